Background: an optimization exercise with open tools, aiming at a short achievable clock period and few clock cycles. Do not read the settings as production practice.
RTL that was checked went through simulation tests only; none was proved equivalent to the original.
The runs stand in the order in which they began. Some may have run side by side, so a run need not build on the results above it, and the first need not be the original design.
The series may have gaps, and a smaller design here may also do less where the tests do not look.
For runs 1 to 9 and 11 to 14, only the layout was checked, not whether the RTL still works.
No driver is modelled on the clock port, so clocking that relies on it looks cheaper here than on a real chip.

### flow/design.v
`default_nettype none
package pio_pkg;
   typedef struct packed {
      logic [5-1:0]  thr_id;
      logic [2-1:0]  buf_id;
      logic [3-1:0] size;
      logic [40-1:0] addr;
      logic [64-1:0] data;
   } ucb_req_t;
   typedef struct packed {
      logic [64-43-1:0] pad;
      logic [43-1:0]             map_addr;
   } pio_hdr_t;
   typedef union packed {
      pio_hdr_t                hdr;
      logic [64-1:0]  raw;
   } pio_payload_u;
   typedef struct packed {
      logic                   is_data;
      logic                   rw;         
      logic [1:0]             dest;
      logic [5-1:0]  thr_id;
      logic [2-1:0]  buf_id;
      logic [3-1:0] size;
      logic                   dword;      
      logic                   word_sel;   
      pio_payload_u           payload;
   } queue_word_t;
   typedef struct packed {
      logic                   rw;
      logic [1:0]             dest;
      logic [15:0]            be;
      logic [64-1:0] ad;
      logic [5-1:0]  thr_id;
      logic [2-1:0]  buf_id;
   } pio_out_t;
   typedef struct packed {
      logic [16-1:0] addr;
      logic [32-1:0]      data;
   } csr_wr_t;
endpackage
`default_nettype wire
`timescale 1ns/1ps
`default_nettype none
module pio_req_unit (
   input  wire logic        clk,
   input  wire logic        rst,
   input  wire logic [3:0]  max_pio,
   input  wire logic        rd_vld,
   input  wire logic        wr_vld,
   input  wire logic [4:0]  req_thr_id,
   input  wire logic [1:0]  req_buf_id,
   input  wire logic [2:0]  req_size,
   input  wire logic [39:0] req_addr,
   input  wire logic [63:0] req_data,
   output logic             req_accepted,
   output logic             csr_wr,
   output logic [15:0]      csr_wr_addr,
   output logic [31:0]      csr_wr_data,
   output logic [15:0]      csr_rd_addr,
   output logic             csr_rd_ack,
   output logic [4:0]       csr_ack_thr,
   output logic [1:0]       csr_ack_buf,
   input  wire logic        pio_pop,
   input  wire logic        rd_done,
   output logic             pio_req,
   output logic             pio_data_vld,
   output logic             pio_out_rw,
   output logic [1:0]       pio_out_dest,
   output logic [15:0]      pio_out_be,
   output logic [63:0]      pio_out_ad,
   output logic [4:0]       pio_out_thr_id,
   output logic [1:0]       pio_out_buf_id
);
   localparam int DEPTH = 16;
   localparam int AW    = 4;
   localparam int EW    = 1 + 2 + 16 + 43 + 5 + 2 + 64;
   logic        acc_q;
   logic        q_rd, q_wr, q_hit;
   logic [4:0]  q_thr;
   logic [1:0]  q_buf;
   logic [2:0]  q_size;
   logic [39:0] q_addr;
   logic [63:0] q_data;
   logic        space;
   logic        hit;
   assign hit = req_addr[39:24] == 16'h8000;
   always_ff @(posedge clk) begin
      q_rd   <= rd_vld;
      q_wr   <= wr_vld;
      q_hit  <= hit;
      q_thr  <= req_thr_id;
      q_buf  <= req_buf_id;
      q_size <= req_size;
      q_addr <= req_addr;
      q_data <= req_data;
   end
   always_ff @(posedge clk) begin
      if (rst)
         acc_q <= 1'b0;
      else
         acc_q <= (rd_vld | wr_vld) & ~hit & space;
   end
   assign req_accepted = (rd_vld | wr_vld) & (hit | space);
   assign csr_wr       = wr_vld & hit;
   assign csr_rd_ack   = rd_vld & hit;
   assign csr_wr_addr  = req_addr[15:0];
   assign csr_wr_data  = req_data[31:0];
   assign csr_rd_addr  = req_addr[15:0];
   assign csr_ack_thr  = req_thr_id;
   assign csr_ack_buf  = req_buf_id;
   logic [42:0] map;
   logic [1:0]  dest;
   logic [7:0]  lane;
   logic [15:0] be;
   always_comb begin
      if (q_addr[39:32] == 8'h80) begin
         if (q_addr[31:28] == 4'h0) begin
            map = {15'h4000, q_addr[27:0]};
            if (q_addr[27:24] == 4'hE)      dest = 2'd2;
            else if (q_addr[27:24] == 4'hF) dest = 2'd3;
            else                            dest = 2'd1;
         end else begin
            map  = {11'h600, q_addr[31:0]};
            dest = 2'd0;
         end
      end else begin
         map = {3'h7, q_addr};
         if (q_addr[39:38] == 2'b11) dest = q_addr[37] ? 2'd3 : 2'd2;
         else                        dest = 2'd1;
      end
      case (q_size)
         3'd0:    lane = 8'h01;
         3'd1:    lane = 8'h03;
         3'd2:    lane = 8'h0f;
         default: lane = 8'hff;
      endcase
      lane = lane << q_addr[2:0];
      if (q_size == 3'd4)  be = 16'hffff;
      else if (q_addr[3])  be = {lane, 8'h00};
      else                 be = {8'h00, lane};
   end
   logic          push;
   logic [EW-1:0] push_e;
   logic [EW-1:0] mem [0:DEPTH-1];
   logic [AW-1:0] wptr, rptr;
   logic [AW:0]   cnt;
   logic          take;
   logic [EW-1:0] head_e;
   assign push   = acc_q;
   assign push_e = {q_rd, dest, be, map, q_thr, q_buf, q_data};
   assign head_e = mem[rptr];
   always_ff @(posedge clk) begin
      if (push)
         mem[wptr] <= push_e;
   end
   always_ff @(posedge clk) begin
      if (rst) begin
         wptr <= '0;
         rptr <= '0;
         cnt  <= '0;
      end else begin
         if (push) wptr <= wptr + 1'b1;
         if (take) rptr <= rptr + 1'b1;
         cnt <= cnt + {{AW{1'b0}}, push} - {{AW{1'b0}}, take};
      end
   end
   assign space = cnt + {{AW{1'b0}}, acc_q} < (AW+1)'(DEPTH);
   logic        o_hdr, o_dat, o_wr;
   logic        o_rw;
   logic [1:0]  o_dest;
   logic [15:0] o_be;
   logic [63:0] o_ad;
   logic [4:0]  o_thr;
   logic [1:0]  o_buf;
   logic [63:0] o_data;
   logic        pop, free;
   logic [4:0]  pend;
   logic        rd_pop;
   assign pop  = pio_pop & (o_hdr | o_dat);
   assign free = ~(o_hdr | o_dat) | pop;
   assign take = free & ~(o_hdr & o_wr) & (cnt != '0);
   assign rd_pop = pop & o_hdr & o_rw;
   always_ff @(posedge clk) begin
      if (rst) begin
         o_hdr <= 1'b0;
         o_dat <= 1'b0;
      end else if (free) begin
         o_hdr <= take;
         o_dat <= o_hdr & o_wr;
      end
   end
   always_ff @(posedge clk) begin
      if (free) begin
         if (o_hdr & o_wr) begin
            o_ad <= o_data;
         end else begin
            {o_rw, o_dest, o_be, o_ad[42:0], o_thr, o_buf, o_data} <= head_e;
            o_ad[63:43] <= '0;
            o_wr <= ~head_e[EW-1];
         end
      end
   end
   always_ff @(posedge clk) begin
      if (rst)
         pend <= '0;
      else if (rd_pop & ~rd_done)
         pend <= pend + 1'b1;
      else if (~rd_pop & rd_done & (pend != '0))
         pend <= pend - 1'b1;
   end
   assign pio_data_vld   = o_dat;
   assign pio_req        = o_hdr & ~(o_rw & (pend > {1'b0, max_pio}));
   assign pio_out_rw     = o_rw;
   assign pio_out_dest   = o_dest;
   assign pio_out_be     = o_be;
   assign pio_out_ad     = o_ad;
   assign pio_out_thr_id = o_thr;
   assign pio_out_buf_id = o_buf;
endmodule
`default_nettype wire
### flow/run.sh
#!/bin/bash
# synth_recipe.tcl (not shown) runs the flow's synth.tcl, then flattens the netlist and writes it again
# the make line also repeats each setting of config.mk as NAME=value (left out here)
make -C /OpenROAD-flow-scripts/flow DESIGN_CONFIG=/design/flow/config.mk WORK_HOME=/design/flow/orfs CLKGATE_MAP_FILE= SYNTH_SCRIPT=/design/flow/synth_recipe.tcl finish
### flow/config.mk
export PLATFORM = sky130hd
export DESIGN_NAME = pio_req_unit
export DESIGN_NICKNAME = pio_req_unit
export VERILOG_FILES = /design/flow/design.v
export SDC_FILE = /design/flow/constraint.sdc
export NUM_CORES = 4
export LEC_CHECK = 0
export CAP_MARGIN = 20
export CORE_MARGIN = 2
export CORE_UTILIZATION = 40
export SLEW_MARGIN = 20
### flow/constraint.sdc
create_clock -name core_clock -period 5.0 [get_ports {clk}]
set_input_delay 1.0000 -clock core_clock [delete_from_list [all_inputs] [get_ports {clk}]]
set_output_delay 1.0000 -clock core_clock [all_outputs]
set_load 0.01 [all_outputs]
==> summary.md, run 1 <==
| Metric | Value |
|---|---|
| Cells after synthesis | 4,213 |
| Crit path DAT | 2.96 ns |
| Most used DFF post-synth | edfxtp_1 |
| Vias in the first global route | 43.24k |
| Xor and xnor area share after synthesis | 0.001463 |
| Achievable Freq | 0.2528 GHz |
| Final setup fails | 0 |
| Fin. Hold Viols | 0 |
| Final TNS setup | 0 ns |
| CP Max Fanout | 4 |
| Register clock-pin slew on the reported worst setup and hold paths | 0.06 ns |
| Area fraction in compound gates after synthesis | 0.01988 |
| Mux cell area share after synthesis | 0.1454 |
| Period utilization | 0.7910 |
| Synthesized area per cell | 21.32 um^2 |
| Vias/cell | 5.497 |
| CTS tree | built |
| Post-CTS Setup Repair Bufs | 0 |
| Status | no timing/DRC/antenna violations |
| Total CTS buffers | 240 |
| CTS sink cnt | 2,407 |
| CTS root buffer | clkbuf_16 |
| Max_slew headroom | 0.2448 |
| Seq cells post-synth | 2,407 |
| Total grt overflow | 0 |
| YS warnings | 1 |
| Layout Nets | 4,689 |
| First-pass GRT wire length | 315,400 um |
| Max Root-Sink Buffers | 3 |
| Die Span Y | 477.9 um |
| Tot GR Track Use | 0.1907 |
| IO buf count | 289 |
| Setup crit end kind | output pin |
| H-tree depth | 4 |
| Synthesized cell area | 89,820 um^2 |
| Core area | 222,700 um^2 |
| Post-synthesis adder-cell area fraction | 0.002452 |
| Post-synthesis simple-gate area fraction | 0.02225 |
| Die extent in x | 477.9 um |
| Worst setup SP type | primary input |
| Post-synth EDFFs | 2,267 |
| Site Rows | 173 |
| PostCTS Resize Cnt | 0 |
| Skew final | 0.05010 ns |
| Die ar. | 228,300 um^2 |
| Routed WL per cell | 28.50 um |
| Maxcap violations | 0 |
| Main combinational cell family by area after synthesis | multiplexers |
| Worst path required time | 4.00 ns |
| Worst min-delay path category | reg -> reg |
| Worst-Margin Slew | 1.133 ns |
| DRT Pass-1 Iters | 8 |
| RePlAce Congestion | 0.7463 |
| Detailed placement HPWL | 113,300 um |
| Cell variety after synth | 44 |
| Clock Latency Late Sink | 0.87 ns |
| Initial DRC count | 3,960 |
| Initial antenna violation count | 7 |
| Detail Route Antenna Nets | 0 |
| Register area share after synthesis | 0.7891 |
| Effective utilization at floorplan | 0.4032 |
| DR vias | 42.51k |
| Routed WL | 220,400 um |
| Share of cells above drive strength 1 | 0.1960 |
| Largest net degree at the start of global routing | 127 |
| Crit Path Category | in -> out |
| RSZ-0062 raised after global routing | no |
| Post-synth ARST share | 0 |
| Num ports | 290 |
| Post-CTS Hold Fix Bufs | 0 |
| Final Critical Period | 3.955 ns |
| Synth-to-layout area growth | 16.13% |
| Max Slew Vio Count | 0 |
| DRC violations left | 0 |
[metal layers]
| metal | up-vias | part of all wire | track usage | wire length, um |
|---|---|---|---|---|
| li1 | 17970 | - | - | - |
| met1 | 22850 | 0.43 | 0.2682 | 95520 |
| met2 | 1381 | 0.49 | 0.3118 | 107900 |
| met3 | 304 | 0.054 | 0.02857 | 11970 |
| met4 | 0 | 0.023 | 0.05017 | 5036 |
| met5 | - | 0 | 0 | 0 |
[cells in the final DEF, fill, tap and decap left out, types with 63 or more instances in the layout]
master | synthesis | routed
o22ai_1 | 112 | 112
clkdlybuf4s50_1 | 0 | 289
mux4_2 | 425 | 425
edfxtp_1 | 2267 | 2267
nor4_1 | 63 | 63
mux2i_1 | 329 | 329
a21oi_1 | 64 | 63
dfxtp_1 | 140 | 135
nor2_1 | 127 | 127
clkbuf_16 | 0 | 244
[worst paths after layout]
| check | startpoint | end | slack, ns | cells after the start |
|---|---|---|---|---|
| max | req_addr[25] | req_accepted | 1.04 | 6 |
| min | o_data[42] | o_ad[42] | 0.52 | 1 |
| max reg2reg | flip-flop | o_data[59] | 1.81 | 6 |
| min reg2reg | o_data[42] | o_ad[42] | 0.52 | 1 |
[through the flow]
step | setup WS [ns] | utilization | area [um^2] | hold WS [ns] | instances
global route | 0.8052 | 0.4683 | 104300 | 0.5338 | 7732
global placement | 0.9287 | 0.4324 | 96310 | 0.5041 | 7281
finish | 1.045 | 0.4683 | 104300 | 0.5201 | 7733
floorplan | 0.1387 | - | 89820 | 0.4725 | 4213
CTS | 0.9308 | 0.4683 | 104300 | 0.4876 | 7731
detailed placement | 0.9519 | 0.4324 | 96310 | 0.5018 | 7281
[worst max-delay path, stage by stage]
cell and delay [ns]:
clkdlybuf4s50_1 0.43, nor4_1 0.39, and4_1 0.36, inv_1 0.06, a21oi_1 0.15, clkdlybuf4s50_1 0.55
[kinds of logic after synthesis]
logic type      Yosys count
xor+xnor                 15
compound gates          290
buf+inv                 317
mux                     771
fa+ha+maj                17
simple gates            396
flops                  2407
[Yosys cell counts, types with 2 or more instances]
cell type	n	share of area
a211oi_1	47	0.0039
a21oi_1	64	0.0036
nand2b_1	5	0.00035
mux2_2	17	0.0021
inv_1	13	0.00054
xnor2_1	8	0.00078
nor3_1	34	0.0019
buf_4	123	0.010
nor2_1	127	0.0053
nand3_1	11	0.00061
and3_1	23	0.0016
o31ai_1	13	0.0011
nand4_1	6	0.00042
a21o_1	2	0.00017
dfxtp_1	140	0.031
clkbuf_1	119	0.0050
nor4b_1	2	0.00020
edfxtp_1	2267	0.76
o21ai_0	39	0.0022
mux4_2	425	0.11
o22ai_1	112	0.0078
buf_2	40	0.0022
buf_1	16	0.00067
xor2_1	7	0.00068
nand2_1	46	0.0019
or2_2	4	0.00028
buf_6	6	0.00075
a22oi_1	4	0.00033
and2_1	23	0.0016
nor2b_1	49	0.0034
a22o_1	3	0.00029
ha_1	16	0.0022
mux2i_1	329	0.037
nor4_1	63	0.0044
[final cells by class]
type	instances	area, um^2
multi-input cells	1489	17290
repair buffers	397	4354
clock buffers	306	6449
inverters	13	48.80
clock inverters	144	1544
flip-flops and latches	2407	70890
diodes	2	5.005
fillers	18270	118400
well taps	2975	3722
[registers in the layout, indices dropped and copies added, names as in the netlist, named ones only]
name and cells:
o_rw 1, acc_q 1, rptr 4, pend 5
o_dest 2, o_hdr 1, o_data 64, q_data 64
q_rd 1, o_thr 5, o_be 16, q_size 3
q_buf 2, o_buf 2, wptr 4, o_dat 1
o_ad 64, o_wr 1, cnt 5, q_addr 40
mem 2112, q_thr 5
Power of run 1 is not shown: the default activity estimate is doubtful for this run.
==> run 2, diff against run 1 <==
--- a/flow/config.mk
+++ b/flow/config.mk
@@ -7,5 +7,8 @@
 export LEC_CHECK = 0
 export CAP_MARGIN = 20
 export CORE_MARGIN = 2
-export CORE_UTILIZATION = 40
+export CORE_UTILIZATION = 55
+export GPL_TIMING_DRIVEN = 1
+export SETUP_SLACK_MARGIN = 3.0
 export SLEW_MARGIN = 20
+export TNS_END_PERCENT = 100
==> run 2 against run 1 <==
Global-route usage increased by 12 points. Utilization rose by 22 points. Critical path type unchanged. Sequential cell count stayed put. Via count rose by 11%. Critical path depth grew 2. Synthesized cell count unchanged. Register-to-register slack improved by 0.62 ns. Highest routed layer is now met5. Still clean on timing, DRC and antenna.
==> summary.md, run 2 <==
| Metric | Value |
|---|---|
| CP Capture Point | req_accepted |
| Site Rows | 148 |
| Max Slew Vio Count | 0 |
| Achievable Freq | 0.3087 GHz |
| Effective utilization at floorplan | 0.5531 |
| Share of cells above drive strength 1 | 0.3519 |
| Min-Delay Path Depth | 1 |
| Max_slew headroom | 0.3808 |
| CTS sink cnt | 2,407 |
| Crit Path Category | in -> out |
| Final TNS setup | 0 ns |
| Synthesized area per cell | 21.32 um^2 |
| Worst path required time | 4.00 ns |
| Critical-path cell list | buf_6 -> nor4_4 -> buf_6 -> and4_1 -> buf_6 -> inv_2 -> a21oi_2 -> buf_2 |
| Clock Latency Late Sink | 0.87 ns |
| Busiest grt layer | met2 |
| Final setup fails | 0 |
| Placed cell area | 95,330 um^2 |
| Final Critical Period | 3.240 ns |
| CP max stage delay | 0.32 ns |
| Setup crit end kind | output pin |
| Synthesized cell area | 89,820 um^2 |
| YS warnings | 1 |
| Total grt overflow | 0 |
| Worst Setup SP | req_addr[28] |
| Cell variety after synth | 44 |
| Die Span Y | 408.1 um |
| Total CTS buffers | 233 |
| Cells after synthesis | 4,213 |
| Seq cells post-synth | 2,407 |
| Yosys top cell area share | 0.7579 |
| Reg2reg setup slack | 2.43 ns |
| Top cells by area, synth | edfxtp_1, mux4_2, mux2i_1, dfxtp_1, buf_4 |
| DR vias | 47.02k |
| Fin area | 112,300 um^2 |
| Synth-to-layout area growth | 25.04% |
| Most common cell in the netlist | edfxtp_1 |
| Maxcap violations | 0 |
| CP Max Fanout | 4 |
| DRT Pass-1 Iters | 5 |
| Initial antenna violation count | 18 |
| RSZ-0062 raised after global routing | yes |
| H-tree depth | 4 |
| Worst-Margin Slew | 0.9275 ns |
| Register area share after synthesis | 0.7891 |
| Initial DRC count | 6,334 |
| Detail Route Antenna Nets | 0 |
| Register clock-pin slew on the reported worst setup and hold paths | 0.06 ns |
| Layout Nets | 5,131 |
| Post-synth EDFFs | 2,267 |
| GRT met3 Usage | 0.05976 |
| Period utilization | 0.6479 |
| RR Endpoint | o_be[3] |
| Core area | 162,400 um^2 |
| Fillers | 10.04k |
| Tot GR Track Use | 0.3109 |
| Worst min-delay path category | in -> reg |
| Met2 usage | 0.4939 |
| CTS tree | built |
| CTS root buffer | clkbuf_16 |
| Largest reg by FF count | mem |
| Fin. Hold Viols | 0 |
| Most frequent cells in the layout | edfxtp_1, mux4_2, mux2i_1 |
| Number of flip-flops in the largest register | 2,112 |
| Dominant cell type by area after synthesis | edfxtp_1 |
| Dpl ws | 0.7679 ns |
| First-pass GRT wire length | 358,600 um |
| Num ports | 290 |
| Critical path's slowest cell | nor4_4 |
| Detailed placement HPWL | 111,800 um |
| Die ar. | 166,600 um^2 |
| Top post-synthesis cells by count | edfxtp_1, mux4_2, mux2i_1, dfxtp_1, nor2_1 |
| Final core occ | 0.6915 |
| Vias/cell | 6.373 |
| Routed WL per cell | 35.57 um |
| Worst setup SP type | primary input |
| Final setup margin | 1.760 ns |
| Largest net degree at the start of global routing | 68 |
| Status | no timing/DRC/antenna violations |
| Post-synth ARST share | 0 |
| Met1 GRT Util | 0.4395 |
| DRC violations left | 0 |
| Die extent in x | 408.1 um |
| Skew final | 0.03312 ns |
| CP most frequent cell | buf_6 |
| IO buf count | 289 |
| Max Root-Sink Buffers | 3 |
| Most used DFF post-synth | edfxtp_1 |
| Worst reg-to-reg path cell count | 9 |
| Commonest non-fill, non-tap cell in the layout | edfxtp_1 |
| Routed WL | 262,400 um |
| Post-CTS Hold Fix Bufs | 0 |
| Vias in the first global route | 45.85k |
| RePlAce Congestion | 0.7700 |
| Crit path DAT | 2.24 ns |
==> run 2: cell counts after synthesis <==
Identical to the previous run, type by type.
==> run 2: logic make-up (layout without fill, tap and decap cells) <==
family | count (synthesis) | count (layout) | synth area share
DFF | 2407 | 2407 | 0.7891
muxes | 771 | 771 | 0.1454
and+or+nand+nor | 396 | 416 | 0.02225
buffers and inverters | 317 | 1281 | 0.01945
AOI/OAI and AO/OA | 290 | 290 | 0.01988
adders and majority gates | 17 | 17 | 0.002452
xor gates and xnor gates | 15 | 15 | 0.001463
other | 0 | 6 | 0
==> run 2: how the worst min path moves through the flow <==
stage	startpoint	end	slack (ns)
5_1_grt	req_data[8]	q_data[8]	0.20
3_3_place_gp	rptr[3]	flip-flop	0.51
6_report	req_buf_id[0]	q_buf[0]	0.24
3_5_place_dp	rptr[3]	flip-flop	0.52
2_1_floorplan	pend[3]	pend[3]	0.47
4_1_cts	req_data[24]	q_data[24]	0.17
==> run 2: worst max-delay path: cells and delay by family <==
kind | cells | cell delay, ns
AOI/OAI and AO/OA | 1 | 0.11
and+or+nand+nor | 2 | 0.53
buffers and inverters | 5 | 0.59
==> run 2: routing by layer <==
layer,vias up,share of wire
met5,-,0.00038
met4,8,0.034
met3,429,0.097
met2,2549,0.48
met1,25080,0.39
li1,18960,-
==> run 2: final cells by class <==
class / instances / area, um^2 / share of cell area
diodes: 6 / 15.01 / 0.0001337
clock inverters: 95 / 949.7 / 0.008456
repair buffers: 826 / 12090 / 0.1076
inverters: 13 / 48.80 / 0.0004345
multi-input cells: 1509 / 18900 / 0.1683
flip-flops and latches: 2407 / 70920 / 0.6315
clock buffers: 347 / 6665 / 0.05935
well taps: 2175 / 2721 / 0.02423
==> run 2: what timing repair did <==
action                                   CTS  global route
gates cloned                             119            24
endpoints found under the hold margin      0             0
endpoints found under the setup margin  2311          1287
setup buffers                            237            58
pin swaps                                161           120
resized for setup                       1636           168
==> run 2: through the flow <==
| step | hold slack, ns | cells |
|---|---|---|
| 3_3_place_gp | 0.5117 | 6492 |
| 6_report | 0.2444 | 7378 |
| 4_1_cts | 0.1741 | 7290 |
| 3_5_place_dp | 0.5165 | 6492 |
| 2_1_floorplan | 0.4725 | 4213 |
| 5_1_grt | 0.2008 | 7372 |
Power of run 2 is not shown: the default activity estimate is doubtful for this run.
==> run 3, diff against run 2 <==
--- a/flow/config.mk
+++ b/flow/config.mk
@@ -7,8 +7,7 @@
 export LEC_CHECK = 0
 export CAP_MARGIN = 20
 export CORE_MARGIN = 2
-export CORE_UTILIZATION = 55
-export GPL_TIMING_DRIVEN = 1
-export SETUP_SLACK_MARGIN = 3.0
+export CORE_UTILIZATION = 40
+export SETUP_SLACK_MARGIN = 2.5
 export SLEW_MARGIN = 20
 export TNS_END_PERCENT = 100
==> run 3 against run 2 <==
Global-route usage is 11 points lower. Critical path type unchanged. Critical endpoint is now pio_req. Cell area is 6.7% lower. Fmax is 4.2% higher. Clock skew is 0.055 ns higher. Critical path depth stayed put. Synthesized cell count stayed put. Hold slack worse by 0.031 ns. Setup slack better by 0.13 ns. Utilization is 22 points lower. Highest routed layer unchanged.
==> summary.md, run 3 <==
| Metric | Value |
|---|---|
| Register clock-pin slew on the reported worst setup and hold paths | 0.06 ns |
| RePlAce Congestion | 0.7655 |
| Max Root-Sink Buffers | 3 |
| Total CTS buffers | 239 |
| Final TNS setup | 0 ns |
| Worst path bufs/invs | 2 |
| Register area | 70,910 um^2 |
| Status | no timing/DRC/antenna violations |
| Die Span Y | 477.9 um |
| Cells after synthesis | 4,213 |
| Worst path required time | 4.00 ns |
| Crit path DAT | 2.11 ns |
| Tot GR Track Use | 0.2034 |
| Achievable Freq | 0.3216 GHz |
| Max_slew headroom | 0.3522 |
| Site Rows | 173 |
| CP Max Fanout | 1 |
| Commonest non-fill, non-tap cell in the layout | edfxtp_1 |
| Cell variety after synth | 44 |
| Initial antenna violation count | 15 |
| Skew final | 0.08827 ns |
| Multi-input gate area | 17,760 um^2 |
| Worst-Margin Slew | 0.9718 ns |
| Worst min-delay path category | in -> reg |
| Critical path's slowest cell | ha_1 |
| Max Slew Vio Count | 0 |
| Final Critical Period | 3.110 ns |
| Final core occ | 0.4702 |
| Die ar. | 228,300 um^2 |
| Fin. Hold Viols | 0 |
| Synthesized area per cell | 21.32 um^2 |
| Number of flip-flops in the largest register | 2,112 |
| Reg2reg setup slack | 2.51 ns |
| YS warnings | 1 |
| Final setup fails | 0 |
| Routed WL per cell | 29.94 um |
| Initial DRC count | 5,149 |
| Maxcap violations | 0 |
| CTS root buffer | clkbuf_16 |
| Core area | 222,700 um^2 |
| Most used DFF post-synth | edfxtp_1 |
| Yosys top cell area share | 0.7579 |
| Num ports | 290 |
| CTS sink cnt | 2,407 |
| Routed WL | 234,700 um |
| Dominant cell type by area after synthesis | edfxtp_1 |
| First-pass GRT wire length | 332,200 um |
| Seq cells post-synth | 2,407 |
| Most frequent cells in the layout | edfxtp_1, mux4_2, mux2i_1 |
| Crit Path Category | in -> out |
| Total grt overflow | 0 |
| IO buf count | 289 |
| Setup crit end kind | output pin |
| Clock Latency Late Sink | 0.90 ns |
| RR Startpoint | o_hdr |
| Synth-to-layout area growth | 16.60% |
| RSZ-0062 raised after global routing | yes |
| CTS tree | built |
| Share of cells above drive strength 1 | 0.2577 |
| Synthesized cell area | 89,820 um^2 |
| DRT Pass-1 Iters | 6 |
| Worst reg-to-reg path cell count | 5 |
| Period utilization | 0.6220 |
| Detailed placement HPWL | 115,100 um |
| DR vias | 44.17k |
| Most common cell in the netlist | edfxtp_1 |
| CP most frequent cell | o21ai_1 |
| Layout Nets | 4,787 |
| Register area share after synthesis | 0.7891 |
| Placed Cells | 7,291 |
| Finished Layout Cells | 7,841 |
| Detail Route Antenna Nets | 0 |
| Worst setup SP type | primary input |
| Effective utilization at floorplan | 0.4032 |
| Top post-synthesis cells by count | edfxtp_1, mux4_2, mux2i_1, dfxtp_1, nor2_1 |
| CP max stage delay | 0.28 ns |
| Post-synth ARST share | 0 |
| Top cells by area, synth | edfxtp_1, mux4_2, mux2i_1, dfxtp_1, buf_4 |
| Crit-path leading delay family | buffers and inverters |
| Post-CTS Hold Fix Bufs | 0 |
| CP Capture Point | pio_req |
| Vias/cell | 5.633 |
| Largest reg by FF count | mem |
| DRC violations left | 0 |
| Critical path depth in cells | 8 |
| H-tree depth | 4 |
| RR Endpoint | o_ad[28] |
| Vias in the first global route | 44.11k |
| Largest net degree at the start of global routing | 100 |
| Die extent in x | 477.9 um |
| Worst Setup SP | max_pio[0] |
| Critical-path cell list | dlygate4sd2_1 -> ha_1 -> nand4_1 -> o21ai_1 -> a21oi_2 -> o21ai_1 -> and2_1 -> buf_2 |
| Fillers | 18.34k |
| Post-synth EDFFs | 2,267 |
==> run 3: per-stage QoR <==
step	instance area (um^2)	setup slack, ns	hold slack (ns)
after floorplan	89920	1.319	0.4725
after global placement	96320	0.9634	0.5099
after detailed placement	96320	0.9977	0.5251
after CTS	104400	1.762	0.1535
after global routing	104700	1.771	0.1737
final	104700	1.890	0.2138
==> run 3: worst min path at each step <==
stage / from / endpoint / slack, ns / cells after the start
finish: req_addr[37] / q_addr[37] / 0.21 / 1
detailed placement: pend[3] / pend[3] / 0.53 / 2
CTS: req_addr[30] / q_addr[30] / 0.15 / 1
global route: req_addr[24] / q_addr[24] / 0.17 / 1
global placement: rptr[3] / flip-flop / 0.51 / 2
floorplan: pend[3] / pend[3] / 0.47 / 2
==> run 3: kinds of logic after synthesis <==
| family | share of synthesized area |
|---|---|
| AND/OR/NAND/NOR | 0.02225 |
| flip-flops | 0.7891 |
| multiplexers | 0.1454 |
| adder cells (fa/ha/maj) | 0.002452 |
| XOR/XNOR | 0.001463 |
| buffers and inverters | 0.01945 |
| AO/OA/AOI/OAI | 0.01988 |
==> run 3: layer usage <==
metal | global-route usage | up-vias | part of all wire
met5 | 0 | - | 0.00012
met2 | 0.3240 | 1793 | 0.48
met3 | 0.03224 | 342 | 0.075
met4 | 0.05338 | 4 | 0.024
li1 | - | 18210 | -
met1 | 0.2925 | 23820 | 0.42
==> run 3: layout make-up <==
type / instances / share of cell area
Tap cell: 2975 / 0.03554
Inverter: 13 / 0.0004659
Antenna cell: 8 / 0.0001912
Multi-Input combinational cell: 1510 / 0.1696
Clock buffer: 305 / 0.06043
Timing Repair Buffer: 475 / 0.04233
Clock inverter: 148 / 0.01437
Sequential cell: 2407 / 0.6771
==> run 3: timing repair <==
item	CTS	global route
gates cloned	25	0
endpoints found under the setup margin	1201	533
gates resized for setup	827	62
hold endpoints to repair	0	0
pin swaps	29	19
setup buffers	44	20
Power of run 3 is not shown: the default activity estimate is doubtful for this run.
==> run 4, diff against run 3 <==
==> flow/design.v (replaced) <==
`default_nettype none
package pio_pkg;
   typedef struct packed {
      logic [5-1:0]  thr_id;
      logic [2-1:0]  buf_id;
      logic [3-1:0] size;
      logic [40-1:0] addr;
      logic [64-1:0] data;
   } ucb_req_t;
   typedef struct packed {
      logic [64-43-1:0] pad;
      logic [43-1:0]             map_addr;
   } pio_hdr_t;
   typedef union packed {
      pio_hdr_t                hdr;
      logic [64-1:0]  raw;
   } pio_payload_u;
   typedef struct packed {
      logic                   is_data;
      logic                   rw;         
      logic [1:0]             dest;
      logic [5-1:0]  thr_id;
      logic [2-1:0]  buf_id;
      logic [3-1:0] size;
      logic                   dword;      
      logic                   word_sel;   
      pio_payload_u           payload;
   } queue_word_t;
   typedef struct packed {
      logic                   rw;
      logic [1:0]             dest;
      logic [15:0]            be;
      logic [64-1:0] ad;
      logic [5-1:0]  thr_id;
      logic [2-1:0]  buf_id;
   } pio_out_t;
   typedef struct packed {
      logic [16-1:0] addr;
      logic [32-1:0]      data;
   } csr_wr_t;
endpackage
`default_nettype wire
`timescale 1ns/1ps
`default_nettype none
module pio_req_unit (
   input  wire logic        clk,
   input  wire logic        rst,
   input  wire logic [3:0]  max_pio,
   input  wire logic        rd_vld,
   input  wire logic        wr_vld,
   input  wire logic [4:0]  req_thr_id,
   input  wire logic [1:0]  req_buf_id,
   input  wire logic [2:0]  req_size,
   input  wire logic [39:0] req_addr,
   input  wire logic [63:0] req_data,
   output logic             req_accepted,
   output logic             csr_wr,
   output logic [15:0]      csr_wr_addr,
   output logic [31:0]      csr_wr_data,
   output logic [15:0]      csr_rd_addr,
   output logic             csr_rd_ack,
   output logic [4:0]       csr_ack_thr,
   output logic [1:0]       csr_ack_buf,
   input  wire logic        pio_pop,
   input  wire logic        rd_done,
   output logic             pio_req,
   output logic             pio_data_vld,
   output logic             pio_out_rw,
   output logic [1:0]       pio_out_dest,
   output logic [15:0]      pio_out_be,
   output logic [63:0]      pio_out_ad,
   output logic [4:0]       pio_out_thr_id,
   output logic [1:0]       pio_out_buf_id
);
   localparam int DEPTH = 16;
   localparam int AW    = 4;
   localparam int HW    = 1 + 2 + 16 + 43 + 5 + 2;
   localparam int WW    = 1 + HW;
   logic        hit;
   logic        vld;
   logic        space;
   logic        acc;
   assign vld = rd_vld | wr_vld;
   assign hit = req_addr[39:24] == 16'h8000;
   assign acc = vld & ~hit & space;
   assign req_accepted = vld & (hit | space);
   assign csr_wr       = wr_vld & hit;
   assign csr_rd_ack   = rd_vld & hit;
   assign csr_wr_addr  = req_addr[15:0];
   assign csr_wr_data  = req_data[31:0];
   assign csr_rd_addr  = req_addr[15:0];
   assign csr_ack_thr  = req_thr_id;
   assign csr_ack_buf  = req_buf_id;
   logic [42:0] map;
   logic [1:0]  dest;
   logic [7:0]  lane;
   logic [15:0] be;
   always_comb begin
      if (req_addr[39:32] == 8'h80) begin
         if (req_addr[31:28] == 4'h0) begin
            map = {15'h4000, req_addr[27:0]};
            if (req_addr[27:24] == 4'hE)      dest = 2'd2;
            else if (req_addr[27:24] == 4'hF) dest = 2'd3;
            else                              dest = 2'd1;
         end else begin
            map  = {11'h600, req_addr[31:0]};
            dest = 2'd0;
         end
      end else begin
         map = {3'h7, req_addr};
         if (req_addr[39:38] == 2'b11) dest = req_addr[37] ? 2'd3 : 2'd2;
         else                          dest = 2'd1;
      end
      case (req_size)
         3'd0:    lane = 8'h01;
         3'd1:    lane = 8'h03;
         3'd2:    lane = 8'h0f;
         default: lane = 8'hff;
      endcase
      lane = lane << req_addr[2:0];
      if (req_size == 3'd4)   be = 16'hffff;
      else if (req_addr[3])   be = {lane, 8'h00};
      else                    be = {8'h00, lane};
   end
   logic          c_vld, c_wr;
   logic [HW-1:0] c_hdr;
   logic [63:0]   c_data;
   always_ff @(posedge clk) begin
      if (rst)
         c_vld <= 1'b0;
      else
         c_vld <= acc;
      c_wr   <= wr_vld;
      c_hdr  <= {rd_vld, dest, be, req_thr_id, req_buf_id, map};
      c_data <= req_data;
   end
   logic [WW-1:0] mem [0:DEPTH-1];
   logic [AW-1:0] wptr, rptr, wptr1;
   logic [AW:0]   cnt;       
   logic [AW:0]   tot;       
   logic [AW:0]   tot_nxt;
   logic          take;
   logic [WW-1:0] head;
   assign wptr1 = wptr + 1'b1;
   assign head  = mem[rptr];
   always_ff @(posedge clk) begin
      if (c_vld) begin
         mem[wptr] <= {1'b0, c_hdr};
         if (c_wr)
            mem[wptr1] <= {1'b1, {(HW-64){1'b0}}, c_data};
      end
   end
   assign tot_nxt = tot + {{(AW-1){1'b0}}, acc & wr_vld, acc & rd_vld}
                        - {{AW{1'b0}}, take};
   always_ff @(posedge clk) begin
      if (rst) begin
         wptr  <= '0;
         rptr  <= '0;
         cnt   <= '0;
         tot   <= '0;
         space <= 1'b1;
      end else begin
         if (c_vld)
            wptr <= wptr + (c_wr ? 2'd2 : 2'd1);
         if (take)
            rptr <= rptr + 1'b1;
         cnt   <= cnt + {{(AW-1){1'b0}}, c_vld & c_wr, c_vld & ~c_wr}
                      - {{AW{1'b0}}, take};
         tot   <= tot_nxt;
         space <= tot_nxt <= (AW+1)'(DEPTH - 2);
      end
   end
   logic        o_hdr, o_dat, o_rw;
   logic [1:0]  o_dest;
   logic [15:0] o_be;
   logic [63:0] o_ad;
   logic [4:0]  o_thr;
   logic [1:0]  o_buf;
   logic        pop, free;
   logic        rd_pop;
   logic [4:0]  pend, pend_nxt;
   logic        o_hdr_nxt, o_rw_nxt;
   logic [15:0] ok;
   logic        wr_hdr;
   assign pop    = pio_pop & (o_hdr | o_dat);
   assign free   = ~(o_hdr | o_dat) | pop;
   assign take   = free & (cnt != '0);
   assign rd_pop = pop & o_hdr & o_rw;
   always_ff @(posedge clk) begin
      if (rst) begin
         o_hdr <= 1'b0;
         o_dat <= 1'b0;
      end else if (free) begin
         o_hdr <= take & ~head[WW-1];
         o_dat <= take & head[WW-1];
      end
   end
   always_ff @(posedge clk) begin
      if (take) begin
         {o_rw, o_dest, o_be, o_thr, o_buf} <= head[HW-1:43];
         o_ad[42:0]  <= head[42:0];
         o_ad[63:43] <= head[63:43] & {21{head[WW-1]}};
      end
   end
   always_comb begin
      pend_nxt = pend;
      if (rd_pop & ~rd_done)
         pend_nxt = pend + 1'b1;
      else if (~rd_pop & rd_done & (pend != '0))
         pend_nxt = pend - 1'b1;
   end
   assign o_hdr_nxt = free ? take & ~head[WW-1] : o_hdr;
   assign o_rw_nxt  = take ? head[HW-1] : o_rw;
   always_ff @(posedge clk) begin
      if (rst) begin
         pend   <= '0;
         ok     <= '0;
         wr_hdr <= 1'b0;
      end else begin
         pend   <= pend_nxt;
         wr_hdr <= o_hdr_nxt & ~o_rw_nxt;
         for (int m = 0; m < 16; m++)
            ok[m] <= o_hdr_nxt & o_rw_nxt & (pend_nxt <= 5'(m));
      end
   end
   assign pio_data_vld   = o_dat;
   assign pio_req        = wr_hdr | ok[max_pio];
   assign pio_out_rw     = o_rw;
   assign pio_out_dest   = o_dest;
   assign pio_out_be     = o_be;
   assign pio_out_ad     = o_ad;
   assign pio_out_thr_id = o_thr;
   assign pio_out_buf_id = o_buf;
endmodule
`default_nettype wire
--- a/flow/config.mk
+++ b/flow/config.mk
@@ -7,7 +7,7 @@
 export LEC_CHECK = 0
 export CAP_MARGIN = 20
 export CORE_MARGIN = 2
-export CORE_UTILIZATION = 40
+export CORE_UTILIZATION = 60
 export SETUP_SLACK_MARGIN = 2.5
 export SLEW_MARGIN = 20
 export TNS_END_PERCENT = 100
==> run 4 against run 3 <==
Critical endpoint unchanged. Area after synthesis is 30% lower. Highest routed layer unchanged. Synthesized cell count is 2.4% lower. Global-route usage is 18 points higher. Die area is 53% lower. Via count is 5.1% lower. Utilization is 22 points higher.
==> summary.md, run 4 <==
| Metric | Value |
|---|---|
| Status | no timing/DRC/antenna violations |
| Fin. Hold Viols | 0 |
| Cells after synthesis | 4,113 |
| DRT Pass-1 Iters | 6 |
| Synthesized area per cell | 15.21 um^2 |
| Max Root-Sink Buffers | 3 |
| Crit Path Category | in -> out |
| YS warnings | 1 |
| Post-synth EDFFs | 1,113 |
| Initial antenna violation count | 6 |
| Critical path depth in cells | 5 |
| Worst path bufs/invs | 2 |
| Site Rows | 118 |
| CTS tree | built |
| Worst Setup SP | max_pio[1] |
| Tot GR Track Use | 0.3833 |
| Top post-synthesis cells by count | edfxtp_1, a22o_1, clkbuf_1, mux4_2, dfxtp_1 |
| Register clock-pin slew on the reported worst setup and hold paths | 0.06 ns |
| Initial DRC count | 6,724 |
| CTS sink cnt | 1,391 |
| Crit path DAT | 2.43 ns |
| Detailed placement HPWL | 102,400 um |
| Area fraction in compound gates after synthesis | 0.1606 |
| Total CTS buffers | 147 |
| Most used DFF post-synth | edfxtp_1 |
| Max_slew headroom | 0.2781 |
| Yosys top cell area share | 0.5344 |
| Worst min-delay path category | in -> reg |
| Worst setup SP type | primary input |
| Final Critical Period | 3.431 ns |
| Maxcap violations | 0 |
| Crit-path leading delay family | multiplexers |
| Final setup fails | 0 |
| Most frequent cells in the layout | edfxtp_1, a22o_1, mux4_2 |
| Skew final | 0.02498 ns |
| Share of cells above drive strength 1 | 0.2407 |
| Routed WL | 207,500 um |
| Main combinational cell family by area after synthesis | compound AO/OA/AOI/OAI gates |
| Achievable Freq | 0.2914 GHz |
| Seq cells post-synth | 1,391 |
| Synthesized cell area | 62,540 um^2 |
| Reg2reg setup slack | 2.12 ns |
| Largest reg by FF count | mem |
| Synth-to-layout area growth | 14.81% |
| Most common cell in the netlist | edfxtp_1 |
| Top cells by area, synth | edfxtp_1, a22o_1, mux4_2, dfxtp_1, clkbuf_1 |
| CTS root buffer | clkbuf_16 |
| Die extent in x | 326.9 um |
| Worst path required time | 4.00 ns |
| DR vias | 41.90k |
| Detail Route Antenna Nets | 0 |
| Vias/cell | 7.535 |
| RR Endpoint | cnt[4] |
| Layout Nets | 4,202 |
| Total grt overflow | 0 |
| Register area | 39,020 um^2 |
| CP Max Fanout | 4 |
| Mux cell area share after synthesis | 0.1278 |
| Cell variety after synth | 68 |
| Effective utilization at floorplan | 0.6043 |
| Dominant cell type by area after synthesis | edfxtp_1 |
| Post-synthesis adder-cell area fraction | 0.004561 |
| Die ar. | 106,800 um^2 |
| Core area | 103,500 um^2 |
| CP max stage delay | 0.48 ns |
| Setup crit end kind | output pin |
| Num ports | 290 |
| Post-synthesis simple-gate area fraction | 0.03053 |
| Post-synth ARST share | 0 |
| Die Span Y | 326.9 um |
| Vias in the first global route | 41.13k |
| First-pass GRT wire length | 290,700 um |
| RSZ-0062 raised after global routing | yes |
| Xor and xnor area share after synthesis | 0.001680 |
| Multi-input gate area | 21,050 um^2 |
| Number of flip-flops in the largest register | 1,120 |
| Worst reg-to-reg path cell count | 16 |
| CP most frequent cell | mux4_2 |
| Fillers | 6,863 |
| Critical-path cell list | clkdlybuf4s15_1 -> mux4_2 -> mux4_2 -> or2_4 -> buf_6 |
| Largest regs | mem: 1120 flops, c_hdr: 68 flops |
| Largest net degree at the start of global routing | 65 |
| DRC violations left | 0 |
| CP Capture Point | pio_req |
| Commonest non-fill, non-tap cell in the layout | edfxtp_1 |
| Final TNS setup | 0 ns |
| RePlAce Congestion | 0.8722 |
| Worst-Margin Slew | 1.083 ns |
| Max Slew Vio Count | 0 |
| Routed WL per cell | 37.32 um |
| RR Startpoint | cnt[2] |
| Clock Latency Late Sink | 0.76 ns |
| H-tree depth | 4 |
| IO buf count | 289 |
| Critical path's slowest cell | mux4_2 |
| Period utilization | 0.6862 |
| Register area share after synthesis | 0.6234 |
| Hold WS | 0.3539 ns |
[run 4: changes by cell type in the layout (fill, tap and decap cells not counted), sizes merged, moves of 110 or more]
cell	delta
mux2i	-324
nand2	+162
dfxtp	+138
a22o	+1010
edfxtp	-1154
o22ai	-110
[run 4: repair_timing]
item | 4_1_cts | 5_1_grt
setup buffers | 47 | 17
pin swaps | 24 | 13
setup endpoints to repair | 2156 | 931
cloned | 9 | 7
resized for setup | 650 | 75
hold buffers | 0 | 0
[run 4: worst reg2reg max path: stages (launching register included)]
cell and delay [ns]:
dfxtp_2 0.33, inv_2 0.08, ha_4 0.12, or4b_4 0.47, o21ai_4 0.10, clkinvlp_4 0.16, buf_6 0.15, ha_4 0.26
inv_4 0.03, ha_4 0.15, inv_2 0.06, fa_2 0.21, inv_1 0.06, a21oi_2 0.12, nor2_1 0.06, or3_1 0.35
a21oi_1 0.12
[run 4: area by class of cell]
cell class | count | area share
diodes | 2 | 0.00006970
clock inverters | 66 | 0.007894
inverters | 34 | 0.002074
multi-input cells | 2001 | 0.2932
well taps | 1380 | 0.02405
flip-flops and latches | 1391 | 0.5434
clock buffers | 205 | 0.05928
repair buffers | 482 | 0.07003
[run 4: worst min-delay path by stage]
stage | slack [ns] | startpoint | cells past startpoint | endpoint
after floorplan | 0.42 | mem[0][68] | 2 | mem[0][68]
after global placement | 0.43 | mem[0][64] | 2 | mem[0][64]
after detailed placement | 0.45 | mem[0][68] | 2 | mem[0][68]
after CTS | 0.32 | req_addr[25] | 1 | c_hdr[25]
after global routing | 0.34 | req_addr[26] | 1 | c_hdr[26]
final | 0.35 | req_addr[26] | 1 | c_hdr[26]
[run 4: logic make-up after synthesis]
group / count (synthesis)
AO/OA/AOI/OAI: 1214
XOR/XNOR: 12
adder cells (fa/ha/maj): 21
buffers and inverters: 725
flip-flops: 1391
multiplexers: 360
AND/OR/NAND/NOR: 390
[run 4: per-stage QoR]
stage / instances / setup WS (ns) / cell area (um^2) / utilization
finish: 5561 / 1.569 / 71800 / 0.6938
global route: 5560 / 1.542 / 71800 / 0.6938
CTS: 5535 / 1.557 / 71300 / 0.6889
detailed placement: 5208 / 0.6371 / 65730 / 0.6351
global placement: 5208 / 0.6911 / 65730 / 0.6351
floorplan: 4113 / 0.4685 / 62800 / -
[run 4: per-layer routing]
metal | vias up | GRT usage | share of wire
li1 | 16320 | - | -
met1 | 21390 | 0.5041 | 0.34
met2 | 3495 | 0.6092 | 0.47
met3 | 689 | 0.08993 | 0.13
met4 | 2 | 0.1813 | 0.055
met5 | - | 0 | 0.000063
Power of run 4 is not shown: the default activity estimate is doubtful for this run.
==> run 5, diff against run 4 <==
--- a/flow/design.v
+++ b/flow/design.v
@@ -80,12 +80,22 @@
    logic        vld;
    logic        space;
    logic        acc;
+   logic        late_wr, late_rd;
    assign vld = rd_vld | wr_vld;
    assign hit = req_addr[39:24] == 16'h8000;
    assign acc = vld & ~hit & space;
-   assign req_accepted = vld & (hit | space);
-   assign csr_wr       = wr_vld & hit;
-   assign csr_rd_ack   = rd_vld & hit;
+   always_ff @(posedge clk) begin
+      if (rst) begin
+         late_wr <= 1'b0;
+         late_rd <= 1'b0;
+      end else begin
+         late_wr <= wr_vld & hit & ~space & ~late_wr;
+         late_rd <= rd_vld & hit & ~space & ~late_rd;
+      end
+   end
+   assign req_accepted = vld & space | late_wr | late_rd;
+   assign csr_wr       = wr_vld & hit & space | late_wr;
+   assign csr_rd_ack   = rd_vld & hit & space | late_rd;
    assign csr_wr_addr  = req_addr[15:0];
    assign csr_wr_data  = req_data[31:0];
    assign csr_rd_addr  = req_addr[15:0];
@@ -134,40 +144,77 @@
       c_hdr  <= {rd_vld, dest, be, req_thr_id, req_buf_id, map};
       c_data <= req_data;
    end
-   logic [WW-1:0] mem [0:DEPTH-1];
-   logic [AW-1:0] wptr, rptr, wptr1;
-   logic [AW:0]   cnt;       
-   logic [AW:0]   tot;       
-   logic [AW:0]   tot_nxt;
-   logic          take;
-   logic [WW-1:0] head;
-   assign wptr1 = wptr + 1'b1;
-   assign head  = mem[rptr];
-   always_ff @(posedge clk) begin
-      if (c_vld) begin
-         mem[wptr] <= {1'b0, c_hdr};
-         if (c_wr)
-            mem[wptr1] <= {1'b1, {(HW-64){1'b0}}, c_data};
-      end
-   end
-   assign tot_nxt = tot + {{(AW-1){1'b0}}, acc & wr_vld, acc & rd_vld}
-                        - {{AW{1'b0}}, take};
-   always_ff @(posedge clk) begin
-      if (rst) begin
-         wptr  <= '0;
+   logic [WW-1:0]    mem [0:DEPTH-1];
+   logic [DEPTH-1:0] wsel;             
+   logic [DEPTH-1:0] we_h, we_d;       
+   logic [AW-1:0]    rptr;
+   logic [DEPTH:1]   cnt;              
+   logic [DEPTH:1]   tot;              
+   logic             take;
+   logic [WW-1:0]    head;
+   logic [DEPTH-1:0] wsel_nxt;
+   assign head = mem[rptr];
+   always_ff @(posedge clk) begin
+      for (int i = 0; i < DEPTH; i++) begin
+         if (we_h[i])
+            mem[i] <= {1'b0, c_hdr};
+         else if (we_d[i])
+            mem[i] <= {1'b1, {(HW-64){1'b0}}, c_data};
+      end
+   end
+   always_comb begin
+      if (~c_vld)
+         wsel_nxt = wsel;
+      else if (c_wr)
+         wsel_nxt = {wsel[DEPTH-3:0], wsel[DEPTH-1:DEPTH-2]};
+      else
+         wsel_nxt = {wsel[DEPTH-2:0], wsel[DEPTH-1]};
+   end
+   always_ff @(posedge clk) begin
+      if (rst) begin
+         wsel <= {{(DEPTH-1){1'b0}}, 1'b1};
+         we_h <= '0;
+         we_d <= '0;
+      end else begin
+         wsel <= wsel_nxt;
+         we_h <= wsel_nxt & {DEPTH{acc}};
+         we_d <= {wsel_nxt[DEPTH-2:0], wsel_nxt[DEPTH-1]} & {DEPTH{acc & wr_vld}};
+      end
+   end
+   always_ff @(posedge clk) begin
+      if (rst) begin
          rptr  <= '0;
          cnt   <= '0;
          tot   <= '0;
          space <= 1'b1;
       end else begin
-         if (c_vld)
-            wptr <= wptr + (c_wr ? 2'd2 : 2'd1);
          if (take)
             rptr <= rptr + 1'b1;
-         cnt   <= cnt + {{(AW-1){1'b0}}, c_vld & c_wr, c_vld & ~c_wr}
-                      - {{AW{1'b0}}, take};
-         tot   <= tot_nxt;
-         space <= tot_nxt <= (AW+1)'(DEPTH - 2);
+         case ({c_vld, c_wr, take})
+            3'b110:  cnt <= {cnt[DEPTH-2:1], 2'b11};
+            3'b100,
+            3'b111:  cnt <= {cnt[DEPTH-1:1], 1'b1};
+            3'b001,
+            3'b011:  cnt <= {1'b0, cnt[DEPTH:2]};
+            3'b101:  cnt <= cnt;
+            default: cnt <= cnt;
+         endcase
+         case ({acc, wr_vld, take})
+            3'b110:  tot <= {tot[DEPTH-2:1], 2'b11};
+            3'b100,
+            3'b111:  tot <= {tot[DEPTH-1:1], 1'b1};
+            3'b001,
+            3'b011:  tot <= {1'b0, tot[DEPTH:2]};
+            default: tot <= tot;
+         endcase
+         case ({acc, wr_vld, take})
+            3'b110:  space <= ~tot[DEPTH-3];
+            3'b100,
+            3'b111:  space <= ~tot[DEPTH-2];
+            3'b001,
+            3'b011:  space <= ~tot[DEPTH];
+            default: space <= ~tot[DEPTH-1];
+         endcase
       end
    end
    logic        o_hdr, o_dat, o_rw;
@@ -178,13 +225,13 @@
    logic [1:0]  o_buf;
    logic        pop, free;
    logic        rd_pop;
-   logic [4:0]  pend, pend_nxt;
+   logic [16:1] pend, pend_nxt;        
    logic        o_hdr_nxt, o_rw_nxt;
    logic [15:0] ok;
    logic        wr_hdr;
    assign pop    = pio_pop & (o_hdr | o_dat);
    assign free   = ~(o_hdr | o_dat) | pop;
-   assign take   = free & (cnt != '0);
+   assign take   = free & cnt[1];
    assign rd_pop = pop & o_hdr & o_rw;
    always_ff @(posedge clk) begin
       if (rst) begin
@@ -205,9 +252,9 @@
    always_comb begin
       pend_nxt = pend;
       if (rd_pop & ~rd_done)
-         pend_nxt = pend + 1'b1;
-      else if (~rd_pop & rd_done & (pend != '0))
-         pend_nxt = pend - 1'b1;
+         pend_nxt = {pend[15:1], 1'b1};
+      else if (~rd_pop & rd_done)
+         pend_nxt = {1'b0, pend[16:2]};
    end
    assign o_hdr_nxt = free ? take & ~head[WW-1] : o_hdr;
    assign o_rw_nxt  = take ? head[HW-1] : o_rw;
@@ -220,11 +267,15 @@
          pend   <= pend_nxt;
          wr_hdr <= o_hdr_nxt & ~o_rw_nxt;
          for (int m = 0; m < 16; m++)
-            ok[m] <= o_hdr_nxt & o_rw_nxt & (pend_nxt <= 5'(m));
+            ok[m] <= o_hdr_nxt & o_rw_nxt & ~pend_nxt[m+1];
       end
    end
    assign pio_data_vld   = o_dat;
-   assign pio_req        = wr_hdr | ok[max_pio];
+   always_comb begin
+      pio_req = wr_hdr;
+      for (int k = 0; k < 16; k++)
+         pio_req = pio_req | (ok[k] & ((max_pio & 4'(k)) == 4'(k)));
+   end
    assign pio_out_rw     = o_rw;
    assign pio_out_dest   = o_dest;
    assign pio_out_be     = o_be;
==> run 5 against run 4 <==
Sequential share of layout area shrank 1.5 points. Register-to-register slack gained 0.17 ns. Global-route usage increased by 4.5 points. Synthesized cell count grew 15%. Final cell count increased by 17%. Die area up 5.9%. First-iteration DRC count is 12% higher. Utilization rose by 2.3 points. Hold slack worse by 0.026 ns. Critical path depth rose by 2. Critical path type unchanged. Clock skew rose by 0.0022 ns.
==> summary.md, run 5 <==
| Metric | Value |
|---|---|
| CTS root buffer | clkbuf_16 |
| Crit-path leading delay family | simple AND/OR/NAND/NOR gates |
| Synthesized cell area | 66,260 um^2 |
| Routed WL per cell | 37.61 um |
| Final setup fails | 0 |
| CP max stage delay | 0.53 ns |
| Die ar. | 113,100 um^2 |
| Number of flip-flops in the largest register | 1,120 |
| DR vias | 46.80k |
| Met1 WL | 87,470 um |
| Max_slew headroom | 0.2330 |
| Fin. Hold Viols | 0 |
| Total CTS buffers | 153 |
| H-tree depth | 4 |
| Critical-path cell list | clkdlybuf4s15_2 -> or4_4 -> nor4_4 -> buf_6 -> buf_6 -> a31o_4 -> buf_6 |
| Fillers | 7,418 |
| Largest reg by FF count | mem |
| Most used DFF post-synth | edfxtp_1 |
| DRT Pass-1 Iters | 7 |
| Register clock-pin slew on the reported worst setup and hold paths | 0.05 ns |
| Routed WL | 245,700 um |
| Top post-synthesis cells by count | edfxtp_1, mux2_2, clkbuf_1, dfxtp_1, a22oi_1 |
| Register area | 41,370 um^2 |
| CP Max Fanout | 2 |
| Total grt overflow | 0 |
| Most common cell in the netlist | edfxtp_1 |
| Commonest non-fill, non-tap cell in the layout | edfxtp_1 |
| Most frequent cells in the layout | edfxtp_1, mux2_2, dfxtp_1 |
| Critical path's slowest cell | or4_4 |
| Period utilization | 0.7754 |
| Top cells by area, synth | edfxtp_1, mux2_2, dfxtp_1, a22oi_1, clkbuf_1 |
| Final Critical Period | 3.877 ns |
| CTS sink cnt | 1,466 |
| Dominant cell type by area after synthesis | edfxtp_1 |
| Cell variety after synth | 85 |
| Vias/cell | 7.166 |
| Detailed placement HPWL | 120,700 um |
| Largest net degree at the start of global routing | 61 |
| Clock Latency Late Sink | 0.79 ns |
| Max Slew Vio Count | 0 |
| Detail Route Antenna Nets | 0 |
| Achievable Freq | 0.2579 GHz |
| Die Span Y | 336.3 um |
| Site Rows | 121 |
| Worst-Margin Slew | 1.151 ns |
| CP most frequent cell | buf_6 |
| Register area share after synthesis | 0.6232 |
| Crit path DAT | 2.88 ns |
| Highest routed metal layer | met5 |
| Seq cells post-synth | 1,466 |
| Maxcap violations | 0 |
| CTS tree | built |
| IO buf count | 289 |
| Metal2 WL | 107,500 um |
| Effective utilization at floorplan | 0.6070 |
| Synth-to-layout area growth | 18.12% |
| Worst path required time | 4.00 ns |
| YS warnings | 2 |
| Status | no timing/DRC/antenna violations |
| Setup crit end kind | output pin |
| Max Root-Sink Buffers | 3 |
| RSZ-0062 raised after global routing | yes |
| Worst path bufs/invs | 4 |
| DRC violations left | 0 |
| Multi-input gate area | 23,790 um^2 |
| Cells after synthesis | 4,715 |
| Layout Nets | 5,052 |
| Vias in the first global route | 44.38k |
| Yosys top cell area share | 0.5407 |
| Initial antenna violation count | 15 |
| Met3 WL | 33,320 um |
| Worst setup SP type | primary input |
| Share of cells above drive strength 1 | 0.3876 |
| Initial DRC count | 7,501 |
| RePlAce Congestion | 0.8211 |
| Core area | 109,200 um^2 |
| Synthesized area per cell | 14.05 um^2 |
| Crit Path Category | in -> out |
| Post-synth EDFFs | 1,193 |
| Die extent in x | 336.3 um |
| Skew final | 0.02714 ns |
| Worst min-delay path category | in -> reg |
| Post-synth ARST share | 0 |
| Largest regs | mem: 1120 flops, c_hdr: 68 flops |
| Tot GR Track Use | 0.4283 |
| Num ports | 290 |
| First-pass GRT wire length | 337,900 um |
| Final TNS setup | 0 ns |
run 5: cell count changes after synthesis, moves of 80 or more:
cell,change
a21oi_1,+107
a22o_1,-969
a22oi_1,+200
and2_1,+103
buf_1,-125
edfxtp_1,+80
mux2_2,+1033
mux2i_1,+85
mux4_2,-349
nor2_1,+136
run 5: layout make-up:
type	count	area share
Sequential cell	1466	0.5286
Inverter	23	0.001503
Antenna cell	6	0.0001918
Timing Repair Buffer	600	0.07951
Clock inverter	68	0.006667
Clock buffer	212	0.05594
Multi-Input combinational cell	2680	0.3040
Tap cell	1476	0.02360
run 5: worst paths after layout:
check | slack (ns) | startpoint | endpoint | depth (start not counted)
worst max-delay path | 1.12 | req_addr[27] | csr_rd_ack | 7
worst min-delay path | 0.33 | req_addr[36] | c_hdr[36] | 1
worst max register to register | 2.29 | rptr[0] | ok[11] | 13
worst min register to register | 0.48 | we_d[1] | mem[1][69] | 2
run 5: worst reg2reg max path, cell delays in order, from the launching register on:
cell and delay, ns:
dfxtp_4 0.38, buf_6 0.13, ha_4 0.17, buf_12 0.15, buf_12 0.16, buf_4 0.15
a22oi_2 0.23, nor2_2 0.09, a2111oi_4 0.33, buf_4 0.21, a32oi_4 0.14, buf_6 0.16
buf_6 0.11, nor3b_4 0.21
run 5: metrics by stage:
step	area (um^2)	setup slack [ns]	hold WS [ns]	util	instances
floorplan	66410	1.756	0.4202	-	4715
global placement	69910	0.3156	0.4430	0.6404	6044
detailed placement	69910	0.3353	0.4448	0.6404	6044
CTS	77080	1.190	0.2978	0.7062	6478
global route	78250	1.154	0.3232	0.7169	6526
finish	78260	1.123	0.3275	0.7170	6531
run 5: kinds of logic after synthesis:
family	Yosys count	share of synthesized area
AND/OR/NAND/NOR	666	0.05246
adder cells (fa/ha/maj)	4	0.0007554
multiplexers	1127	0.1900
AO/OA/AOI/OAI	862	0.09440
flip-flops	1466	0.6232
XOR/XNOR	4	0.0005287
buffers and inverters	586	0.03869
run 5: layer usage:
metal	vias up	track usage
met5	-	0
met4	20	0.2712
met3	936	0.1116
met2	3735	0.6361
met1	23480	0.5623
li1	18630	-
run 5: repair_timing:
item | in CTS | in global routing
resized for setup | 779 | 159
hold buffers | 0 | 0
pin swaps | 74 | 78
gates cloned | 26 | 4
setup buffers | 128 | 43
endpoints found under the setup margin | 913 | 147
Power of run 5 is not shown: the default activity estimate is doubtful for this run.
==> run 6, diff against run 5 <==
==> flow/flow/run.sh (new file) <==
#!/bin/bash
# Standard layout, with the port buffers made from regular buffers instead of
# delay cells and cell sizing free to change a cell's footprint.
set -euo pipefail
bash standard.sh MATCH_CELL_FOOTPRINT=0 \
   "BUFFER_PORTS_ARGS=-buffer_cell sky130_fd_sc_hd__buf_4" \
   finish > make_finish.log 2>&1
==> flow/standard.sh (new file) <==
#!/bin/bash
# synth_recipe.tcl (not shown) runs the flow's synth.tcl, then flattens the netlist and writes it again
# the make line also repeats each setting of config.mk as NAME=value (left out here)
make -C /OpenROAD-flow-scripts/flow DESIGN_CONFIG=/design/flow/config.mk WORK_HOME=/design/flow/orfs CLKGATE_MAP_FILE= SYNTH_SCRIPT=/design/flow/synth_recipe.tcl "${@:-finish}"
removed: flow/run.sh
==> run 6 against run 5 <==
Cell area down 0.80%. Area after synthesis is the same. Global-route usage decreased by 0.16 points. Non-clock buffer count fell by 20. Critical endpoint is now csr_wr.
==> summary.md, run 6 <==
| Metric | Value |
|---|---|
| Status | no timing/DRC/antenna violations |
| Routed WL | 245,700 um |
| RR Startpoint | rptr[0] |
| Final Critical Period | 3.521 ns |
| Post-CTS Hold Fix Bufs | 0 |
| Multi-input gate area | 23,500 um^2 |
| Final TNS setup | 0 ns |
| Die ar. | 113,100 um^2 |
| Post-synth ARST share | 0 |
| Final setup margin | 1.479 ns |
| Worst-Margin Slew | 1.257 ns |
| Crit path DAT | 2.52 ns |
| Most frequent cells in the layout | edfxtp_1, mux2_2, buf_4 |
| Die extent in x | 336.3 um |
| Fillers | 7,377 |
| DRC violations left | 0 |
| Register clock-pin slew on the reported worst setup and hold paths | 0.06 ns |
| DR vias | 46.54k |
| Achievable Freq | 0.2840 GHz |
| Synthesized cell area | 66,260 um^2 |
| Placed Cells | 6,039 |
| CP Max Fanout | 4 |
| Worst setup SP type | primary input |
| Total CTS buffers | 154 |
| Synthesized area per cell | 14.05 um^2 |
| Register area share after synthesis | 0.6232 |
| Post-synth EDFFs | 1,193 |
| Core area | 109,200 um^2 |
| Num ports | 290 |
| First-pass GRT wire length | 337,700 um |
| Crit Path Category | in -> out |
| Synth-to-layout area growth | 17.17% |
| Period utilization | 0.7042 |
| Largest regs | mem: 1120 flops, c_hdr: 68 flops |
| Layout Nets | 5,030 |
| CP max stage delay | 0.56 ns |
| Detail Route Antenna Nets | 0 |
| Dpl ws | 1.294 ns |
| Top cells by area, synth | edfxtp_1, mux2_2, dfxtp_1, a22oi_1, clkbuf_1 |
| Largest net degree at the start of global routing | 93 |
| Number of flip-flops in the largest register | 1,120 |
| CTS sink cnt | 1,466 |
| RR Endpoint | o_ad[51] |
| YS warnings | 2 |
| Seq cells post-synth | 1,466 |
| Skew final | 0.02259 ns |
| Clock Latency Late Sink | 0.78 ns |
| RSZ-0062 raised after global routing | yes |
| Register area | 41,370 um^2 |
| Most common cell in the netlist | edfxtp_1 |
| Dominant cell type by area after synthesis | edfxtp_1 |
| CTS tree | built |
| Site Rows | 121 |
| Commonest non-fill, non-tap cell in the layout | edfxtp_1 |
| Tot GR Track Use | 0.4267 |
| Routed WL per cell | 37.73 um |
| Most used DFF post-synth | edfxtp_1 |
| CP most frequent cell | buf_6 |
| DRT Pass-1 Iters | 8 |
| Effective utilization at floorplan | 0.6070 |
| Worst Setup SP | req_addr[25] |
| Maxcap violations | 0 |
| Critical-path cell list | buf_6 -> or4_4 -> nor4_4 -> buf_6 -> a31o_4 -> buf_6 |
| IO buf count | 289 |
| Worst min-delay path category | in -> reg |
| Share of cells above drive strength 1 | 0.4172 |
| Fin. Hold Viols | 0 |
| Initial DRC count | 7,576 |
| Total grt overflow | 0 |
| Yosys top cell area share | 0.5407 |
| H-tree depth | 4 |
| Largest reg by FF count | mem |
| Final core occ | 0.7112 |
| Setup crit end kind | output pin |
| Detailed placement HPWL | 119,400 um |
| Max Slew Vio Count | 0 |
| Die Span Y | 336.3 um |
| RePlAce Congestion | 0.8257 |
| Worst reg-to-reg path cell count | 13 |
| Cells after synthesis | 4,715 |
| Max Root-Sink Buffers | 3 |
| Cell variety after synth | 85 |
| Finished Layout Cells | 6,512 |
| Vias in the first global route | 44.32k |
| Vias/cell | 7.146 |
| Reg2reg setup slack | 2.33 ns |
| Top post-synthesis cells by count | edfxtp_1, mux2_2, clkbuf_1, dfxtp_1, a22oi_1 |
| Critical path's slowest cell | or4_4 |
| CTS root buffer | clkbuf_16 |
| Initial antenna violation count | 13 |
| Worst path required time | 4.00 ns |
| Final setup fails | 0 |
| Max_slew headroom | 0.1620 |
| CP Capture Point | csr_wr |
-- run 6: cells by family (layout without fill, tap and decap cells) --
group,after synthesis,after routing,share of synthesized area
DFF,1466,1466,0.6232
muxes,1127,1127,0.1900
AOI/OAI and AO/OA,862,862,0.09440
and+or+nand+nor,666,680,0.05246
buffers and inverters,586,891,0.03869
adders and majority gates,4,4,0.0007554
xor gates and xnor gates,4,4,0.0005287
other,0,2,0
-- run 6: timing repair --
item | CTS | global route
resized for setup | 173 | 121
setup buffers | 108 | 43
setup endpoints to repair | 541 | 190
pin swaps | 48 | 64
gates cloned | 20 | 11
-- run 6: how the worst min path moves through the flow --
| stage | start | endpoint | slack [ns] | cells past startpoint |
|---|---|---|---|---|
| 2_1_floorplan | late_rd | late_rd | 0.42 | 1 |
| 3_3_place_gp | late_rd | late_rd | 0.44 | 1 |
| 3_5_place_dp | late_rd | late_rd | 0.44 | 1 |
| 4_1_cts | req_data[46] | c_data[46] | 0.29 | 1 |
| 5_1_grt | req_data[46] | c_data[46] | 0.31 | 1 |
| 6_report | req_data[46] | c_data[46] | 0.32 | 1 |
-- run 6: per-stage QoR --
step / hold slack (ns) / cell area (um^2)
global placement: 0.4403 / 69260
detailed placement: 0.4407 / 69260
CTS: 0.2909 / 76410
floorplan: 0.4202 / 66420
finish: 0.3197 / 77630
global route: 0.3062 / 77630
-- run 6: cell type report --
| class | instances | share of cell area |
|---|---|---|
| inverter | 23 | 0.001273 |
| tap | 1476 | 0.02379 |
| sequential | 1466 | 0.5328 |
| clock inverter | 50 | 0.006269 |
| clock buffer | 238 | 0.05876 |
| timing repair buffer | 580 | 0.07436 |
| multi-input combinational | 2677 | 0.3027 |
| antenna | 2 | 0.00006447 |
-- run 6: per-layer routing --
| metal | wire (um) | GRT usage | part of all wire | up-vias |
|---|---|---|---|---|
| met1 | 86870 | 0.5709 | 0.35 | 23340 |
| met5 | 197 | 0.004681 | 0.00080 | - |
| met2 | 107300 | 0.6340 | 0.44 | 3801 |
| li1 | - | - | - | 18560 |
| met3 | 36710 | 0.1270 | 0.15 | 811 |
| met4 | 14590 | 0.2170 | 0.059 | 20 |
-- run 6: critical path, delay by kind of cell --
kind | cells | cell delay (ns)
compound gates | 1 | 0.18
simple gates | 2 | 0.89
buf+inv | 3 | 0.43
Power of run 6 is not shown: the default activity estimate is doubtful for this run.
==> run 7, diff against run 6 <==
--- a/flow/design.v
+++ b/flow/design.v
@@ -74,16 +74,14 @@
 );
    localparam int DEPTH = 16;
    localparam int AW    = 4;
-   localparam int HW    = 1 + 2 + 16 + 43 + 5 + 2;
+   localparam int HW    = 1 + 2 + 16 + 5 + 2 + 43;
    localparam int WW    = 1 + HW;
    logic        hit;
    logic        vld;
    logic        space;
-   logic        acc;
    logic        late_wr, late_rd;
    assign vld = rd_vld | wr_vld;
    assign hit = req_addr[39:24] == 16'h8000;
-   assign acc = vld & ~hit & space;
    always_ff @(posedge clk) begin
       if (rst) begin
          late_wr <= 1'b0;
@@ -101,120 +99,100 @@
    assign csr_rd_addr  = req_addr[15:0];
    assign csr_ack_thr  = req_thr_id;
    assign csr_ack_buf  = req_buf_id;
+   logic        c_acc, c_rd, c_wr, c_csr, c_q;
+   logic [4:0]  c_thr;
+   logic [1:0]  c_buf;
+   logic [2:0]  c_size;
+   logic [39:0] c_addr;
+   logic [63:0] c_data;
+   always_ff @(posedge clk) begin
+      if (rst)
+         c_acc <= 1'b0;
+      else
+         c_acc <= vld & space;
+      c_rd   <= rd_vld;
+      c_wr   <= wr_vld;
+      c_thr  <= req_thr_id;
+      c_buf  <= req_buf_id;
+      c_size <= req_size;
+      c_addr <= req_addr;
+      c_data <= req_data;
+   end
+   assign c_csr = c_addr[39:24] == 16'h8000;
+   assign c_q   = c_acc & ~c_csr;
    logic [42:0] map;
    logic [1:0]  dest;
    logic [7:0]  lane;
    logic [15:0] be;
    always_comb begin
-      if (req_addr[39:32] == 8'h80) begin
-         if (req_addr[31:28] == 4'h0) begin
-            map = {15'h4000, req_addr[27:0]};
-            if (req_addr[27:24] == 4'hE)      dest = 2'd2;
-            else if (req_addr[27:24] == 4'hF) dest = 2'd3;
-            else                              dest = 2'd1;
+      if (c_addr[39:32] == 8'h80) begin
+         if (c_addr[31:28] == 4'h0) begin
+            map = {15'h4000, c_addr[27:0]};
+            if (c_addr[27:24] == 4'hE)      dest = 2'd2;
+            else if (c_addr[27:24] == 4'hF) dest = 2'd3;
+            else                            dest = 2'd1;
          end else begin
-            map  = {11'h600, req_addr[31:0]};
+            map  = {11'h600, c_addr[31:0]};
             dest = 2'd0;
          end
       end else begin
-         map = {3'h7, req_addr};
-         if (req_addr[39:38] == 2'b11) dest = req_addr[37] ? 2'd3 : 2'd2;
-         else                          dest = 2'd1;
-      end
-      case (req_size)
+         map = {3'h7, c_addr};
+         if (c_addr[39:38] == 2'b11) dest = c_addr[37] ? 2'd3 : 2'd2;
+         else                        dest = 2'd1;
+      end
+      case (c_size)
          3'd0:    lane = 8'h01;
          3'd1:    lane = 8'h03;
          3'd2:    lane = 8'h0f;
          default: lane = 8'hff;
       endcase
-      lane = lane << req_addr[2:0];
-      if (req_size == 3'd4)   be = 16'hffff;
-      else if (req_addr[3])   be = {lane, 8'h00};
-      else                    be = {8'h00, lane};
-   end
-   logic          c_vld, c_wr;
-   logic [HW-1:0] c_hdr;
-   logic [63:0]   c_data;
-   always_ff @(posedge clk) begin
-      if (rst)
-         c_vld <= 1'b0;
-      else
-         c_vld <= acc;
-      c_wr   <= wr_vld;
-      c_hdr  <= {rd_vld, dest, be, req_thr_id, req_buf_id, map};
-      c_data <= req_data;
+      lane = lane << c_addr[2:0];
+      if (c_size == 3'd4)   be = 16'hffff;
+      else if (c_addr[3])   be = {lane, 8'h00};
+      else                  be = {8'h00, lane};
    end
    logic [WW-1:0]    mem [0:DEPTH-1];
    logic [DEPTH-1:0] wsel;             
-   logic [DEPTH-1:0] we_h, we_d;       
+   logic [DEPTH-1:0] wsel1;            
    logic [AW-1:0]    rptr;
-   logic [DEPTH:1]   cnt;              
-   logic [DEPTH:1]   tot;              
+   logic [AW:0]      cnt;              
+   logic             nempty;           
+   logic [AW:0]      tot;              
+   logic [AW:0]      tot_nxt;
    logic             take;
    logic [WW-1:0]    head;
-   logic [DEPTH-1:0] wsel_nxt;
-   assign head = mem[rptr];
+   assign head  = mem[rptr];
+   assign wsel1 = {wsel[DEPTH-2:0], wsel[DEPTH-1]};
    always_ff @(posedge clk) begin
       for (int i = 0; i < DEPTH; i++) begin
-         if (we_h[i])
-            mem[i] <= {1'b0, c_hdr};
-         else if (we_d[i])
+         if (~c_acc)
+            ;
+         else if (wsel[i])
+            mem[i] <= {1'b0, c_rd, dest, be, c_thr, c_buf, map};
+         else if (wsel1[i])
             mem[i] <= {1'b1, {(HW-64){1'b0}}, c_data};
       end
    end
-   always_comb begin
-      if (~c_vld)
-         wsel_nxt = wsel;
-      else if (c_wr)
-         wsel_nxt = {wsel[DEPTH-3:0], wsel[DEPTH-1:DEPTH-2]};
-      else
-         wsel_nxt = {wsel[DEPTH-2:0], wsel[DEPTH-1]};
-   end
-   always_ff @(posedge clk) begin
-      if (rst) begin
-         wsel <= {{(DEPTH-1){1'b0}}, 1'b1};
-         we_h <= '0;
-         we_d <= '0;
-      end else begin
-         wsel <= wsel_nxt;
-         we_h <= wsel_nxt & {DEPTH{acc}};
-         we_d <= {wsel_nxt[DEPTH-2:0], wsel_nxt[DEPTH-1]} & {DEPTH{acc & wr_vld}};
-      end
-   end
-   always_ff @(posedge clk) begin
-      if (rst) begin
-         rptr  <= '0;
-         cnt   <= '0;
-         tot   <= '0;
-         space <= 1'b1;
-      end else begin
+   assign tot_nxt = tot + {{(AW-1){1'b0}}, vld & space & wr_vld, vld & space & rd_vld}
+                        - {{(AW-1){1'b0}}, c_acc & c_csr & c_wr, c_acc & c_csr & c_rd}
+                        - {{AW{1'b0}}, take};
+   always_ff @(posedge clk) begin
+      if (rst) begin
+         wsel   <= {{(DEPTH-1){1'b0}}, 1'b1};
+         rptr   <= '0;
+         cnt    <= '0;
+         nempty <= 1'b0;
+         tot    <= '0;
+         space  <= 1'b1;
+      end else begin
+         if (c_q)
+            wsel <= c_wr ? {wsel1[DEPTH-2:0], wsel1[DEPTH-1]} : wsel1;
          if (take)
             rptr <= rptr + 1'b1;
-         case ({c_vld, c_wr, take})
-            3'b110:  cnt <= {cnt[DEPTH-2:1], 2'b11};
-            3'b100,
-            3'b111:  cnt <= {cnt[DEPTH-1:1], 1'b1};
-            3'b001,
-            3'b011:  cnt <= {1'b0, cnt[DEPTH:2]};
-            3'b101:  cnt <= cnt;
-            default: cnt <= cnt;
-         endcase
-         case ({acc, wr_vld, take})
-            3'b110:  tot <= {tot[DEPTH-2:1], 2'b11};
-            3'b100,
-            3'b111:  tot <= {tot[DEPTH-1:1], 1'b1};
-            3'b001,
-            3'b011:  tot <= {1'b0, tot[DEPTH:2]};
-            default: tot <= tot;
-         endcase
-         case ({acc, wr_vld, take})
-            3'b110:  space <= ~tot[DEPTH-3];
-            3'b100,
-            3'b111:  space <= ~tot[DEPTH-2];
-            3'b001,
-            3'b011:  space <= ~tot[DEPTH];
-            default: space <= ~tot[DEPTH-1];
-         endcase
+         cnt    <= cnt + {{(AW-1){1'b0}}, c_q & c_wr, c_q & c_rd} - {{AW{1'b0}}, take};
+         nempty <= c_q | (cnt > (AW+1)'(1)) | (cnt[0] & ~take);
+         tot    <= tot_nxt;
+         space  <= tot_nxt <= (AW+1)'(DEPTH - 2);
       end
    end
    logic        o_hdr, o_dat, o_rw;
@@ -231,7 +209,7 @@
    logic        wr_hdr;
    assign pop    = pio_pop & (o_hdr | o_dat);
    assign free   = ~(o_hdr | o_dat) | pop;
-   assign take   = free & cnt[1];
+   assign take   = free & nempty;
    assign rd_pop = pop & o_hdr & o_rw;
    always_ff @(posedge clk) begin
       if (rst) begin
==> run 7 against run 6 <==
Still clean on timing, DRC and antenna. Die area fell by 3.4%. Routed wire length decreased by 2.4%. Clock skew up 0.0035 ns. First-iteration DRC count rose by 5.6%. Final cell count fell by 2.0%. Hold slack hardly changed. Via count fell by 1.5%. Critical path depth grew 6.
==> summary.md, run 7 <==
| Metric | Value |
|---|---|
| CP Max Fanout | 5 |
| Synthesized area per cell | 13.54 um^2 |
| Dominant cell type by area after synthesis | edfxtp_1 |
| Final setup fails | 0 |
| Number of flip-flops in the largest register | 1,120 |
| Fin area | 74,110 um^2 |
| Finished Layout Cells | 6,383 |
| CP most frequent cell | fa_2 |
| Synthesized cell area | 63,950 um^2 |
| Most common cell in the netlist | edfxtp_1 |
| Critical-path cell list | nor4_4 -> and3_4 -> nand4_1 -> fa_1 -> fa_2 -> ha_4 -> fa_2 -> a21o_1 -> a21oi_2 -> xnor2_1 -> nor2_1 -> a41oi_1 |
| Max Slew Vio Count | 0 |
| Effective utilization at floorplan | 0.6058 |
| Total CTS buffers | 148 |
| Seq cells post-synth | 1,396 |
| Most used DFF post-synth | edfxtp_1 |
| Most frequent cells in the layout | edfxtp_1, mux2_2, buf_4 |
| Final Critical Period | 3.473 ns |
| Placed Cells | 5,954 |
| Crit Path Category | reg -> reg |
| Worst path bufs/invs | 0 |
| Post-CTS Hold Fix Bufs | 0 |
| Fin. Hold Viols | 0 |
| CTS root buffer | clkbuf_16 |
| Top cells by area, synth | edfxtp_1, mux2_2, dfxtp_1, a21oi_1, nor2_1 |
| Total grt overflow | 0 |
| IO buf count | 289 |
| DR vias | 45.84k |
| Setup crit end kind | flip-flop |
| DRC violations left | 0 |
| Worst setup SP type | flip-flop |
| Period utilization | 0.6945 |
| Detailed placement HPWL | 122,800 um |
| Synth-to-layout area growth | 15.89% |
| Num ports | 290 |
| Die Span Y | 330.5 um |
| Tot GR Track Use | 0.4320 |
| Max_slew headroom | 0.2273 |
| Maxcap violations | 0 |
| Routed WL per cell | 37.57 um |
| Yosys top cell area share | 0.5677 |
| Register area share after synthesis | 0.6262 |
| Initial antenna violation count | 6 |
| Share of cells above drive strength 1 | 0.3591 |
| Initial DRC count | 8,001 |
| DRT Pass-1 Iters | 6 |
| Post-synth EDFFs | 1,209 |
| Die extent in x | 330.5 um |
| CTS sink cnt | 1,396 |
| Critical path's slowest cell | fa_1 |
| Worst path required time | 5.69 ns |
| Cells after synthesis | 4,723 |
| Worst min-delay path category | in -> reg |
| Routed WL | 239,800 um |
| Largest reg by FF count | mem |
| Detail Route Antenna Nets | 0 |
| Status | no timing/DRC/antenna violations |
| RePlAce Congestion | 0.8597 |
| Crit path DAT | 4.16 ns |
| Site Rows | 119 |
| RSZ-0062 raised after global routing | yes |
| First-pass GRT wire length | 327,500 um |
| Commonest non-fill, non-tap cell in the layout | edfxtp_1 |
| Placed cell area | 66,860 um^2 |
| Top post-synthesis cells by count | edfxtp_1, mux2_2, a21oi_1, nor2_1, clkbuf_1 |
| H-tree depth | 4 |
| Largest net degree at the start of global routing | 94 |
| Max Root-Sink Buffers | 3 |
| Core area | 105,600 um^2 |
| Achievable Freq | 0.2880 GHz |
| Clock Latency Late Sink | 0.78 ns |
| Register clock-pin slew on the reported worst setup and hold paths | 0.06 ns |
| Worst-Margin Slew | 1.159 ns |
| CP max stage delay | 0.58 ns |
| Vias in the first global route | 42.56k |
| Layout Nets | 5,011 |
| Largest regs | mem: 1120 flops, c_data: 64 flops, o_ad: 64 flops |
| Skew final | 0.02607 ns |
| Crit-path leading delay family | adder cells |
| Final TNS setup | 0 ns |
| Die ar. | 109,200 um^2 |
| YS warnings | 2 |
| Vias/cell | 7.182 |
| CTS tree | built |
| Cell variety after synth | 87 |
| Post-synth ARST share | 0 |
run 7: changes by cell type after synthesis, sizes merged, moves of 17 or more:
cell,before,now
clkbuf,395,329
a21oi,133,372
inv,21,50
nor2,197,363
dfxtp,273,187
o21ai,117,69
a31oi,49,31
and2,129,93
a221oi,63,85
buf,168,253
or2,36,19
mux2,1036,804
a22oi,202,160
run 7: path summary, 6_finish.rpt:
check,start,endpoint,slack [ns],depth (start not counted)
worst max-delay path,c_addr[31],space,1.53,12
worst min-delay path,req_addr[18],c_addr[18],0.32,1
worst max register to register,c_addr[31],space,1.53,12
worst min register to register,late_wr,late_wr,0.44,1
run 7: cell type report:
cell class              count  area [um^2]
diodes                      5        12.51
clock buffers             235         4447
clock inverters            37        214.0
fillers                  7312        31460
inverters                  51        207.7
multi-input cells        2706        21960
flip-flops and latches   1396        40180
well taps                1391         1740
repair buffers            562         5343
run 7: metrics by stage:
step / setup slack [ns] / utilization / hold WS [ns]
floorplan: 0.7043 / - / 0.4133
global placement: 1.019 / 0.6333 / 0.4279
detailed placement: 0.9838 / 0.6333 / 0.4348
CTS: 1.499 / 0.6942 / 0.2933
global route: 1.468 / 0.7019 / 0.3073
finish: 1.527 / 0.7020 / 0.3201
run 7: layer usage:
layer / global-route usage / vias up / share of wire
met5: 0 / - / 0.00014
met4: 0.2280 / 6 / 0.063
met3: 0.1146 / 872 / 0.15
met2: 0.6392 / 3995 / 0.43
met1: 0.5881 / 22630 / 0.35
li1: - / 18340 / -
run 7: repair_timing:
action | 4_1_cts | 5_1_grt
endpoints found under the hold margin | 0 | 0
setup buffers | 85 | 50
resized for setup | 190 | 67
pin swaps | 42 | 34
endpoints found under the setup margin | 816 | 192
cloned | 14 | 3
run 7: kinds of logic after synthesis:
group / after synthesis / synth area share
AOI/OAI and AO/OA: 1038 / 0.1129
DFF: 1396 / 0.6262
muxes: 899 / 0.1566
xor gates and xnor gates: 9 / 0.001233
adders and majority gates: 22 / 0.004891
and+or+nand+nor: 726 / 0.05339
buffers and inverters: 633 / 0.04469
Power of run 7 is not shown: the default activity estimate is doubtful for this run.
==> run 8, diff against run 7 <==
--- a/flow/design.v
+++ b/flow/design.v
@@ -42,6 +42,69 @@
 `default_nettype wire
 `timescale 1ns/1ps
 `default_nettype none
+module pio_g_nand2 (input wire logic a, b, output logic y);
+   assign y = ~(a & b);
+endmodule
+module pio_g_nand3 (input wire logic a, b, c, output logic y);
+   assign y = ~(a & b & c);
+endmodule
+module pio_g_nand4 (input wire logic a, b, c, d, output logic y);
+   assign y = ~(a & b & c & d);
+endmodule
+module pio_g_nor2 (input wire logic a, b, output logic y);
+   assign y = ~(a | b);
+endmodule
+module pio_g_nor3 (input wire logic a, b, c, output logic y);
+   assign y = ~(a | b | c);
+endmodule
+module pio_g_nor2b (input wire logic a, bn, output logic y);
+   assign y = ~(a | ~bn);
+endmodule
+module pio_g_o21ai (input wire logic a1, a2, b1, output logic y);
+   assign y = ~((a1 | a2) & b1);
+endmodule
+module pio_g_o31ai (input wire logic a1, a2, a3, b1, output logic y);
+   assign y = ~((a1 | a2 | a3) & b1);
+endmodule
+`default_nettype wire
+`timescale 1ns/1ps
+`default_nettype none
+module pio_issue (
+   input  wire logic [3:0]  m,        
+   input  wire logic [15:1] ok,
+   input  wire logic        z_n,      
+   input  wire logic        ok15_n,   
+   output logic             pio_req
+);
+   logic t1, t2, t3, t4, t5, t6, t7, t8, t9, t10, t11, t12, t13, t14, u;
+   logic ga, gb, gc, gd, x, h1, h2;
+   pio_g_nand2 g_t1  (.a(ok[1]),  .b(m[0]), .y(t1));
+   pio_g_nand2 g_t2  (.a(ok[2]),  .b(m[1]), .y(t2));
+   pio_g_nand2 g_t4  (.a(ok[4]),  .b(m[2]), .y(t4));
+   pio_g_nand2 g_t8  (.a(ok[8]),  .b(m[3]), .y(t8));
+   pio_g_nand3 g_t3  (.a(ok[3]),  .b(m[0]), .c(m[1]), .y(t3));
+   pio_g_nand3 g_t5  (.a(ok[5]),  .b(m[0]), .c(m[2]), .y(t5));
+   pio_g_nand3 g_t6  (.a(ok[6]),  .b(m[1]), .c(m[2]), .y(t6));
+   pio_g_nand3 g_t9  (.a(ok[9]),  .b(m[0]), .c(m[3]), .y(t9));
+   pio_g_nand3 g_t10 (.a(ok[10]), .b(m[1]), .c(m[3]), .y(t10));
+   pio_g_nand3 g_t12 (.a(ok[12]), .b(m[2]), .c(m[3]), .y(t12));
+   pio_g_nand4 g_t7  (.a(ok[7]),  .b(m[0]), .c(m[1]), .d(m[2]), .y(t7));
+   pio_g_nand4 g_t11 (.a(ok[11]), .b(m[0]), .c(m[1]), .d(m[3]), .y(t11));
+   pio_g_nand4 g_t13 (.a(ok[13]), .b(m[0]), .c(m[2]), .d(m[3]), .y(t13));
+   pio_g_nand4 g_t14 (.a(ok[14]), .b(m[1]), .c(m[2]), .d(m[3]), .y(t14));
+   pio_g_nand4 g_u   (.a(m[0]),   .b(m[1]), .c(m[2]), .d(m[3]), .y(u));
+   pio_g_nand4 g_ga  (.a(z_n), .b(t1),  .c(t2),  .d(t4),  .y(ga));
+   pio_g_nand4 g_gb  (.a(t8),  .b(t3),  .c(t5),  .d(t6),  .y(gb));
+   pio_g_nand4 g_gc  (.a(t9),  .b(t10), .c(t12), .d(t7),  .y(gc));
+   pio_g_nand3 g_gd  (.a(t11), .b(t13), .c(t14), .y(gd));
+   pio_g_nor2  g_x   (.a(u),   .b(ok15_n), .y(x));
+   pio_g_nor2  g_h1  (.a(ga), .b(gb), .y(h1));
+   pio_g_nor3  g_h2  (.a(gc), .b(gd), .c(x), .y(h2));
+   pio_g_nand2 g_req (.a(h1), .b(h2), .y(pio_req));
+endmodule
+`default_nettype wire
+`timescale 1ns/1ps
+`default_nettype none
 module pio_req_unit (
    input  wire logic        clk,
    input  wire logic        rst,
@@ -73,27 +136,44 @@
    output logic [1:0]       pio_out_buf_id
 );
    localparam int DEPTH = 16;
-   localparam int AW    = 4;
    localparam int HW    = 1 + 2 + 16 + 5 + 2 + 43;
    localparam int WW    = 1 + HW;
-   logic        hit;
-   logic        vld;
    logic        space;
-   logic        late_wr, late_rd;
-   assign vld = rd_vld | wr_vld;
-   assign hit = req_addr[39:24] == 16'h8000;
+   logic        late_wr_n, late_rd_n, late_n;
+   logic        ws_n, rs_n, acc_n;
+   logic [7:0]  p;
+   logic        g0_n, g1_n, hit;
+   pio_g_nor2  g_p0 (.a(req_addr[38]), .b(req_addr[37]), .y(p[0]));
+   pio_g_nor2  g_p1 (.a(req_addr[36]), .b(req_addr[35]), .y(p[1]));
+   pio_g_nor2  g_p2 (.a(req_addr[34]), .b(req_addr[33]), .y(p[2]));
+   pio_g_nor2  g_p3 (.a(req_addr[32]), .b(req_addr[31]), .y(p[3]));
+   pio_g_nor2  g_p4 (.a(req_addr[30]), .b(req_addr[29]), .y(p[4]));
+   pio_g_nor2  g_p5 (.a(req_addr[28]), .b(req_addr[27]), .y(p[5]));
+   pio_g_nor2  g_p6 (.a(req_addr[26]), .b(req_addr[25]), .y(p[6]));
+   pio_g_nor2b g_p7 (.a(req_addr[24]), .bn(req_addr[39]), .y(p[7]));
+   pio_g_nand4 g_g0 (.a(p[0]), .b(p[1]), .c(p[2]), .d(p[3]), .y(g0_n));
+   pio_g_nand4 g_g1 (.a(p[4]), .b(p[5]), .c(p[6]), .d(p[7]), .y(g1_n));
+   pio_g_nor2  g_hit (.a(g0_n), .b(g1_n), .y(hit));
+   pio_g_nand2 g_ws (.a(wr_vld), .b(space), .y(ws_n));
+   pio_g_nand2 g_rs (.a(rd_vld), .b(space), .y(rs_n));
+   pio_g_o31ai g_cw (.a1(g0_n), .a2(g1_n), .a3(ws_n), .b1(late_wr_n), .y(csr_wr));
+   pio_g_o31ai g_cr (.a1(g0_n), .a2(g1_n), .a3(rs_n), .b1(late_rd_n), .y(csr_rd_ack));
+   pio_g_o21ai g_ac (.a1(rd_vld), .a2(wr_vld), .b1(space), .y(acc_n));
+   pio_g_nand2 g_ra (.a(acc_n), .b(late_n), .y(req_accepted));
+   logic late_wr_nxt, late_rd_nxt;
+   assign late_wr_nxt = wr_vld & hit & ~space & late_wr_n;
+   assign late_rd_nxt = rd_vld & hit & ~space & late_rd_n;
    always_ff @(posedge clk) begin
       if (rst) begin
-         late_wr <= 1'b0;
-         late_rd <= 1'b0;
+         late_wr_n <= 1'b1;
+         late_rd_n <= 1'b1;
+         late_n    <= 1'b1;
       end else begin
-         late_wr <= wr_vld & hit & ~space & ~late_wr;
-         late_rd <= rd_vld & hit & ~space & ~late_rd;
+         late_wr_n <= ~late_wr_nxt;
+         late_rd_n <= ~late_rd_nxt;
+         late_n    <= ~(late_wr_nxt | late_rd_nxt);
       end
    end
-   assign req_accepted = vld & space | late_wr | late_rd;
-   assign csr_wr       = wr_vld & hit & space | late_wr;
-   assign csr_rd_ack   = rd_vld & hit & space | late_rd;
    assign csr_wr_addr  = req_addr[15:0];
    assign csr_wr_data  = req_data[31:0];
    assign csr_rd_addr  = req_addr[15:0];
@@ -109,7 +189,7 @@
       if (rst)
          c_acc <= 1'b0;
       else
-         c_acc <= vld & space;
+         c_acc <= (rd_vld | wr_vld) & space;
       c_rd   <= rd_vld;
       c_wr   <= wr_vld;
       c_thr  <= req_thr_id;
@@ -154,15 +234,19 @@
    logic [WW-1:0]    mem [0:DEPTH-1];
    logic [DEPTH-1:0] wsel;             
    logic [DEPTH-1:0] wsel1;            
-   logic [AW-1:0]    rptr;
-   logic [AW:0]      cnt;              
-   logic             nempty;           
-   logic [AW:0]      tot;              
-   logic [AW:0]      tot_nxt;
+   logic [DEPTH-1:0] rsel;             
+   logic [DEPTH:1]   cnt;              
+   logic [DEPTH:1]   tot;              
+   logic [DEPTH:1]   tot_base, tot_nxt;
    logic             take;
    logic [WW-1:0]    head;
-   assign head  = mem[rptr];
+   logic             spec1, spec2;
    assign wsel1 = {wsel[DEPTH-2:0], wsel[DEPTH-1]};
+   always_comb begin
+      head = '0;
+      for (int i = 0; i < DEPTH; i++)
+         head = head | (mem[i] & {WW{rsel[i]}});
+   end
    always_ff @(posedge clk) begin
       for (int i = 0; i < DEPTH; i++) begin
          if (~c_acc)
@@ -173,26 +257,44 @@
             mem[i] <= {1'b1, {(HW-64){1'b0}}, c_data};
       end
    end
-   assign tot_nxt = tot + {{(AW-1){1'b0}}, vld & space & wr_vld, vld & space & rd_vld}
-                        - {{(AW-1){1'b0}}, c_acc & c_csr & c_wr, c_acc & c_csr & c_rd}
-                        - {{AW{1'b0}}, take};
+   assign spec2 = wr_vld & space;
+   assign spec1 = rd_vld & space;
+   always_comb begin
+      if (c_acc & c_csr & c_wr)
+         tot_base = {2'b00, tot[DEPTH:3]};
+      else if (c_acc & c_csr)
+         tot_base = {1'b0, tot[DEPTH:2]};
+      else
+         tot_base = tot;
+      case ({spec2, spec1, take})
+         3'b100:  tot_nxt = {tot_base[DEPTH-2:1], 2'b11};
+         3'b101,
+         3'b010:  tot_nxt = {tot_base[DEPTH-1:1], 1'b1};
+         3'b001:  tot_nxt = {1'b0, tot_base[DEPTH:2]};
+         default: tot_nxt = tot_base;
+      endcase
+   end
    always_ff @(posedge clk) begin
       if (rst) begin
-         wsel   <= {{(DEPTH-1){1'b0}}, 1'b1};
-         rptr   <= '0;
-         cnt    <= '0;
-         nempty <= 1'b0;
-         tot    <= '0;
-         space  <= 1'b1;
+         wsel  <= {{(DEPTH-1){1'b0}}, 1'b1};
+         rsel  <= {{(DEPTH-1){1'b0}}, 1'b1};
+         cnt   <= '0;
+         tot   <= '0;
+         space <= 1'b1;
       end else begin
          if (c_q)
             wsel <= c_wr ? {wsel1[DEPTH-2:0], wsel1[DEPTH-1]} : wsel1;
          if (take)
-            rptr <= rptr + 1'b1;
-         cnt    <= cnt + {{(AW-1){1'b0}}, c_q & c_wr, c_q & c_rd} - {{AW{1'b0}}, take};
-         nempty <= c_q | (cnt > (AW+1)'(1)) | (cnt[0] & ~take);
-         tot    <= tot_nxt;
-         space  <= tot_nxt <= (AW+1)'(DEPTH - 2);
+            rsel <= {rsel[DEPTH-2:0], rsel[DEPTH-1]};
+         case ({c_q & c_wr, c_q & c_rd, take})
+            3'b100:  cnt <= {cnt[DEPTH-2:1], 2'b11};
+            3'b101,
+            3'b010:  cnt <= {cnt[DEPTH-1:1], 1'b1};
+            3'b001:  cnt <= {1'b0, cnt[DEPTH:2]};
+            default: cnt <= cnt;
+         endcase
+         tot   <= tot_nxt;
+         space <= ~tot_nxt[DEPTH-1];
       end
    end
    logic        o_hdr, o_dat, o_rw;
@@ -205,11 +307,11 @@
    logic        rd_pop;
    logic [16:1] pend, pend_nxt;        
    logic        o_hdr_nxt, o_rw_nxt;
-   logic [15:0] ok;
-   logic        wr_hdr;
+   logic [15:1] ok;
+   logic        z_n, ok15_n;
    assign pop    = pio_pop & (o_hdr | o_dat);
    assign free   = ~(o_hdr | o_dat) | pop;
-   assign take   = free & nempty;
+   assign take   = free & cnt[1];
    assign rd_pop = pop & o_hdr & o_rw;
    always_ff @(posedge clk) begin
       if (rst) begin
@@ -240,20 +342,24 @@
       if (rst) begin
          pend   <= '0;
          ok     <= '0;
-         wr_hdr <= 1'b0;
+         z_n    <= 1'b1;
+         ok15_n <= 1'b1;
       end else begin
          pend   <= pend_nxt;
-         wr_hdr <= o_hdr_nxt & ~o_rw_nxt;
-         for (int m = 0; m < 16; m++)
+         for (int m = 1; m < 16; m++)
             ok[m] <= o_hdr_nxt & o_rw_nxt & ~pend_nxt[m+1];
+         z_n    <= ~(o_hdr_nxt & (~o_rw_nxt | ~pend_nxt[1]));
+         ok15_n <= ~(o_hdr_nxt & o_rw_nxt & ~pend_nxt[16]);
       end
    end
+   pio_issue pio_issue_inst (
+      .m       (max_pio),
+      .ok      (ok),
+      .z_n     (z_n),
+      .ok15_n  (ok15_n),
+      .pio_req (pio_req)
+   );
    assign pio_data_vld   = o_dat;
-   always_comb begin
-      pio_req = wr_hdr;
-      for (int k = 0; k < 16; k++)
-         pio_req = pio_req | (ok[k] & ((max_pio & 4'(k)) == 4'(k)));
-   end
    assign pio_out_rw     = o_rw;
    assign pio_out_dest   = o_dest;
    assign pio_out_be     = o_be;
--- a/flow/config.mk
+++ b/flow/config.mk
@@ -10,4 +10,5 @@
 export CORE_UTILIZATION = 60
 export SETUP_SLACK_MARGIN = 2.5
 export SLEW_MARGIN = 20
+export SYNTH_HIERARCHICAL = 1
 export TNS_END_PERCENT = 100
==> run 8 against run 7 <==
Final cell count shrank 4.4%. Sequential cell count grew 33. Setup slack gained 0.21 ns. Hold slack gained 0.0073 ns. Clock skew grew 0.0048 ns. Die area shrank 0.88%. Critical path depth shrank 6. Register-to-register slack gained 0.92 ns. Routed wire length shrank 15%. Critical path type is now in -> out. Critical endpoint is now csr_rd_ack.
==> summary.md, run 8 <==
| Metric | Value |
|---|---|
| Status | no timing/DRC/antenna violations |
| DR vias | 42.53k |
| Largest regs | mem: 1120 flops, c_data: 64 flops, o_ad: 64 flops |
| RR Endpoint | o_ad[40] |
| DRT Pass-1 Iters | 5 |
| Total grt overflow | 0 |
| Worst reg-to-reg path cell count | 5 |
| CP most frequent cell | buf_6 |
| YS warnings | 8 |
| Skew final | 0.03091 ns |
| Largest net degree at the start of global routing | 54 |
| First-pass GRT wire length | 289,700 um |
| Max_slew headroom | 0.2048 |
| Period utilization | 0.6516 |
| Register clock-pin slew on the reported worst setup and hold paths | 0.06 ns |
| Die extent in x | 329.0 um |
| Min-Delay Path Depth | 1 |
| Core area | 105,000 um^2 |
| Die ar. | 108,300 um^2 |
| Max Root-Sink Buffers | 3 |
| Share of cells above drive strength 1 | 0.3357 |
| DRC violations left | 0 |
| Reg2reg setup slack | 2.45 ns |
| H-tree depth | 4 |
| RePlAce Congestion | 0.8408 |
| Most frequent cells in the layout | edfxtp_1, mux2_2, buf_4 |
| Largest reg by FF count | mem |
| Detailed placement HPWL | 101,000 um |
| Crit path DAT | 2.26 ns |
| CTS sink cnt | 1,429 |
| Die Span Y | 329.0 um |
| Setup crit end kind | output pin |
| Total CTS buffers | 148 |
| CP Max Fanout | 3 |
| Num ports | 290 |
| Detail Route Antenna Nets | 0 |
| Effective utilization at floorplan | 0.6038 |
| Commonest non-fill, non-tap cell in the layout | edfxtp_1 |
| Crit Path Category | in -> out |
| CTS tree | built |
| Fin. Hold Viols | 0 |
| Achievable Freq | 0.3069 GHz |
| Vias/cell | 6.969 |
| Site Rows | 119 |
| CTS root buffer | clkbuf_16 |
| Critical-path cell list | buf_6 -> nor2b_4 -> nand4_1 -> buf_6 -> o31ai_2 -> buf_4 |
| Initial antenna violation count | 4 |
| Synth-to-layout area growth | 13.38% |
| Clock Latency Late Sink | 0.78 ns |
| Layout Nets | 4,718 |
| RR Startpoint | rsel[3] |
| Cells after synthesis | 4,548 |
| Synthesized area per cell | 13.94 um^2 |
| Hold Path End | c_addr[21] |
| Worst min-delay path category | in -> reg |
| Worst path bufs/invs | 3 |
| Hold Startpoint | req_addr[21] |
| Final Critical Period | 3.258 ns |
| Vias in the first global route | 40.62k |
| Synthesized cell area | 63,380 um^2 |
| Maxcap violations | 0 |
| Number of flip-flops in the largest register | 1,120 |
| CP max stage delay | 0.37 ns |
| Initial DRC count | 5,811 |
| Final TNS setup | 0 ns |
| Crit-path leading delay family | simple AND/OR/NAND/NOR gates |
| Worst path required time | 4.00 ns |
| IO buf count | 289 |
| Tot GR Track Use | 0.3720 |
| Final setup fails | 0 |
| Worst setup SP type | primary input |
| Routed WL | 205,000 um |
| Critical path's slowest cell | nand4_1 |
| Number of antenna diodes | 0 |
| Worst-Margin Slew | 1.193 ns |
| Max Slew Vio Count | 0 |
| RSZ-0062 raised after global routing | yes |
| Routed WL per cell | 33.59 um |
## run 8: how the worst max path moves through the flow
| stage | from | slack (ns) | depth (start not counted) | endpoint |
|---|---|---|---|---|
| floorplan | req_addr[33] | 2.44 | 3 | csr_rd_ack |
| global placement | req_addr[33] | 1.52 | 5 | csr_rd_ack |
| detailed placement | req_addr[27] | 1.53 | 6 | csr_wr |
| CTS | req_addr[39] | 1.69 | 6 | csr_rd_ack |
| global route | req_addr[24] | 1.77 | 6 | csr_rd_ack |
| finish | req_addr[39] | 1.74 | 6 | csr_rd_ack |
## run 8: worst register-to-register path, cell delays in order (launching register included)
cell and delay (ns):
dfxtp_4 0.66, buf_6 0.55, buf_4 0.52, a22o_1 0.28, a221oi_1 0.06, nand4_1 0.29
## run 8: cell type report
class	instances	area, um^2
Fill cell	7424	33110
Timing Repair Buffer	447	3816
Sequential cell	1429	40870
Tap cell	1391	1740
Inverter	26	115.1
Multi-Input combinational cell	2542	20540
Clock inverter	49	452.9
Clock buffer	219	4334
## run 8: stage by stage
step	hold WS [ns]	setup WS (ns)	instances	util	cell area, um^2
after floorplan	0.4064	2.437	4548	-	63680
after global placement	0.4328	1.516	5777	0.6298	66110
after detailed placement	0.4328	1.527	5779	0.6300	66130
after CTS	0.3000	1.688	6093	0.6818	71570
after global routing	0.3191	1.766	6103	0.6846	71860
final	0.3274	1.742	6103	0.6846	71860
## run 8: metal layers
layer  GRT usage  wire length [um]  vias up
met5           0                25        -
met4      0.1589              9480        4
met3     0.06654             22710      556
met2      0.5902             95700     2759
met1      0.5081             77070    21440
li1            -                 -    17770
## run 8: what timing repair did
action / CTS / global route
resized for setup: 64 / 32
setup buffers: 46 / 9
pin swaps: 20 / 12
hold buffers: 0 / 0
setup endpoints to repair: 1091 / 345
Power of run 8 is not shown: the default activity estimate is doubtful for this run.
==> run 9, diff against run 8 <==
--- a/flow/design.v
+++ b/flow/design.v
@@ -69,6 +69,17 @@
 `default_nettype wire
 `timescale 1ns/1ps
 `default_nettype none
+module pio_g_mux #(parameter int W = 1) (
+   input  wire logic         s,
+   input  wire logic [W-1:0] a1,
+   input  wire logic [W-1:0] a0,
+   output logic      [W-1:0] y
+);
+   assign y = s ? a1 : a0;
+endmodule
+`default_nettype wire
+`timescale 1ns/1ps
+`default_nettype none
 module pio_issue (
    input  wire logic [3:0]  m,        
    input  wire logic [15:1] ok,
@@ -297,37 +308,63 @@
          space <= ~tot_nxt[DEPTH-1];
       end
    end
-   logic        o_hdr, o_dat, o_rw;
+   logic        o_dat, i_hdr, i_dat, i_rw;
+   logic        o_rw;
    logic [1:0]  o_dest;
    logic [15:0] o_be;
    logic [63:0] o_ad;
    logic [4:0]  o_thr;
    logic [1:0]  o_buf;
-   logic        pop, free;
+   logic        free;
    logic        rd_pop;
    logic [16:1] pend, pend_nxt;        
    logic        o_hdr_nxt, o_rw_nxt;
    logic [15:1] ok;
    logic        z_n, ok15_n;
-   assign pop    = pio_pop & (o_hdr | o_dat);
-   assign free   = ~(o_hdr | o_dat) | pop;
+   logic [HW-1:0] o_nxt;
+   logic [2:0]  ctl_nxt;
+   logic        o_dat_nxt;
+   assign free   = ~(i_hdr | i_dat) | pio_pop;
    assign take   = free & cnt[1];
-   assign rd_pop = pop & o_hdr & o_rw;
+   assign rd_pop = pio_pop & i_hdr & i_rw;
+   pio_g_mux #(.W(HW)) g_onxt (
+      .s  (take),
+      .a1 ({head[HW-1:43], head[42:0]}),
+      .a0 ({o_rw, o_dest, o_be, o_thr, o_buf, o_ad[42:0]}),
+      .y  (o_nxt)
+   );
+   pio_g_mux #(.W(1)) g_odat (
+      .s  (free),
+      .a1 (take & head[WW-1]),
+      .a0 (o_dat),
+      .y  (o_dat_nxt)
+   );
+   pio_g_mux #(.W(3)) g_ictl (
+      .s  (free),
+      .a1 ({take & ~head[WW-1], take & head[WW-1], head[HW-1]}),
+      .a0 ({i_hdr, i_dat, i_rw}),
+      .y  (ctl_nxt)
+   );
+   logic [20:0] o_hi_nxt;
+   pio_g_mux #(.W(21)) g_ohi (
+      .s  (take),
+      .a1 (head[63:43] & {21{head[WW-1]}}),
+      .a0 (o_ad[63:43]),
+      .y  (o_hi_nxt)
+   );
    always_ff @(posedge clk) begin
       if (rst) begin
-         o_hdr <= 1'b0;
          o_dat <= 1'b0;
-      end else if (free) begin
-         o_hdr <= take & ~head[WW-1];
-         o_dat <= take & head[WW-1];
-      end
-   end
-   always_ff @(posedge clk) begin
-      if (take) begin
-         {o_rw, o_dest, o_be, o_thr, o_buf} <= head[HW-1:43];
-         o_ad[42:0]  <= head[42:0];
-         o_ad[63:43] <= head[63:43] & {21{head[WW-1]}};
+         i_hdr <= 1'b0;
+         i_dat <= 1'b0;
+      end else begin
+         o_dat <= o_dat_nxt;
+         i_hdr <= ctl_nxt[2];
+         i_dat <= ctl_nxt[1];
       end
+      i_rw <= ctl_nxt[0];
+      {o_rw, o_dest, o_be, o_thr, o_buf, o_ad[42:0]} <= o_nxt;
+      o_ad[63:43] <= o_hi_nxt;
    end
    always_comb begin
       pend_nxt = pend;
@@ -336,8 +373,8 @@
       else if (~rd_pop & rd_done)
          pend_nxt = {1'b0, pend[16:2]};
    end
-   assign o_hdr_nxt = free ? take & ~head[WW-1] : o_hdr;
-   assign o_rw_nxt  = take ? head[HW-1] : o_rw;
+   assign o_hdr_nxt = ctl_nxt[2];
+   assign o_rw_nxt  = ctl_nxt[0];
    always_ff @(posedge clk) begin
       if (rst) begin
          pend   <= '0;
==> flow/flow/run.sh (replaced) <==
#!/bin/bash
# Standard layout with three changes: port buffers made from regular buffers
# instead of delay cells, cell sizing free to change a cell's footprint, and
# the ports of the request-to-CSR and throttle paths placed side by side on
# the left edge (flow/pins.tcl) before the rest are placed.
set -euo pipefail
K=(MATCH_CELL_FOOTPRINT=0 "BUFFER_PORTS_ARGS=-buffer_cell sky130_fd_sc_hd__buf_4")
bash standard.sh "${K[@]}" floorplan > make_floorplan.log 2>&1
ODB=orfs/results/sky130hd/pio_req_unit/base/2_floorplan.odb \
   openroad -no_init -exit flow/pins.tcl > pins.log 2>&1
bash standard.sh "${K[@]}" finish > make_finish.log 2>&1
==> flow/flow/pins.tcl (new file) <==
# Place the ports of the short input-to-output paths next to each other on
# the left edge, on met3 tracks two tracks apart, centred on the edge.
read_db $::env(ODB)
set block [ord::get_db_block]
set die [$block getDieArea]
set order {
   req_addr[39] req_addr[24] req_addr[38] req_addr[37] req_addr[36]
   req_addr[35] req_addr[34] req_addr[33] csr_wr csr_rd_ack req_accepted
   rd_vld wr_vld req_addr[32] req_addr[31] req_addr[30] req_addr[29]
   req_addr[28] req_addr[27] req_addr[26] req_addr[25]
   {} {}
   max_pio[0] max_pio[1] pio_req max_pio[2] max_pio[3]
}
# met3 tracks: offset 0.34 um, pitch 0.68 um
set n [llength $order]
set ymid [expr {([$die yMin] + [$die yMax]) / 2000.0}]
set k0 [expr {int(($ymid - $n * 0.68) / 0.68)}]
set i 0
foreach p $order {
   if {$p ne {}} {
      set y [expr {0.34 + ($k0 + 2 * $i) * 0.68}]
      place_pin -pin_name $p -layer met3 -location [list 0.4 $y] -force_to_die_boundary
   }
   incr i
}
foreach p $order {
   if {$p ne {}} {
      set bt [$block findBTerm $p]
      puts "$p [[lindex [$bt getBPins] 0] getPlacementStatus]"
   }
}
write_db $::env(ODB)
==> run 9 against run 8 <==
Critical endpoint unchanged. Area after synthesis increased by 0.44%. Critical path type unchanged. Count of clock-buffer cells in the layout increased by 9. Die area increased by 0.44%. Largest cell class unchanged.
==> summary.md, run 9 <==
| Metric | Value |
|---|---|
| Maxcap violations | 0 |
| YS warnings | 8 |
| Busiest grt layer | met2 |
| Die Span Y | 329.7 um |
| Max_slew headroom | 0.1989 |
| CP most frequent cell | buf_4 |
| Routed WL per cell | 34.16 um |
| Clock Latency Late Sink | 0.78 ns |
| Reg2reg setup slack | 2.50 ns |
| Vias/cell | 6.995 |
| CTS sink cnt | 1,431 |
| Commonest non-fill, non-tap cell in the layout | edfxtp_1 |
| Detailed placement HPWL | 107,900 um |
| Largest net degree at the start of global routing | 90 |
| Layout Nets | 4,808 |
| Met2 usage | 0.5986 |
| Critical path's slowest cell | o31ai_2 |
| Critical path depth in cells | 5 |
| Total grt overflow | 0 |
| GRT met3 Usage | 0.08107 |
| Worst min-delay path category | in -> reg |
| Crit Path Category | in -> out |
| Initial antenna violation count | 15 |
| CTS root buffer | clkbuf_16 |
| DR vias | 43.42k |
| Initial DRC count | 6,532 |
| H-tree depth | 4 |
| RR Endpoint | mem[6][28] |
| Share of cells above drive strength 1 | 0.3516 |
| Crit path DAT | 1.92 ns |
| Die ar. | 108,700 um^2 |
| Status | no timing/DRC/antenna violations |
| CTS tree | built |
| DRT Pass-1 Iters | 6 |
| Largest regs | mem: 1120 flops, c_data: 64 flops, o_ad: 64 flops |
| Hold Startpoint | req_data[44] |
| Die extent in x | 329.7 um |
| Worst reg-to-reg path cell count | 3 |
| Worst-Margin Slew | 1.202 ns |
| Worst setup SP type | primary input |
| Routed WL | 212,000 um |
| Achievable Freq | 0.3428 GHz |
| Max Root-Sink Buffers | 3 |
| Number of flip-flops in the largest register | 1,120 |
| Num ports | 290 |
| CP Max Fanout | 3 |
| DRC violations left | 0 |
| First-pass GRT wire length | 298,300 um |
| RSZ-0062 raised after global routing | yes |
| Max Slew Vio Count | 0 |
| IO buf count | 289 |
| Largest reg by FF count | mem |
| Worst Setup SP | req_addr[39] |
| Skew final | 0.02474 ns |
| Synth-to-layout area growth | 13.78% |
| Synthesized cell area | 63,660 um^2 |
| Tot GR Track Use | 0.3846 |
| RR Startpoint | wsel[6] |
| Final Critical Period | 2.917 ns |
| Detail Route Antenna Nets | 0 |
| Total CTS buffers | 150 |
| Worst path required time | 4.00 ns |
| Register clock-pin slew on the reported worst setup and hold paths | 0.06 ns |
| Met1 GRT Util | 0.5409 |
| Cells after synthesis | 4,637 |
| Hold Path End | c_data[44] |
| CP max stage delay | 0.28 ns |
| Critical-path cell list | buf_4 -> nor2b_4 -> nand4_1 -> o31ai_2 -> buf_4 |
| Vias in the first global route | 41.22k |
| Worst path bufs/invs | 2 |
| Fin. Hold Viols | 0 |
| Synthesized area per cell | 13.73 um^2 |
| Final TNS setup | 0 ns |
| Core area | 105,300 um^2 |
| Post-CTS Hold Fix Bufs | 0 |
| Setup crit end kind | output pin |
| RePlAce Congestion | 0.8536 |
| Period utilization | 0.5834 |
| Final setup fails | 0 |
| Site Rows | 119 |
| Effective utilization at floorplan | 0.6048 |
| Min-Delay Path Depth | 1 |
| Most frequent cells in the layout | edfxtp_1, mux2_2, buf_4 |
| Crit-path leading delay family | simple AND/OR/NAND/NOR gates |
run 9: worst max-delay path by stage:
stage / endpoint
global placement: tot[13]
finish: csr_rd_ack
detailed placement: tot[13]
CTS: csr_rd_ack
global route: csr_rd_ack
floorplan: ok[10]
run 9: layer usage:
layer,vias up,share of wire
li1,17980,-
met1,21870,0.38
met2,3046,0.46
met3,511,0.12
met4,10,0.036
met5,-,0.00029
run 9: cell type report:
| class | instances | area [um^2] |
|---|---|---|
| diodes | 4 | 10.01 |
| clock buffers | 228 | 4392 |
| clock inverters | 52 | 493.0 |
| fillers | 7405 | 32830 |
| inverters | 25 | 110.1 |
| multi-input cells | 2612 | 21600 |
| flip-flops and latches | 1431 | 40010 |
| well taps | 1391 | 1740 |
| repair buffers | 464 | 4079 |
run 9: what timing repair did:
action,in CTS,in global routing
setup endpoints to repair,1182,180
gates resized for setup,91,44
pin swaps,28,10
setup buffers,47,11
run 9: per-stage QoR:
stage	area [um^2]	worst slack, ns	utilization	cells	hold WS [ns]
floorplan	64090	2.416	-	4637	0.4064
finish	72440	2.083	0.6881	6207	0.3179
detailed placement	66440	1.329	0.6312	5865	0.4316
global placement	66410	1.397	0.6308	5863	0.4253
global route	72430	2.040	0.6880	6203	0.2976
CTS	72160	2.197	0.6855	6192	0.2847
Power of run 9 is not shown: the default activity estimate is doubtful for this run.
==> run 10, diff against run 9 <==
==> flow/design.v (replaced) <==
`default_nettype none
package pio_pkg;
   typedef struct packed {
      logic [5-1:0]  thr_id;
      logic [2-1:0]  buf_id;
      logic [3-1:0] size;
      logic [40-1:0] addr;
      logic [64-1:0] data;
   } ucb_req_t;
   typedef struct packed {
      logic [64-43-1:0] pad;
      logic [43-1:0]             map_addr;
   } pio_hdr_t;
   typedef union packed {
      pio_hdr_t                hdr;
      logic [64-1:0]  raw;
   } pio_payload_u;
   typedef struct packed {
      logic                   is_data;
      logic                   rw;         
      logic [1:0]             dest;
      logic [5-1:0]  thr_id;
      logic [2-1:0]  buf_id;
      logic [3-1:0] size;
      logic                   dword;      
      logic                   word_sel;   
      pio_payload_u           payload;
   } queue_word_t;
   typedef struct packed {
      logic                   rw;
      logic [1:0]             dest;
      logic [15:0]            be;
      logic [64-1:0] ad;
      logic [5-1:0]  thr_id;
      logic [2-1:0]  buf_id;
   } pio_out_t;
   typedef struct packed {
      logic [16-1:0] addr;
      logic [32-1:0]      data;
   } csr_wr_t;
endpackage
`default_nettype wire
`timescale 1ns/1ps
`default_nettype none
module pio_req_unit (
   input  wire logic        clk,
   input  wire logic        rst,
   input  wire logic [3:0]  max_pio,
   input  wire logic        rd_vld,
   input  wire logic        wr_vld,
   input  wire logic [4:0]  req_thr_id,
   input  wire logic [1:0]  req_buf_id,
   input  wire logic [2:0]  req_size,
   input  wire logic [39:0] req_addr,
   input  wire logic [63:0] req_data,
   output logic             req_accepted,
   output logic             csr_wr,
   output logic [15:0]      csr_wr_addr,
   output logic [31:0]      csr_wr_data,
   output logic [15:0]      csr_rd_addr,
   output logic             csr_rd_ack,
   output logic [4:0]       csr_ack_thr,
   output logic [1:0]       csr_ack_buf,
   input  wire logic        pio_pop,
   input  wire logic        rd_done,
   output logic             pio_req,
   output logic             pio_data_vld,
   output logic             pio_out_rw,
   output logic [1:0]       pio_out_dest,
   output logic [15:0]      pio_out_be,
   output logic [63:0]      pio_out_ad,
   output logic [4:0]       pio_out_thr_id,
   output logic [1:0]       pio_out_buf_id
);
   localparam int DEPTH = 16;
   localparam int AW    = 4;
   localparam int HW    = 1 + 2 + 16 + 43 + 5 + 2;
   localparam int WW    = 1 + HW;
   logic        hit;
   logic        vld;
   logic        space;
   logic        acc;
   logic        late_wr, late_rd;
   assign vld = rd_vld | wr_vld;
   assign hit = req_addr[39:24] == 16'h8000;
   assign acc = vld & ~hit & space;
   always_ff @(posedge clk) begin
      if (rst) begin
         late_wr <= 1'b0;
         late_rd <= 1'b0;
      end else begin
         late_wr <= wr_vld & hit & ~space & ~late_wr;
         late_rd <= rd_vld & hit & ~space & ~late_rd;
      end
   end
   assign req_accepted = vld & space | late_wr | late_rd;
   assign csr_wr       = wr_vld & hit & space | late_wr;
   assign csr_rd_ack   = rd_vld & hit & space | late_rd;
   assign csr_wr_addr  = req_addr[15:0];
   assign csr_wr_data  = req_data[31:0];
   assign csr_rd_addr  = req_addr[15:0];
   assign csr_ack_thr  = req_thr_id;
   assign csr_ack_buf  = req_buf_id;
   logic [42:0] map;
   logic [1:0]  dest;
   logic [7:0]  lane;
   logic [15:0] be;
   always_comb begin
      if (req_addr[39:32] == 8'h80) begin
         if (req_addr[31:28] == 4'h0) begin
            map = {15'h4000, req_addr[27:0]};
            if (req_addr[27:24] == 4'hE)      dest = 2'd2;
            else if (req_addr[27:24] == 4'hF) dest = 2'd3;
            else                              dest = 2'd1;
         end else begin
            map  = {11'h600, req_addr[31:0]};
            dest = 2'd0;
         end
      end else begin
         map = {3'h7, req_addr};
         if (req_addr[39:38] == 2'b11) dest = req_addr[37] ? 2'd3 : 2'd2;
         else                          dest = 2'd1;
      end
      case (req_size)
         3'd0:    lane = 8'h01;
         3'd1:    lane = 8'h03;
         3'd2:    lane = 8'h0f;
         default: lane = 8'hff;
      endcase
      lane = lane << req_addr[2:0];
      if (req_size == 3'd4)   be = 16'hffff;
      else if (req_addr[3])   be = {lane, 8'h00};
      else                    be = {8'h00, lane};
   end
   logic          c_vld, c_wr;
   logic [HW-1:0] c_hdr;
   logic [63:0]   c_data;
   always_ff @(posedge clk) begin
      if (rst)
         c_vld <= 1'b0;
      else
         c_vld <= acc;
      c_wr   <= wr_vld;
      c_hdr  <= {rd_vld, dest, be, req_thr_id, req_buf_id, map};
      c_data <= req_data;
   end
   logic [WW-1:0] mem [0:DEPTH-1];
   logic [AW-1:0] wptr, rptr, wptr1;
   logic [AW:0]   cnt;       
   logic [AW:0]   tot;       
   logic [AW:0]   tot_nxt;
   logic          take;
   logic [WW-1:0] head;
   assign wptr1 = wptr + 1'b1;
   assign head  = mem[rptr];
   always_ff @(posedge clk) begin
      if (c_vld) begin
         mem[wptr] <= {1'b0, c_hdr};
         if (c_wr)
            mem[wptr1] <= {1'b1, {(HW-64){1'b0}}, c_data};
      end
   end
   assign tot_nxt = tot + {{(AW-1){1'b0}}, acc & wr_vld, acc & rd_vld}
                        - {{AW{1'b0}}, take};
   always_ff @(posedge clk) begin
      if (rst) begin
         wptr  <= '0;
         rptr  <= '0;
         cnt   <= '0;
         tot   <= '0;
         space <= 1'b1;
      end else begin
         if (c_vld)
            wptr <= wptr + (c_wr ? 2'd2 : 2'd1);
         if (take)
            rptr <= rptr + 1'b1;
         cnt   <= cnt + {{(AW-1){1'b0}}, c_vld & c_wr, c_vld & ~c_wr}
                      - {{AW{1'b0}}, take};
         tot   <= tot_nxt;
         space <= tot_nxt <= (AW+1)'(DEPTH - 2);
      end
   end
   logic        o_hdr, o_dat, o_rw;
   logic [1:0]  o_dest;
   logic [15:0] o_be;
   logic [63:0] o_ad;
   logic [4:0]  o_thr;
   logic [1:0]  o_buf;
   logic        pop, free;
   logic        rd_pop;
   logic [4:0]  pend, pend_nxt;
   logic        o_hdr_nxt, o_rw_nxt;
   logic [15:0] ok;
   logic        wr_hdr;
   assign pop    = pio_pop & (o_hdr | o_dat);
   assign free   = ~(o_hdr | o_dat) | pop;
   assign take   = free & (cnt != '0);
   assign rd_pop = pop & o_hdr & o_rw;
   always_ff @(posedge clk) begin
      if (rst) begin
         o_hdr <= 1'b0;
         o_dat <= 1'b0;
      end else if (free) begin
         o_hdr <= take & ~head[WW-1];
         o_dat <= take & head[WW-1];
      end
   end
   always_ff @(posedge clk) begin
      if (take) begin
         {o_rw, o_dest, o_be, o_thr, o_buf} <= head[HW-1:43];
         o_ad[42:0]  <= head[42:0];
         o_ad[63:43] <= head[63:43] & {21{head[WW-1]}};
      end
   end
   always_comb begin
      pend_nxt = pend;
      if (rd_pop & ~rd_done)
         pend_nxt = pend + 1'b1;
      else if (~rd_pop & rd_done & (pend != '0))
         pend_nxt = pend - 1'b1;
   end
   assign o_hdr_nxt = free ? take & ~head[WW-1] : o_hdr;
   assign o_rw_nxt  = take ? head[HW-1] : o_rw;
   always_ff @(posedge clk) begin
      if (rst) begin
         pend   <= '0;
         ok     <= '0;
         wr_hdr <= 1'b0;
      end else begin
         pend   <= pend_nxt;
         wr_hdr <= o_hdr_nxt & ~o_rw_nxt;
         for (int m = 0; m < 16; m++)
            ok[m] <= o_hdr_nxt & o_rw_nxt & (pend_nxt <= 5'(m));
      end
   end
   assign pio_data_vld   = o_dat;
   always_comb begin
      pio_req = wr_hdr;
      for (int k = 0; k < 16; k++)
         pio_req = pio_req | (ok[k] & ((max_pio & 4'(k)) == 4'(k)));
   end
   assign pio_out_rw     = o_rw;
   assign pio_out_dest   = o_dest;
   assign pio_out_be     = o_be;
   assign pio_out_ad     = o_ad;
   assign pio_out_thr_id = o_thr;
   assign pio_out_buf_id = o_buf;
endmodule
`default_nettype wire
==> flow/run.sh (new file) <==
#!/bin/bash
# synth_recipe.tcl (not shown) runs the flow's synth.tcl, then flattens the netlist and writes it again
# the make line also repeats each setting of config.mk as NAME=value (left out here)
make -C /OpenROAD-flow-scripts/flow DESIGN_CONFIG=/design/flow/config.mk WORK_HOME=/design/flow/orfs CLKGATE_MAP_FILE= SYNTH_SCRIPT=/design/flow/synth_recipe.tcl finish
--- a/flow/config.mk
+++ b/flow/config.mk
@@ -10,5 +10,4 @@
 export CORE_UTILIZATION = 60
 export SETUP_SLACK_MARGIN = 2.5
 export SLEW_MARGIN = 20
-export SYNTH_HIERARCHICAL = 1
 export TNS_END_PERCENT = 100
removed: flow/flow/run.sh
removed: flow/flow/pins.tcl
removed: flow/standard.sh
==> run 10 against run 9 <==
Global-route usage is 1.8 points higher. Critical path depth is 2 higher. Setup slack worse by 0.32 ns. Cell area hardly changed. Synthesized cell count is 12% lower. Clock skew is 0.0030 ns higher. Critical endpoint is now csr_wr. Highest routed layer unchanged.
==> summary.md, run 10 <==
| Metric | Value |
|---|---|
| Status | no timing/DRC/antenna violations |
| Fillers | 6,783 |
| Area fraction in compound gates after synthesis | 0.1634 |
| Die extent in x | 325.7 um |
| Max_slew headroom | 0.1725 |
| Worst path required time | 4.00 ns |
| Register clock-pin slew on the reported worst setup and hold paths | 0.06 ns |
| Register area share after synthesis | 0.6284 |
| H-tree depth | 4 |
| Share of cells above drive strength 1 | 0.2559 |
| Most used DFF post-synth | edfxtp_1 |
| Layout Nets | 4,230 |
| Final setup margin | 1.766 ns |
| Vias in the first global route | 41.20k |
| Initial antenna violation count | 5 |
| Clock Latency Late Sink | 0.76 ns |
| Largest reg by FF count | mem |
| DRC violations left | 0 |
| Final TNS setup | 0 ns |
| Initial DRC count | 6,517 |
| Final setup fails | 0 |
| Effective utilization at floorplan | 0.6026 |
| Vias/cell | 7.597 |
| Top post-synthesis cells by count | edfxtp_1, a22o_1, clkbuf_1, mux4_2, dfxtp_1 |
| CP Max Fanout | 2 |
| Reg2reg setup slack | 2.08 ns |
| Total grt overflow | 0 |
| CTS tree | built |
| Die ar. | 106,100 um^2 |
| Post-synth ARST share | 0 |
| Die Span Y | 325.7 um |
| Cells after synthesis | 4,071 |
| Synth-to-layout area growth | 16.65% |
| Achievable Freq | 0.3092 GHz |
| Max Root-Sink Buffers | 3 |
| Fin. Hold Viols | 0 |
| Final Critical Period | 3.234 ns |
| Crit path DAT | 2.23 ns |
| Top cells by area, synth | edfxtp_1, a22o_1, mux4_2, dfxtp_1, clkbuf_1 |
| Tot GR Track Use | 0.4028 |
| Hold Path End | c_hdr[28] |
| First-pass GRT wire length | 302,200 um |
| Worst min-delay path category | in -> reg |
| Seq cells post-synth | 1,393 |
| Core area | 103,100 um^2 |
| Main combinational cell family by area after synthesis | compound AO/OA/AOI/OAI gates |
| DRT Pass-1 Iters | 6 |
| IO buf count | 289 |
| Detail Route Antenna Nets | 0 |
| Worst-Margin Slew | 1.241 ns |
| Post-synth EDFFs | 1,113 |
| Most common cell in the netlist | edfxtp_1 |
| CTS sink cnt | 1,393 |
| Maxcap violations | 0 |
| Cell variety after synth | 59 |
| Crit Path Category | in -> out |
| Detailed placement HPWL | 103,400 um |
| CTS root buffer | clkbuf_16 |
| Xor and xnor area share after synthesis | 0.001692 |
| Yosys top cell area share | 0.5382 |
| Worst reg-to-reg path cell count | 14 |
| Skew final | 0.02769 ns |
| RePlAce Congestion | 0.8543 |
| Number of flip-flops in the largest register | 1,120 |
| Total CTS buffers | 146 |
| Setup crit end kind | output pin |
| RSZ-0062 raised after global routing | yes |
| Period utilization | 0.6468 |
| Finished Layout Cells | 5,588 |
| Routed WL per cell | 38.77 um |
| DR vias | 42.45k |
| Synthesized area per cell | 15.25 um^2 |
| Largest regs | mem: 1120 flops, c_hdr: 68 flops |
| Min-Delay Path Depth | 1 |
| Num ports | 290 |
| YS warnings | 1 |
| Synthesized cell area | 62,100 um^2 |
| Most frequent cells in the layout | edfxtp_1, a22o_1, mux4_2 |
| Routed WL | 216,600 um |
| RR Endpoint | space |
| Post-synthesis simple-gate area fraction | 0.02539 |
| Site Rows | 118 |
| Worst setup SP type | primary input |
| Commonest non-fill, non-tap cell in the layout | edfxtp_1 |
| Placed Cells | 5,156 |
| Dpl ws | 0.9233 ns |
| Largest net degree at the start of global routing | 69 |
| Dominant cell type by area after synthesis | edfxtp_1 |
| Post-synthesis adder-cell area fraction | 0.004594 |
| RR Startpoint | cnt[2] |
| Hold Startpoint | req_addr[28] |
| Max Slew Vio Count | 0 |
| Mux cell area share after synthesis | 0.1274 |
run 10: cell types whose count changed in the layout (fill, tap and decap cells not counted), moves of 83 or more:
| cell | delta |
|---|---|
| a22oi_1 | -108 |
| mux4_2 | +350 |
| nor2_1 | -307 |
| nand2_1 | +98 |
| o21ai_0 | +83 |
| a221oi_1 | -239 |
| mux2_2 | -849 |
| dlygate4sd2_1 | +123 |
| buf_4 | -280 |
| a21oi_1 | -252 |
| a22o_1 | +795 |
run 10: through the flow:
stage	utilization	hold slack (ns)	instance area, um^2
floorplan	-	0.4162	62500
global placement	0.6348	0.4247	65410
detailed placement	0.6350	0.4389	65440
CTS	0.6960	0.3269	71720
global route	0.7029	0.3337	72430
finish	0.7030	0.3587	72440
run 10: per-layer routing:
| metal | wire, um | part of all wire | track usage | vias up |
|---|---|---|---|---|
| met5 | 13 | 0.000060 | 0 | - |
| met4 | 12000 | 0.055 | 0.1980 | 2 |
| met3 | 31350 | 0.14 | 0.1106 | 716 |
| met2 | 99030 | 0.46 | 0.6122 | 3789 |
| met1 | 74230 | 0.34 | 0.5419 | 21590 |
| li1 | - | - | - | 16360 |
run 10: how the worst max path moves through the flow:
stage,from,to,depth (start not counted)
after floorplan,req_addr[33],space,11
after global placement,req_addr[29],csr_rd_ack,8
after detailed placement,pio_pop,space,11
after CTS,req_addr[31],csr_wr,8
after global routing,req_addr[28],csr_wr,8
final,req_addr[36],csr_wr,7
run 10: logic make-up after synthesis:
group	count (synthesis)
buf+inv	730
flops	1393
fa+ha+maj	21
simple gates	342
xor+xnor	12
mux	353
compound gates	1220
run 10: critical path: stages:
cell and delay [ns]:
clkdlybuf4s15_1 0.22, nor4_4 0.31, nand4_1 0.15, buf_6 0.19, nor2_4 0.10, a21o_1 0.11
buf_2 0.12
run 10: final cells by class:
type / instances / area, um^2 / share of cell area
antenna: 3 / 7.507 / 0.0001036
clock buffer: 215 / 4294 / 0.05928
clock inverter: 53 / 508.0 / 0.007012
inverter: 45 / 207.7 / 0.002867
multi-input combinational: 1966 / 21070 / 0.2909
sequential: 1393 / 39070 / 0.5393
tap: 1380 / 1727 / 0.02384
timing repair buffer: 530 / 5527 / 0.07629
timing repair inverter: 3 / 33.78 / 0.0004663
run 10: timing repair:
item | CTS | global route
setup buffers | 95 | 37
gates resized for setup | 714 | 99
hold buffers | 0 | 0
pin swaps | 56 | 31
endpoints found under the setup margin | 2391 | 1336
cloned | 23 | 6
Testbench counts for the RTL of run 10, summed over its fixed seeds: cycles 7,368.
Power of run 10 is not shown: the default activity estimate is doubtful for this run.
==> run 11, diff against run 10 <==
==> flow/design.v (replaced) <==
`default_nettype none
package pio_pkg;
   typedef struct packed {
      logic [5-1:0]  thr_id;
      logic [2-1:0]  buf_id;
      logic [3-1:0] size;
      logic [40-1:0] addr;
      logic [64-1:0] data;
   } ucb_req_t;
   typedef struct packed {
      logic [64-43-1:0] pad;
      logic [43-1:0]             map_addr;
   } pio_hdr_t;
   typedef union packed {
      pio_hdr_t                hdr;
      logic [64-1:0]  raw;
   } pio_payload_u;
   typedef struct packed {
      logic                   is_data;
      logic                   rw;         
      logic [1:0]             dest;
      logic [5-1:0]  thr_id;
      logic [2-1:0]  buf_id;
      logic [3-1:0] size;
      logic                   dword;      
      logic                   word_sel;   
      pio_payload_u           payload;
   } queue_word_t;
   typedef struct packed {
      logic                   rw;
      logic [1:0]             dest;
      logic [15:0]            be;
      logic [64-1:0] ad;
      logic [5-1:0]  thr_id;
      logic [2-1:0]  buf_id;
   } pio_out_t;
   typedef struct packed {
      logic [16-1:0] addr;
      logic [32-1:0]      data;
   } csr_wr_t;
endpackage
`default_nettype wire
`timescale 1ns/1ps
`default_nettype none
module pio_g_nand2 (input wire logic a, b, output logic y);
   assign y = ~(a & b);
endmodule
module pio_g_nand3 (input wire logic a, b, c, output logic y);
   assign y = ~(a & b & c);
endmodule
module pio_g_nand4 (input wire logic a, b, c, d, output logic y);
   assign y = ~(a & b & c & d);
endmodule
module pio_g_nor2 (input wire logic a, b, output logic y);
   assign y = ~(a | b);
endmodule
module pio_g_nor3 (input wire logic a, b, c, output logic y);
   assign y = ~(a | b | c);
endmodule
module pio_g_nor2b (input wire logic a, bn, output logic y);
   assign y = ~(a | ~bn);
endmodule
module pio_g_o21ai (input wire logic a1, a2, b1, output logic y);
   assign y = ~((a1 | a2) & b1);
endmodule
module pio_g_o31ai (input wire logic a1, a2, a3, b1, output logic y);
   assign y = ~((a1 | a2 | a3) & b1);
endmodule
`default_nettype wire
`timescale 1ns/1ps
`default_nettype none
module pio_g_mux #(parameter int W = 1) (
   input  wire logic         s,
   input  wire logic [W-1:0] a1,
   input  wire logic [W-1:0] a0,
   output logic      [W-1:0] y
);
   assign y = s ? a1 : a0;
endmodule
`default_nettype wire
`timescale 1ns/1ps
`default_nettype none
module pio_issue (
   input  wire logic [3:0]  m,        
   input  wire logic [15:1] ok,
   input  wire logic        z_n,      
   input  wire logic        ok15_n,   
   output logic             pio_req
);
   logic t1, t2, t3, t4, t5, t6, t7, t8, t9, t10, t11, t12, t13, t14, u;
   logic ga, gb, gc, gd, x, h1, h2;
   pio_g_nand2 g_t1  (.a(ok[1]),  .b(m[0]), .y(t1));
   pio_g_nand2 g_t2  (.a(ok[2]),  .b(m[1]), .y(t2));
   pio_g_nand2 g_t4  (.a(ok[4]),  .b(m[2]), .y(t4));
   pio_g_nand2 g_t8  (.a(ok[8]),  .b(m[3]), .y(t8));
   pio_g_nand3 g_t3  (.a(ok[3]),  .b(m[0]), .c(m[1]), .y(t3));
   pio_g_nand3 g_t5  (.a(ok[5]),  .b(m[0]), .c(m[2]), .y(t5));
   pio_g_nand3 g_t6  (.a(ok[6]),  .b(m[1]), .c(m[2]), .y(t6));
   pio_g_nand3 g_t9  (.a(ok[9]),  .b(m[0]), .c(m[3]), .y(t9));
   pio_g_nand3 g_t10 (.a(ok[10]), .b(m[1]), .c(m[3]), .y(t10));
   pio_g_nand3 g_t12 (.a(ok[12]), .b(m[2]), .c(m[3]), .y(t12));
   pio_g_nand4 g_t7  (.a(ok[7]),  .b(m[0]), .c(m[1]), .d(m[2]), .y(t7));
   pio_g_nand4 g_t11 (.a(ok[11]), .b(m[0]), .c(m[1]), .d(m[3]), .y(t11));
   pio_g_nand4 g_t13 (.a(ok[13]), .b(m[0]), .c(m[2]), .d(m[3]), .y(t13));
   pio_g_nand4 g_t14 (.a(ok[14]), .b(m[1]), .c(m[2]), .d(m[3]), .y(t14));
   pio_g_nand4 g_u   (.a(m[0]),   .b(m[1]), .c(m[2]), .d(m[3]), .y(u));
   pio_g_nand4 g_ga  (.a(z_n), .b(t1),  .c(t2),  .d(t4),  .y(ga));
   pio_g_nand4 g_gb  (.a(t8),  .b(t3),  .c(t5),  .d(t6),  .y(gb));
   pio_g_nand4 g_gc  (.a(t9),  .b(t10), .c(t12), .d(t7),  .y(gc));
   pio_g_nand3 g_gd  (.a(t11), .b(t13), .c(t14), .y(gd));
   pio_g_nor2  g_x   (.a(u),   .b(ok15_n), .y(x));
   pio_g_nor2  g_h1  (.a(ga), .b(gb), .y(h1));
   pio_g_nor3  g_h2  (.a(gc), .b(gd), .c(x), .y(h2));
   pio_g_nand2 g_req (.a(h1), .b(h2), .y(pio_req));
endmodule
`default_nettype wire
`timescale 1ns/1ps
`default_nettype none
module pio_req_unit (
   input  wire logic        clk,
   input  wire logic        rst,
   input  wire logic [3:0]  max_pio,
   input  wire logic        rd_vld,
   input  wire logic        wr_vld,
   input  wire logic [4:0]  req_thr_id,
   input  wire logic [1:0]  req_buf_id,
   input  wire logic [2:0]  req_size,
   input  wire logic [39:0] req_addr,
   input  wire logic [63:0] req_data,
   output logic             req_accepted,
   output logic             csr_wr,
   output logic [15:0]      csr_wr_addr,
   output logic [31:0]      csr_wr_data,
   output logic [15:0]      csr_rd_addr,
   output logic             csr_rd_ack,
   output logic [4:0]       csr_ack_thr,
   output logic [1:0]       csr_ack_buf,
   input  wire logic        pio_pop,
   input  wire logic        rd_done,
   output logic             pio_req,
   output logic             pio_data_vld,
   output logic             pio_out_rw,
   output logic [1:0]       pio_out_dest,
   output logic [15:0]      pio_out_be,
   output logic [63:0]      pio_out_ad,
   output logic [4:0]       pio_out_thr_id,
   output logic [1:0]       pio_out_buf_id
);
   localparam int DEPTH = 16;
   localparam int HW    = 1 + 2 + 16 + 5 + 2 + 43;
   localparam int WW    = 1 + HW;
   logic        space;
   logic        late_wr_n, late_rd_n, late_n;
   logic        ws_n, rs_n, acc_n;
   logic        hit;
   logic [7:0]  pw, pr;
   logic        gw0_n, gw1_n, gr0_n, gr1_n, gh0_n, gh1_n;
   pio_g_nor2  g_pw0 (.a(req_addr[38]), .b(req_addr[37]), .y(pw[0]));
   pio_g_nor2  g_pw1 (.a(req_addr[36]), .b(req_addr[35]), .y(pw[1]));
   pio_g_nor2  g_pw2 (.a(req_addr[34]), .b(req_addr[33]), .y(pw[2]));
   pio_g_nor2  g_pw3 (.a(req_addr[32]), .b(req_addr[31]), .y(pw[3]));
   pio_g_nor2  g_pw4 (.a(req_addr[30]), .b(req_addr[29]), .y(pw[4]));
   pio_g_nor2  g_pw5 (.a(req_addr[28]), .b(req_addr[27]), .y(pw[5]));
   pio_g_nor2  g_pw6 (.a(req_addr[26]), .b(req_addr[25]), .y(pw[6]));
   pio_g_nor2b g_pw7 (.a(req_addr[24]), .bn(req_addr[39]), .y(pw[7]));
   pio_g_nand4 g_gw0 (.a(pw[0]), .b(pw[1]), .c(pw[2]), .d(pw[3]), .y(gw0_n));
   pio_g_nand4 g_gw1 (.a(pw[4]), .b(pw[5]), .c(pw[6]), .d(pw[7]), .y(gw1_n));
   pio_g_nor2  g_pr0 (.a(req_addr[37]), .b(req_addr[38]), .y(pr[0]));
   pio_g_nor2  g_pr1 (.a(req_addr[35]), .b(req_addr[36]), .y(pr[1]));
   pio_g_nor2  g_pr2 (.a(req_addr[33]), .b(req_addr[34]), .y(pr[2]));
   pio_g_nor2  g_pr3 (.a(req_addr[31]), .b(req_addr[32]), .y(pr[3]));
   pio_g_nor2  g_pr4 (.a(req_addr[29]), .b(req_addr[30]), .y(pr[4]));
   pio_g_nor2  g_pr5 (.a(req_addr[27]), .b(req_addr[28]), .y(pr[5]));
   pio_g_nor2  g_pr6 (.a(req_addr[25]), .b(req_addr[26]), .y(pr[6]));
   pio_g_nor2b g_pr7 (.a(req_addr[24]), .bn(req_addr[39]), .y(pr[7]));
   pio_g_nand4 g_gr0 (.a(pr[0]), .b(pr[1]), .c(pr[2]), .d(pr[3]), .y(gr0_n));
   pio_g_nand4 g_gr1 (.a(pr[4]), .b(pr[5]), .c(pr[6]), .d(pr[7]), .y(gr1_n));
   pio_g_nand4 g_gh0 (.a(pw[0]), .b(pw[2]), .c(pw[4]), .d(pw[6]), .y(gh0_n));
   pio_g_nand4 g_gh1 (.a(pw[1]), .b(pw[3]), .c(pw[5]), .d(pw[7]), .y(gh1_n));
   pio_g_nor2  g_hit (.a(gh0_n), .b(gh1_n), .y(hit));
   pio_g_nand2 g_ws (.a(wr_vld), .b(space), .y(ws_n));
   pio_g_nand2 g_rs (.a(rd_vld), .b(space), .y(rs_n));
   pio_g_o31ai g_cw (.a1(gw0_n), .a2(gw1_n), .a3(ws_n), .b1(late_wr_n), .y(csr_wr));
   pio_g_o31ai g_cr (.a1(gr0_n), .a2(gr1_n), .a3(rs_n), .b1(late_rd_n), .y(csr_rd_ack));
   pio_g_o21ai g_ac (.a1(rd_vld), .a2(wr_vld), .b1(space), .y(acc_n));
   pio_g_nand2 g_ra (.a(acc_n), .b(late_n), .y(req_accepted));
   logic late_wr_nxt, late_rd_nxt;
   assign late_wr_nxt = wr_vld & hit & ~space & late_wr_n;
   assign late_rd_nxt = rd_vld & hit & ~space & late_rd_n;
   always_ff @(posedge clk) begin
      if (rst) begin
         late_wr_n <= 1'b1;
         late_rd_n <= 1'b1;
         late_n    <= 1'b1;
      end else begin
         late_wr_n <= ~late_wr_nxt;
         late_rd_n <= ~late_rd_nxt;
         late_n    <= ~(late_wr_nxt | late_rd_nxt);
      end
   end
   assign csr_wr_addr  = req_addr[15:0];
   assign csr_wr_data  = req_data[31:0];
   assign csr_rd_addr  = req_addr[15:0];
   assign csr_ack_thr  = req_thr_id;
   assign csr_ack_buf  = req_buf_id;
   logic        c_acc, c_rd, c_wr, c_csr, c_q;
   logic [4:0]  c_thr;
   logic [1:0]  c_buf;
   logic [2:0]  c_size;
   logic [39:0] c_addr;
   logic [63:0] c_data;
   always_ff @(posedge clk) begin
      if (rst)
         c_acc <= 1'b0;
      else
         c_acc <= (rd_vld | wr_vld) & space;
      c_rd   <= rd_vld;
      c_wr   <= wr_vld;
      c_thr  <= req_thr_id;
      c_buf  <= req_buf_id;
      c_size <= req_size;
      c_addr <= req_addr;
      c_data <= req_data;
   end
   assign c_csr = c_addr[39:24] == 16'h8000;
   assign c_q   = c_acc & ~c_csr;
   logic [42:0] map;
   logic [1:0]  dest;
   logic [7:0]  lane;
   logic [15:0] be;
   always_comb begin
      if (c_addr[39:32] == 8'h80) begin
         if (c_addr[31:28] == 4'h0) begin
            map = {15'h4000, c_addr[27:0]};
            if (c_addr[27:24] == 4'hE)      dest = 2'd2;
            else if (c_addr[27:24] == 4'hF) dest = 2'd3;
            else                            dest = 2'd1;
         end else begin
            map  = {11'h600, c_addr[31:0]};
            dest = 2'd0;
         end
      end else begin
         map = {3'h7, c_addr};
         if (c_addr[39:38] == 2'b11) dest = c_addr[37] ? 2'd3 : 2'd2;
         else                        dest = 2'd1;
      end
      case (c_size)
         3'd0:    lane = 8'h01;
         3'd1:    lane = 8'h03;
         3'd2:    lane = 8'h0f;
         default: lane = 8'hff;
      endcase
      lane = lane << c_addr[2:0];
      if (c_size == 3'd4)   be = 16'hffff;
      else if (c_addr[3])   be = {lane, 8'h00};
      else                  be = {8'h00, lane};
   end
   logic [WW-1:0]    mem [0:DEPTH-1];
   logic [DEPTH-1:0] wsel;             
   logic [DEPTH-1:0] wsel1;            
   logic [DEPTH-1:0] rsel;             
   logic [DEPTH:1]   cnt;              
   logic [DEPTH:1]   tot;              
   logic [DEPTH:1]   tot_base, tot_nxt;
   logic             take;
   logic [WW-1:0]    head;
   logic             spec1, spec2;
   assign wsel1 = {wsel[DEPTH-2:0], wsel[DEPTH-1]};
   always_comb begin
      head = '0;
      for (int i = 0; i < DEPTH; i++)
         head = head | (mem[i] & {WW{rsel[i]}});
   end
   always_ff @(posedge clk) begin
      for (int i = 0; i < DEPTH; i++) begin
         if (~c_acc)
            ;
         else if (wsel[i])
            mem[i] <= {1'b0, c_rd, dest, be, c_thr, c_buf, map};
         else if (wsel1[i])
            mem[i] <= {1'b1, {(HW-64){1'b0}}, c_data};
      end
   end
   assign spec2 = wr_vld & space;
   assign spec1 = rd_vld & space;
   logic [DEPTH:1]   tot_nt, tot_t, cnt_q, cnt_nxt;
   logic             space_nt, space_t, space_nxt;
   logic [DEPTH-1:0] rsel_nxt;
   always_comb begin
      if (c_acc & c_csr & c_wr)
         tot_base = {2'b00, tot[DEPTH:3]};
      else if (c_acc & c_csr)
         tot_base = {1'b0, tot[DEPTH:2]};
      else
         tot_base = tot;
      if (spec2) begin
         tot_nt   = {tot_base[DEPTH-2:1], 2'b11};
         tot_t    = {tot_base[DEPTH-1:1], 1'b1};
         space_nt = ~tot_base[DEPTH-3];
         space_t  = ~tot_base[DEPTH-2];
      end else if (spec1) begin
         tot_nt   = {tot_base[DEPTH-1:1], 1'b1};
         tot_t    = tot_base;
         space_nt = ~tot_base[DEPTH-2];
         space_t  = ~tot_base[DEPTH-1];
      end else begin
         tot_nt   = tot_base;
         tot_t    = {1'b0, tot_base[DEPTH:2]};
         space_nt = ~tot_base[DEPTH-1];
         space_t  = ~tot_base[DEPTH];
      end
      if (c_q & c_wr)
         cnt_q = {cnt[DEPTH-2:1], 2'b11};
      else if (c_q)
         cnt_q = {cnt[DEPTH-1:1], 1'b1};
      else
         cnt_q = cnt;
   end
   pio_g_mux #(.W(DEPTH + 1)) g_tot (
      .s  (take),
      .a1 ({space_t, tot_t}),
      .a0 ({space_nt, tot_nt}),
      .y  ({space_nxt, tot_nxt})
   );
   pio_g_mux #(.W(DEPTH)) g_cnt (
      .s  (take),
      .a1 ({1'b0, cnt_q[DEPTH:2]}),
      .a0 (cnt_q),
      .y  (cnt_nxt)
   );
   pio_g_mux #(.W(DEPTH)) g_rsel (
      .s  (take),
      .a1 ({rsel[DEPTH-2:0], rsel[DEPTH-1]}),
      .a0 (rsel),
      .y  (rsel_nxt)
   );
   always_ff @(posedge clk) begin
      if (rst) begin
         wsel  <= {{(DEPTH-1){1'b0}}, 1'b1};
         rsel  <= {{(DEPTH-1){1'b0}}, 1'b1};
         cnt   <= '0;
         tot   <= '0;
         space <= 1'b1;
      end else begin
         if (c_q)
            wsel <= c_wr ? {wsel1[DEPTH-2:0], wsel1[DEPTH-1]} : wsel1;
         rsel  <= rsel_nxt;
         cnt   <= cnt_nxt;
         tot   <= tot_nxt;
         space <= space_nxt;
      end
   end
   logic        o_dat, i_hdr, i_dat, i_rw;
   logic        o_rw;
   logic [1:0]  o_dest;
   logic [15:0] o_be;
   logic [63:0] o_ad;
   logic [4:0]  o_thr;
   logic [1:0]  o_buf;
   logic        free;
   logic        rd_pop;
   logic [16:1] pend, pend_nxt;        
   logic        o_hdr_nxt, o_rw_nxt;
   logic [15:1] ok;
   logic        z_n, ok15_n;
   logic [HW-1:0] o_nxt;
   logic [2:0]  ctl_nxt;
   logic        o_dat_nxt;
   assign free   = ~(i_hdr | i_dat) | pio_pop;
   assign take   = free & cnt[1];
   assign rd_pop = pio_pop & i_hdr & i_rw;
   pio_g_mux #(.W(HW)) g_onxt (
      .s  (take),
      .a1 ({head[HW-1:43], head[42:0]}),
      .a0 ({o_rw, o_dest, o_be, o_thr, o_buf, o_ad[42:0]}),
      .y  (o_nxt)
   );
   pio_g_mux #(.W(1)) g_odat (
      .s  (free),
      .a1 (take & head[WW-1]),
      .a0 (o_dat),
      .y  (o_dat_nxt)
   );
   pio_g_mux #(.W(3)) g_ictl (
      .s  (free),
      .a1 ({take & ~head[WW-1], take & head[WW-1], head[HW-1]}),
      .a0 ({i_hdr, i_dat, i_rw}),
      .y  (ctl_nxt)
   );
   logic [20:0] o_hi_nxt;
   pio_g_mux #(.W(21)) g_ohi (
      .s  (take),
      .a1 (head[63:43] & {21{head[WW-1]}}),
      .a0 (o_ad[63:43]),
      .y  (o_hi_nxt)
   );
   always_ff @(posedge clk) begin
      if (rst) begin
         o_dat <= 1'b0;
         i_hdr <= 1'b0;
         i_dat <= 1'b0;
      end else begin
         o_dat <= o_dat_nxt;
         i_hdr <= ctl_nxt[2];
         i_dat <= ctl_nxt[1];
      end
      i_rw <= ctl_nxt[0];
      {o_rw, o_dest, o_be, o_thr, o_buf, o_ad[42:0]} <= o_nxt;
      o_ad[63:43] <= o_hi_nxt;
   end
   always_comb begin
      pend_nxt = pend;
      if (rd_pop & ~rd_done)
         pend_nxt = {pend[15:1], 1'b1};
      else if (~rd_pop & rd_done)
         pend_nxt = {1'b0, pend[16:2]};
   end
   assign o_hdr_nxt = ctl_nxt[2];
   assign o_rw_nxt  = ctl_nxt[0];
   always_ff @(posedge clk) begin
      if (rst) begin
         pend   <= '0;
         ok     <= '0;
         z_n    <= 1'b1;
         ok15_n <= 1'b1;
      end else begin
         pend   <= pend_nxt;
         for (int m = 1; m < 16; m++)
            ok[m] <= o_hdr_nxt & o_rw_nxt & ~pend_nxt[m+1];
         z_n    <= ~(o_hdr_nxt & (~o_rw_nxt | ~pend_nxt[1]));
         ok15_n <= ~(o_hdr_nxt & o_rw_nxt & ~pend_nxt[16]);
      end
   end
   pio_issue pio_issue_inst (
      .m       (max_pio),
      .ok      (ok),
      .z_n     (z_n),
      .ok15_n  (ok15_n),
      .pio_req (pio_req)
   );
   assign pio_data_vld   = o_dat;
   assign pio_out_rw     = o_rw;
   assign pio_out_dest   = o_dest;
   assign pio_out_be     = o_be;
   assign pio_out_ad     = o_ad;
   assign pio_out_thr_id = o_thr;
   assign pio_out_buf_id = o_buf;
endmodule
`default_nettype wire
==> flow/flow/run.sh (new file) <==
#!/bin/bash
# Standard layout with three changes: port buffers made from regular buffers
# instead of delay cells, cell sizing free to change a cell's footprint, and
# the ports of the request-to-CSR and throttle paths placed side by side on
# the left edge (flow/pins.tcl) before the rest are placed.
set -euo pipefail
K=(MATCH_CELL_FOOTPRINT=0 "BUFFER_PORTS_ARGS=-buffer_cell sky130_fd_sc_hd__buf_4")
bash standard.sh "${K[@]}" floorplan > make_floorplan.log 2>&1
ODB=orfs/results/sky130hd/pio_req_unit/base/2_floorplan.odb \
   openroad -no_init -exit flow/pins.tcl > pins.log 2>&1
bash standard.sh "${K[@]}" finish > make_finish.log 2>&1
==> flow/flow/pins.tcl (new file) <==
# Place the ports of the short input-to-output paths next to each other on
# the left edge, on met3 tracks two tracks apart, centred on the edge.
read_db $::env(ODB)
set block [ord::get_db_block]
set die [$block getDieArea]
set order {
   req_addr[39] req_addr[24] req_addr[38] req_addr[37] req_addr[36]
   req_addr[35] req_addr[34] req_addr[33] csr_wr csr_rd_ack req_accepted
   rd_vld wr_vld req_addr[32] req_addr[31] req_addr[30] req_addr[29]
   req_addr[28] req_addr[27] req_addr[26] req_addr[25]
   {} {}
   max_pio[0] max_pio[1] pio_req max_pio[2] max_pio[3]
}
# met3 tracks: offset 0.34 um, pitch 0.68 um
set n [llength $order]
set ymid [expr {([$die yMin] + [$die yMax]) / 2000.0}]
set k0 [expr {int(($ymid - $n * 0.68) / 0.68)}]
set i 0
foreach p $order {
   if {$p ne {}} {
      set y [expr {0.34 + ($k0 + 2 * $i) * 0.68}]
      place_pin -pin_name $p -layer met3 -location [list 0.4 $y] -force_to_die_boundary
   }
   incr i
}
foreach p $order {
   if {$p ne {}} {
      set bt [$block findBTerm $p]
      puts "$p [[lindex [$bt getBPins] 0] getPlacementStatus]"
   }
}
write_db $::env(ODB)
==> flow/standard.sh (new file) <==
#!/bin/bash
# synth_recipe.tcl (not shown) runs the flow's synth.tcl, then flattens the netlist and writes it again
# the make line also repeats each setting of config.mk as NAME=value (left out here)
make -C /OpenROAD-flow-scripts/flow DESIGN_CONFIG=/design/flow/config.mk WORK_HOME=/design/flow/orfs CLKGATE_MAP_FILE= SYNTH_SCRIPT=/design/flow/synth_recipe.tcl "${@:-finish}"
--- a/flow/config.mk
+++ b/flow/config.mk
@@ -10,4 +10,5 @@
 export CORE_UTILIZATION = 60
 export SETUP_SLACK_MARGIN = 2.5
 export SLEW_MARGIN = 20
+export SYNTH_HIERARCHICAL = 1
 export TNS_END_PERCENT = 100
removed: flow/run.sh
==> run 11 against run 10 <==
Hold slack worse by 0.016 ns. Register-to-register slack better by 0.36 ns. Still clean. Clock skew down 0.0025 ns. Critical path type unchanged. Sequential share of layout area up 0.64 points. Sequential cell count up 38. Setup slack better by 0.41 ns. Via count up 1.5%. Utilization down 1.5 points.
==> summary.md, run 11 <==
| Metric | Value |
|---|---|
| Crit path DAT | 1.82 ns |
| Hold Path End | c_data[60] |
| Hold Startpoint | req_data[60] |
| RR Endpoint | mem[7][49] |
| Die Span Y | 331.4 um |
| Num ports | 290 |
| Max Slew Vio Count | 0 |
| Detailed placement HPWL | 103,800 um |
| Share of cells above drive strength 1 | 0.3682 |
| Largest net degree at the start of global routing | 65 |
| Routed WL per cell | 34.53 um |
| Critical-path cell list | buf_12 -> nor2_2 -> nand4_1 -> o31ai_2 -> buf_4 |
| Final Critical Period | 2.823 ns |
| IO buf count | 289 |
| YS warnings | 8 |
| Total grt overflow | 0 |
| Routed WL | 214,200 um |
| Cells after synthesis | 4,635 |
| Synthesized area per cell | 13.88 um^2 |
| Hold WS | 0.3423 ns |
| CTS tree | built |
| Die ar. | 109,800 um^2 |
| Layout Nets | 4,800 |
| RSZ-0062 raised after global routing | yes |
| Worst path bufs/invs | 2 |
| Max_slew headroom | 0.1743 |
| Die extent in x | 331.4 um |
| Register clock-pin slew on the reported worst setup and hold paths | 0.06 ns |
| Worst reg-to-reg path cell count | 2 |
| Clock Latency Late Sink | 0.76 ns |
| Detail Route Antenna Nets | 0 |
| Core area | 106,800 um^2 |
| RR Startpoint | wsel[6] |
| CTS sink cnt | 1,431 |
| Effective utilization at floorplan | 0.6025 |
| DR vias | 43.08k |
| Post-CTS Hold Fix Bufs | 0 |
| Final setup fails | 0 |
| First-pass GRT wire length | 301,000 um |
| Reg2reg setup slack | 2.44 ns |
| Total CTS buffers | 150 |
| Critical path's slowest cell | o31ai_2 |
| CP max stage delay | 0.29 ns |
| RePlAce Congestion | 0.8353 |
| Synth-to-layout area growth | 14.11% |
| Number of flip-flops in the largest register | 1,120 |
| Initial antenna violation count | 6 |
| Skew final | 0.02522 ns |
| Setup crit end kind | output pin |
| Worst path required time | 4.00 ns |
| Final setup margin | 2.177 ns |
| Achievable Freq | 0.3542 GHz |
| Commonest non-fill, non-tap cell in the layout | edfxtp_1 |
| Min-Delay Path Depth | 1 |
| Largest regs | mem: 1120 flops, c_data: 64 flops, o_ad: 64 flops |
| Final TNS setup | 0 ns |
| Max Root-Sink Buffers | 3 |
| Synthesized cell area | 64,320 um^2 |
| Status | no timing/DRC/antenna violations |
| CTS root buffer | clkbuf_16 |
| Vias in the first global route | 41.41k |
| Maxcap violations | 0 |
| Most frequent cells in the layout | edfxtp_1, mux2_2, buf_4 |
| Worst setup SP type | primary input |
| Dpl ws | 1.732 ns |
| Worst-Margin Slew | 1.239 ns |
| Fin. Hold Viols | 0 |
| Tot GR Track Use | 0.3805 |
| Worst min-delay path category | in -> reg |
| Site Rows | 120 |
| Crit Path Category | in -> out |
| DRC violations left | 0 |
| Initial DRC count | 5,918 |
| Period utilization | 0.5646 |
| CP Max Fanout | 3 |
| Vias/cell | 6.943 |
| H-tree depth | 4 |
| DRT Pass-1 Iters | 6 |
| Crit-path leading delay family | buffers and inverters |
| Largest reg by FF count | mem |
==> run 11: worst max path at each step <==
stage | startpoint | end | slack [ns] | cells after the start
2_1_floorplan | req_addr[31] | csr_wr | 2.50 | 3
3_3_place_gp | pio_pop | tot[5] | 1.73 | 7
3_5_place_dp | pio_pop | tot[4] | 1.73 | 7
4_1_cts | max_pio[0] | pio_req | 2.27 | 6
5_1_grt | req_addr[37] | csr_wr | 2.14 | 5
6_report | req_addr[32] | csr_rd_ack | 2.18 | 5
==> run 11: worst reg2reg max path, delay by kind of cell (launching register included) <==
kind | cells | cell delay, ns
compound gates | 1 | 0.82
buf+inv | 1 | 0.43
flops | 1 | 0.93
==> run 11: layout make-up <==
cell class | count | area [um^2]
Inverter | 22 | 95.09
Tap cell | 1403 | 1755
Multi-Input combinational cell | 2625 | 22330
Fill cell | 7542 | 33360
Antenna cell | 2 | 5.005
Clock inverter | 49 | 574.3
Clock buffer | 226 | 4516
Sequential cell | 1431 | 40050
Timing Repair Buffer | 446 | 4073
==> run 11: metal layers <==
layer / track usage / part of all wire
met1: 0.5275 / 0.38
met2: 0.5913 / 0.46
met3: 0.09173 / 0.13
met4: 0.1294 / 0.038
met5: 0 / 0.00011
==> run 11: timing repair <==
action                                  in CTS  in global routing
endpoints found under the setup margin     969                204
gates resized for setup                    137                 62
setup buffers                               45                 28
pin swaps                                   29                 31
gates cloned                                15                  1
==> run 11: per-stage QoR <==
stage / utilization / area (um^2) / std cells
after floorplan: - / 64360 / 4635
after global placement: 0.6251 / 66740 / 5838
after detailed placement: 0.6251 / 66740 / 5838
after CTS: 0.6825 / 72850 / 6173
after global routing: 0.6874 / 73390 / 6202
final: 0.6875 / 73390 / 6204
Power of run 11 is not shown: the default activity estimate is doubtful for this run.
==> run 12, diff against run 11 <==
==> flow/flow/run.sh (replaced) <==
#!/bin/bash
# Standard layout with these changes: port buffers made from regular buffers
# instead of delay cells, cell sizing free to change a cell's footprint, a
# fanout limit for the repair steps (flow/fanout.tcl), and the ports of the
# request-to-CSR and throttle paths placed side by side on the left edge
# (flow/pins.tcl) before the rest are placed.
set -euo pipefail
F=$PWD/flow/fanout.tcl
K=(MATCH_CELL_FOOTPRINT=0 "BUFFER_PORTS_ARGS=-buffer_cell sky130_fd_sc_hd__buf_4"
   PRE_RESIZE_TCL=$F PRE_CTS_TCL=$F PRE_GLOBAL_ROUTE_TCL=$F
   PRE_REPAIR_TIMING_POST_PLACE_TCL=$F)
bash standard.sh "${K[@]}" floorplan > make_floorplan.log 2>&1
ODB=orfs/results/sky130hd/pio_req_unit/base/2_floorplan.odb \
   openroad -no_init -exit flow/pins.tcl > pins.log 2>&1
bash standard.sh "${K[@]}" finish > make_finish.log 2>&1
==> flow/flow/fanout.tcl (new file) <==
# Optimization-only design rule for this stage's repair_design: keep nets to a
# small fanout so that select and enable nets get buffer trees.
set_max_fanout 12 [current_design]
==> run 12 against run 11 <==
Fmax rose by 2.0%. Register-to-register slack got worse by 0.19 ns. Sequential share of layout area down 3.8 points. Non-clock buffer count up 573. Routed wire length increased by 15%. Count of clock-buffer cells in the layout shrank 2. Utilization up 5.0 points. Critical path depth unchanged. Largest cell class unchanged. Synthesized cell count stayed put.
==> summary.md, run 12 <==
| Metric | Value |
|---|---|
| RePlAce Congestion | 0.8353 |
| Achievable Freq | 0.3613 GHz |
| Clock Latency Late Sink | 0.79 ns |
| Min-Delay Path Depth | 1 |
| Cells after synthesis | 4,635 |
| YS warnings | 8 |
| Skew final | 0.02495 ns |
| Worst reg-to-reg path cell count | 10 |
| Critical-path cell list | buf_8 -> nor2_4 -> nand4_1 -> o31ai_2 -> buf_4 |
| Die ar. | 109,800 um^2 |
| Status | no timing/DRC/antenna violations |
| Most frequent cells in the layout | edfxtp_1, mux2_2, buf_4 |
| Routed WL | 245,700 um |
| Die extent in x | 331.4 um |
| CTS sink cnt | 1,431 |
| Largest reg by FF count | mem |
| Worst-Margin Slew | 1.216 ns |
| Detail Route Antenna Nets | 0 |
| Commonest non-fill, non-tap cell in the layout | edfxtp_1 |
| Synth-to-layout area growth | 22.45% |
| Routed WL per cell | 36.33 um |
| Max Slew Vio Count | 0 |
| Site Rows | 120 |
| Maxcap violations | 0 |
| Met3 WL | 36,280 um |
| Synthesized cell area | 64,320 um^2 |
| Effective utilization at floorplan | 0.6025 |
| Finished Layout Cells | 6,763 |
| Initial antenna violation count | 17 |
| DR vias | 47.53k |
| Period utilization | 0.5536 |
| Met1 WL | 87,650 um |
| Vias in the first global route | 44.87k |
| Final setup fails | 0 |
| Critical path depth in cells | 5 |
| IO buf count | 289 |
| Worst setup SP type | primary input |
| Critical path's slowest cell | o31ai_2 |
| Post-CTS Hold Fix Bufs | 0 |
| Fillers | 6,905 |
| Share of cells above drive strength 1 | 0.3965 |
| Die Span Y | 331.4 um |
| DRT Pass-1 Iters | 8 |
| Highest routed metal layer | met5 |
| Placed Cells | 6,392 |
| Crit path DAT | 1.77 ns |
| Metal2 WL | 107,200 um |
| Worst min-delay path category | in -> reg |
| CP max stage delay | 0.26 ns |
| CP Max Fanout | 3 |
| Crit-path leading delay family | buffers and inverters |
| Vias/cell | 7.028 |
| Core area | 106,800 um^2 |
| Final TNS setup | 0 ns |
| Worst path required time | 4.00 ns |
| Final Critical Period | 2.768 ns |
| CTS tree | built |
| Synthesized area per cell | 13.88 um^2 |
| Largest regs | mem: 1120 flops, c_data: 64 flops, o_ad: 64 flops |
| Largest net degree at the start of global routing | 17 |
| Setup crit end kind | output pin |
| RSZ-0062 raised after global routing | yes |
| Num ports | 290 |
| Total grt overflow | 0 |
| Initial DRC count | 7,738 |
| DRC violations left | 0 |
| Tot GR Track Use | 0.4352 |
| Detailed placement HPWL | 162,200 um |
| Placed cell area | 72,240 um^2 |
| Max_slew headroom | 0.1881 |
| Number of flip-flops in the largest register | 1,120 |
| Fin area | 78,760 um^2 |
| Layout Nets | 5,358 |
| Crit Path Category | in -> out |
| Worst path bufs/invs | 2 |
| First-pass GRT wire length | 338,500 um |
| Fin. Hold Viols | 0 |
| Total CTS buffers | 151 |
| Register clock-pin slew on the reported worst setup and hold paths | 0.06 ns |
run 12: layout make-up:
cell class                 count  area [um^2]  area share
multi-input combinational   2609        22580      0.2866
clock inverter                39        186.4    0.002367
inverter                      22        90.09    0.001144
clock buffer                 224         4487     0.05697
tap                         1403         1755     0.02229
timing repair buffer        1019         9634      0.1223
sequential                  1431        39990      0.5078
antenna                       16        40.04   0.0005084
run 12: worst paths after layout:
| kind | from | endpoint | slack, ns |
|---|---|---|---|
| min | req_data[57] | c_data[57] | 0.31 |
| min reg2reg | late_wr_n | late_wr_n | 0.47 |
| max reg2reg | c_addr[38] | tot[13] | 2.25 |
| max | req_addr[38] | csr_wr | 2.23 |
run 12: routing by layer:
metal  up-vias  track usage
li1      19070            -
met1     23600       0.5779
met2      3995       0.6374
met3       851       0.1441
met4        20       0.2298
met5         -            0
run 12: metrics by stage:
stage / hold WS, ns / setup WS (ns) / utilization
final: 0.3128 / 2.232 / 0.7378
after global routing: 0.3132 / 2.201 / 0.7374
after global placement: 0.4309 / 1.732 / 0.6251
after CTS: 0.3011 / 2.142 / 0.7174
after detailed placement: 0.4353 / -4.970 / 0.6767
after floorplan: 0.4064 / 2.501 / -
run 12: timing repair:
item / CTS / global route
hold endpoints to repair: 0 / 0
gates resized for setup: 1113 / 782
pin swaps: 11 / 70
setup buffers: 5 / 84
gates cloned: 0 / 3
setup endpoints to repair: 2240 / 1618
Power of run 12 is not shown: the default activity estimate is doubtful for this run.
==> run 13, diff against run 12 <==
--- a/flow/design.v
+++ b/flow/design.v
@@ -67,6 +67,14 @@
    assign y = ~((a1 | a2 | a3) & b1);
 endmodule
 `default_nettype wire
+`default_nettype none
+module pio_g_nand4b (input wire logic a_n, b, c, d, output logic y);
+   assign y = ~(~a_n & b & c & d);
+endmodule
+module pio_g_inv (input wire logic a, output logic y);
+   assign y = ~a;
+endmodule
+`default_nettype wire
 `timescale 1ns/1ps
 `default_nettype none
 module pio_g_mux #(parameter int W = 1) (
@@ -84,34 +92,31 @@
    input  wire logic [3:0]  m,        
    input  wire logic [15:1] ok,
    input  wire logic        z_n,      
-   input  wire logic        ok15_n,   
+   input  wire logic        ok4_n,    
+   input  wire logic        ok8_n,    
+   input  wire logic        ok12_n,   
    output logic             pio_req
 );
-   logic t1, t2, t3, t4, t5, t6, t7, t8, t9, t10, t11, t12, t13, t14, u;
-   logic ga, gb, gc, gd, x, h1, h2;
-   pio_g_nand2 g_t1  (.a(ok[1]),  .b(m[0]), .y(t1));
-   pio_g_nand2 g_t2  (.a(ok[2]),  .b(m[1]), .y(t2));
-   pio_g_nand2 g_t4  (.a(ok[4]),  .b(m[2]), .y(t4));
-   pio_g_nand2 g_t8  (.a(ok[8]),  .b(m[3]), .y(t8));
-   pio_g_nand3 g_t3  (.a(ok[3]),  .b(m[0]), .c(m[1]), .y(t3));
-   pio_g_nand3 g_t5  (.a(ok[5]),  .b(m[0]), .c(m[2]), .y(t5));
-   pio_g_nand3 g_t6  (.a(ok[6]),  .b(m[1]), .c(m[2]), .y(t6));
-   pio_g_nand3 g_t9  (.a(ok[9]),  .b(m[0]), .c(m[3]), .y(t9));
-   pio_g_nand3 g_t10 (.a(ok[10]), .b(m[1]), .c(m[3]), .y(t10));
-   pio_g_nand3 g_t12 (.a(ok[12]), .b(m[2]), .c(m[3]), .y(t12));
-   pio_g_nand4 g_t7  (.a(ok[7]),  .b(m[0]), .c(m[1]), .d(m[2]), .y(t7));
-   pio_g_nand4 g_t11 (.a(ok[11]), .b(m[0]), .c(m[1]), .d(m[3]), .y(t11));
-   pio_g_nand4 g_t13 (.a(ok[13]), .b(m[0]), .c(m[2]), .d(m[3]), .y(t13));
-   pio_g_nand4 g_t14 (.a(ok[14]), .b(m[1]), .c(m[2]), .d(m[3]), .y(t14));
-   pio_g_nand4 g_u   (.a(m[0]),   .b(m[1]), .c(m[2]), .d(m[3]), .y(u));
-   pio_g_nand4 g_ga  (.a(z_n), .b(t1),  .c(t2),  .d(t4),  .y(ga));
-   pio_g_nand4 g_gb  (.a(t8),  .b(t3),  .c(t5),  .d(t6),  .y(gb));
-   pio_g_nand4 g_gc  (.a(t9),  .b(t10), .c(t12), .d(t7),  .y(gc));
-   pio_g_nand3 g_gd  (.a(t11), .b(t13), .c(t14), .y(gd));
-   pio_g_nor2  g_x   (.a(u),   .b(ok15_n), .y(x));
-   pio_g_nor2  g_h1  (.a(ga), .b(gb), .y(h1));
-   pio_g_nor3  g_h2  (.a(gc), .b(gd), .c(x), .y(h2));
-   pio_g_nand2 g_req (.a(h1), .b(h2), .y(pio_req));
+   logic [3:0] t1, t2, t3;
+   logic [3:0] a;
+   logic       a0_n, b1, b2, b3;
+   logic [3:0] base_n;
+   assign base_n = {ok12_n, ok8_n, ok4_n, z_n};
+   for (genvar h = 0; h < 4; h++) begin : g_h
+      if (h == 0) begin : g_lo
+         pio_g_nand2 g_t1 (.a(m[0]), .b(ok[1]), .y(t1[h]));
+      end else begin : g_hi
+         pio_g_nand2 g_t1 (.a(m[0]), .b(ok[4*h+1]), .y(t1[h]));
+      end
+      pio_g_nand2 g_t2 (.a(m[1]), .b(ok[4*h+2]), .y(t2[h]));
+      pio_g_nand3 g_t3 (.a(m[0]), .b(m[1]), .c(ok[4*h+3]), .y(t3[h]));
+      pio_g_nand4 g_a  (.a(base_n[h]), .b(t1[h]), .c(t2[h]), .d(t3[h]), .y(a[h]));
+   end
+   pio_g_inv   g_a0 (.a(a[0]), .y(a0_n));
+   pio_g_nand2 g_b1 (.a(m[2]), .b(a[1]), .y(b1));
+   pio_g_nand2 g_b2 (.a(m[3]), .b(a[2]), .y(b2));
+   pio_g_nand3 g_b3 (.a(m[3]), .b(m[2]), .c(a[3]), .y(b3));
+   pio_g_nand4 g_req (.a(a0_n), .b(b1), .c(b2), .d(b3), .y(pio_req));
 endmodule
 `default_nettype wire
 `timescale 1ns/1ps
@@ -151,9 +156,10 @@
    localparam int WW    = 1 + HW;
    logic        space;
    logic        late_wr_n, late_rd_n, late_n;
-   logic        ws_n, rs_n, acc_n;
+   logic        acc_n;
    logic        hit;
-   logic [7:0]  pw, pr;
+   logic [6:0]  pw, pr, ph;
+   logic        xw_n, xr_n;
    logic        gw0_n, gw1_n, gr0_n, gr1_n, gh0_n, gh1_n;
    pio_g_nor2  g_pw0 (.a(req_addr[38]), .b(req_addr[37]), .y(pw[0]));
    pio_g_nor2  g_pw1 (.a(req_addr[36]), .b(req_addr[35]), .y(pw[1]));
@@ -161,30 +167,35 @@
    pio_g_nor2  g_pw3 (.a(req_addr[32]), .b(req_addr[31]), .y(pw[3]));
    pio_g_nor2  g_pw4 (.a(req_addr[30]), .b(req_addr[29]), .y(pw[4]));
    pio_g_nor2  g_pw5 (.a(req_addr[28]), .b(req_addr[27]), .y(pw[5]));
-   pio_g_nor2  g_pw6 (.a(req_addr[26]), .b(req_addr[25]), .y(pw[6]));
-   pio_g_nor2b g_pw7 (.a(req_addr[24]), .bn(req_addr[39]), .y(pw[7]));
-   pio_g_nand4 g_gw0 (.a(pw[0]), .b(pw[1]), .c(pw[2]), .d(pw[3]), .y(gw0_n));
-   pio_g_nand4 g_gw1 (.a(pw[4]), .b(pw[5]), .c(pw[6]), .d(pw[7]), .y(gw1_n));
+   pio_g_nor3  g_pw6 (.a(req_addr[26]), .b(req_addr[25]), .c(req_addr[24]), .y(pw[6]));
+   pio_g_nand3 g_xw  (.a(req_addr[39]), .b(wr_vld), .c(space), .y(xw_n));
+   pio_g_nand4  g_gw0 (.a(pw[0]), .b(pw[1]), .c(pw[2]), .d(pw[3]), .y(gw0_n));
+   pio_g_nand4b g_gw1 (.a_n(xw_n), .b(pw[4]), .c(pw[5]), .d(pw[6]), .y(gw1_n));
    pio_g_nor2  g_pr0 (.a(req_addr[37]), .b(req_addr[38]), .y(pr[0]));
    pio_g_nor2  g_pr1 (.a(req_addr[35]), .b(req_addr[36]), .y(pr[1]));
    pio_g_nor2  g_pr2 (.a(req_addr[33]), .b(req_addr[34]), .y(pr[2]));
    pio_g_nor2  g_pr3 (.a(req_addr[31]), .b(req_addr[32]), .y(pr[3]));
    pio_g_nor2  g_pr4 (.a(req_addr[29]), .b(req_addr[30]), .y(pr[4]));
    pio_g_nor2  g_pr5 (.a(req_addr[27]), .b(req_addr[28]), .y(pr[5]));
-   pio_g_nor2  g_pr6 (.a(req_addr[25]), .b(req_addr[26]), .y(pr[6]));
-   pio_g_nor2b g_pr7 (.a(req_addr[24]), .bn(req_addr[39]), .y(pr[7]));
-   pio_g_nand4 g_gr0 (.a(pr[0]), .b(pr[1]), .c(pr[2]), .d(pr[3]), .y(gr0_n));
-   pio_g_nand4 g_gr1 (.a(pr[4]), .b(pr[5]), .c(pr[6]), .d(pr[7]), .y(gr1_n));
-   pio_g_nand4 g_gh0 (.a(pw[0]), .b(pw[2]), .c(pw[4]), .d(pw[6]), .y(gh0_n));
-   pio_g_nand4 g_gh1 (.a(pw[1]), .b(pw[3]), .c(pw[5]), .d(pw[7]), .y(gh1_n));
-   pio_g_nor2  g_hit (.a(gh0_n), .b(gh1_n), .y(hit));
-   pio_g_nand2 g_ws (.a(wr_vld), .b(space), .y(ws_n));
-   pio_g_nand2 g_rs (.a(rd_vld), .b(space), .y(rs_n));
-   pio_g_o31ai g_cw (.a1(gw0_n), .a2(gw1_n), .a3(ws_n), .b1(late_wr_n), .y(csr_wr));
-   pio_g_o31ai g_cr (.a1(gr0_n), .a2(gr1_n), .a3(rs_n), .b1(late_rd_n), .y(csr_rd_ack));
+   pio_g_nor3  g_pr6 (.a(req_addr[25]), .b(req_addr[26]), .c(req_addr[24]), .y(pr[6]));
+   pio_g_nand3 g_xr  (.a(req_addr[39]), .b(rd_vld), .c(space), .y(xr_n));
+   pio_g_nand4  g_gr0 (.a(pr[0]), .b(pr[1]), .c(pr[2]), .d(pr[3]), .y(gr0_n));
+   pio_g_nand4b g_gr1 (.a_n(xr_n), .b(pr[4]), .c(pr[5]), .d(pr[6]), .y(gr1_n));
+   pio_g_o21ai g_cw (.a1(gw0_n), .a2(gw1_n), .b1(late_wr_n), .y(csr_wr));
+   pio_g_o21ai g_cr (.a1(gr0_n), .a2(gr1_n), .b1(late_rd_n), .y(csr_rd_ack));
+   pio_g_nor2  g_ph0 (.a(req_addr[38]), .b(req_addr[36]), .y(ph[0]));
+   pio_g_nor2  g_ph1 (.a(req_addr[37]), .b(req_addr[35]), .y(ph[1]));
+   pio_g_nor2  g_ph2 (.a(req_addr[34]), .b(req_addr[32]), .y(ph[2]));
+   pio_g_nor2  g_ph3 (.a(req_addr[33]), .b(req_addr[31]), .y(ph[3]));
+   pio_g_nor2  g_ph4 (.a(req_addr[30]), .b(req_addr[28]), .y(ph[4]));
+   pio_g_nor2  g_ph5 (.a(req_addr[29]), .b(req_addr[27]), .y(ph[5]));
+   pio_g_nor3  g_ph6 (.a(req_addr[24]), .b(req_addr[26]), .c(req_addr[25]), .y(ph[6]));
+   pio_g_nand4  g_gh0 (.a(ph[0]), .b(ph[1]), .c(ph[2]), .d(ph[3]), .y(gh0_n));
+   pio_g_nand4  g_gh1 (.a(ph[4]), .b(ph[5]), .c(ph[6]), .d(req_addr[39]), .y(gh1_n));
    pio_g_o21ai g_ac (.a1(rd_vld), .a2(wr_vld), .b1(space), .y(acc_n));
    pio_g_nand2 g_ra (.a(acc_n), .b(late_n), .y(req_accepted));
    logic late_wr_nxt, late_rd_nxt;
+   assign hit = ~gh0_n & ~gh1_n;
    assign late_wr_nxt = wr_vld & hit & ~space & late_wr_n;
    assign late_rd_nxt = rd_vld & hit & ~space & late_rd_n;
    always_ff @(posedge clk) begin
@@ -214,6 +225,7 @@
          c_acc <= 1'b0;
       else
          c_acc <= (rd_vld | wr_vld) & space;
+      c_csr  <= hit;
       c_rd   <= rd_vld;
       c_wr   <= wr_vld;
       c_thr  <= req_thr_id;
@@ -222,7 +234,6 @@
       c_addr <= req_addr;
       c_data <= req_data;
    end
-   assign c_csr = c_addr[39:24] == 16'h8000;
    assign c_q   = c_acc & ~c_csr;
    logic [42:0] map;
    logic [1:0]  dest;
@@ -257,35 +268,69 @@
    end
    logic [WW-1:0]    mem [0:DEPTH-1];
    logic [DEPTH-1:0] wsel;             
-   logic [DEPTH-1:0] wsel1;            
-   logic [DEPTH-1:0] rsel;             
+   logic [DEPTH-1:0] wsel_nxt;         
    logic [DEPTH:1]   cnt;              
    logic [DEPTH:1]   tot;              
    logic [DEPTH:1]   tot_base, tot_nxt;
    logic             take;
    logic [WW-1:0]    head;
    logic             spec1, spec2;
-   assign wsel1 = {wsel[DEPTH-2:0], wsel[DEPTH-1]};
+   localparam int NG = 5;
+   localparam int GW = (WW + NG - 1) / NG;
+   logic [DEPTH-1:0] we_h [NG];        
+   logic [DEPTH-1:0] we_d [NG];        
+   logic [DEPTH-1:0] rsel_g [NG];
+   logic [WW-1:0]    hdr_w, dat_w;
+   assign wsel_nxt = ~c_q ? wsel :
+                     c_wr ? {wsel[DEPTH-3:0], wsel[DEPTH-1:DEPTH-2]} :
+                            {wsel[DEPTH-2:0], wsel[DEPTH-1]};
+   for (genvar g = 0; g < NG; g++) begin : g_grp
+      logic [2*DEPTH-1:0] we_nxt;
+      logic [DEPTH-1:0]   rsel_nxt_g;
+      pio_g_mux #(.W(2 * DEPTH)) g_we (
+         .s  ((rd_vld | wr_vld) & space),
+         .a1 ({{wsel_nxt[DEPTH-2:0], wsel_nxt[DEPTH-1]} & {DEPTH{wr_vld}}, wsel_nxt}),
+         .a0 ({(2 * DEPTH){1'b0}}),
+         .y  (we_nxt)
+      );
+      pio_g_mux #(.W(DEPTH)) g_rs (
+         .s  (take),
+         .a1 ({rsel_g[g][DEPTH-2:0], rsel_g[g][DEPTH-1]}),
+         .a0 (rsel_g[g]),
+         .y  (rsel_nxt_g)
+      );
+      always_ff @(posedge clk) begin
+         if (rst) begin
+            we_h[g]   <= '0;
+            we_d[g]   <= '0;
+            rsel_g[g] <= {{(DEPTH-1){1'b0}}, 1'b1};
+         end else begin
+            {we_d[g], we_h[g]} <= we_nxt;
+            rsel_g[g] <= rsel_nxt_g;
+         end
+      end
+   end
+   assign hdr_w = {1'b0, c_rd, dest, be, c_thr, c_buf, map};
+   assign dat_w = {1'b1, {(HW-64){1'b0}}, c_data};
+   always_ff @(posedge clk) begin
+      for (int i = 0; i < DEPTH; i++)
+         for (int b = 0; b < WW; b++) begin
+            if (we_h[b / GW][i])
+               mem[i][b] <= hdr_w[b];
+            else if (we_d[b / GW][i])
+               mem[i][b] <= dat_w[b];
+         end
+   end
    always_comb begin
       head = '0;
       for (int i = 0; i < DEPTH; i++)
-         head = head | (mem[i] & {WW{rsel[i]}});
-   end
-   always_ff @(posedge clk) begin
-      for (int i = 0; i < DEPTH; i++) begin
-         if (~c_acc)
-            ;
-         else if (wsel[i])
-            mem[i] <= {1'b0, c_rd, dest, be, c_thr, c_buf, map};
-         else if (wsel1[i])
-            mem[i] <= {1'b1, {(HW-64){1'b0}}, c_data};
-      end
+         for (int b = 0; b < WW; b++)
+            head[b] = head[b] | (mem[i][b] & rsel_g[b / GW][i]);
    end
    assign spec2 = wr_vld & space;
    assign spec1 = rd_vld & space;
    logic [DEPTH:1]   tot_nt, tot_t, cnt_q, cnt_nxt;
    logic             space_nt, space_t, space_nxt;
-   logic [DEPTH-1:0] rsel_nxt;
    always_comb begin
       if (c_acc & c_csr & c_wr)
          tot_base = {2'b00, tot[DEPTH:3]};
@@ -328,23 +373,14 @@
       .a0 (cnt_q),
       .y  (cnt_nxt)
    );
-   pio_g_mux #(.W(DEPTH)) g_rsel (
-      .s  (take),
-      .a1 ({rsel[DEPTH-2:0], rsel[DEPTH-1]}),
-      .a0 (rsel),
-      .y  (rsel_nxt)
-   );
    always_ff @(posedge clk) begin
       if (rst) begin
          wsel  <= {{(DEPTH-1){1'b0}}, 1'b1};
-         rsel  <= {{(DEPTH-1){1'b0}}, 1'b1};
          cnt   <= '0;
          tot   <= '0;
          space <= 1'b1;
       end else begin
-         if (c_q)
-            wsel <= c_wr ? {wsel1[DEPTH-2:0], wsel1[DEPTH-1]} : wsel1;
-         rsel  <= rsel_nxt;
+         wsel  <= wsel_nxt;
          cnt   <= cnt_nxt;
          tot   <= tot_nxt;
          space <= space_nxt;
@@ -362,7 +398,7 @@
    logic [16:1] pend, pend_nxt;        
    logic        o_hdr_nxt, o_rw_nxt;
    logic [15:1] ok;
-   logic        z_n, ok15_n;
+   logic        z_n;
    logic [HW-1:0] o_nxt;
    logic [2:0]  ctl_nxt;
    logic        o_dat_nxt;
@@ -422,20 +458,20 @@
          pend   <= '0;
          ok     <= '0;
          z_n    <= 1'b1;
-         ok15_n <= 1'b1;
       end else begin
          pend   <= pend_nxt;
          for (int m = 1; m < 16; m++)
             ok[m] <= o_hdr_nxt & o_rw_nxt & ~pend_nxt[m+1];
          z_n    <= ~(o_hdr_nxt & (~o_rw_nxt | ~pend_nxt[1]));
-         ok15_n <= ~(o_hdr_nxt & o_rw_nxt & ~pend_nxt[16]);
       end
    end
    pio_issue pio_issue_inst (
       .m       (max_pio),
       .ok      (ok),
       .z_n     (z_n),
-      .ok15_n  (ok15_n),
+      .ok4_n   (~ok[4]),
+      .ok8_n   (~ok[8]),
+      .ok12_n  (~ok[12]),
       .pio_req (pio_req)
    );
    assign pio_data_vld   = o_dat;
==> run 13 against run 12 <==
Still clean. Register-to-register slack improved by 0.15 ns. Count of clock-buffer cells in the layout increased by 28. Utilization decreased by 2.8 points. Synthesized cell count increased by 18%. Setup slack got worse by 0.14 ns. First-iteration DRC count decreased by 5.9%. Clock skew decreased by 0.00057 ns. Critical path depth increased by 1. Non-clock buffer count decreased by 62. Sequential share of layout area decreased by 0.32 points. Area after synthesis increased by 16%.
==> summary.md, run 13 <==
| Metric | Value |
|---|---|
| Status | no timing/DRC/antenna violations |
| Total grt overflow | 0 |
| Die Span Y | 356.3 um |
| Routed WL per cell | 32.27 um |
| Commonest non-fill, non-tap cell in the layout | edfxtp_1 |
| Crit-path leading delay family | buffers and inverters |
| Worst reg-to-reg path cell count | 4 |
| Crit Path Category | reg -> out |
| CP max stage delay | 0.32 ns |
| Yosys top cell area share | 0.4451 |
| DR vias | 52.25k |
| Cells after synthesis | 5,482 |
| Worst min-delay path category | in -> reg |
| Worst path bufs/invs | 3 |
| Top cells by area, synth | edfxtp_1, dfxtp_1, mux2_2, mux2_4, a22o_1 |
| Busiest grt layer | met2 |
| Vias in the first global route | 49.88k |
| RR Startpoint | we_h[0][14] |
| Synthesized cell area | 74,470 um^2 |
| Skew final | 0.02438 ns |
| DRT Pass-1 Iters | 6 |
| Cell variety after synth | 64 |
| Initial DRC count | 7,282 |
| Num ports | 290 |
| YS warnings | 15 |
| Core area | 123,500 um^2 |
| Dpl ws | -1.704 ns |
| Hold Path End | c_data[61] |
| Die ar. | 127,000 um^2 |
| CTS tree | built |
| Period utilization | 0.5822 |
| RePlAce Congestion | 0.8293 |
| IO buf count | 289 |
| Setup crit end kind | output pin |
| Crit path DAT | 1.91 ns |
| Worst-Margin Slew | 1.176 ns |
| Tot GR Track Use | 0.3975 |
| Most used DFF post-synth | edfxtp_1 |
| Final Critical Period | 2.911 ns |
| Effective utilization at floorplan | 0.6032 |
| Post-synth EDFFs | 1,104 |
| Register area share after synthesis | 0.5935 |
| Synth-to-layout area growth | 17.66% |
| Met1 GRT Util | 0.5291 |
| Maxcap violations | 0 |
| Clock Latency Late Sink | 0.80 ns |
| Number of flip-flops in the largest register | 1,120 |
| Critical path's slowest cell | dfxtp_2 |
| DRC violations left | 0 |
| Site Rows | 129 |
| Max_slew headroom | 0.2146 |
| Worst path required time | 4.00 ns |
| Layout Nets | 6,307 |
| Die extent in x | 356.3 um |
| Dominant cell type by area after synthesis | edfxtp_1 |
| RR Endpoint | mem[14][5] |
| Post-synth ARST share | 0 |
| First-pass GRT wire length | 360,100 um |
| Seq cells post-synth | 1,656 |
| Reg2reg setup slack | 2.40 ns |
| Met2 usage | 0.5973 |
| Worst setup SP type | flip-flop |
| GRT met3 Usage | 0.1027 |
| Fillers | 8,556 |
| Hold Startpoint | req_data[61] |
| Max Slew Vio Count | 0 |
| CTS sink cnt | 1,656 |
| Routed WL | 256,300 um |
| Top post-synthesis cells by count | edfxtp_1, mux2_2, dfxtp_1, clkbuf_1, nor2_1 |
| Synthesized area per cell | 13.59 um^2 |
| Detailed placement HPWL | 170,300 um |
| Final setup fails | 0 |
| Most frequent cells in the layout | edfxtp_1, mux2_2, dfxtp_1 |
| Register clock-pin slew on the reported worst setup and hold paths | 0.06 ns |
| Vias/cell | 6.578 |
| Share of cells above drive strength 1 | 0.3553 |
| Critical-path cell list | buf_6 -> buf_8 -> nand3_2 -> nand4b_1 -> o21ai_1 -> buf_4 |
| Min-Delay Path Depth | 1 |
| Most common cell in the netlist | edfxtp_1 |
| Largest net degree at the start of global routing | 17 |
| CP Max Fanout | 4 |
| RSZ-0062 raised after global routing | yes |
| Fin. Hold Viols | 0 |
| Largest reg by FF count | mem |
| Detail Route Antenna Nets | 0 |
| Initial antenna violation count | 10 |
| Achievable Freq | 0.3435 GHz |
| Final setup margin | 2.089 ns |
| Total CTS buffers | 173 |
run 13: changes by cell type in the layout (fill, tap and decap cells not counted), moves of 56 or more:
cell,change
dfxtp_1,+273
nor2b_1,+226
mux2_4,+182
conb_1,+160
clkbuf_2,+110
or2_2,+85
a22oi_1,-75
a221oi_1,+66
buf_6,-56
run 13: Yosys stat by module, one instance, submodules excluded, a selection:
module,copies in the design,cells
pio_g_nor2,18,1
pio_g_nand2,11,1
pio_g_nand4,9,1
pio_g_o21ai,3,1
pio_g_inv,1,1
pio_g_nand3,7,1
pio_g_nor3,3,1
pio_req_unit,1,5017
pio_g_nand4b,2,1
run 13: final cells by class:
cell class                 count  area (um^2)  share of cell area
antenna                        2        5.005          0.00005712
clock buffer                 252         4956             0.05656
clock inverter                44        249.0            0.002841
inverter                      28        116.4            0.001328
multi-input combinational   3367        28030              0.3198
sequential                  1656        44210              0.5046
tap                         1637         2048             0.02337
timing repair buffer         957         8013             0.09144
run 13: kinds of logic after synthesis:
kind of cell / count (synthesis) / share of synthesized area
flip-flops: 1656 / 0.5935
multiplexers: 1210 / 0.1944
AND/OR/NAND/NOR: 1021 / 0.07184
AO/OA/AOI/OAI: 975 / 0.09793
buffers and inverters: 619 / 0.04227
other: 1 / 0.00005035
run 13: through the flow:
step                hold slack (ns)  instances  cell area [um^2]  TNS, ns    util
floorplan                    0.3918       5642             75100        0       -
global placement             0.4120       7077             77070        0  0.6242
detailed placement           0.4133       7613             82440  -166.20  0.6676
CTS                          0.2597       7922             87510        0  0.7087
global route                 0.2843       7942             87620        0  0.7097
finish                       0.2990       7943             87630        0  0.7097
run 13: metal layers:
metal / share of wire / vias to the layer above
met4: 0.068 / 4
met1: 0.37 / 25630
met5: 0.00011 / -
met2: 0.44 / 3836
met3: 0.13 / 887
li1: - / 21890
run 13: worst max path at each step:
| stage | startpoint | end | depth (start not counted) |
|---|---|---|---|
| 2_1_floorplan | pio_pop | ok[5] | 9 |
| 3_3_place_gp | wr_vld | we_d[3][12] | 7 |
| 3_5_place_dp | rst | we_d[0][0] | 9 |
| 4_1_cts | space | csr_rd_ack | 6 |
| 5_1_grt | space | csr_rd_ack | 6 |
| 6_report | space | csr_rd_ack | 6 |
run 13: worst reg2reg max path, stage by stage, from the launching register on:
cell and delay (ns):
dfxtp_1 0.31, buf_4 0.18, dlymetal6s2s_1 0.77, or2_2 0.40
clkbuf_2 0.55
run 13: what timing repair did:
action	CTS	global route
setup buffers	13	17
setup endpoints to repair	1770	1258
pin swaps	10	30
gates resized for setup	643	321
cloned	0	1
hold buffers	0	0
Power of run 13 is not shown: the default activity estimate is doubtful for this run.
==> run 14, diff against run 13 <==
==> flow/flow/run.sh (replaced) <==
#!/bin/bash
# Standard layout with three changes: port buffers made from regular buffers
# instead of delay cells, cell sizing free to change a cell's footprint, and
# the ports of the request-to-CSR and throttle paths placed side by side on
# the left edge (flow/pins.tcl) before the rest are placed.
set -euo pipefail
K=(MATCH_CELL_FOOTPRINT=0 "BUFFER_PORTS_ARGS=-buffer_cell sky130_fd_sc_hd__buf_4")
bash standard.sh "${K[@]}" floorplan > make_floorplan.log 2>&1
ODB=orfs/results/sky130hd/pio_req_unit/base/2_floorplan.odb \
   openroad -no_init -exit flow/pins.tcl > pins.log 2>&1
bash standard.sh "${K[@]}" finish > make_finish.log 2>&1
removed: flow/flow/fanout.tcl
==> run 14 against run 13 <==
Die area is the same. Highest routed layer unchanged. Critical path depth unchanged. Clock skew fell by 0.0032 ns. Critical path type is now in -> out. Fmax is 1.8% higher. Cell area down 5.6%. Largest cell class unchanged.
==> summary.md, run 14 <==
| Metric | Value |
|---|---|
| Synthesized area per cell | 13.59 um^2 |
| Mux cell area share after synthesis | 0.1944 |
| Most frequent cells in the layout | edfxtp_1, mux2_2, dfxtp_1 |
| Routed WL per cell | 29.71 um |
| Placed Cells | 7,077 |
| Post-synth ARST share | 0 |
| Synthesized cell area | 74,470 um^2 |
| Synth-to-layout area growth | 11.07% |
| Dominant cell type by area after synthesis | edfxtp_1 |
| Worst-Margin Slew | 1.269 ns |
| IO buf count | 289 |
| Setup crit end kind | output pin |
| Layout Nets | 5,744 |
| CP max stage delay | 0.23 ns |
| Vias in the first global route | 45.29k |
| Register clock-pin slew on the reported worst setup and hold paths | 0.06 ns |
| CP Max Fanout | 8 |
| Die extent in x | 356.3 um |
| Crit path DAT | 1.86 ns |
| Most common cell in the netlist | edfxtp_1 |
| Seq cells post-synth | 1,656 |
| Worst min-delay path category | in -> reg |
| DR vias | 47.62k |
| Post-synthesis simple-gate area fraction | 0.07184 |
| Initial DRC count | 6,044 |
| Crit Path Category | in -> out |
| Post-synthesis adder-cell area fraction | 0 |
| Total CTS buffers | 170 |
| Maxcap violations | 0 |
| Detail Route Antenna Nets | 0 |
| Final core occ | 0.6699 |
| Max Root-Sink Buffers | 3 |
| RSZ-0062 raised after global routing | yes |
| DRT Pass-1 Iters | 5 |
| Critical-path cell list | buf_6 -> nand2_1 -> nand4_1 -> inv_1 -> nand4_1 -> buf_4 |
| H-tree depth | 4 |
| Top post-synthesis cells by count | edfxtp_1, mux2_2, dfxtp_1, clkbuf_1, nor2_1 |
| Worst path bufs/invs | 3 |
| CTS root buffer | clkbuf_16 |
| Critical path's slowest cell | nand4_1 |
| Die ar. | 127,000 um^2 |
| Achievable Freq | 0.3498 GHz |
| CTS sink cnt | 1,656 |
| Worst path required time | 4.00 ns |
| Final Critical Period | 2.858 ns |
| YS warnings | 15 |
| Xor and xnor area share after synthesis | 0 |
| Status | no timing/DRC/antenna violations |
| Crit-path leading delay family | buffers and inverters |
| Die Span Y | 356.3 um |
| Largest net degree at the start of global routing | 139 |
| Detailed placement HPWL | 124,100 um |
| Max Slew Vio Count | 0 |
| Post-synth EDFFs | 1,104 |
| Vias/cell | 6.439 |
| Yosys top cell area share | 0.4451 |
| Skew final | 0.02118 ns |
| Number of flip-flops in the largest register | 1,120 |
| Effective utilization at floorplan | 0.6032 |
| Cells after synthesis | 5,482 |
| Final TNS setup | 0 ns |
| Routed WL | 219,700 um |
| Finished Layout Cells | 7,396 |
| Largest reg by FF count | mem |
| Clock Latency Late Sink | 0.81 ns |
| Cell variety after synth | 64 |
| Max_slew headroom | 0.1530 |
| Final setup fails | 0 |
| Worst setup SP type | primary input |
| CP most frequent cell | nand4_1 |
| Initial antenna violation count | 9 |
| Area fraction in compound gates after synthesis | 0.09793 |
| Post-CTS Hold Fix Bufs | 0 |
| Core area | 123,500 um^2 |
| Most used DFF post-synth | edfxtp_1 |
| Period utilization | 0.5717 |
| Commonest non-fill, non-tap cell in the layout | edfxtp_1 |
| Tot GR Track Use | 0.3412 |
| RePlAce Congestion | 0.8293 |
| Fin. Hold Viols | 0 |
| DRC violations left | 0 |
| CTS tree | built |
| Num ports | 290 |
| Total grt overflow | 0 |
| Register area share after synthesis | 0.5935 |
| Site Rows | 129 |
| Share of cells above drive strength 1 | 0.3338 |
| Top cells by area, synth | edfxtp_1, dfxtp_1, mux2_2, mux2_4, a22o_1 |
| First-pass GRT wire length | 315,000 um |
| Main combinational cell family by area after synthesis | multiplexers |
==> run 14: final timing paths <==
kind / from / to / slack (ns) / cells past startpoint
setup / recovery: max_pio[0] / pio_req / 2.14 / 6
hold / removal: req_data[48] / c_data[48] / 0.29 / 1
setup reg to reg: rsel_g[3][0] / o_ad[44] / 2.56 / 5
hold reg to reg: late_wr_n / late_wr_n / 0.43 / 1
==> run 14: timing repair <==
action	4_1_cts	5_1_grt
gates cloned	1	0
endpoints found under the setup margin	279	152
gates resized for setup	36	21
endpoints found under the hold margin	0	0
pin swaps	7	9
setup buffers	4	2
==> run 14: kinds of logic (layout without fill, tap and decap cells) <==
logic type             after synthesis  in the layout
flip-flops                        1656           1656
multiplexers                      1210           1210
AND/OR/NAND/NOR                   1021           1022
AO/OA/AOI/OAI                      975            975
buffers and inverters              619            734
other                                1            162
==> run 14: final cells by class <==
| cell class | count | area [um^2] |
|---|---|---|
| fill | 8922 | 40750 |
| inverter | 28 | 121.4 |
| clock buffer | 261 | 4966 |
| sequential | 1656 | 44230 |
| antenna | 1 | 2.502 |
| timing repair buffer | 396 | 3126 |
| tap | 1637 | 2048 |
| clock inverter | 49 | 344.1 |
| multi-input combinational | 3368 | 27880 |
==> run 14: through the flow <==
step | instance area [um^2] | setup WS [ns] | hold slack, ns
2_1_floorplan | 75100 | 2.513 | 0.3918
3_3_place_gp | 77070 | 1.876 | 0.4120
3_5_place_dp | 77080 | 1.826 | 0.4138
4_1_cts | 82550 | 2.124 | 0.2532
5_1_grt | 82720 | 2.097 | 0.2838
6_report | 82720 | 2.142 | 0.2913
==> run 14: Yosys stat by module (local to each module, per instance), excerpt <==
module / flops+latches / copies in the design / cells / cell area (um^2)
pio_g_nand4b: 0 / 2 / 1 / 8.758
pio_req_unit: 1656 / 1 / 5017 / 68470
pio_g_nand3: 0 / 7 / 1 / 5.005
pio_g_nor2: 0 / 18 / 1 / 3.754
pio_g_inv: 0 / 1 / 1 / 3.754
pio_g_nand2: 0 / 11 / 1 / 3.754
pio_g_nand4: 0 / 9 / 1 / 6.256
pio_g_o21ai: 0 / 3 / 1 / 5.005
==> run 14: worst reg2reg max path, cell delays in order, from the launching register on <==
cell and delay, ns:
dfxtp_1 0.62, a22o_1 0.35, a221oi_1 0.41, nand4_1 0.44, nor2b_1 0.27, mux2_4 0.25
==> run 14: routing by layer <==
metal | vias to the layer above | routed length (um) | track usage
met5 | - | 21 | 0
met4 | 4 | 7778 | 0.1154
met3 | 492 | 21770 | 0.06179
met2 | 2557 | 100900 | 0.5321
met1 | 23840 | 89270 | 0.4840
li1 | 20730 | - | -
Power of run 14 is not shown: the default activity estimate is doubtful for this run.
==> run 15, diff against run 14 <==
--- a/flow/design.v
+++ b/flow/design.v
@@ -225,7 +225,6 @@
          c_acc <= 1'b0;
       else
          c_acc <= (rd_vld | wr_vld) & space;
-      c_csr  <= hit;
       c_rd   <= rd_vld;
       c_wr   <= wr_vld;
       c_thr  <= req_thr_id;
@@ -234,6 +233,7 @@
       c_addr <= req_addr;
       c_data <= req_data;
    end
+   assign c_csr = c_addr[39:24] == 16'h8000;
    assign c_q   = c_acc & ~c_csr;
    logic [42:0] map;
    logic [1:0]  dest;
@@ -268,69 +268,35 @@
    end
    logic [WW-1:0]    mem [0:DEPTH-1];
    logic [DEPTH-1:0] wsel;             
-   logic [DEPTH-1:0] wsel_nxt;         
+   logic [DEPTH-1:0] wsel1;            
+   logic [DEPTH-1:0] rsel;             
    logic [DEPTH:1]   cnt;              
    logic [DEPTH:1]   tot;              
    logic [DEPTH:1]   tot_base, tot_nxt;
    logic             take;
    logic [WW-1:0]    head;
    logic             spec1, spec2;
-   localparam int NG = 5;
-   localparam int GW = (WW + NG - 1) / NG;
-   logic [DEPTH-1:0] we_h [NG];        
-   logic [DEPTH-1:0] we_d [NG];        
-   logic [DEPTH-1:0] rsel_g [NG];
-   logic [WW-1:0]    hdr_w, dat_w;
-   assign wsel_nxt = ~c_q ? wsel :
-                     c_wr ? {wsel[DEPTH-3:0], wsel[DEPTH-1:DEPTH-2]} :
-                            {wsel[DEPTH-2:0], wsel[DEPTH-1]};
-   for (genvar g = 0; g < NG; g++) begin : g_grp
-      logic [2*DEPTH-1:0] we_nxt;
-      logic [DEPTH-1:0]   rsel_nxt_g;
-      pio_g_mux #(.W(2 * DEPTH)) g_we (
-         .s  ((rd_vld | wr_vld) & space),
-         .a1 ({{wsel_nxt[DEPTH-2:0], wsel_nxt[DEPTH-1]} & {DEPTH{wr_vld}}, wsel_nxt}),
-         .a0 ({(2 * DEPTH){1'b0}}),
-         .y  (we_nxt)
-      );
-      pio_g_mux #(.W(DEPTH)) g_rs (
-         .s  (take),
-         .a1 ({rsel_g[g][DEPTH-2:0], rsel_g[g][DEPTH-1]}),
-         .a0 (rsel_g[g]),
-         .y  (rsel_nxt_g)
-      );
-      always_ff @(posedge clk) begin
-         if (rst) begin
-            we_h[g]   <= '0;
-            we_d[g]   <= '0;
-            rsel_g[g] <= {{(DEPTH-1){1'b0}}, 1'b1};
-         end else begin
-            {we_d[g], we_h[g]} <= we_nxt;
-            rsel_g[g] <= rsel_nxt_g;
-         end
-      end
-   end
-   assign hdr_w = {1'b0, c_rd, dest, be, c_thr, c_buf, map};
-   assign dat_w = {1'b1, {(HW-64){1'b0}}, c_data};
-   always_ff @(posedge clk) begin
-      for (int i = 0; i < DEPTH; i++)
-         for (int b = 0; b < WW; b++) begin
-            if (we_h[b / GW][i])
-               mem[i][b] <= hdr_w[b];
-            else if (we_d[b / GW][i])
-               mem[i][b] <= dat_w[b];
-         end
-   end
+   assign wsel1 = {wsel[DEPTH-2:0], wsel[DEPTH-1]};
    always_comb begin
       head = '0;
       for (int i = 0; i < DEPTH; i++)
-         for (int b = 0; b < WW; b++)
-            head[b] = head[b] | (mem[i][b] & rsel_g[b / GW][i]);
+         head = head | (mem[i] & {WW{rsel[i]}});
+   end
+   always_ff @(posedge clk) begin
+      for (int i = 0; i < DEPTH; i++) begin
+         if (~c_acc)
+            ;
+         else if (wsel[i])
+            mem[i] <= {1'b0, c_rd, dest, be, c_thr, c_buf, map};
+         else if (wsel1[i])
+            mem[i] <= {1'b1, {(HW-64){1'b0}}, c_data};
+      end
    end
    assign spec2 = wr_vld & space;
    assign spec1 = rd_vld & space;
    logic [DEPTH:1]   tot_nt, tot_t, cnt_q, cnt_nxt;
    logic             space_nt, space_t, space_nxt;
+   logic [DEPTH-1:0] rsel_nxt;
    always_comb begin
       if (c_acc & c_csr & c_wr)
          tot_base = {2'b00, tot[DEPTH:3]};
@@ -373,14 +339,23 @@
       .a0 (cnt_q),
       .y  (cnt_nxt)
    );
+   pio_g_mux #(.W(DEPTH)) g_rsel (
+      .s  (take),
+      .a1 ({rsel[DEPTH-2:0], rsel[DEPTH-1]}),
+      .a0 (rsel),
+      .y  (rsel_nxt)
+   );
    always_ff @(posedge clk) begin
       if (rst) begin
          wsel  <= {{(DEPTH-1){1'b0}}, 1'b1};
+         rsel  <= {{(DEPTH-1){1'b0}}, 1'b1};
          cnt   <= '0;
          tot   <= '0;
          space <= 1'b1;
       end else begin
-         wsel  <= wsel_nxt;
+         if (c_q)
+            wsel <= c_wr ? {wsel1[DEPTH-2:0], wsel1[DEPTH-1]} : wsel1;
+         rsel  <= rsel_nxt;
          cnt   <= cnt_nxt;
          tot   <= tot_nxt;
          space <= space_nxt;
==> flow/flow/run.sh (replaced) <==
#!/bin/bash
# Standard layout with these changes: port buffers made from regular buffers,
# cell sizing free to change a cell's footprint, no delay cells in the repair
# steps (flow/nodly.tcl), and the ports of the request-to-CSR and throttle
# paths placed side by side on the left edge (flow/pins.tcl) before the rest
# are placed.
set -euo pipefail
F=$PWD/flow/nodly.tcl
K=(MATCH_CELL_FOOTPRINT=0 "BUFFER_PORTS_ARGS=-buffer_cell sky130_fd_sc_hd__buf_4"
   PRE_FLOORPLAN_TCL=$F PRE_GLOBAL_PLACE_TCL=$F PRE_RESIZE_TCL=$F
   PRE_DETAIL_PLACE_TCL=$F PRE_REPAIR_TIMING_POST_PLACE_TCL=$F
   PRE_CTS_TCL=$F PRE_GLOBAL_ROUTE_TCL=$F)
bash standard.sh synth > make_synth.log 2>&1
bash standard.sh "${K[@]}" floorplan > make_floorplan.log 2>&1
ODB=orfs/results/sky130hd/pio_req_unit/base/2_floorplan.odb \
   openroad -no_init -exit flow/pins.tcl > pins.log 2>&1
bash standard.sh "${K[@]}" finish > make_finish.log 2>&1
==> flow/flow/nodly.tcl (new file) <==
# Keep the repair steps from using delay cells as buffers.
set_dont_use [get_lib_cells {sky130_fd_sc_hd__dlygate* sky130_fd_sc_hd__dlymetal* sky130_fd_sc_hd__clkdlybuf*}]
==> run 15 against run 14 <==
Count of clock-buffer cells in the layout decreased by 21. Area after synthesis decreased by 14%. Fmax increased by 3.5%. Still clean. Utilization increased by 1.3 points. Hold slack improved by 0.041 ns. Setup slack improved by 0.098 ns. Non-clock buffer count increased by 68. Sequential cell count decreased by 225. Final cell count decreased by 16%. Register-to-register slack got worse by 0.17 ns. Sequential share of layout area increased by 1.5 points. First-iteration DRC count increased by 6.9%.
==> summary.md, run 15 <==
| Metric | Value |
|---|---|
| Synthesized cell area | 64,330 um^2 |
| Largest net degree at the start of global routing | 74 |
| Most used DFF post-synth | edfxtp_1 |
| Clock Latency Late Sink | 0.77 ns |
| Post-CTS Hold Fix Bufs | 0 |
| Hold Startpoint | req_addr[22] |
| First-pass GRT wire length | 310,000 um |
| Main combinational cell family by area after synthesis | multiplexers |
| Worst path required time | 4.00 ns |
| RR Endpoint | space |
| DRC violations left | 0 |
| Fin. Hold Viols | 0 |
| Number of flip-flops in the largest register | 1,120 |
| Hold Path End | c_addr[22] |
| Num ports | 290 |
| Vias in the first global route | 42.06k |
| Largest regs | mem: 1120 flops, c_data: 64 flops, o_ad: 64 flops |
| Crit Path Category | in -> out |
| Synth-to-layout area growth | 13.31% |
| Yosys top cell area share | 0.5228 |
| Most frequent cells in the layout | edfxtp_1, mux2_2, nor2_1 |
| Most common cell in the netlist | edfxtp_1 |
| Worst reg-to-reg path cell count | 9 |
| Post-synth EDFFs | 1,120 |
| Die extent in x | 331.4 um |
| Final setup fails | 0 |
| Layout Nets | 4,824 |
| Site Rows | 120 |
| Post-synth ARST share | 0 |
| RSZ-0062 raised after global routing | yes |
| Reg2reg setup slack | 2.39 ns |
| RR Startpoint | c_addr[36] |
| Tot GR Track Use | 0.3937 |
| Min-Delay Path Depth | 1 |
| Register area | 40,040 um^2 |
| Die ar. | 109,800 um^2 |
| Skew final | 0.01828 ns |
| Worst-Margin Slew | 1.228 ns |
| Period utilization | 0.5521 |
| Share of cells above drive strength 1 | 0.3571 |
| Cell variety after synth | 60 |
| DR vias | 43.89k |
| Xor and xnor area share after synthesis | 0 |
| Final Critical Period | 2.761 ns |
| Total CTS buffers | 152 |
| Total grt overflow | 0 |
| Initial antenna violation count | 13 |
| Die Span Y | 331.4 um |
| Post-synthesis simple-gate area fraction | 0.05419 |
| Multi-input gate area | 22,380 um^2 |
| Setup crit end kind | output pin |
| IO buf count | 289 |
| Top cells by area, synth | edfxtp_1, mux2_2, dfxtp_1, a221oi_1, a22o_1 |
| Max_slew headroom | 0.1812 |
| Vias/cell | 7.040 |
| Register area share after synthesis | 0.6196 |
| Dominant cell type by area after synthesis | edfxtp_1 |
| Achievable Freq | 0.3622 GHz |
| Status | no timing/DRC/antenna violations |
| Cells after synthesis | 4,638 |
| Effective utilization at floorplan | 0.6026 |
| Routed WL per cell | 35.66 um |
| Routed WL | 222,300 um |
| Mux cell area share after synthesis | 0.1770 |
| Max Slew Vio Count | 0 |
| CTS tree | built |
| Synthesized area per cell | 13.87 um^2 |
| Maxcap violations | 0 |
| Seq cells post-synth | 1,431 |
| Area fraction in compound gates after synthesis | 0.1075 |
| RePlAce Congestion | 0.7915 |
| Detail Route Antenna Nets | 0 |
| Core area | 106,800 um^2 |
| CP Max Fanout | 3 |
| Register clock-pin slew on the reported worst setup and hold paths | 0.06 ns |
| Worst min-delay path category | in -> reg |
| CTS sink cnt | 1,431 |
| Final TNS setup | 0 ns |
| Post-synthesis adder-cell area fraction | 0 |
| Fillers | 7,631 |
| Largest reg by FF count | mem |
| Worst setup SP type | primary input |
| Detailed placement HPWL | 106,000 um |
| Commonest non-fill, non-tap cell in the layout | edfxtp_1 |
| YS warnings | 8 |
| DRT Pass-1 Iters | 8 |
| Initial DRC count | 6,463 |
| Crit path DAT | 1.76 ns |
| Top post-synthesis cells by count | edfxtp_1, mux2_2, clkbuf_1, nor2_1, dfxtp_1 |
[run 15: changes by cell type in the layout (fill, tap and decap cells not counted), sizes merged, moves of 44 or more]
cell / before / now
dfxtp: 552 / 311
nor2b: 323 / 93
mux2: 1137 / 932
conb: 161 / 1
or2: 104 / 21
a22oi: 19 / 95
a22o: 278 / 234
[run 15: worst max path at each step]
| stage | depth (start not counted) | from | end | slack [ns] |
|---|---|---|---|---|
| after floorplan | 4 | wsel[15] | mem[0][0] | 2.48 |
| after global placement | 7 | pio_pop | rsel[2] | 1.73 |
| after detailed placement | 9 | pio_pop | ok[15] | 1.67 |
| after CTS | 5 | req_addr[24] | csr_rd_ack | 2.29 |
| after global routing | 5 | req_addr[27] | csr_wr | 2.22 |
| final | 5 | req_addr[25] | csr_rd_ack | 2.24 |
[run 15: per-module statistics from Yosys, one instance, submodules excluded, a selection]
| module | flops+latches | copies in the design | area [um^2] |
|---|---|---|---|
| pio_g_nor3 | 0 | 3 | 10.01 |
| pio_g_nand4 | 0 | 9 | 6.256 |
| pio_g_inv | 0 | 1 | 3.754 |
| pio_req_unit | 1431 | 1 | 62040 |
| pio_g_nand3 | 0 | 7 | 5.005 |
| pio_g_o21ai | 0 | 3 | 5.005 |
| pio_g_nor2 | 0 | 18 | 3.754 |
| pio_g_nand2 | 0 | 11 | 3.754 |
| pio_g_nand4b | 0 | 2 | 8.758 |
[run 15: per-stage QoR]
stage	instances	area [um^2]	hold slack (ns)	utilization	setup slack (ns)
floorplan	4638	64350	0.3931	-	2.478
global placement	5861	66660	0.4083	0.6244	1.725
detailed placement	5863	66680	0.4216	0.6246	1.670
CTS	6194	72370	0.3040	0.6779	2.290
global route	6229	72870	0.3246	0.6826	2.222
finish	6234	72890	0.3326	0.6828	2.239
[run 15: critical path, cell delays in order]
cell	delay, ns
buf_12	0.10
nor3_4	0.16
nand4b_1	0.15
o21ai_2	0.20
buf_4	0.15
[run 15: what timing repair did]
action | CTS | global route
pin swaps | 39 | 18
setup buffers | 35 | 31
setup endpoints to repair | 956 | 314
cloned | 17 | 3
endpoints found under the hold margin | 0 | 0
resized for setup | 136 | 64
[run 15: kinds of logic (layout without fill, tap and decap cells)]
| logic type | after synthesis | in the layout |
|---|---|---|
| other cells | 1 | 7 |
| flops | 1431 | 1431 |
| simple gates | 687 | 687 |
| mux | 998 | 998 |
| buf+inv | 599 | 769 |
| compound gates | 922 | 939 |
[run 15: routing by layer]
metal | share of wire | vias up | global-route usage
li1 | - | 18010 | -
met1 | 0.37 | 21850 | 0.5506
met2 | 0.45 | 3396 | 0.5990
met3 | 0.13 | 627 | 0.08641
met4 | 0.046 | 8 | 0.1650
met5 | 0.00022 | - | 0
[run 15: final cells by class]
cell class	count	share of cell area
tap	1403	0.02408
timing repair inverter	1	0.0001202
clock buffer	240	0.06166
multi-input combinational	2625	0.3071
inverter	25	0.001648
clock inverter	39	0.005407
sequential	1431	0.5494
timing repair buffer	464	0.05042
antenna	6	0.0002060
Testbench counts for the RTL of run 15, summed over its fixed seeds: cycles 7,368.
Power of run 15 is not shown: the default activity estimate is doubtful for this run.
==> run 16, diff against run 15 <==
==> flow/flow/run.sh (replaced) <==
#!/bin/bash
# Standard layout with these changes: port buffers made from regular buffers
# instead of delay cells, cell sizing free to change a cell's footprint, a
# fanout limit for the repair steps (flow/fanout.tcl), and the ports of the
# request-to-CSR and throttle paths placed side by side on the left edge
# (flow/pins.tcl) before the rest are placed.
set -euo pipefail
F=$PWD/flow/fanout.tcl
K=(MATCH_CELL_FOOTPRINT=0 "BUFFER_PORTS_ARGS=-buffer_cell sky130_fd_sc_hd__buf_4"
   PRE_RESIZE_TCL=$F PRE_CTS_TCL=$F PRE_GLOBAL_ROUTE_TCL=$F
   PRE_REPAIR_TIMING_POST_PLACE_TCL=$F)
bash standard.sh "${K[@]}" floorplan > make_floorplan.log 2>&1
ODB=orfs/results/sky130hd/pio_req_unit/base/2_floorplan.odb \
   openroad -no_init -exit flow/pins.tcl > pins.log 2>&1
bash standard.sh "${K[@]}" finish > make_finish.log 2>&1
==> flow/flow/fanout.tcl (new file) <==
# Optimization-only design rule for this stage's repair_design: keep nets to a
# small fanout so that select and enable nets get buffer trees.
set_max_fanout 12 [current_design]
removed: flow/flow/nodly.tcl
==> run 16 against run 15 <==
Still clean. Sequential share of layout area is 4.0 points lower. Non-clock buffer count is 551 higher. First-iteration DRC count is 21% higher. Highest routed layer unchanged.
==> summary.md, run 16 <==
| Metric | Value |
|---|---|
| Register area share after synthesis | 0.6196 |
| Post-synthesis simple-gate area fraction | 0.05419 |
| RePlAce Congestion | 0.8277 |
| Period utilization | 0.5462 |
| CTS sink cnt | 1,431 |
| Clock Latency Late Sink | 0.78 ns |
| Worst-Margin Slew | 1.207 ns |
| Synth-to-layout area growth | 22.20% |
| Fin area | 78,600 um^2 |
| Top cells by area, synth | edfxtp_1, mux2_2, dfxtp_1, a221oi_1, a22o_1 |
| Crit-path leading delay family | buffers and inverters |
| Setup crit end kind | output pin |
| Critical-path cell list | buf_8 -> buf_8 -> nand3_2 -> nand4b_1 -> o21ai_1 -> buf_4 |
| Crit path DAT | 1.73 ns |
| Area fraction in compound gates after synthesis | 0.1075 |
| Core area | 106,800 um^2 |
| Multi-input gate area | 22,510 um^2 |
| Final Critical Period | 2.731 ns |
| Total grt overflow | 0 |
| Die ar. | 109,800 um^2 |
| CP max stage delay | 0.18 ns |
| CP Max Fanout | 4 |
| Post-synthesis adder-cell area fraction | 0 |
| Tot GR Track Use | 0.4380 |
| Critical path's slowest cell | nand4b_1 |
| Routed WL per cell | 36.66 um |
| Crit Path Category | in -> out |
| Initial DRC count | 7,816 |
| Most frequent cells in the layout | edfxtp_1, mux2_2, buf_4 |
| GRT met3 Usage | 0.1256 |
| Worst setup SP type | primary input |
| RSZ-0062 raised after global routing | yes |
| DRC violations left | 0 |
| Total CTS buffers | 151 |
| Register clock-pin slew on the reported worst setup and hold paths | 0.06 ns |
| Top post-synthesis cells by count | edfxtp_1, mux2_2, clkbuf_1, nor2_1, dfxtp_1 |
| Most common cell in the netlist | edfxtp_1 |
| Max Slew Vio Count | 0 |
| IO buf count | 289 |
| Skew final | 0.02904 ns |
| Site Rows | 120 |
| Seq cells post-synth | 1,431 |
| Met1 GRT Util | 0.5776 |
| Detailed placement HPWL | 162,200 um |
| Vias/cell | 7.089 |
| Yosys top cell area share | 0.5228 |
| DRT Pass-1 Iters | 9 |
| Effective utilization at floorplan | 0.6026 |
| Achievable Freq | 0.3661 GHz |
| Worst min-delay path category | in -> reg |
| Synthesized area per cell | 13.87 um^2 |
| Worst path bufs/invs | 3 |
| Num ports | 290 |
| Met2 usage | 0.6580 |
| Cell variety after synth | 60 |
| Die Span Y | 331.4 um |
| Worst path required time | 4.00 ns |
| Register area | 40,000 um^2 |
| CP most frequent cell | buf_8 |
| Number of flip-flops in the largest register | 1,120 |
| CTS tree | built |
| Max_slew headroom | 0.1938 |
| Initial antenna violation count | 18 |
| Fillers | 6,995 |
| Largest regs | mem: 1120 flops, c_data: 64 flops, o_ad: 64 flops |
| Status | no timing/DRC/antenna violations |
| YS warnings | 8 |
| Routed WL | 247,900 um |
| Post-synth ARST share | 0 |
| Post-synth EDFFs | 1,120 |
| Vias in the first global route | 45.26k |
| Final setup fails | 0 |
| Die extent in x | 331.4 um |
| Detail Route Antenna Nets | 0 |
| Dominant cell type by area after synthesis | edfxtp_1 |
| Xor and xnor area share after synthesis | 0 |
| Most used DFF post-synth | edfxtp_1 |
| Commonest non-fill, non-tap cell in the layout | edfxtp_1 |
| Largest net degree at the start of global routing | 17 |
| Placed cell area | 72,230 um^2 |
| First-pass GRT wire length | 341,500 um |
| Maxcap violations | 0 |
| Hold WS | 0.3293 ns |
| Mux cell area share after synthesis | 0.1770 |
| Largest reg by FF count | mem |
| Fin. Hold Viols | 0 |
| Share of cells above drive strength 1 | 0.3994 |
| Layout Nets | 5,356 |
| Busiest grt layer | met2 |
| Cells after synthesis | 4,638 |
| Synthesized cell area | 64,330 um^2 |
| Main combinational cell family by area after synthesis | multiplexers |
| DR vias | 47.94k |
## run 16: cell counts after synthesis
Identical to the previous run, type by type.
## run 16: final timing paths
check	startpoint	end	slack, ns	cells past startpoint
hold reg to reg	late_wr_n	late_wr_n	0.43	1
setup reg to reg	c_addr[37]	tot[13]	2.30	10
setup / recovery	wr_vld	csr_wr	2.27	6
hold / removal	req_data[32]	c_data[32]	0.33	1
## run 16: cells by family after synthesis
logic type      after synthesis
mux                         998
compound gates              922
other cells                   1
flops                      1431
simple gates                687
buf+inv                     599
## run 16: layout make-up
cell class                      instances  area share
Clock buffer                          236     0.05751
Tap cell                             1403     0.02233
Antenna cell                           18   0.0005730
Sequential cell                      1431      0.5089
Timing Repair Buffer                 1015      0.1206
Inverter                               25    0.001289
Multi-Input combinational cell       2608      0.2864
Clock inverter                         26    0.002372
## run 16: stage by stage
stage	utilization	setup TNS [ns]	instances	worst slack (ns)
detailed placement	0.6766	-1600.95	6392	-4.804
CTS	0.7167	0	6660	2.079
global route	0.7359	0	6744	2.192
floorplan	-	0	4638	2.478
global placement	0.6252	0	5837	1.503
finish	0.7363	0	6762	2.269
## run 16: layer usage
| metal | vias to the layer above | share of wire |
|---|---|---|
| li1 | 19040 | - |
| met1 | 23690 | 0.35 |
| met2 | 4190 | 0.44 |
| met3 | 992 | 0.14 |
| met4 | 26 | 0.064 |
| met5 | - | 0.0016 |
## run 16: per-module statistics from Yosys (local to each module, per instance), a selection
module        flops+latches  copies in the design  cells inside
pio_g_nand2               0                    11             1
pio_g_nor2                0                    18             1
pio_g_nand4               0                     9             1
pio_g_nor3                0                     3             1
pio_g_o21ai               0                     3             1
pio_g_nand4b              0                     2             1
pio_g_inv                 0                     1             1
pio_g_nand3               0                     7             1
pio_req_unit           1431                     1          4425
## run 16: what timing repair did
item                                     CTS  global route
gates cloned                               0             5
setup buffers                              6            79
pin swaps                                 12            61
endpoints found under the setup margin  2260          1485
gates resized for setup                 1130           788
hold buffers                               0             0
Power of run 16 is not shown: the default activity estimate is doubtful for this run.
==> run 17, diff against run 16 <==
==> flow/flow/run.sh (replaced) <==
#!/bin/bash
# Standard layout with these changes: port buffers made from regular buffers,
# cell sizing free to change a cell's footprint, no delay cells in the repair
# steps (flow/nodly.tcl), and the ports of the request-to-CSR and throttle
# paths placed side by side on the left edge (flow/pins.tcl) before the rest
# are placed.
set -euo pipefail
F=$PWD/flow/nodly.tcl
K=(MATCH_CELL_FOOTPRINT=0 "BUFFER_PORTS_ARGS=-buffer_cell sky130_fd_sc_hd__buf_4"
   PRE_FLOORPLAN_TCL=$F PRE_GLOBAL_PLACE_TCL=$F PRE_RESIZE_TCL=$F
   PRE_DETAIL_PLACE_TCL=$F PRE_REPAIR_TIMING_POST_PLACE_TCL=$F
   PRE_CTS_TCL=$F PRE_GLOBAL_ROUTE_TCL=$F)
bash standard.sh synth > make_synth.log 2>&1
bash standard.sh "${K[@]}" floorplan > make_floorplan.log 2>&1
ODB=orfs/results/sky130hd/pio_req_unit/base/2_floorplan.odb \
   openroad -no_init -exit flow/pins.tcl > pins.log 2>&1
bash standard.sh "${K[@]}" finish > make_finish.log 2>&1
==> flow/flow/nodly.tcl (new file) <==
# Keep the repair steps from using delay cells as buffers.
set_dont_use [get_lib_cells {sky130_fd_sc_hd__dlygate* sky130_fd_sc_hd__dlymetal* sky130_fd_sc_hd__clkdlybuf*}]
--- a/flow/config.mk
+++ b/flow/config.mk
@@ -7,7 +7,8 @@
 export LEC_CHECK = 0
 export CAP_MARGIN = 20
 export CORE_MARGIN = 2
-export CORE_UTILIZATION = 60
+export CORE_UTILIZATION = 75
+export PLACE_DENSITY = 0.8
 export SETUP_SLACK_MARGIN = 2.5
 export SLEW_MARGIN = 20
 export SYNTH_HIERARCHICAL = 1
removed: flow/flow/fanout.tcl
==> run 17 against run 16 <==
Cell area down 8.3%. Routed wire length down 14%. Clock skew down 0.0082 ns. Non-clock buffer count down 553. Sequential cell count unchanged. Setup slack worse by 0.045 ns. Final cell count down 12%. Largest cell class unchanged.
==> summary.md, run 17 <==
| Metric | Value |
|---|---|
| Status | no timing/DRC/antenna violations |
| Dominant cell type by area after synthesis | edfxtp_1 |
| Busiest grt layer | met2 |
| DR vias | 45.60k |
| Cell variety after synth | 60 |
| Met1 GRT Util | 0.6033 |
| Num ports | 290 |
| Most frequent cells in the layout | edfxtp_1, mux2_2, nor2_1 |
| Hold Path End | c_data[39] |
| Die extent in x | 296.9 um |
| Achievable Freq | 0.3603 GHz |
| Initial antenna violation count | 13 |
| DRC violations left | 0 |
| Worst path required time | 4.00 ns |
| Effective utilization at floorplan | 0.7555 |
| Initial DRC count | 8,055 |
| Met2 usage | 0.6971 |
| Largest reg by FF count | mem |
| Cells after synthesis | 4,638 |
| Clock Latency Late Sink | 0.77 ns |
| Synth-to-layout area growth | 12.03% |
| Commonest non-fill, non-tap cell in the layout | edfxtp_1 |
| Die ar. | 88,130 um^2 |
| Number of flip-flops in the largest register | 1,120 |
| Area fraction in compound gates after synthesis | 0.1075 |
| Routed WL per cell | 35.87 um |
| Worst setup SP type | primary input |
| Crit Path Category | in -> out |
| Detail Route Antenna Nets | 0 |
| Final setup fails | 0 |
| Worst-Margin Slew | 1.219 ns |
| Final Critical Period | 2.776 ns |
| Critical-path cell list | buf_6 -> nor3_2 -> nand4b_1 -> o21ai_1 -> buf_4 |
| DRT Pass-1 Iters | 7 |
| Total grt overflow | 0 |
| Reg2reg setup slack | 2.39 ns |
| Synthesized area per cell | 13.87 um^2 |
| Setup crit end kind | output pin |
| Worst reg-to-reg path cell count | 2 |
| Crit-path leading delay family | simple AND/OR/NAND/NOR gates |
| Seq cells post-synth | 1,431 |
| Tot GR Track Use | 0.4692 |
| Max_slew headroom | 0.1873 |
| Top post-synthesis cells by count | edfxtp_1, mux2_2, clkbuf_1, nor2_1, dfxtp_1 |
| Largest regs | mem: 1120 flops, c_data: 64 flops, o_ad: 64 flops |
| RR Startpoint | wsel[3] |
| Register clock-pin slew on the reported worst setup and hold paths | 0.06 ns |
| Die Span Y | 296.9 um |
| Period utilization | 0.5551 |
| Site Rows | 107 |
| Post-CTS Hold Fix Bufs | 0 |
| Synthesized cell area | 64,330 um^2 |
| Vias/cell | 7.643 |
| Top cells by area, synth | edfxtp_1, mux2_2, dfxtp_1, a221oi_1, a22o_1 |
| Crit path DAT | 1.78 ns |
| IO buf count | 289 |
| RR Endpoint | mem[3][9] |
| Yosys top cell area share | 0.5228 |
| Fin. Hold Viols | 0 |
| Main combinational cell family by area after synthesis | multiplexers |
| Largest net degree at the start of global routing | 72 |
| Most used DFF post-synth | edfxtp_1 |
| Post-synth EDFFs | 1,120 |
| Min-Delay Path Depth | 1 |
| RSZ-0062 raised after global routing | yes |
| Detailed placement HPWL | 99,080 um |
| Core area | 85,150 um^2 |
| Xor and xnor area share after synthesis | 0 |
| First-pass GRT wire length | 298,500 um |
| CP Max Fanout | 4 |
| GRT met3 Usage | 0.1629 |
| Worst min-delay path category | in -> reg |
| Critical path's slowest cell | o21ai_1 |
| CTS sink cnt | 1,431 |
| Hold Startpoint | req_data[39] |
| Max Slew Vio Count | 0 |
| Fillers | 4,231 |
| Vias in the first global route | 43.68k |
| Final setup margin | 2.224 ns |
| Routed WL | 214,000 um |
| Mux cell area share after synthesis | 0.1770 |
| Maxcap violations | 0 |
| Skew final | 0.02086 ns |
| Layout Nets | 4,814 |
| Dpl ws | 1.487 ns |
| Worst path bufs/invs | 2 |
| Most common cell in the netlist | edfxtp_1 |
| CP max stage delay | 0.18 ns |
| Post-synth ARST share | 0 |
| Post-synthesis adder-cell area fraction | 0 |
| Share of cells above drive strength 1 | 0.3546 |
| Total CTS buffers | 145 |
| Register area share after synthesis | 0.6196 |
| RePlAce Congestion | 0.8700 |
| Post-synthesis simple-gate area fraction | 0.05419 |
| Final TNS setup | 0 ns |
| YS warnings | 8 |
| CTS tree | built |
==> run 17: area by class of cell <==
cell class	count	area (um^2)	area share
flip-flops and latches	1431	40040	0.5556
multi-input cells	2625	22350	0.3101
clock buffers	238	4463	0.06193
repair buffers	462	3432	0.04762
well taps	1144	1431	0.01986
clock inverters	33	210.2	0.002917
inverters	25	120.1	0.001667
diodes	9	22.52	0.0003125
==> run 17: logic make-up (layout without fill, tap and decap cells) <==
family / after synthesis / count (layout)
DFF: 1431 / 1431
muxes: 998 / 998
AOI/OAI and AO/OA: 922 / 938
and+or+nand+nor: 687 / 688
buffers and inverters: 599 / 758
other: 1 / 10
==> run 17: timing repair <==
item	4_1_cts	5_1_grt
setup endpoints to repair	852	354
cloned	13	4
setup buffers	59	28
pin swaps	30	28
resized for setup	112	77
==> run 17: worst max-delay path by stage <==
stage	endpoint	slack (ns)	start	cells after the start
after floorplan	mem[0][0]	2.48	wsel[15]	4
after global placement	wsel[9]	1.57	c_addr[29]	6
after detailed placement	wsel[13]	1.49	c_addr[36]	6
after CTS	csr_wr	2.28	space	4
after global routing	csr_rd_ack	2.16	req_addr[26]	5
final	csr_rd_ack	2.22	req_addr[26]	5
==> run 17: through the flow <==
stage | hold slack (ns) | cell area (um^2) | utilization | std cells
after CTS | 0.3152 | 71620 | 0.8411 | 5925
final | 0.3306 | 72070 | 0.8464 | 5967
after global routing | 0.3214 | 72040 | 0.8461 | 5958
after floorplan | 0.3931 | 64350 | - | 4638
after detailed placement | 0.4186 | 66180 | 0.7773 | 5582
after global placement | 0.4070 | 66170 | 0.7771 | 5581
==> run 17: layer usage <==
layer,wire length [um],share of wire
met1,67420,0.31
met2,92870,0.43
met3,38050,0.18
met4,15600,0.073
met5,94,0.00044
==> run 17: Yosys stat by module, one instance, submodules excluded, a selection <==
module | cell area, um^2 | flops+latches | cells | times used
pio_g_nand4 | 6.256 | 0 | 1 | 9
pio_g_nand3 | 5.005 | 0 | 1 | 7
pio_g_inv | 3.754 | 0 | 1 | 1
pio_g_nand4b | 8.758 | 0 | 1 | 2
pio_g_o21ai | 5.005 | 0 | 1 | 3
pio_req_unit | 62040 | 1431 | 4425 | 1
pio_g_nand2 | 3.754 | 0 | 1 | 11
pio_g_nor3 | 10.01 | 0 | 1 | 3
pio_g_nor2 | 3.754 | 0 | 1 | 18
Power of run 17 is not shown: the default activity estimate is doubtful for this run.
==> run 18, diff against run 17 <==
--- a/flow/design.v
+++ b/flow/design.v
@@ -225,6 +225,7 @@
          c_acc <= 1'b0;
       else
          c_acc <= (rd_vld | wr_vld) & space;
+      c_csr  <= hit;
       c_rd   <= rd_vld;
       c_wr   <= wr_vld;
       c_thr  <= req_thr_id;
@@ -233,7 +234,6 @@
       c_addr <= req_addr;
       c_data <= req_data;
    end
-   assign c_csr = c_addr[39:24] == 16'h8000;
    assign c_q   = c_acc & ~c_csr;
    logic [42:0] map;
    logic [1:0]  dest;
--- a/flow/config.mk
+++ b/flow/config.mk
@@ -7,8 +7,7 @@
 export LEC_CHECK = 0
 export CAP_MARGIN = 20
 export CORE_MARGIN = 2
-export CORE_UTILIZATION = 75
-export PLACE_DENSITY = 0.8
+export CORE_UTILIZATION = 60
 export SETUP_SLACK_MARGIN = 2.5
 export SLEW_MARGIN = 20
 export SYNTH_HIERARCHICAL = 1
==> run 18 against run 17 <==
Synthesized cell count up 0.97%. Via count down 5.6%. Clock skew shrank 0.0022 ns. Setup slack improved by 0.061 ns. Fmax grew 2.2%. Non-clock buffer count fell by 59. Cell area rose by 0.32%. Count of clock-buffer cells in the layout decreased by 10. Sequential share of layout area shrank 0.22 points. Die area increased by 25%.
==> summary.md, run 18 <==
| Metric | Value |
|---|---|
| Status | no timing/DRC/antenna violations |
| Worst min-delay path category | in -> reg |
| Effective utilization at floorplan | 0.6048 |
| Worst setup SP type | primary input |
| Cell variety after synth | 68 |
| Crit Path Category | in -> out |
| Num ports | 290 |
| Top cells by area, synth | edfxtp_1, mux2_2, dfxtp_1, a221oi_1, a22o_1 |
| Synthesized cell area | 64,750 um^2 |
| RePlAce Congestion | 0.8425 |
| Hold Startpoint | req_data[33] |
| RR Endpoint | mem[9][21] |
| Total grt overflow | 0 |
| CTS sink cnt | 1,432 |
| Core area | 107,100 um^2 |
| Largest net degree at the start of global routing | 71 |
| First-pass GRT wire length | 299,700 um |
| Largest regs | mem: 1120 flops, c_data: 64 flops, o_ad: 64 flops |
| Clock Latency Late Sink | 0.77 ns |
| Crit path DAT | 1.72 ns |
| Vias in the first global route | 41.65k |
| Share of cells above drive strength 1 | 0.3514 |
| RSZ-0062 raised after global routing | yes |
| Routed WL | 211,800 um |
| Max Slew Vio Count | 0 |
| Reg2reg setup slack | 2.43 ns |
| DRC violations left | 0 |
| IO buf count | 289 |
| Fin. Hold Viols | 0 |
| Final setup fails | 0 |
| Number of flip-flops in the largest register | 1,120 |
| DRT Pass-1 Iters | 6 |
| Seq cells post-synth | 1,432 |
| Register clock-pin slew on the reported worst setup and hold paths | 0.06 ns |
| Top post-synthesis cells by count | edfxtp_1, mux2_2, nor2_1, clkbuf_1, dfxtp_1 |
| Die ar. | 110,600 um^2 |
| Synthesized area per cell | 13.83 um^2 |
| RR Startpoint | wsel[9] |
| Tot GR Track Use | 0.3771 |
| Post-CTS Hold Fix Bufs | 0 |
| Register area share after synthesis | 0.6159 |
| Routed WL per cell | 34.12 um |
| Most common cell in the netlist | edfxtp_1 |
| Setup crit end kind | output pin |
| Critical-path cell list | buf_12 -> nand2_2 -> nand4_1 -> nand2_1 -> nand4_1 -> buf_4 |
| Post-synth EDFFs | 1,120 |
| Skew final | 0.01862 ns |
| Max_slew headroom | 0.1739 |
| Worst reg-to-reg path cell count | 3 |
| Detail Route Antenna Nets | 0 |
| Commonest non-fill, non-tap cell in the layout | edfxtp_1 |
| Fillers | 7,693 |
| CTS tree | built |
| Worst path required time | 4.00 ns |
| Vias/cell | 6.937 |
| Initial DRC count | 5,988 |
| Period utilization | 0.5430 |
| Critical path's slowest cell | buf_4 |
| CP max stage delay | 0.19 ns |
| Hold Path End | c_data[33] |
| Post-synth ARST share | 0 |
| Worst path bufs/invs | 2 |
| Layout Nets | 4,801 |
| Cells after synthesis | 4,683 |
| Detailed placement HPWL | 102,700 um |
| Achievable Freq | 0.3683 GHz |
| Final TNS setup | 0 ns |
| Die Span Y | 332.5 um |
| Worst-Margin Slew | 1.239 ns |
| YS warnings | 8 |
| Synth-to-layout area growth | 11.66% |
| Dominant cell type by area after synthesis | edfxtp_1 |
| Final Critical Period | 2.715 ns |
| Site Rows | 120 |
| Min-Delay Path Depth | 1 |
| Crit-path leading delay family | simple AND/OR/NAND/NOR gates |
| Die extent in x | 332.5 um |
| DR vias | 43.07k |
| Maxcap violations | 0 |
| Total CTS buffers | 151 |
| CP most frequent cell | nand4_1 |
| CP Max Fanout | 8 |
| Initial antenna violation count | 8 |
| Most frequent cells in the layout | edfxtp_1, mux2_2, nor2_1 |
| Largest reg by FF count | mem |
| Most used DFF post-synth | edfxtp_1 |
| Yosys top cell area share | 0.5194 |
-- run 18: stage by stage --
| step | instance area [um^2] | hold slack, ns | util | setup slack, ns | std cells |
|---|---|---|---|---|---|
| after floorplan | 64750 | 0.3923 | - | 1.834 | 4683 |
| after global routing | 72290 | 0.3236 | 0.6753 | 2.234 | 6206 |
| after global placement | 66760 | 0.4120 | 0.6236 | 1.720 | 5880 |
| after detailed placement | 66760 | 0.4171 | 0.6236 | 1.740 | 5880 |
| after CTS | 72090 | 0.3002 | 0.6734 | 2.268 | 6193 |
| final | 72300 | 0.3380 | 0.6753 | 2.285 | 6208 |
-- run 18: modules after synthesis, one instance, submodules excluded, a selection --
module,cells inside,times used,cell area (um^2),flops+latches
pio_g_inv,1,1,3.754,0
pio_g_nor3,1,3,10.01,0
pio_g_nand2,1,11,3.754,0
pio_req_unit,4470,1,62460,1432
pio_g_nand4b,1,2,8.758,0
pio_g_nand3,1,7,5.005,0
pio_g_nor2,1,18,3.754,0
pio_g_nand4,1,9,6.256,0
pio_g_o21ai,1,3,5.005,0
-- run 18: cell type report --
cell class / count / area [um^2] / share of cell area
Multi-Input combinational cell: 2660 / 22280 / 0.3081
Antenna cell: 2 / 5.005 / 0.00006923
Tap cell: 1403 / 1755 / 0.02428
Timing Repair Buffer: 403 / 3227 / 0.04463
Clock buffer: 228 / 4601 / 0.06364
Clock inverter: 51 / 285.3 / 0.003946
Inverter: 29 / 135.1 / 0.001869
Sequential cell: 1432 / 40010 / 0.5534
-- run 18: routing by layer --
layer	share of wire	GRT usage	up-vias
met2	0.46	0.5813	2832
met1	0.38	0.5278	21730
met4	0.037	0.1325	2
met5	0.000042	0	-
met3	0.12	0.08600	480
li1	-	-	18020
-- run 18: how the worst max path moves through the flow --
stage,start,endpoint,slack (ns),cells past startpoint
global route,req_addr[27],csr_wr,2.23,5
CTS,max_pio[1],pio_req,2.27,6
finish,max_pio[0],pio_req,2.29,6
floorplan,c_acc,mem[11][0],1.83,4
global placement,pio_pop,tot[5],1.72,7
detailed placement,pio_pop,tot[5],1.74,7
-- run 18: kinds of logic after synthesis --
logic type      Yosys count  synth area share
simple gates            692           0.05185
other cells               1        0.00005792
compound gates          999            0.1190
mux                     952            0.1677
flops                  1432            0.6159
buf+inv                 607           0.04549
-- run 18: timing repair --
action                                 CTS  global route
pin swaps                               18            10
endpoints found under the hold margin    0             0
setup buffers                           19            12
gates cloned                            15             1
setup endpoints to repair              926           605
gates resized for setup                 48            29
Testbench counts for the RTL of run 18, summed over its fixed seeds: cycles 7,368.
Power of run 18 is not shown: the default activity estimate is doubtful for this run.
==> run 19, diff against run 18 <==
--- a/flow/config.mk
+++ b/flow/config.mk
@@ -8,6 +8,7 @@
 export CAP_MARGIN = 20
 export CORE_MARGIN = 2
 export CORE_UTILIZATION = 60
+export GPL_TIMING_DRIVEN = 1
 export SETUP_SLACK_MARGIN = 2.5
 export SLEW_MARGIN = 20
 export SYNTH_HIERARCHICAL = 1
==> run 19 against run 18 <==
Sequential cell count stayed put. Global-route usage did not move. Non-clock buffer count unchanged. Hold slack did not move. Fmax unchanged. Utilization unchanged. Via count is the same. Setup slack unchanged. Routed wire length unchanged.
==> summary.md, run 19 <==
| Metric | Value |
|---|---|
| Final setup fails | 0 |
| Seq cells post-synth | 1,432 |
| Crit Path Category | in -> out |
| Status | no timing/DRC/antenna violations |
| Final core occ | 0.6753 |
| CTS tree | built |
| Post-CTS Hold Fix Bufs | 0 |
| Initial DRC count | 5,988 |
| Share of cells above drive strength 1 | 0.3514 |
| RR Startpoint | wsel[9] |
| Crit path DAT | 1.72 ns |
| Cells after synthesis | 4,683 |
| Detailed placement HPWL | 102,700 um |
| Register area share after synthesis | 0.6159 |
| Synthesized cell area | 64,750 um^2 |
| Site Rows | 120 |
| DRT Pass-1 Iters | 6 |
| Vias/cell | 6.937 |
| Worst min-delay path category | in -> reg |
| Vias in the first global route | 41.65k |
| Clock Latency Late Sink | 0.77 ns |
| Largest net degree at the start of global routing | 71 |
| Total CTS buffers | 151 |
| Worst reg-to-reg path cell count | 3 |
| Worst setup SP type | primary input |
| Cell variety after synth | 68 |
| Routed WL | 211,800 um |
| Final TNS setup | 0 ns |
| RSZ-0062 raised after global routing | yes |
| Synthesized area per cell | 13.83 um^2 |
| Period utilization | 0.5430 |
| Post-synth ARST share | 0 |
| Total grt overflow | 0 |
| Dominant cell type by area after synthesis | edfxtp_1 |
| Maxcap violations | 0 |
| RR Endpoint | mem[9][21] |
| Die extent in x | 332.5 um |
| CP Capture Point | pio_req |
| Achievable Freq | 0.3683 GHz |
| CP Max Fanout | 8 |
| Detail Route Antenna Nets | 0 |
| Skew final | 0.01862 ns |
| YS warnings | 8 |
| Reg2reg setup slack | 2.43 ns |
| Hold Startpoint | req_data[33] |
| Commonest non-fill, non-tap cell in the layout | edfxtp_1 |
| CTS sink cnt | 1,432 |
| Worst path required time | 4.00 ns |
| Effective utilization at floorplan | 0.6048 |
| Worst Setup SP | max_pio[0] |
| Core area | 107,100 um^2 |
| Max_slew headroom | 0.1739 |
| DRC violations left | 0 |
| DR vias | 43.07k |
| Max Slew Vio Count | 0 |
| Fin. Hold Viols | 0 |
| Initial antenna violation count | 8 |
| Synth-to-layout area growth | 11.66% |
| Worst-Margin Slew | 1.239 ns |
| Register clock-pin slew on the reported worst setup and hold paths | 0.06 ns |
| Number of flip-flops in the largest register | 1,120 |
| Top post-synthesis cells by count | edfxtp_1, mux2_2, nor2_1, clkbuf_1, dfxtp_1 |
| Post-synth EDFFs | 1,120 |
| Yosys top cell area share | 0.5194 |
| Routed WL per cell | 34.12 um |
| Largest regs | mem: 1120 flops, c_data: 64 flops, o_ad: 64 flops |
| Layout Nets | 4,801 |
| Top cells by area, synth | edfxtp_1, mux2_2, dfxtp_1, a221oi_1, a22o_1 |
| Most common cell in the netlist | edfxtp_1 |
| Final setup margin | 2.285 ns |
| Most frequent cells in the layout | edfxtp_1, mux2_2, nor2_1 |
| Num ports | 290 |
| Dpl ws | 1.740 ns |
| IO buf count | 289 |
| RePlAce Congestion | 0.8425 |
| First-pass GRT wire length | 299,700 um |
| Most used DFF post-synth | edfxtp_1 |
| Final Critical Period | 2.715 ns |
| Largest reg by FF count | mem |
| Die ar. | 110,600 um^2 |
| Die Span Y | 332.5 um |
| Tot GR Track Use | 0.3771 |
| Setup crit end kind | output pin |
-- run 19: cell counts in the layout (fill, tap and decap cells not counted) --
Identical to the previous run, type by type.
-- run 19: kinds of logic after synthesis --
| kind of cell | count (synthesis) | synth area share |
|---|---|---|
| simple gates | 692 | 0.05185 |
| flops | 1432 | 0.6159 |
| other cells | 1 | 0.00005792 |
| mux | 952 | 0.1677 |
| buf+inv | 607 | 0.04549 |
| compound gates | 999 | 0.1190 |
-- run 19: metal layers --
metal / routed length [um] / GRT usage
met5: 9 / 0
met4: 7742 / 0.1325
met3: 26350 / 0.08600
met2: 96470 / 0.5813
met1: 81230 / 0.5278
-- run 19: worst min path at each step --
stage            endpoint  slack (ns)  cells after the start
5_1_grt        c_data[60]        0.32                      1
3_5_place_dp    late_wr_n        0.42                      1
2_1_floorplan   late_rd_n        0.39                      1
3_3_place_gp    late_rd_n        0.41                      1
4_1_cts        c_data[47]        0.30                      1
6_report       c_data[33]        0.34                      1
-- run 19: critical path, cell delays in order --
cell and delay [ns]:
buf_12 0.12, nand2_2 0.06, nand4_1 0.11, nand2_1 0.09, nand4_1 0.15, buf_4 0.19
-- run 19: Yosys stat by module, one instance, submodules excluded, a selection --
module,flops+latches,copies in the design,area [um^2]
pio_g_nor3,0,3,10.01
pio_g_nand4b,0,2,8.758
pio_req_unit,1432,1,62460
pio_g_nor2,0,18,3.754
pio_g_nand2,0,11,3.754
pio_g_inv,0,1,3.754
pio_g_nand3,0,7,5.005
pio_g_nand4,0,9,6.256
pio_g_o21ai,0,3,5.005
-- run 19: repair_timing --
item / CTS / global route
gates resized for setup: 48 / 29
pin swaps: 18 / 10
endpoints found under the hold margin: 0 / 0
cloned: 15 / 1
setup buffers: 19 / 12
endpoints found under the setup margin: 926 / 605
-- run 19: layout make-up --
cell class | count | area, um^2
antenna | 2 | 5.005
clock inverter | 51 | 285.3
multi-input combinational | 2660 | 22280
timing repair buffer | 403 | 3227
inverter | 29 | 135.1
sequential | 1432 | 40010
clock buffer | 228 | 4601
fill | 7693 | 34760
tap | 1403 | 1755
-- run 19: metrics by stage --
stage               cell area (um^2)  instances  hold WS, ns
floorplan                      64750       4683       0.3923
global route                   72290       6206       0.3236
CTS                            72090       6193       0.3002
global placement               66760       5880       0.4120
detailed placement             66760       5880       0.4171
finish                         72300       6208       0.3380
Power of run 19 is not shown: the default activity estimate is doubtful for this run.
==> run 20, diff against run 19 <==
--- a/flow/design.v
+++ b/flow/design.v
@@ -75,6 +75,11 @@
    assign y = ~a;
 endmodule
 `default_nettype wire
+`default_nettype none
+module pio_g_nor4 (input wire logic a, b, c, d, output logic y);
+   assign y = ~(a | b | c | d);
+endmodule
+`default_nettype wire
 `timescale 1ns/1ps
 `default_nettype none
 module pio_g_mux #(parameter int W = 1) (
@@ -158,29 +163,25 @@
    logic        late_wr_n, late_rd_n, late_n;
    logic        acc_n;
    logic        hit;
-   logic [6:0]  pw, pr, ph;
-   logic        xw_n, xr_n;
+   logic [4:0]  pw, pr;
+   logic [6:0]  ph;
+   logic        space_n;
    logic        gw0_n, gw1_n, gr0_n, gr1_n, gh0_n, gh1_n;
-   pio_g_nor2  g_pw0 (.a(req_addr[38]), .b(req_addr[37]), .y(pw[0]));
-   pio_g_nor2  g_pw1 (.a(req_addr[36]), .b(req_addr[35]), .y(pw[1]));
-   pio_g_nor2  g_pw2 (.a(req_addr[34]), .b(req_addr[33]), .y(pw[2]));
-   pio_g_nor2  g_pw3 (.a(req_addr[32]), .b(req_addr[31]), .y(pw[3]));
-   pio_g_nor2  g_pw4 (.a(req_addr[30]), .b(req_addr[29]), .y(pw[4]));
-   pio_g_nor2  g_pw5 (.a(req_addr[28]), .b(req_addr[27]), .y(pw[5]));
-   pio_g_nor3  g_pw6 (.a(req_addr[26]), .b(req_addr[25]), .c(req_addr[24]), .y(pw[6]));
-   pio_g_nand3 g_xw  (.a(req_addr[39]), .b(wr_vld), .c(space), .y(xw_n));
-   pio_g_nand4  g_gw0 (.a(pw[0]), .b(pw[1]), .c(pw[2]), .d(pw[3]), .y(gw0_n));
-   pio_g_nand4b g_gw1 (.a_n(xw_n), .b(pw[4]), .c(pw[5]), .d(pw[6]), .y(gw1_n));
-   pio_g_nor2  g_pr0 (.a(req_addr[37]), .b(req_addr[38]), .y(pr[0]));
-   pio_g_nor2  g_pr1 (.a(req_addr[35]), .b(req_addr[36]), .y(pr[1]));
-   pio_g_nor2  g_pr2 (.a(req_addr[33]), .b(req_addr[34]), .y(pr[2]));
-   pio_g_nor2  g_pr3 (.a(req_addr[31]), .b(req_addr[32]), .y(pr[3]));
-   pio_g_nor2  g_pr4 (.a(req_addr[29]), .b(req_addr[30]), .y(pr[4]));
-   pio_g_nor2  g_pr5 (.a(req_addr[27]), .b(req_addr[28]), .y(pr[5]));
-   pio_g_nor3  g_pr6 (.a(req_addr[25]), .b(req_addr[26]), .c(req_addr[24]), .y(pr[6]));
-   pio_g_nand3 g_xr  (.a(req_addr[39]), .b(rd_vld), .c(space), .y(xr_n));
-   pio_g_nand4  g_gr0 (.a(pr[0]), .b(pr[1]), .c(pr[2]), .d(pr[3]), .y(gr0_n));
-   pio_g_nand4b g_gr1 (.a_n(xr_n), .b(pr[4]), .c(pr[5]), .d(pr[6]), .y(gr1_n));
+   assign space_n = ~space;
+   pio_g_nor3  g_pw0 (.a(req_addr[38]), .b(req_addr[37]), .c(req_addr[36]), .y(pw[0]));
+   pio_g_nor3  g_pw1 (.a(req_addr[35]), .b(req_addr[34]), .c(req_addr[33]), .y(pw[1]));
+   pio_g_nor3  g_pw2 (.a(req_addr[32]), .b(req_addr[31]), .c(req_addr[30]), .y(pw[2]));
+   pio_g_nor3  g_pw3 (.a(req_addr[29]), .b(req_addr[28]), .c(req_addr[27]), .y(pw[3]));
+   pio_g_nor4  g_pw4 (.a(req_addr[26]), .b(req_addr[25]), .c(req_addr[24]), .d(space_n), .y(pw[4]));
+   pio_g_nand4 g_gw0 (.a(pw[0]), .b(pw[1]), .c(pw[2]), .d(pw[3]), .y(gw0_n));
+   pio_g_nand3 g_gw1 (.a(pw[4]), .b(req_addr[39]), .c(wr_vld), .y(gw1_n));
+   pio_g_nor3  g_pr0 (.a(req_addr[36]), .b(req_addr[37]), .c(req_addr[38]), .y(pr[0]));
+   pio_g_nor3  g_pr1 (.a(req_addr[33]), .b(req_addr[34]), .c(req_addr[35]), .y(pr[1]));
+   pio_g_nor3  g_pr2 (.a(req_addr[30]), .b(req_addr[31]), .c(req_addr[32]), .y(pr[2]));
+   pio_g_nor3  g_pr3 (.a(req_addr[27]), .b(req_addr[28]), .c(req_addr[29]), .y(pr[3]));
+   pio_g_nor4  g_pr4 (.a(req_addr[24]), .b(req_addr[25]), .c(req_addr[26]), .d(space_n), .y(pr[4]));
+   pio_g_nand4 g_gr0 (.a(pr[0]), .b(pr[1]), .c(pr[2]), .d(pr[3]), .y(gr0_n));
+   pio_g_nand3 g_gr1 (.a(pr[4]), .b(req_addr[39]), .c(rd_vld), .y(gr1_n));
    pio_g_o21ai g_cw (.a1(gw0_n), .a2(gw1_n), .b1(late_wr_n), .y(csr_wr));
    pio_g_o21ai g_cr (.a1(gr0_n), .a2(gr1_n), .b1(late_rd_n), .y(csr_rd_ack));
    pio_g_nor2  g_ph0 (.a(req_addr[38]), .b(req_addr[36]), .y(ph[0]));
--- a/flow/config.mk
+++ b/flow/config.mk
@@ -8,7 +8,6 @@
 export CAP_MARGIN = 20
 export CORE_MARGIN = 2
 export CORE_UTILIZATION = 60
-export GPL_TIMING_DRIVEN = 1
 export SETUP_SLACK_MARGIN = 2.5
 export SLEW_MARGIN = 20
 export SYNTH_HIERARCHICAL = 1
==> run 20 against run 19 <==
First-iteration DRC count is 5.8% higher. Synthesized cell count decreased by 0.13%. Fmax fell by 2.3%. Sequential share of layout area increased by 0.15 points. Still clean on timing, DRC and antenna. Cell area decreased by 0.27%. Final cell count decreased by 0.31%. Non-clock buffer count decreased by 8. Utilization decreased by 0.088 points. Global-route usage is 0.27 points lower. Hold slack better by 0.012 ns. Critical path type unchanged.
==> summary.md, run 20 <==
| Metric | Value |
|---|---|
| Status | no timing/DRC/antenna violations |
| Largest net degree at the start of global routing | 70 |
| DRC violations left | 0 |
| Routed WL per cell | 34.09 um |
| Final setup fails | 0 |
| Achievable Freq | 0.3599 GHz |
| Worst setup SP type | primary input |
| CP Max Fanout | 4 |
| Skew final | 0.02043 ns |
| Xor and xnor area share after synthesis | 0 |
| Mux cell area share after synthesis | 0.1679 |
| Max_slew headroom | 0.2017 |
| CTS sink cnt | 1,432 |
| Die Span Y | 332.3 um |
| Post-synthesis simple-gate area fraction | 0.05203 |
| Vias/cell | 6.945 |
| Number of flip-flops in the largest register | 1,120 |
| Yosys top cell area share | 0.5201 |
| DRT Pass-1 Iters | 6 |
| Tot GR Track Use | 0.3744 |
| IO buf count | 289 |
| Register area share after synthesis | 0.6167 |
| Final TNS setup | 0 ns |
| Crit path DAT | 1.78 ns |
| Worst path required time | 4.00 ns |
| Setup crit end kind | output pin |
| Register clock-pin slew on the reported worst setup and hold paths | 0.06 ns |
| Area fraction in compound gates after synthesis | 0.1170 |
| Vias in the first global route | 41.21k |
| Most common cell in the netlist | edfxtp_1 |
| Synthesized cell area | 64,660 um^2 |
| Cells after synthesis | 4,677 |
| Maxcap violations | 0 |
| Synth-to-layout area growth | 11.51% |
| DR vias | 42.98k |
| Core area | 106,900 um^2 |
| Largest regs | mem: 1120 flops, c_data: 64 flops, o_ad: 64 flops |
| Top cells by area, synth | edfxtp_1, mux2_2, dfxtp_1, a221oi_1, a22o_1 |
| First-pass GRT wire length | 298,200 um |
| Seq cells post-synth | 1,432 |
| Dominant cell type by area after synthesis | edfxtp_1 |
| Post-synthesis adder-cell area fraction | 0 |
| Largest reg by FF count | mem |
| Fin. Hold Viols | 0 |
| CTS tree | built |
| Most frequent cells in the layout | edfxtp_1, mux2_2, nor2_1, buf_4, a221oi_1 |
| Die ar. | 110,400 um^2 |
| Most used DFF post-synth | edfxtp_1 |
| Detailed placement HPWL | 102,900 um |
| Post-synth EDFFs | 1,120 |
| Total CTS buffers | 153 |
| Final Critical Period | 2.778 ns |
| Worst min-delay path category | in -> reg |
| Initial antenna violation count | 6 |
| Main combinational cell family by area after synthesis | multiplexers |
| Share of cells above drive strength 1 | 0.3451 |
| Clock Latency Late Sink | 0.76 ns |
| Total grt overflow | 0 |
| Crit Path Category | in -> out |
| Post-CTS Hold Fix Bufs | 0 |
| Period utilization | 0.5557 |
| Detail Route Antenna Nets | 0 |
| Synthesized area per cell | 13.82 um^2 |
| RePlAce Congestion | 0.8120 |
| Post-synth ARST share | 0 |
| Worst-Margin Slew | 1.197 ns |
| Num ports | 290 |
| Effective utilization at floorplan | 0.6048 |
| RSZ-0062 raised after global routing | yes |
| Routed WL | 211,000 um |
| Layout Nets | 4,786 |
| Die extent in x | 332.3 um |
| Site Rows | 120 |
| Initial DRC count | 6,336 |
| YS warnings | 8 |
| Top post-synthesis cells by count | edfxtp_1, mux2_2, dfxtp_1, nor2_1, clkbuf_1 |
| Cell variety after synth | 67 |
| Commonest non-fill, non-tap cell in the layout | edfxtp_1 |
| Hold WS | 0.3499 ns |
| Max Slew Vio Count | 0 |
run 20: cell types whose count changed after synthesis, sizes merged, moves of 2 or more:
cell / previous run / this run
nor3: 8 / 14
nor4: 6 / 8
buf: 266 / 287
clkbuf: 312 / 290
nand4b: 3 / 1
nor2: 322 / 311
run 20: final timing paths:
check	from	to	slack, ns	depth (start not counted)
worst min-delay path	req_data[35]	c_data[35]	0.35	1
worst max register to register	rsel[2]	o_ad[32]	2.48	5
worst min register to register	late_rd_n	late_rd_n	0.44	1
worst max-delay path	req_addr[25]	csr_wr	2.22	5
run 20: routing by layer:
metal,part of all wire,track usage,vias up,wire length (um)
met2,0.45,0.5770,2931,95700
met4,0.036,0.1271,4,7557
met5,0.00011,0,-,24
met1,0.39,0.5272,21610,81660
li1,-,-,17950,-
met3,0.12,0.08366,490,26060
run 20: through the flow:
step                area, um^2  utilization  instances  worst slack (ns)
floorplan                64670            -       4677             1.834
global placement         66630       0.6233       5874             1.784
detailed placement       66630       0.6233       5874             1.779
finish                   72100       0.6745       6189             2.222
CTS                      71970       0.6732       6182             2.222
global route             72100       0.6744       6187             2.157
run 20: worst max-delay path, stage by stage:
cell,delay (ns)
buf_4,0.14
nor4_2,0.26
nand3_1,0.11
o21ai_2,0.14
buf_4,0.14
run 20: final cells by class:
| type | instances | area (um^2) |
|---|---|---|
| diodes | 2 | 5.005 |
| clock buffers | 239 | 4601 |
| clock inverters | 38 | 339.1 |
| fillers | 7688 | 34800 |
| inverters | 30 | 138.9 |
| multi-input cells | 2649 | 22110 |
| flip-flops and latches | 1432 | 40010 |
| well taps | 1403 | 1755 |
| repair buffers | 395 | 3131 |
| repair inverters | 1 | 8.758 |
run 20: kinds of logic after synthesis:
family                 Yosys count
AO/OA/AOI/OAI                  999
buffers and inverters          607
flip-flops                    1432
multiplexers                   952
other                            1
AND/OR/NAND/NOR                686
run 20: Yosys stat by module (local to each module, per instance), a selection:
module	flops+latches	cells	times used
pio_g_nor4	0	1	2
pio_g_o21ai	0	1	3
pio_g_nor2	0	1	6
pio_g_inv	0	1	1
pio_g_nand3	0	1	7
pio_g_nand4	0	1	9
pio_g_nor3	0	1	9
pio_g_nand2	0	1	11
pio_req_unit	1432	4470	1
run 20: what timing repair did:
| item | CTS | global route |
|---|---|---|
| cloned | 11 | 1 |
| setup buffers | 20 | 4 |
| pin swaps | 22 | 5 |
| setup endpoints to repair | 906 | 232 |
| gates resized for setup | 50 | 20 |
Testbench counts for the RTL of run 20, summed over its fixed seeds: cycles 7,368.
Power of run 20 is not shown: the default activity estimate is doubtful for this run.
==> run 21, diff against run 20 <==
--- a/flow/flow/run.sh
+++ b/flow/flow/run.sh
@@ -6,7 +6,7 @@
 # are placed.
 set -euo pipefail
 F=$PWD/flow/nodly.tcl
-K=(MATCH_CELL_FOOTPRINT=0 "BUFFER_PORTS_ARGS=-buffer_cell sky130_fd_sc_hd__buf_4"
+K=(MATCH_CELL_FOOTPRINT=0 "BUFFER_PORTS_ARGS=-buffer_cell sky130_fd_sc_hd__buf_8"
    PRE_FLOORPLAN_TCL=$F PRE_GLOBAL_PLACE_TCL=$F PRE_RESIZE_TCL=$F
    PRE_DETAIL_PLACE_TCL=$F PRE_REPAIR_TIMING_POST_PLACE_TCL=$F
    PRE_CTS_TCL=$F PRE_GLOBAL_ROUTE_TCL=$F)
==> run 21 against run 20 <==
Still clean on timing, DRC and antenna. Count of clock-buffer cells in the layout shrank 3. Routed wire length shrank 0.76%. Clock skew grew 0.0067 ns. Cell area grew 2.8%. Largest cell class unchanged. Synthesized cell count is the same. Critical path type unchanged. Utilization grew 1.9 points. Sequential share of layout area shrank 1.5 points. Non-clock buffer count grew 21. Area after synthesis is the same. Die area is the same. Critical path depth is the same. Setup slack gained 0.020 ns.
==> summary.md, run 21 <==
| Metric | Value |
|---|---|
| Vias in the first global route | 42.09k |
| CTS sink cnt | 1,432 |
| Register area share after synthesis | 0.6167 |
| Number of flip-flops in the largest register | 1,120 |
| Largest reg by FF count | mem |
| Routed WL | 209,400 um |
| Most used DFF post-synth | edfxtp_1 |
| DR vias | 43.51k |
| Share of cells above drive strength 1 | 0.3430 |
| Clock Latency Late Sink | 0.77 ns |
| Layout Nets | 4,810 |
| Final TNS setup | 0 ns |
| Final Critical Period | 2.758 ns |
| DRT Pass-1 Iters | 6 |
| Placed Cells | 5,874 |
| Routed WL per cell | 33.74 um |
| Commonest non-fill, non-tap cell in the layout | edfxtp_1 |
| IO buf count | 289 |
| Seq cells post-synth | 1,432 |
| Num ports | 290 |
| Fin area | 74,110 um^2 |
| Detail Route Antenna Nets | 0 |
| Die extent in x | 332.3 um |
| Synthesized area per cell | 13.82 um^2 |
| Fillers | 7,472 |
| Fin. Hold Viols | 0 |
| Max Slew Vio Count | 0 |
| Worst path required time | 4.00 ns |
| CP most frequent cell | buf_8 |
| YS warnings | 8 |
| Worst setup SP type | primary input |
| Reg2reg setup slack | 2.46 ns |
| Tot GR Track Use | 0.3700 |
| Crit Path Category | in -> out |
| CTS tree | built |
| Core area | 106,900 um^2 |
| Crit path DAT | 1.76 ns |
| Achievable Freq | 0.3625 GHz |
| Yosys top cell area share | 0.5201 |
| Setup crit end kind | output pin |
| Placed cell area | 68,820 um^2 |
| Top cells by area, synth | edfxtp_1, mux2_2, dfxtp_1, a221oi_1, a22o_1 |
| CP Max Fanout | 3 |
| RePlAce Congestion | 0.8168 |
| Skew final | 0.02713 ns |
| Initial antenna violation count | 11 |
| DRC violations left | 0 |
| Max_slew headroom | 0.1449 |
| Dominant cell type by area after synthesis | edfxtp_1 |
| Site Rows | 120 |
| Critical-path cell list | buf_8 -> nor4_2 -> nand3_1 -> o21ai_2 -> buf_8 |
| Worst-Margin Slew | 1.281 ns |
| First-pass GRT wire length | 296,600 um |
| Initial DRC count | 6,855 |
| Vias/cell | 7.010 |
| Post-synth ARST share | 0 |
| Total grt overflow | 0 |
| Post-synth EDFFs | 1,120 |
| Final setup fails | 0 |
| Synthesized cell area | 64,660 um^2 |
| Cell variety after synth | 67 |
| Critical path's slowest cell | nor4_2 |
| Detailed placement HPWL | 103,000 um |
| Maxcap violations | 0 |
| RSZ-0062 raised after global routing | yes |
| Register clock-pin slew on the reported worst setup and hold paths | 0.06 ns |
| Effective utilization at floorplan | 0.6048 |
| Cells after synthesis | 4,677 |
| Period utilization | 0.5517 |
| Most frequent cells in the layout | edfxtp_1, mux2_2, nor2_1 |
| Total CTS buffers | 150 |
| Largest net degree at the start of global routing | 87 |
| Die ar. | 110,400 um^2 |
| Most common cell in the netlist | edfxtp_1 |
| Finished Layout Cells | 6,207 |
| Post-CTS Hold Fix Bufs | 0 |
| Worst min-delay path category | in -> reg |
| Status | no timing/DRC/antenna violations |
| Die Span Y | 332.3 um |
| Top post-synthesis cells by count | edfxtp_1, mux2_2, dfxtp_1, nor2_1, clkbuf_1 |
| Largest regs | mem: 1120 flops, c_data: 64 flops, o_ad: 64 flops |
| Synth-to-layout area growth | 14.61% |
| CP max stage delay | 0.25 ns |
==> run 21: cell counts after synthesis <==
No cell type changed its count.
==> run 21: cell type report <==
class / count / area (um^2) / area share
antenna: 2 / 5.005 / 0.00006753
clock inverter: 32 / 165.2 / 0.002229
timing repair buffer: 416 / 5408 / 0.07297
sequential: 1432 / 40020 / 0.5400
tap: 1403 / 1755 / 0.02369
clock buffer: 236 / 4459 / 0.06017
multi-input combinational: 2656 / 22180 / 0.2992
inverter: 30 / 125.1 / 0.001688
==> run 21: kinds of logic (layout without fill, tap and decap cells) <==
logic type | after synthesis | after routing | share of synthesized area
AO/OA/AOI/OAI | 999 | 1016 | 0.1170
flip-flops | 1432 | 1432 | 0.6167
multiplexers | 952 | 952 | 0.1679
buffers and inverters | 607 | 714 | 0.04619
other | 1 | 3 | 0.00005800
AND/OR/NAND/NOR | 686 | 687 | 0.05203
==> run 21: through the flow <==
step / setup slack, ns / utilization / hold WS, ns
final: 2.242 / 0.6932 / 0.3290
after global placement: 1.831 / 0.6437 / 0.4284
after global routing: 2.198 / 0.6932 / 0.3147
after detailed placement: 1.829 / 0.6437 / 0.4336
after floorplan: 1.834 / - / 0.4054
after CTS: 2.208 / 0.6900 / 0.2991
==> run 21: per-module statistics from Yosys (local to each module, per instance), a selection <==
module | cells inside | cell area (um^2) | copies in the design | flops+latches
pio_g_inv | 1 | 3.754 | 1 | 0
pio_req_unit | 4470 | 62350 | 1 | 1432
pio_g_nor2 | 1 | 3.754 | 6 | 0
pio_g_nand2 | 1 | 3.754 | 11 | 0
pio_g_nor3 | 1 | 10.01 | 9 | 0
pio_g_nand4 | 1 | 6.256 | 9 | 0
pio_g_o21ai | 1 | 5.005 | 3 | 0
pio_g_nor4 | 1 | 12.51 | 2 | 0
pio_g_nand3 | 1 | 5.005 | 7 | 0
==> run 21: critical path: cells and delay by family <==
kind | cells | cell delay (ns)
and+or+nand+nor | 2 | 0.36
buffers and inverters | 2 | 0.22
AOI/OAI and AO/OA | 1 | 0.17
==> run 21: repair_timing <==
item	in CTS	in global routing
resized for setup	35	26
cloned	10	8
setup buffers	16	29
pin swaps	17	12
setup endpoints to repair	886	611
==> run 21: worst paths after layout <==
path / startpoint / to / cells past startpoint
max: req_addr[25] / csr_wr / 5
min reg2reg: late_wr_n / late_wr_n / 1
min: req_data[60] / c_data[60] / 1
max reg2reg: rsel[0] / o_ad[3] / 5
==> run 21: per-layer routing <==
metal  track usage  up-vias  routed length, um
met5             0        -                 60
met4        0.1297        8               8065
met3       0.08763      556              27070
met2        0.5750     3148              95550
met1        0.5120    21800              78650
li1              -    18000                  -
Power of run 21 is not shown: the default activity estimate is doubtful for this run.
==> run 22, diff against run 21 <==
==> flow/design.v: back to that of run 18 <==
==> run 22 against run 21 <==
Still clean. Routed wire length rose by 1.7%. Critical path depth is 1 higher. First-iteration DRC count decreased by 3.4%. Sequential cell count did not move. Synthesized cell count up 0.13%. Register-to-register slack worse by 0.02 ns. Largest cell class unchanged. Highest routed layer unchanged.
==> summary.md, run 22 <==
| Metric | Value |
|---|---|
| Status | no timing/DRC/antenna violations |
| Tot GR Track Use | 0.3796 |
| Maxcap violations | 0 |
| Largest reg by FF count | mem |
| CTS sink cnt | 1,432 |
| Register area share after synthesis | 0.6159 |
| Vias in the first global route | 42.62k |
| Effective utilization at floorplan | 0.6048 |
| Final Critical Period | 2.699 ns |
| First-pass GRT wire length | 302,600 um |
| IO buf count | 289 |
| Worst min-delay path category | in -> reg |
| Commonest non-fill, non-tap cell in the layout | edfxtp_1 |
| Period utilization | 0.5398 |
| Max Slew Vio Count | 0 |
| Final TNS setup | 0 ns |
| Synthesized area per cell | 13.83 um^2 |
| Fin. Hold Viols | 0 |
| Synth-to-layout area growth | 14.89% |
| Hold WS | 0.3209 ns |
| Reg2reg setup slack | 2.44 ns |
| Final setup fails | 0 |
| RR Endpoint | o_ad[51] |
| Hold Path End | c_data[51] |
| Share of cells above drive strength 1 | 0.3498 |
| Fillers | 7,556 |
| Crit path DAT | 1.70 ns |
| Post-synth EDFFs | 1,120 |
| Placed Cells | 5,881 |
| Register clock-pin slew on the reported worst setup and hold paths | 0.06 ns |
| CP most frequent cell | nand4_1 |
| Max_slew headroom | 0.2213 |
| Die Span Y | 332.5 um |
| CP Max Fanout | 8 |
| Crit Path Category | in -> out |
| Critical path's slowest cell | buf_8 |
| Worst reg-to-reg path cell count | 6 |
| Total CTS buffers | 151 |
| Most common cell in the netlist | edfxtp_1 |
| Cell variety after synth | 68 |
| Worst path required time | 4.00 ns |
| DRT Pass-1 Iters | 6 |
| Final core occ | 0.6949 |
| Worst setup SP type | primary input |
| Initial antenna violation count | 9 |
| Die ar. | 110,600 um^2 |
| Dominant cell type by area after synthesis | edfxtp_1 |
| RSZ-0062 raised after global routing | yes |
| Worst-Margin Slew | 1.168 ns |
| Detailed placement HPWL | 104,200 um |
| Finished Layout Cells | 6,215 |
| Initial DRC count | 6,622 |
| Total grt overflow | 0 |
| Site Rows | 120 |
| YS warnings | 8 |
| Top post-synthesis cells by count | edfxtp_1, mux2_2, nor2_1, clkbuf_1, dfxtp_1 |
| Critical-path cell list | buf_12 -> nand3_2 -> nand4_1 -> nand2_1 -> nand4_1 -> buf_8 |
| Layout Nets | 4,811 |
| Routed WL | 212,900 um |
| Number of flip-flops in the largest register | 1,120 |
| Hold Startpoint | req_data[51] |
| Top cells by area, synth | edfxtp_1, mux2_2, dfxtp_1, a221oi_1, a22o_1 |
| Skew final | 0.02490 ns |
| RePlAce Congestion | 0.8195 |
| Post-CTS Hold Fix Bufs | 0 |
| DRC violations left | 0 |
| Seq cells post-synth | 1,432 |
| Most used DFF post-synth | edfxtp_1 |
| Vias/cell | 7.048 |
| Largest regs | mem: 1120 flops, c_data: 64 flops, o_ad: 64 flops |
| Synthesized cell area | 64,750 um^2 |
| Detail Route Antenna Nets | 0 |
| Largest net degree at the start of global routing | 87 |
| Setup crit end kind | output pin |
| CTS tree | built |
| Routed WL per cell | 34.25 um |
| Yosys top cell area share | 0.5194 |
| Post-synth ARST share | 0 |
| Most frequent cells in the layout | edfxtp_1, mux2_2, nor2_1 |
| Clock Latency Late Sink | 0.77 ns |
| CP max stage delay | 0.17 ns |
| Die extent in x | 332.5 um |
| RR Startpoint | rsel[7] |
| Num ports | 290 |
| DR vias | 43.80k |
| Cells after synthesis | 4,683 |
| Core area | 107,100 um^2 |
| Min-Delay Path Depth | 1 |
| Achievable Freq | 0.3705 GHz |
## run 22: changes by cell type after synthesis, moves of 4 or more
cell | previous run | this run
nor2_1 | 311 | 320
buf_2 | 130 | 107
clkbuf_1 | 289 | 312
a21oi_1 | 258 | 229
o21ai_1 | 5 | 24
a21oi_2 | 29 | 58
o21ai_0 | 68 | 49
buf_1 | 45 | 49
nor3_2 | 12 | 7
## run 22: logic make-up after synthesis
family | after synthesis | share of synthesized area
buffers and inverters | 607 | 0.04549
other | 1 | 0.00005792
AO/OA/AOI/OAI | 999 | 0.1190
AND/OR/NAND/NOR | 692 | 0.05185
flip-flops | 1432 | 0.6159
multiplexers | 952 | 0.1677
## run 22: worst max path at each step
stage,from,to,slack (ns),depth (start not counted)
detailed placement,pio_pop,ok[6],1.78,9
CTS,max_pio[1],pio_req,2.28,6
global route,max_pio[0],pio_req,2.22,6
floorplan,c_acc,mem[11][0],1.83,4
global placement,pio_pop,o_ad[21],1.80,6
finish,max_pio[0],pio_req,2.30,6
## run 22: layout make-up
cell class | count | area, um^2 | share of cell area
Timing Repair inverter | 1 | 8.758 | 0.0001177
Timing Repair Buffer | 414 | 5335 | 0.07172
Antenna cell | 4 | 10.01 | 0.0001346
Clock inverter | 60 | 545.5 | 0.007334
Clock buffer | 214 | 4335 | 0.05828
Sequential cell | 1432 | 40010 | 0.5379
Tap cell | 1403 | 1755 | 0.02360
Multi-Input combinational cell | 2658 | 22250 | 0.2991
Inverter | 29 | 135.1 | 0.001817
## run 22: worst max-delay path: cells and delay by family
kind          cells  cell delay [ns]
buf+inv           2             0.28
simple gates      4             0.41
## run 22: repair_timing
action | CTS | global route
gates cloned | 14 | 1
endpoints found under the hold margin | 0 | 0
setup endpoints to repair | 941 | 208
setup buffers | 28 | 13
gates resized for setup | 32 | 22
pin swaps | 26 | 4
## run 22: metrics by stage
stage	area, um^2	worst slack [ns]
3_5_place_dp	68870	1.777
5_1_grt	74380	2.215
6_report	74390	2.301
4_1_cts	74190	2.283
2_1_floorplan	64750	1.834
3_3_place_gp	68870	1.804
## run 22: metal layers
metal | part of all wire | up-vias | GRT usage | wire [um]
met1 | 0.37 | 21920 | 0.5212 | 78780
met2 | 0.44 | 3190 | 0.5737 | 94570
met4 | 0.051 | 4 | 0.1698 | 10750
li1 | - | 18020 | - | -
met5 | 0.00011 | - | 0 | 23
met3 | 0.14 | 663 | 0.09486 | 28770
## run 22: per-module statistics from Yosys, one instance, submodules excluded, excerpt
module / cells inside / times used
pio_g_inv: 1 / 1
pio_g_nand2: 1 / 11
pio_g_nand3: 1 / 7
pio_g_nand4: 1 / 9
pio_g_nand4b: 1 / 2
pio_g_nor2: 1 / 18
pio_g_nor3: 1 / 3
pio_g_o21ai: 1 / 3
pio_req_unit: 4470 / 1
Testbench counts for the RTL of run 22, summed over its fixed seeds: cycles 7,368.
Power of run 22 is not shown: the default activity estimate is doubtful for this run.

==> afterwards: timing with drivers on the ports <==
The results above use ideal ports. As a check the final layouts listed here were re-extracted and re-timed, cells and wires unchanged. Step 1 assumes that a clkbuf_16 drives the clock port and a buf_2 every other input. Step 2, shift: input delay + t, output delay - t, t = (earliest + latest rising clock arrival at the registers) / 2. This alone moves slack from input paths to output paths. a / b / c = ideal / step 1 / step 2; a / b = the first two.
| run | shift t [ns] | setup slack, ns | latest minus earliest clock arrival (ns) | worst slew at a driven data input, ns | pins driven straight from the clock port |
|---|---|---|---|---|---|
| run 1 | 0.933 | 1.045 / 0.977 / 1.019 | 0.065 / 0.064 | 0.09 | 1 |
| run 2 | 0.934 | 1.760 / 1.728 / 1.728 | 0.035 / 0.035 | 0.07 | 1 |
| run 3 | 0.936 | 1.890 / 1.811 / 1.734 | 0.089 / 0.089 | 0.14 | 1 |
| run 4 | 0.827 | 1.569 / 1.520 / 1.388 | 0.026 / 0.025 | 0.13 | 1 |
| run 5 | 0.855 | 1.123 / 1.085 / 1.085 | 0.029 / 0.029 | 0.07 | 1 |
| run 6 | 0.846 | 1.479 / 1.418 / 1.418 | 0.030 / 0.030 | 0.18 | 1 |
| run 7 | 0.849 | 1.527 / 1.527 / 1.240 | 0.032 / 0.032 | 0.05 | 1 |
| run 8 | 0.834 | 1.742 / 1.701 / 1.701 | 0.031 / 0.032 | 0.06 | 1 |
| run 9 | 0.851 | 2.083 / 2.037 / 1.908 | 0.025 / 0.025 | 0.10 | 1 |
| run 10 | 0.819 | 1.766 / 1.735 / 1.032 | 0.036 / 0.036 | 0.06 | 1 |
| run 11 | 0.829 | 2.177 / 2.131 / 1.797 | 0.029 / 0.029 | 0.11 | 1 |
| run 12 | 0.855 | 2.232 / 2.185 / 1.773 | 0.030 / 0.029 | 0.11 | 1 |
| run 13 | 0.876 | 2.089 / 2.005 / 1.633 | 0.029 / 0.030 | 0.30 | 1 |
| run 14 | 0.873 | 2.142 / 2.067 / 1.890 | 0.023 / 0.023 | 0.28 | 1 |
| run 15 | 0.841 | 2.239 / 2.178 / 1.961 | 0.020 / 0.019 | 0.13 | 1 |
| run 16 | 0.853 | 2.269 / 2.196 / 1.628 | 0.029 / 0.029 | 0.14 | 1 |
| run 17 | 0.843 | 2.224 / 2.161 / 1.909 | 0.023 / 0.023 | 0.11 | 1 |
| run 18 | 0.839 | 2.285 / 2.216 / 2.006 | 0.023 / 0.022 | 0.09 | 1 |
| run 19 | 0.839 | 2.285 / 2.216 / 2.006 | 0.023 / 0.022 | 0.09 | 1 |
| run 20 | 0.827 | 2.222 / 2.158 / 1.993 | 0.023 / 0.023 | 0.12 | 1 |
| run 21 | 0.837 | 2.242 / 2.202 / 2.015 | 0.032 / 0.032 | 0.10 | 1 |
| run 22 | 0.833 | 2.301 / 2.232 / 1.985 | 0.027 / 0.027 | 0.10 | 1 |
After both steps every run listed still meets setup and hold. For run 10, which loses most, drivers alone change the setup slack by -0.031 ns; drivers and shift together by -0.734 ns.
